From an optimization exercise on the open Yosys and OpenROAD flow, aimed at small area, a short achievable clock period and few clock cycles per item; shortcuts taken in it are not production practice. Function was checked by simulation only, so behaviour that the tests miss may differ from the original. Runs are listed by start time; runs that overlapped did not see each other's results, and the first one shown may already differ from the original design. The series may have gaps, and a smaller design here may also do less where the tests do not look. Power is estimated from default activity; no workload was simulated.

`flow/run.sh`:
```
#!/bin/bash
# synth_recipe.tcl (not shown) runs the flow's synth.tcl, then flattens the netlist and writes it again
# the make line also repeats each setting of config.mk as NAME=value (left out here)
make -C /OpenROAD-flow-scripts/flow DESIGN_CONFIG=/design/flow/config.mk WORK_HOME=/design/flow/orfs CLKGATE_MAP_FILE= SYNTH_SCRIPT=/design/flow/synth_recipe.tcl finish
```
`flow/config.mk`:
```
export PLATFORM = sky130hd
export DESIGN_NAME = cubic_spline_temporal_upsampler_core
export DESIGN_NICKNAME = cubic_spline_temporal_upsampler_core
export VERILOG_FILES = /design/flow/design.v
export SDC_FILE = /design/flow/constraint.sdc
export NUM_CORES = 4
export LEC_CHECK = 0
export CAP_MARGIN = 20
export CORE_MARGIN = 2
export CORE_UTILIZATION = 30
export SLEW_MARGIN = 20
```
`flow/constraint.sdc`:
```
create_clock -name core_clock -period 12.0 [get_ports {clk_i}]
set_input_delay 2.4000 -clock core_clock [delete_from_list [all_inputs] [get_ports {clk_i}]]
set_output_delay 2.4000 -clock core_clock [all_outputs]
set_load 0.01 [all_outputs]
```
`flow/design.v`:
```
package csu_pkg;
  localparam int unsigned PIX_W    = 8;
  localparam int unsigned Q_W      = 6;
  localparam int unsigned J_W      = 6;
  localparam int unsigned DIV_W    = 64;
  localparam int unsigned DIV_CNT_W = 7;
  localparam logic [Q_W-1:0] Q_MAX = 6'd32;
  localparam logic [PIX_W-1:0] PIX_MAX = 8'd255;
  localparam int unsigned EMIT_STEPS = 10;
  localparam logic CMD_LOAD = 1'b0;
  localparam logic CMD_EMIT = 1'b1;
  typedef enum logic [3:0] {
    MOP_NONE = 4'd0,
    MOP_Q2   = 4'd1,
    MOP_Q3   = 4'd2,
    MOP_Q2J  = 4'd3,
    MOP_JJ   = 4'd4,
    MOP_JJJ  = 4'd5,
    MOP_QJJ  = 4'd6,
    MOP_T1   = 4'd7,
    MOP_T2   = 4'd8,
    MOP_T3   = 4'd9,
    MOP_T4   = 4'd10,
    MOP_T5   = 4'd11,
    MOP_CORR = 4'd12
  } mop_e;
  typedef enum logic [1:0] {
    CW_ZERO = 2'd0,
    CW_DIV  = 2'd1,
    CW_BACK = 2'd2
  } cw_sel_e;
  typedef enum logic [1:0] {
    DSEL_SWEEP = 2'd0,
    DSEL_RHS   = 2'd1,
    DSEL_EMIT  = 2'd2
  } dsel_e;
  typedef struct packed {
    logic    y_we;
    logic    s_we;
    logic    c_we;
    logic    s_wzero;
    cw_sel_e c_wsel;
    logic    cap_y0;
    logic    cap_y1;
    logic    cap_y2;
    logic    cap_s;
    logic    cap_ca;
    logic    cap_cb;
    mop_e    mop;
    logic    div_start;
    dsel_e   dsel;
  } ctrl_t;
  typedef struct packed {
    logic             div_done;
    logic [PIX_W-1:0] pixel;
    logic [PIX_W-1:0] y1;
  } stat_t;
  function automatic logic signed [31:0] sat32(input logic signed [63:0] v);
    if (v > 64'sd2147483647) begin
      sat32 = 32'sh7fffffff;
    end else if (v < -64'sd2147483648) begin
      sat32 = 32'sh80000000;
    end else begin
      sat32 = v[31:0];
    end
  endfunction
endpackage
module csu_divider (
  input  logic                                clk_i,
  input  logic                                rst_ni,
  input  logic                                start_i,
  input  logic signed [csu_pkg::DIV_W-1:0]    num_i,
  input  logic        [csu_pkg::DIV_W-1:0]    den_i,
  output logic                                done_o,
  output logic signed [csu_pkg::DIV_W-1:0]    quo_o
);
  localparam int unsigned W = csu_pkg::DIV_W;
  logic [W-1:0]                   rem_q, qt_q, den_q;
  logic                           neg_q, busy_q, done_q;
  logic [csu_pkg::DIV_CNT_W-1:0]  cnt_q;
  logic [W-1:0]                   mag;
  logic [W:0]                     rem_sh, rem_sub;
  logic                           ge;
  assign mag     = (num_i < 0 ? W'(-num_i) : W'(num_i)) + (den_i >> 1);
  assign rem_sh  = {rem_q, qt_q[W-1]};
  assign rem_sub = rem_sh - {1'b0, den_q};
  assign ge      = rem_sh >= {1'b0, den_q};
  always_ff @(posedge clk_i or negedge rst_ni) begin
    if (!rst_ni) begin
      busy_q <= 1'b0;
      done_q <= 1'b0;
      cnt_q  <= '0;
    end else begin
      done_q <= 1'b0;
      if (start_i) begin
        busy_q <= 1'b1;
        cnt_q  <= csu_pkg::DIV_CNT_W'(W);
      end else if (busy_q) begin
        cnt_q <= cnt_q - 1'b1;
        if (cnt_q == csu_pkg::DIV_CNT_W'(1)) begin
          busy_q <= 1'b0;
          done_q <= 1'b1;
        end
      end
    end
  end
  always_ff @(posedge clk_i) begin
    if (start_i) begin
      qt_q  <= mag;
      rem_q <= '0;
      den_q <= den_i;
      neg_q <= num_i < 0;
    end else if (busy_q) begin
      rem_q <= ge ? rem_sub[W-1:0] : rem_sh[W-1:0];
      qt_q  <= {qt_q[W-2:0], ge};
    end
  end
  assign done_o = done_q;
  assign quo_o  = neg_q ? -$signed(qt_q) : $signed(qt_q);
endmodule
module csu_datapath #(
  parameter int unsigned MAX_SAMPLES = 64,
  parameter int unsigned FRAC_BITS   = 16,
  parameter int unsigned AW          = $clog2(MAX_SAMPLES)
) (
  input  logic                          clk_i,
  input  logic                          rst_ni,
  input  csu_pkg::ctrl_t                ctl_i,
  input  logic [AW-1:0]                 y_ra_i,
  input  logic [AW-1:0]                 s_ra_i,
  input  logic [AW-1:0]                 c_ra_i,
  input  logic [AW-1:0]                 y_wa_i,
  input  logic [AW-1:0]                 s_wa_i,
  input  logic [AW-1:0]                 c_wa_i,
  input  logic [csu_pkg::PIX_W-1:0]     sample_i,
  input  logic [csu_pkg::Q_W-1:0]       qe_i,
  input  logic [csu_pkg::J_W-1:0]       j_i,
  output csu_pkg::stat_t                stat_o
);
  localparam logic signed [63:0] ONE  = 64'sd1 <<< FRAC_BITS;
  localparam logic signed [63:0] HALF = ONE >>> 1;
  logic [7:0]         y_mem [MAX_SAMPLES];
  logic signed [31:0] s_mem [MAX_SAMPLES];
  logic signed [31:0] c_mem [MAX_SAMPLES];
  logic [7:0]         y_rd_q;
  logic signed [31:0] s_rd_q, c_rd_q;
  logic [7:0]         y0_q, y1_q, y2_q;
  logic signed [31:0] sw_q, ca_q, cb_q;
  logic [10:0]        q2_q;
  logic [15:0]        q3_q;
  logic [14:0]        q2j_q, jjj_q, qjj_q;
  logic [9:0]         jj_q;
  logic signed [63:0] acc_q, prod_q;
  csu_pkg::mop_e      pend_q;
  logic signed [35:0] mul_a, mul_b;
  logic signed [71:0] prod_full;
  logic [17:0]        q3x3;
  logic [16:0]        q2jx3, qjjx3;
  logic signed [8:0]  dy;
  logic signed [34:0] c2;
  logic signed [32:0] cd;
  logic signed [9:0]  diff;
  logic signed [11:0] diff3;
  logic signed [63:0] rhs, corr, back;
  logic signed [63:0] div_num, div_quo;
  logic [63:0]        div_den;
  logic               div_done;
  logic signed [31:0] s_wd, c_wd;
  always_ff @(posedge clk_i) begin
    if (ctl_i.y_we) y_mem[y_wa_i] <= sample_i;
    y_rd_q <= y_mem[y_ra_i];
  end
  always_ff @(posedge clk_i) begin
    if (ctl_i.s_we) s_mem[s_wa_i] <= s_wd;
    s_rd_q <= s_mem[s_ra_i];
  end
  always_ff @(posedge clk_i) begin
    if (ctl_i.c_we) c_mem[c_wa_i] <= c_wd;
    c_rd_q <= c_mem[c_ra_i];
  end
  always_ff @(posedge clk_i) begin
    if (ctl_i.cap_y0) y0_q <= y_rd_q;
    if (ctl_i.cap_y1) y1_q <= y_rd_q;
    if (ctl_i.cap_y2) y2_q <= y_rd_q;
    if (ctl_i.cap_s)  sw_q <= s_rd_q;
    if (ctl_i.cap_ca) ca_q <= c_rd_q;
    if (ctl_i.cap_cb) cb_q <= c_rd_q;
  end
  assign q3x3  = {1'b0, q3_q, 1'b0} + 18'(q3_q);
  assign q2jx3 = {1'b0, q2j_q, 1'b0} + 17'(q2j_q);
  assign qjjx3 = {1'b0, qjj_q, 1'b0} + 17'(qjj_q);
  assign dy    = $signed({1'b0, y1_q}) - $signed({1'b0, y0_q});
  assign c2    = (35'(ca_q) <<< 1) + 35'(cb_q);
  assign cd    = 33'(cb_q) - 33'(ca_q);
  always_comb begin
    mul_a = '0;
    mul_b = '0;
    case (ctl_i.mop)
      csu_pkg::MOP_Q2:   begin mul_a = 36'(qe_i);  mul_b = 36'(qe_i); end
      csu_pkg::MOP_Q3:   begin mul_a = 36'(q2_q);  mul_b = 36'(qe_i); end
      csu_pkg::MOP_Q2J:  begin mul_a = 36'(q2_q);  mul_b = 36'(j_i);  end
      csu_pkg::MOP_JJ:   begin mul_a = 36'(j_i);   mul_b = 36'(j_i);  end
      csu_pkg::MOP_JJJ:  begin mul_a = 36'(jj_q);  mul_b = 36'(j_i);  end
      csu_pkg::MOP_QJJ:  begin mul_a = 36'(qe_i);  mul_b = 36'(jj_q); end
      csu_pkg::MOP_T1:   begin mul_a = 36'(q3x3);  mul_b = 36'(y0_q); end
      csu_pkg::MOP_T2:   begin mul_a = 36'(q2jx3); mul_b = 36'(dy);   end
      csu_pkg::MOP_T3:   begin mul_a = 36'(q2j_q); mul_b = 36'(c2);   end
      csu_pkg::MOP_T4:   begin mul_a = 36'(qjjx3); mul_b = 36'(ca_q); end
      csu_pkg::MOP_T5:   begin mul_a = 36'(jjj_q); mul_b = 36'(cd);   end
      csu_pkg::MOP_CORR: begin mul_a = 36'(sw_q);  mul_b = 36'(ca_q); end
      default: ;
    endcase
  end
  assign prod_full = mul_a * mul_b;
  always_ff @(posedge clk_i or negedge rst_ni) begin
    if (!rst_ni) begin
      pend_q <= csu_pkg::MOP_NONE;
    end else begin
      pend_q <= ctl_i.mop;
    end
  end
  always_ff @(posedge clk_i) begin
    prod_q <= prod_full[63:0];
    case (pend_q)
      csu_pkg::MOP_Q2:   q2_q  <= prod_q[10:0];
      csu_pkg::MOP_Q3:   q3_q  <= prod_q[15:0];
      csu_pkg::MOP_Q2J:  q2j_q <= prod_q[14:0];
      csu_pkg::MOP_JJ:   jj_q  <= prod_q[9:0];
      csu_pkg::MOP_JJJ:  jjj_q <= prod_q[14:0];
      csu_pkg::MOP_QJJ:  qjj_q <= prod_q[14:0];
      csu_pkg::MOP_T1:   acc_q <= prod_q <<< FRAC_BITS;
      csu_pkg::MOP_T2:   acc_q <= acc_q + (prod_q <<< FRAC_BITS);
      csu_pkg::MOP_T3:   acc_q <= acc_q - prod_q;
      csu_pkg::MOP_T4:   acc_q <= acc_q + prod_q;
      csu_pkg::MOP_T5:   acc_q <= acc_q + prod_q;
      csu_pkg::MOP_CORR: acc_q <= prod_q;
      default: ;
    endcase
  end
  assign diff  = $signed({2'b0, y0_q}) - $signed({1'b0, y1_q, 1'b0}) + $signed({2'b0, y2_q});
  assign diff3 = (12'(diff) <<< 1) + 12'(diff);
  assign rhs   = (64'(diff3) <<< FRAC_BITS) - 64'(ca_q);
  always_comb begin
    div_num = ONE <<< FRAC_BITS;
    div_den = 64'((ONE <<< 2) - 64'(sw_q));
    case (ctl_i.dsel)
      csu_pkg::DSEL_SWEEP: ;
      csu_pkg::DSEL_RHS:   div_num = rhs <<< FRAC_BITS;
      csu_pkg::DSEL_EMIT: begin
        div_num = acc_q;
        div_den = 64'(q3x3) << FRAC_BITS;
      end
      default: ;
    endcase
  end
  csu_divider u_div (
    .clk_i   (clk_i),
    .rst_ni  (rst_ni),
    .start_i (ctl_i.div_start),
    .num_i   (div_num),
    .den_i   (div_den),
    .done_o  (div_done),
    .quo_o   (div_quo)
  );
  assign corr = (acc_q >= 0) ? ((acc_q + HALF) >>> FRAC_BITS)
                             : -((-acc_q + HALF) >>> FRAC_BITS);
  assign back = 64'(cb_q) - corr;
  assign s_wd = ctl_i.s_wzero ? 32'sd0 : csu_pkg::sat32(div_quo);
  always_comb begin
    case (ctl_i.c_wsel)
      csu_pkg::CW_DIV:  c_wd = csu_pkg::sat32(div_quo);
      csu_pkg::CW_BACK: c_wd = csu_pkg::sat32(back);
      default:          c_wd = 32'sd0;
    endcase
  end
  always_comb begin
    stat_o.div_done = div_done;
    stat_o.y1       = y1_q;
    if (div_quo < 0) begin
      stat_o.pixel = '0;
    end else if (div_quo > 64'sd255) begin
      stat_o.pixel = csu_pkg::PIX_MAX;
    end else begin
      stat_o.pixel = div_quo[7:0];
    end
  end
endmodule
module csu_ctrl #(
  parameter int unsigned MAX_SAMPLES = 64,
  parameter int unsigned AW          = $clog2(MAX_SAMPLES),
  parameter int unsigned CW          = $clog2(MAX_SAMPLES + 1)
) (
  input  logic                       clk_i,
  input  logic                       rst_ni,
  input  logic                       in_valid_i,
  output logic                       in_ready_o,
  input  logic                       in_cmd_i,
  input  logic                       in_last_i,
  input  logic                       cfg_valid_i,
  output logic                       cfg_ready_o,
  input  logic [csu_pkg::Q_W-1:0]    cfg_q_i,
  output logic                       out_valid_o,
  input  logic                       out_ready_i,
  output logic [csu_pkg::PIX_W-1:0]  out_pixel_o,
  output logic                       out_seg_end_o,
  output logic                       out_seq_end_o,
  output logic                       out_error_o,
  input  csu_pkg::stat_t             stat_i,
  output csu_pkg::ctrl_t             ctl_o,
  output logic [AW-1:0]              y_ra_o,
  output logic [AW-1:0]              s_ra_o,
  output logic [AW-1:0]              c_ra_o,
  output logic [AW-1:0]              y_wa_o,
  output logic [AW-1:0]              s_wa_o,
  output logic [AW-1:0]              c_wa_o,
  output logic [csu_pkg::Q_W-1:0]    qe_o,
  output logic [csu_pkg::J_W-1:0]    j_o
);
  typedef enum logic [26:0] {
    ST_IDLE   = 27'd1 << 0,
    ST_F_INIT = 27'd1 << 1,
    ST_F_RA   = 27'd1 << 2,
    ST_F_RB   = 27'd1 << 3,
    ST_F_RC   = 27'd1 << 4,
    ST_F_RD   = 27'd1 << 5,
    ST_F_DS   = 27'd1 << 6,
    ST_F_DW   = 27'd1 << 7,
    ST_F_RS   = 27'd1 << 8,
    ST_F_RW   = 27'd1 << 9,
    ST_F_END  = 27'd1 << 10,
    ST_B_RA   = 27'd1 << 11,
    ST_B_RB   = 27'd1 << 12,
    ST_B_RC   = 27'd1 << 13,
    ST_B_WT   = 27'd1 << 14,
    ST_B_WR   = 27'd1 << 15,
    ST_S_DONE = 27'd1 << 16,
    ST_E_RA   = 27'd1 << 17,
    ST_E_RB   = 27'd1 << 18,
    ST_E_RC   = 27'd1 << 19,
    ST_E_WQ   = 27'd1 << 20,
    ST_E_OP   = 27'd1 << 21,
    ST_E_DS   = 27'd1 << 22,
    ST_E_DW   = 27'd1 << 23,
    ST_E_PUSH = 27'd1 << 24,
    ST_E_FIN  = 27'd1 << 25,
    ST_ERR    = 27'd1 << 26
  } state_e;
  state_e                     state_q, state_d;
  logic [CW-1:0]              cnt_q, cnt_d;
  logic [AW-1:0]              seg_q, seg_d;
  logic                       solved_q, solved_d;
  logic [AW-1:0]              i_q, i_d;
  logic [csu_pkg::J_W-1:0]    j_q, j_d;
  logic [csu_pkg::Q_W-1:0]    qe_q, qe_d;
  logic                       final_q, final_d;
  logic [3:0]                 step_q, step_d;
  logic [csu_pkg::Q_W-1:0]    qreg_q;
  logic                       ov_q, ov_d;
  logic [csu_pkg::PIX_W-1:0]  opix_q, opix_d;
  logic                       oseg_q, oseg_d, oseq_q, oseq_d, oerr_q, oerr_d;
  logic [CW-1:0]              cnt_eff, cnt_m1, cnt_m2;
  logic [CW:0]                seg_p1;
  logic [AW-1:0]              emit_i;
  logic                       out_free;
  logic [csu_pkg::Q_W-1:0]    q_clamp;
  assign cnt_eff  = solved_q ? '0 : cnt_q;
  assign cnt_m1   = cnt_q - CW'(1);
  assign cnt_m2   = cnt_q - CW'(2);
  assign seg_p1   = (CW+1)'(seg_q) + 1'b1;
  assign emit_i   = (seg_p1 >= (CW+1)'(cnt_q)) ? cnt_m2[AW-1:0] : seg_q;
  assign out_free = !ov_q || out_ready_i;
  assign q_clamp  = (qreg_q == '0) ? csu_pkg::Q_W'(1) :
                    (qreg_q > csu_pkg::Q_MAX) ? csu_pkg::Q_MAX : qreg_q;
  always_comb begin
    state_d  = state_q;
    cnt_d    = cnt_q;
    seg_d    = seg_q;
    solved_d = solved_q;
    i_d      = i_q;
    j_d      = j_q;
    qe_d     = qe_q;
    final_d  = final_q;
    step_d   = step_q;
    ov_d     = ov_q && !out_ready_i;
    opix_d   = opix_q;
    oseg_d   = oseg_q;
    oseq_d   = oseq_q;
    oerr_d   = oerr_q;
    ctl_o    = '0;
    ctl_o.mop    = csu_pkg::MOP_NONE;
    ctl_o.c_wsel = csu_pkg::CW_ZERO;
    ctl_o.dsel   = csu_pkg::DSEL_SWEEP;
    y_ra_o   = i_q;
    s_ra_o   = i_q;
    c_ra_o   = i_q;
    y_wa_o   = cnt_eff[AW-1:0];
    s_wa_o   = i_q;
    c_wa_o   = i_q;
    case (state_q)
      ST_IDLE: begin
        if (in_valid_i) begin
          if (in_cmd_i == csu_pkg::CMD_LOAD) begin
            if (solved_q) begin
              solved_d = 1'b0;
              seg_d    = '0;
            end
            cnt_d = cnt_eff;
            if (cnt_eff < CW'(MAX_SAMPLES)) begin
              ctl_o.y_we = 1'b1;
              cnt_d      = cnt_eff + 1'b1;
            end
            if (in_last_i) state_d = ST_F_INIT;
          end else if (!solved_q || cnt_q < CW'(2)) begin
            if (solved_q) begin
              solved_d = 1'b0;
              cnt_d    = '0;
              seg_d    = '0;
            end
            state_d = ST_ERR;
          end else begin
            i_d     = emit_i;
            final_d = (CW'(emit_i) + CW'(2)) == cnt_q;
            qe_d    = q_clamp;
            j_d     = '0;
            state_d = ST_E_RA;
          end
        end
      end
      ST_F_INIT: begin
        if (cnt_q < CW'(2)) begin
          state_d = ST_S_DONE;
        end else begin
          ctl_o.s_we    = 1'b1;
          ctl_o.s_wzero = 1'b1;
          ctl_o.c_we    = 1'b1;
          s_wa_o        = '0;
          c_wa_o        = '0;
          i_d           = AW'(1);
          state_d       = (cnt_q == CW'(2)) ? ST_F_END : ST_F_RA;
        end
      end
      ST_F_RA: begin
        y_ra_o  = i_q - 1'b1;
        s_ra_o  = i_q - 1'b1;
        c_ra_o  = i_q - 1'b1;
        state_d = ST_F_RB;
      end
      ST_F_RB: begin
        ctl_o.cap_y0 = 1'b1;
        ctl_o.cap_s  = 1'b1;
        ctl_o.cap_ca = 1'b1;
        state_d      = ST_F_RC;
      end
      ST_F_RC: begin
        ctl_o.cap_y1 = 1'b1;
        y_ra_o       = i_q + 1'b1;
        state_d      = ST_F_RD;
      end
      ST_F_RD: begin
        ctl_o.cap_y2 = 1'b1;
        state_d      = ST_F_DS;
      end
      ST_F_DS: begin
        ctl_o.div_start = 1'b1;
        state_d         = ST_F_DW;
      end
      ST_F_DW: begin
        if (stat_i.div_done) begin
          ctl_o.s_we = 1'b1;
          state_d    = ST_F_RS;
        end
      end
      ST_F_RS: begin
        ctl_o.div_start = 1'b1;
        ctl_o.dsel      = csu_pkg::DSEL_RHS;
        state_d         = ST_F_RW;
      end
      ST_F_RW: begin
        ctl_o.dsel = csu_pkg::DSEL_RHS;
        if (stat_i.div_done) begin
          ctl_o.c_we   = 1'b1;
          ctl_o.c_wsel = csu_pkg::CW_DIV;
          if ((CW'(i_q) + CW'(2)) == cnt_q) begin
            state_d = ST_F_END;
          end else begin
            i_d     = i_q + 1'b1;
            state_d = ST_F_RA;
          end
        end
      end
      ST_F_END: begin
        ctl_o.s_we    = 1'b1;
        ctl_o.s_wzero = 1'b1;
        ctl_o.c_we    = 1'b1;
        s_wa_o        = cnt_m1[AW-1:0];
        c_wa_o        = cnt_m1[AW-1:0];
        i_d           = cnt_m2[AW-1:0];
        state_d       = (cnt_q >= CW'(3)) ? ST_B_RA : ST_S_DONE;
      end
      ST_B_RA: begin
        c_ra_o  = i_q + 1'b1;
        state_d = ST_B_RB;
      end
      ST_B_RB: begin
        ctl_o.cap_s  = 1'b1;
        ctl_o.cap_ca = 1'b1;
        state_d      = ST_B_RC;
      end
      ST_B_RC: begin
        ctl_o.cap_cb = 1'b1;
        ctl_o.mop    = csu_pkg::MOP_CORR;
        state_d      = ST_B_WT;
      end
      ST_B_WT: state_d = ST_B_WR;
      ST_B_WR: begin
        ctl_o.c_we   = 1'b1;
        ctl_o.c_wsel = csu_pkg::CW_BACK;
        if (i_q == AW'(1)) begin
          state_d = ST_S_DONE;
        end else begin
          i_d     = i_q - 1'b1;
          state_d = ST_B_RA;
        end
      end
      ST_S_DONE: begin
        solved_d = 1'b1;
        seg_d    = '0;
        state_d  = ST_IDLE;
      end
      ST_E_RA: begin
        ctl_o.mop = csu_pkg::MOP_Q2;
        state_d   = ST_E_RB;
      end
      ST_E_RB: begin
        ctl_o.cap_y0 = 1'b1;
        ctl_o.cap_ca = 1'b1;
        y_ra_o       = i_q + 1'b1;
        c_ra_o       = i_q + 1'b1;
        state_d      = ST_E_RC;
      end
      ST_E_RC: begin
        ctl_o.cap_y1 = 1'b1;
        ctl_o.cap_cb = 1'b1;
        ctl_o.mop    = csu_pkg::MOP_Q3;
        state_d      = ST_E_WQ;
      end
      ST_E_WQ: begin
        step_d  = '0;
        state_d = ST_E_OP;
      end
      ST_E_OP: begin
        case (step_q)
          4'd0:    ctl_o.mop = csu_pkg::MOP_JJ;
          4'd1:    ctl_o.mop = csu_pkg::MOP_Q2J;
          4'd2:    ctl_o.mop = csu_pkg::MOP_JJJ;
          4'd3:    ctl_o.mop = csu_pkg::MOP_QJJ;
          4'd4:    ctl_o.mop = csu_pkg::MOP_T1;
          4'd5:    ctl_o.mop = csu_pkg::MOP_T2;
          4'd6:    ctl_o.mop = csu_pkg::MOP_T3;
          4'd7:    ctl_o.mop = csu_pkg::MOP_T4;
          4'd8:    ctl_o.mop = csu_pkg::MOP_T5;
          default: ctl_o.mop = csu_pkg::MOP_NONE;
        endcase
        if (step_q == 4'(csu_pkg::EMIT_STEPS - 1)) begin
          state_d = ST_E_DS;
        end else begin
          step_d = step_q + 1'b1;
        end
      end
      ST_E_DS: begin
        ctl_o.div_start = 1'b1;
        ctl_o.dsel      = csu_pkg::DSEL_EMIT;
        state_d         = ST_E_DW;
      end
      ST_E_DW: begin
        if (stat_i.div_done) state_d = ST_E_PUSH;
      end
      ST_E_PUSH: begin
        if (out_free) begin
          ov_d   = 1'b1;
          opix_d = stat_i.pixel;
          oseq_d = 1'b0;
          oerr_d = 1'b0;
          oseg_d = !final_q && (j_q == qe_q - 1'b1);
          if (j_q == qe_q - 1'b1) begin
            if (final_q) begin
              state_d = ST_E_FIN;
            end else begin
              seg_d   = i_q + 1'b1;
              state_d = ST_IDLE;
            end
          end else begin
            j_d     = j_q + 1'b1;
            step_d  = '0;
            state_d = ST_E_OP;
          end
        end
      end
      ST_E_FIN: begin
        if (out_free) begin
          ov_d     = 1'b1;
          opix_d   = stat_i.y1;
          oseg_d   = 1'b1;
          oseq_d   = 1'b1;
          oerr_d   = 1'b0;
          solved_d = 1'b0;
          cnt_d    = '0;
          seg_d    = '0;
          state_d  = ST_IDLE;
        end
      end
      ST_ERR: begin
        if (out_free) begin
          ov_d    = 1'b1;
          opix_d  = '0;
          oseg_d  = 1'b1;
          oseq_d  = 1'b0;
          oerr_d  = 1'b1;
          state_d = ST_IDLE;
        end
      end
      default: state_d = ST_IDLE;
    endcase
  end
  always_ff @(posedge clk_i or negedge rst_ni) begin
    if (!rst_ni) begin
      state_q  <= ST_IDLE;
      cnt_q    <= '0;
      seg_q    <= '0;
      solved_q <= 1'b0;
      i_q      <= '0;
      j_q      <= '0;
      qe_q     <= csu_pkg::Q_W'(1);
      final_q  <= 1'b0;
      step_q   <= '0;
      ov_q     <= 1'b0;
      qreg_q   <= csu_pkg::Q_W'(2);
    end else begin
      state_q  <= state_d;
      cnt_q    <= cnt_d;
      seg_q    <= seg_d;
      solved_q <= solved_d;
      i_q      <= i_d;
      j_q      <= j_d;
      qe_q     <= qe_d;
      final_q  <= final_d;
      step_q   <= step_d;
      ov_q     <= ov_d;
      if (cfg_valid_i) qreg_q <= cfg_q_i;
    end
  end
  always_ff @(posedge clk_i) begin
    opix_q <= opix_d;
    oseg_q <= oseg_d;
    oseq_q <= oseq_d;
    oerr_q <= oerr_d;
  end
  assign in_ready_o    = state_q == ST_IDLE;
  assign cfg_ready_o   = 1'b1;
  assign out_valid_o   = ov_q;
  assign out_pixel_o   = opix_q;
  assign out_seg_end_o = oseg_q;
  assign out_seq_end_o = oseq_q;
  assign out_error_o   = oerr_q;
  assign qe_o          = qe_q;
  assign j_o           = j_q;
endmodule
module cubic_spline_temporal_upsampler_core #(
  parameter int unsigned MAX_SAMPLES = 64,
  parameter int unsigned FRAC_BITS   = 16
) (
  input  logic                       clk_i,
  input  logic                       rst_ni,
  input  logic                       in_valid_i,
  output logic                       in_ready_o,
  input  logic                       in_cmd_i,
  input  logic [csu_pkg::PIX_W-1:0]  in_sample_i,
  input  logic                       in_last_i,
  output logic                       out_valid_o,
  input  logic                       out_ready_i,
  output logic [csu_pkg::PIX_W-1:0]  out_pixel_o,
  output logic                       out_seg_end_o,
  output logic                       out_seq_end_o,
  output logic                       out_error_o,
  input  logic                       cfg_valid_i,
  output logic                       cfg_ready_o,
  input  logic [csu_pkg::Q_W-1:0]    cfg_q_i
);
  localparam int unsigned AW = $clog2(MAX_SAMPLES);
  csu_pkg::ctrl_t              ctl;
  csu_pkg::stat_t              stat;
  logic [AW-1:0]               y_ra, s_ra, c_ra, y_wa, s_wa, c_wa;
  logic [csu_pkg::Q_W-1:0]     qe;
  logic [csu_pkg::J_W-1:0]     j;
  csu_ctrl #(
    .MAX_SAMPLES (MAX_SAMPLES)
  ) u_ctrl (
    .clk_i         (clk_i),
    .rst_ni        (rst_ni),
    .in_valid_i    (in_valid_i),
    .in_ready_o    (in_ready_o),
    .in_cmd_i      (in_cmd_i),
    .in_last_i     (in_last_i),
    .cfg_valid_i   (cfg_valid_i),
    .cfg_ready_o   (cfg_ready_o),
    .cfg_q_i       (cfg_q_i),
    .out_valid_o   (out_valid_o),
    .out_ready_i   (out_ready_i),
    .out_pixel_o   (out_pixel_o),
    .out_seg_end_o (out_seg_end_o),
    .out_seq_end_o (out_seq_end_o),
    .out_error_o   (out_error_o),
    .stat_i        (stat),
    .ctl_o         (ctl),
    .y_ra_o        (y_ra),
    .s_ra_o        (s_ra),
    .c_ra_o        (c_ra),
    .y_wa_o        (y_wa),
    .s_wa_o        (s_wa),
    .c_wa_o        (c_wa),
    .qe_o          (qe),
    .j_o           (j)
  );
  csu_datapath #(
    .MAX_SAMPLES (MAX_SAMPLES),
    .FRAC_BITS   (FRAC_BITS)
  ) u_dp (
    .clk_i    (clk_i),
    .rst_ni   (rst_ni),
    .ctl_i    (ctl),
    .y_ra_i   (y_ra),
    .s_ra_i   (s_ra),
    .c_ra_i   (c_ra),
    .y_wa_i   (y_wa),
    .s_wa_i   (s_wa),
    .c_wa_i   (c_wa),
    .sample_i (in_sample_i),
    .qe_i     (qe),
    .j_i      (j),
    .stat_o   (stat)
  );
endmodule
```
==> results.ini, run 1 <==
[floorplanning]
initial_core_util_pct=30.11
ioPinCount=35
num_rows=353
die_w_um=967.0
core_area_mm2=0.9240
die_height_um=967.0
dieArea_mm2=0.9351

[yosys]
synth.top_cell.area_share_pct=53.80
synth-seq-cells=5269
synth_edf_count=4985
yosysTopAreaCell=edfxtp_1
yosys-top-cells-count=edfxtp_1 (4985), nand2_1 (3572), inv_1 (1417)
syn_area_per_cell_um2=12.71
ys_warn_count=3
synthDistinctLibCells=111
synth_async_sr_flop_share_pct=1.594
synth_cells=21885
synth_flop_cell=edfxtp_1
synth_area_leaders=edfxtp_1 (54%), fa_1 (8.7%), mux4_2 (6.0%)
yosysMostFrequentCell=edfxtp_1
syn_area_mm2=0.2782
yosysSeqAreaShare_pct=56.00

[clocking]
clock_latency_ns=1.16
cts_tree=built
clockRootBuffer=clkbuf_16
cts_max_level=6
cts_made_buffers=563
cts_sinks=5269
clock_path_buffers=4
postCtsHoldBufs=0
cts.clk_slew.worst_paths_ns=0.06

[placed_design]
gp_congestion=0.9626
placedInstanceArea_mm2=0.2993
dpl.cell_count=33852
dpl.hpwl_mm=630.8
post-place-ws_ns=-0.1662
io_buffers=33

[global_route]
track_usage_pct=19.29
grt_pass1_vias=185147
antenna_found_initial=86
grt_overflow=0
grt_pass1_wl_mm=1340
grt_max_degree=144

[sta]
finalSetupViolations=0
skew_ns=0.1263
relSlewSlack_pct=18.03
hold_ws_ns=0.3940
fin_tns_setup_ns=0
tightest_slew_ns=1.222
fmax_mhz=85.26
fin_ws_ns=0.2716
hold_viol=0
period_share_pct=97.74
min_period_ns=11.73
slew_viol_final=0

[power]
ir_worst_vdd_v=0.0001920
finalPower_mw=51.75
p_per_area_mw_per_mm2=162.8
leakagePower_nw=113.3

[run_status]
status=complete, no violations

[setup_path]
cp_max_fo=15
cp_slowest_cell=edfxtp_1
endpoint=u_dp.prod_q[63]$_DFF_P_
worstPathArrival_ns=12.75
r2r-end=u_dp.prod_q[63]$_DFF_P_
cp.required_ns=13.02
critPathLaunchType=register
crit_cells=43
rr_startpoint=u_dp.cb_q[5]$_DFFE_PP_
end_kind=register
cp_slowest_stage_delay_ns=0.53
cpMostUsedCell=fa_1
reg2reg_setup_slack_ns=0.27
crit_buf_inv=9
worst_r2r_path_depth=43
cp_top_family=adder cells
worstSetupPathType=reg2reg
startpoint=u_dp.cb_q[5]$_DFFE_PP_

[route]
drt-vias-per-instance=5.391
dr_wl_met2_mm=427.1
dr.pass1.iters=7
wl_per_cell_um=26.76
routed_wl_mm=935.6
vias=188453
wl_met1_mm=388.4
drc=0
wl_met3_mm=79.52
topRoutingLayerUsed=met5
drtIter0Drc=22901
ant_nets=0

[cells_and_area]
fin_area_mm2=0.3179
drive_above_1_share_pct=12.86
layout.cells.non_filler=34959
synthToLayoutAreaGrowth_pct=14.27
utilization_pct=34.41
nets=24127
fillers=89662

[worst_hold_path]
hold_path.class=reg2reg

[job]
maxCapViolCount=0

==> worst register-to-register path, delay by kind of cell (launching register included) <==
family	cells	cell delay [ns]
DFF	1	0.53
and+or+nand+nor	8	1.78
AOI/OAI and AO/OA	13	3.16
buffers and inverters	9	1.23
xor gates and xnor gates	3	0.48
adders and majority gates	10	4.50
==> layer usage <==
| metal | GRT usage (%) | up-vias |
|---|---|---|
| met2 | 30.49 | 8897 |
| met3 | 3.129 | 1570 |
| met1 | 26.77 | 97321 |
| li1 | - | 80643 |
| met5 | 0 | - |
| met4 | 7.270 | 22 |
==> where the power goes <==
group / total (mW) / switching (mW) / internal (mW)
clock network: 17.1 / 7.57 / 9.51
registers: 21.0 / 0.317 / 20.7
logic: 13.7 / 9.04 / 4.63
==> what timing repair did <==
| item | in CTS | in global routing |
|---|---|---|
| endpoints found under the setup margin | 3 | 13 |
| pin swaps | 0 | 6 |
| setup buffers | 3 | 13 |
| cloned | 0 | 1 |
| resized for setup | 8 | 48 |
| endpoints found under the hold margin | 0 | 0 |
==> cells by family after synthesis <==
kind of cell	Yosys count	synth area share, %
compound gates	3520	8.397
simple gates	6858	10.96
xor+xnor	767	2.419
buf+inv	2620	3.614
mux	935	6.725
fa+ha+maj	1914	11.88
other cells	2	0.002699
flops	5269	56.00
==> cell type report <==
cell class                      instances  area (µm²)  area share [%]
Sequential cell                      5269      155800           49.01
Multi-Input combinational cell      13996      114500           36.02
Tap cell                            12247       15320           4.820
Clock buffer                          725       14990           4.715
Timing Repair Buffer                  935        8762           2.756
Inverter                             1426        5359           1.686
Clock inverter                        302        3032          0.9536
Antenna cell                           58       145.1         0.04565
Timing Repair inverter                  1       5.005        0.001574
==> sequential cells by signal, summed over array words and instances, names as in the netlist, 35 cells and up <==
register and cells:
u_dp.s_mem 2048, u_dp.acc_q 64, u_dp.c_mem 2048, u_dp.prod_q 64, u_dp.y_mem 512, u_dp.u_div.rem_q 64
u_dp.u_div.qt_q 64, u_dp.u_div.den_q 35
==> cell usage in the layout, fill, tap and decap left out, types with 72 or more instances in the layout <==
cell	netlist	routed
ha_1	701	698
clkinv_2	0	72
nand3_1	766	765
o21a_1	100	99
a311oi_1	205	205
a21o_1	251	250
and3_1	284	284
buf_12	0	131
a211oi_1	144	139
o31ai_1	92	86
a31oi_1	230	225
clkbuf_16	0	571
clkinv_1	8	132
mux2i_1	165	165
a221oi_1	159	156
dfrtp_1	81	80
o21bai_1	85	85
clkbuf_1	885	141
xor2_1	302	297
fa_1	1213	1213
nor2_1	1057	887
mux4_2	745	745
nand2_1	3572	3556
and2_1	200	199
dfxtp_1	200	200
or3_1	93	93
nor2_4	0	163
o21ai_0	576	563
nor4_1	111	103
buf_4	3	767
inv_1	1417	1415
nand4_1	105	105
xnor2_1	464	454
edfxtp_1	4985	4985
nand2b_1	124	121
nor3_1	240	231
a21oi_1	1013	1002
==> how the worst min path moves through the flow <==
stage / startpoint / end / slack [ns] / depth (start not counted)
after floorplan: u_dp.s_rd_q[0]$_DFF_P_ / u_dp.sw_q[0]$_DFFE_PP_ / 0.39 / 0
after global placement: u_dp.s_rd_q[2]$_DFF_P_ / u_dp.sw_q[2]$_DFFE_PP_ / 0.39 / 0
after detailed placement: u_dp.s_rd_q[12]$_DFF_P_ / u_dp.sw_q[12]$_DFFE_PP_ / 0.39 / 0
after CTS: u_dp.s_rd_q[13]$_DFF_P_ / u_dp.sw_q[13]$_DFFE_PP_ / 0.40 / 0
after global routing: u_dp.s_rd_q[13]$_DFF_P_ / u_dp.sw_q[13]$_DFFE_PP_ / 0.40 / 0
final: u_dp.s_rd_q[13]$_DFF_P_ / u_dp.sw_q[13]$_DFFE_PP_ / 0.39 / 0
Testbench counts, summed over its fixed seeds: cycles 582,151, items 5,529.
==> run 2, diff against run 1 <==
==> flow/design.v (replaced) <==
package csu_pkg;
  localparam int unsigned PIX_W = 8;
  localparam int unsigned Q_W   = 6;
  localparam int unsigned C_W   = 27;    
  localparam int unsigned E_W   = 46;    
  localparam int unsigned OQ_D  = 4;     
endpackage
module csu_divider #(
  parameter int HI = 9,
  parameter int LO = 7
) (
  input  logic [26:0]      rem_i,
  input  logic [16:0]      m_i,
  output logic [26:0]      rem_o,
  output logic [HI-LO:0]   q_o
);
  always_comb begin
    logic [26:0] r;
    logic [27:0] t;
    r = rem_i;
    for (int i = 0; i <= HI - LO; i++) begin
      t = {1'b0, r} - (28'(m_i) << (HI - i));
      q_o[HI-LO-i] = !t[27];
      if (!t[27]) r = t[26:0];
    end
    rem_o = r;
  end
endmodule
module csu_datapath (
  input  logic [5:0]         k_i,
  input  logic signed [26:0] cfwd_i,
  input  logic signed [26:0] cnext_i,
  output logic signed [26:0] c_o
);
  logic signed [42:0] c, x, t;
  logic k2, k3, kge2, kge3, kge4;
  assign c    = 43'(cnext_i);
  assign k2   = k_i == 6'd2;
  assign k3   = k_i == 6'd3;
  assign kge2 = k_i >= 6'd2;
  assign kge3 = k_i >= 6'd3;
  assign kge4 = k_i >= 6'd4;
  assign x = (c <<< 14)
           + (kge2 ? (c <<< 10) : 43'sd0)
           + (k2 ? (c <<< 6) : kge3 ? (c <<< 7) : 43'sd0)
           + (k2 ? (c <<< 2) : kge3 ? (c <<< 4) : 43'sd0)
           + (k3 ? (c <<< 1) : kge4 ? (c <<< 3) : 43'sd0);
  assign t   = (x + 43'sd32768 - 43'(cnext_i[26])) >>> 16;
  assign c_o = 27'(43'(cfwd_i) - t);
endmodule
module csu_ctrl (
  input  logic [5:0]  qreg_i,
  output logic [5:0]  q_o,
  output logic [10:0] q2_o,
  output logic [16:0] m_o,
  output logic [40:0] k_o
);
  logic [5:0]  q;
  logic [10:0] q2;
  logic [16:0] m;
  assign q    = (qreg_i == 6'd0) ? 6'd1 : (qreg_i > 6'd32) ? 6'd32 : qreg_i;
  assign q2   = 11'(q) * 11'(q);
  assign m    = 17'(q2) * 17'(q) * 17'd3;
  assign q_o  = q;
  assign q2_o = q2;
  assign m_o  = m;
  assign k_o  = (41'(m) << 24) + (41'(m) << 15);
endmodule
module cubic_spline_temporal_upsampler_core #(
  parameter int unsigned MAX_SAMPLES = 64,
  parameter int unsigned FRAC_BITS   = 16
) (
  input  logic                       clk_i,
  input  logic                       rst_ni,
  input  logic                       in_valid_i,
  output logic                       in_ready_o,
  input  logic                       in_cmd_i,
  input  logic [csu_pkg::PIX_W-1:0]  in_sample_i,
  input  logic                       in_last_i,
  output logic                       out_valid_o,
  input  logic                       out_ready_i,
  output logic [csu_pkg::PIX_W-1:0]  out_pixel_o,
  output logic                       out_seg_end_o,
  output logic                       out_seq_end_o,
  output logic                       out_error_o,
  input  logic                       cfg_valid_i,
  output logic                       cfg_ready_o,
  input  logic [csu_pkg::Q_W-1:0]    cfg_q_i
);
  localparam int unsigned CW = csu_pkg::C_W;
  localparam int unsigned EW = csu_pkg::E_W;
  localparam int unsigned OD = csu_pkg::OQ_D;
  logic [7:0]          y_mem [64];
  logic [CW-1:0]       c_mem [62];      
  logic [5:0]  qreg_q;
  logic        cfg_d1_q;
  logic [5:0]  pq_q;
  logic [10:0] pq_q2;
  logic [16:0] pq_m;
  logic [40:0] pq_k;
  logic [5:0]  qc;
  logic [10:0] qc2;
  logic [16:0] qm;
  logic [40:0] qk;
  csu_ctrl u_q (.qreg_i(qreg_q), .q_o(qc), .q2_o(qc2), .m_o(qm), .k_o(qk));
  always_ff @(posedge clk_i or negedge rst_ni) begin
    if (!rst_ni) begin
      qreg_q   <= 6'd2;
      cfg_d1_q <= 1'b0;
    end else begin
      if (cfg_valid_i) qreg_q <= cfg_q_i;
      cfg_d1_q <= cfg_valid_i;
    end
  end
  always_ff @(posedge clk_i) begin
    pq_q  <= qc;
    pq_q2 <= qc2;
    pq_m  <= qm;
    pq_k  <= qk;
  end
  logic        req_full_q, req_cmd_q, req_last_q;
  logic [7:0]  req_smp_q;
  logic [6:0]  n_q;
  logic        solved_q;
  logic [5:0]  seg_q;
  logic [1:0]  fst_q;                  
  logic signed [11:0] fx_q;            
  logic [5:0]  fk_q;                   
  logic [7:0]  ya_q, yb_q;             
  logic signed [CW-1:0] negc_q, cprev_q;
  logic [26:0] fqe_q;
  logic        fs_q;
  logic [2:0]  falo_q;
  logic        pend_q, bp_q;
  logic [5:0]  bk_q;
  logic signed [CW-1:0] cnext_q;
  logic [7:0]          rd_y_q;
  logic signed [CW-1:0] rd_c_q;
  logic        rd_v_q, pv_v_q, b_v_q, h_v_q;
  logic [6:0]  sp_ptr_q;
  logic        rd_last_q;
  logic [7:0]  pv_y_q;
  logic signed [CW-1:0] pv_c_q;
  logic signed [39:0] b_p2_q;
  logic signed [32:0] b_p1_q;
  logic signed [27:0] b_c_q;
  logic [7:0]  b_y0_q, b_y1_q;
  logic        b_fin_q;
  logic signed [EW-1:0] h_d1_q, h_d2_q, h_d3_q;
  logic [7:0]  h_y0_q, h_y1_q;
  logic        h_fin_q;
  logic        e_run_q, e_byp_q, e_fin_q;
  logic [5:0]  e_cnt_q;
  logic signed [EW-1:0] e_num_q, e_d1_q, e_d2_q, e_d3_q;
  logic [7:0]  e_y0_q, e_ylast_q, e_bpix_q;
  logic [2:0]  e_bfl_q;                
  logic        s1_v_q, s2_v_q;
  logic        s1_byp_q, s2_byp_q, s1_neg_q, s2_neg_q, s1_ovf_q, s2_ovf_q;
  logic [26:0] s1_r_q, s2_r_q;
  logic [2:0]  s1_qb_q;
  logic [5:0]  s2_qb_q;
  logic [7:0]  s1_y_q, s2_y_q;         
  logic [2:0]  s1_fl_q, s2_fl_q;
  logic [10:0] oq_q [OD];
  logic [2:0]  oq_cnt_q;
  logic [2:0]  occ_q;
  logic credit, issue, xfer;
  logic eng_free, is_err, emit_ok, load_ok, consume, rdy, acc;
  logic c_load, c_emit, c_emit_ok_seg;
  logic [6:0] l_idx;
  logic       l_store, l_fwd;
  logic       flush, sp_act;
  logic       h_take, h_free, b_to_h, b_free, r_to_b, r_to_pv, r_free, rd_issue;
  logic       bp_start;
  assign credit = occ_q < 3'(OD);
  assign xfer   = (oq_cnt_q != 3'd0) && out_ready_i;
  assign issue  = credit && (e_run_q || e_byp_q);
  assign eng_free = (!e_run_q && !e_byp_q) ||
                    (credit && ((e_run_q && e_cnt_q == 6'd1 && !e_fin_q) || (!e_run_q && e_byp_q)));
  assign is_err   = !solved_q || n_q < 7'd2;
  assign emit_ok  = !pend_q && !bp_q && fst_q == 2'd0 && eng_free && (is_err || h_v_q);
  assign load_ok  = !pend_q && !bp_q && fst_q != 2'd1;
  assign consume  = req_full_q && (req_cmd_q ? emit_ok : load_ok);
  assign rdy      = !req_full_q || consume;
  assign acc      = in_valid_i && rdy;
  assign c_load   = consume && !req_cmd_q;
  assign c_emit   = consume && req_cmd_q;
  assign c_emit_ok_seg = c_emit && !is_err;
  assign l_idx    = solved_q ? 7'd0 : n_q;
  assign l_store  = l_idx < 7'd64;
  assign l_fwd    = l_store && l_idx >= 7'd2;
  assign bp_start = pend_q && !bp_q && fst_q == 2'd0;
  always_ff @(posedge clk_i or negedge rst_ni) begin
    if (!rst_ni) begin
      req_full_q <= 1'b0;
    end else begin
      if (acc) req_full_q <= 1'b1;
      else if (consume) req_full_q <= 1'b0;
    end
  end
  always_ff @(posedge clk_i) begin
    if (acc) begin
      req_cmd_q  <= in_cmd_i;
      req_smp_q  <= in_sample_i;
      req_last_q <= in_last_i;
    end
  end
  always_ff @(posedge clk_i) begin
    if (c_load && l_store) y_mem[l_idx[5:0]] <= req_smp_q;
  end
  logic signed [28:0] f_m;
  logic [27:0]        f_abs;
  logic [29:0]        f_a;
  logic [57:0]        f_prod;
  logic [17:0]        f_d;
  logic [18:0]        f_rem;
  logic               f_neg;
  logic signed [CW-1:0] f_cpos, f_cneg, f_c, f_nc;
  logic signed [11:0] f_df;
  assign f_df = $signed({4'd0, ya_q}) - $signed({3'd0, yb_q, 1'b0}) + $signed({4'd0, req_smp_q});
  always_comb begin
    case (fk_q)
      6'd1:    begin f_a = 30'd536870912; f_d = 18'd0;      end
      6'd2:    begin f_a = 30'd572662307; f_d = 18'd245760; end
      6'd3:    begin f_a = 30'd575218208; f_d = 18'd244668; end
      6'd4:    begin f_a = 30'd575401646; f_d = 18'd244590; end
      default: begin f_a = 30'd575415761; f_d = 18'd244584; end
    endcase
  end
  assign f_m    = {fx_q[11], fx_q, 16'd0} + 29'(negc_q);
  assign f_abs  = f_m[28] ? 28'(-f_m) : 28'(f_m);
  assign f_prod = 58'(f_abs) * 58'(f_a) + 58'(31'd1 << 30);
  assign f_rem  = {falo_q, 16'd0} + 19'(f_d >> 1) - 19'(fqe_q[18:0] * 19'(f_d));
  assign f_neg  = (fk_q != 6'd1) && f_rem[18];
  assign f_cpos = f_neg ? CW'(fqe_q - 27'd1) : CW'(fqe_q);
  assign f_cneg = f_neg ? CW'(27'd1 - fqe_q) : CW'(-fqe_q);
  assign f_c    = fs_q ? f_cneg : f_cpos;
  assign f_nc   = fs_q ? f_cpos : f_cneg;
  always_ff @(posedge clk_i or negedge rst_ni) begin
    if (!rst_ni) begin
      fst_q <= 2'd0;
    end else begin
      case (fst_q)
        2'd1:    fst_q <= 2'd2;
        2'd2:    fst_q <= (c_load && l_fwd) ? 2'd1 : 2'd0;
        default: fst_q <= (c_load && l_fwd) ? 2'd1 : 2'd0;
      endcase
    end
  end
  always_ff @(posedge clk_i) begin
    if (c_load && l_store) begin
      yb_q <= req_smp_q;
      ya_q <= yb_q;
      if (l_idx < 7'd2) begin
        negc_q  <= '0;
        cprev_q <= '0;
      end
      if (l_fwd) begin
        fx_q <= (f_df <<< 1) + f_df;
        fk_q <= l_idx[5:0] - 6'd1;
      end
    end
    if (fst_q == 2'd1) begin
      fqe_q  <= f_prod[57:31];
      fs_q   <= f_m[28];
      falo_q <= f_abs[2:0];
    end
    if (fst_q == 2'd2) begin
      negc_q  <= f_nc;
      cprev_q <= f_c;
    end
  end
  logic signed [CW-1:0] b_cf;
  csu_datapath u_bs (.k_i(bk_q), .cfwd_i(rd_c_q), .cnext_i(cnext_q), .c_o(b_cf));
  always_ff @(posedge clk_i) begin
    if (fst_q == 2'd2) c_mem[fk_q - 6'd1] <= f_c;
    else if (bp_q) c_mem[bk_q - 6'd1] <= b_cf;
  end
  logic [5:0] c_ra;
  logic       c_rz;
  always_comb begin
    if (bp_start) begin
      c_ra = 6'(n_q - 7'd3);
      c_rz = 1'b0;
    end else if (bp_q) begin
      c_ra = bk_q - 6'd1;
      c_rz = 1'b0;
    end else begin
      c_ra = sp_ptr_q[5:0];
      c_rz = (sp_ptr_q == 7'd0) || (sp_ptr_q == n_q - 7'd1);
    end
  end
  always_ff @(posedge clk_i) begin
    if (rd_issue) rd_y_q <= y_mem[sp_ptr_q[5:0]];
    if (rd_issue || bp_start || bp_q) rd_c_q <= c_rz ? '0 : c_mem[c_ra - 6'd1];
  end
  assign flush    = cfg_valid_i || cfg_d1_q;
  assign sp_act   = solved_q && !flush;
  assign h_take   = c_emit_ok_seg;
  assign h_free   = !h_v_q || h_take;
  assign b_to_h   = b_v_q && h_free;
  assign b_free   = !b_v_q || b_to_h;
  assign r_to_b   = rd_v_q && pv_v_q && b_free;
  assign r_to_pv  = rd_v_q && !pv_v_q;
  assign r_free   = !rd_v_q || r_to_b || r_to_pv;
  assign rd_issue = sp_act && !bp_q && r_free && (sp_ptr_q < n_q);
  logic signed [28:0] s_a2;
  logic signed [8:0]  s_dy;
  logic signed [EW-1:0] h_pc;
  assign h_pc = EW'(b_p1_q) + EW'(b_c_q);
  logic signed [39:0] s_p2;
  logic signed [32:0] s_p1;
  logic signed [27:0] s_c;
  assign s_dy = $signed({1'b0, rd_y_q}) - $signed({1'b0, pv_y_q});
  assign s_a2 = (29'(s_dy) <<< 17) + (29'(s_dy) <<< 16)
              - (29'(pv_c_q) <<< 1) - 29'(rd_c_q);
  assign s_p2 = 40'(s_a2) * $signed({29'd0, pq_q2});
  assign s_p1 = 33'(pv_c_q) * $signed({27'd0, pq_q});
  assign s_c  = 28'(rd_c_q) - 28'(pv_c_q);
  always_ff @(posedge clk_i or negedge rst_ni) begin
    if (!rst_ni) begin
      rd_v_q   <= 1'b0;
      pv_v_q   <= 1'b0;
      b_v_q    <= 1'b0;
      h_v_q    <= 1'b0;
      sp_ptr_q <= '0;
    end else if (!sp_act) begin
      rd_v_q   <= 1'b0;
      pv_v_q   <= 1'b0;
      b_v_q    <= 1'b0;
      h_v_q    <= 1'b0;
      sp_ptr_q <= 7'(seg_q);
    end else begin
      if (rd_issue) begin
        rd_v_q   <= 1'b1;
        sp_ptr_q <= sp_ptr_q + 7'd1;
      end else if (r_to_b || r_to_pv) begin
        rd_v_q <= 1'b0;
      end
      if (r_to_pv) pv_v_q <= 1'b1;
      if (r_to_b) b_v_q <= 1'b1;
      else if (b_to_h) b_v_q <= 1'b0;
      if (b_to_h) h_v_q <= 1'b1;
      else if (h_take) h_v_q <= 1'b0;
    end
  end
  always_ff @(posedge clk_i) begin
    if (rd_issue) rd_last_q <= sp_ptr_q == n_q - 7'd1;
    if (r_to_pv || r_to_b) begin
      pv_y_q <= rd_y_q;
      pv_c_q <= rd_c_q;
    end
    if (r_to_b) begin
      b_p2_q  <= s_p2;
      b_p1_q  <= s_p1;
      b_c_q   <= s_c;
      b_y0_q  <= pv_y_q;
      b_y1_q  <= rd_y_q;
      b_fin_q <= rd_last_q;
    end
    if (b_to_h) begin
      h_d1_q  <= EW'(b_p2_q) + (EW'(b_p1_q) <<< 1) + EW'(b_p1_q) + EW'(b_c_q);
      h_d2_q  <= (h_pc <<< 2) + (h_pc <<< 1);
      h_d3_q  <= (EW'(b_c_q) <<< 2) + (EW'(b_c_q) <<< 1);
      h_y0_q  <= b_y0_q;
      h_y1_q  <= b_y1_q;
      h_fin_q <= b_fin_q;
    end
  end
  always_ff @(posedge clk_i or negedge rst_ni) begin
    if (!rst_ni) begin
      n_q      <= '0;
      solved_q <= 1'b0;
      seg_q    <= '0;
      pend_q   <= 1'b0;
      bp_q     <= 1'b0;
      bk_q     <= '0;
    end else begin
      if (c_load) begin
        if (solved_q) begin
          solved_q <= 1'b0;
          seg_q    <= '0;
        end
        n_q <= l_store ? l_idx + 7'd1 : l_idx;
        if (req_last_q) pend_q <= 1'b1;
      end
      if (c_emit) begin
        if (is_err) begin
          if (solved_q) begin
            solved_q <= 1'b0;
            n_q      <= '0;
            seg_q    <= '0;
          end
        end else if (h_fin_q) begin
          solved_q <= 1'b0;
          n_q      <= '0;
          seg_q    <= '0;
        end else begin
          seg_q <= seg_q + 6'd1;
        end
      end
      if (bp_start) begin
        if (n_q >= 7'd4) begin
          bp_q <= 1'b1;
          bk_q <= 6'(n_q - 7'd3);
        end else begin
          pend_q   <= 1'b0;
          solved_q <= 1'b1;
          seg_q    <= '0;
        end
      end
      if (bp_q) begin
        if (bk_q == 6'd1) begin
          bp_q     <= 1'b0;
          pend_q   <= 1'b0;
          solved_q <= 1'b1;
          seg_q    <= '0;
        end else begin
          bk_q <= bk_q - 6'd1;
        end
      end
    end
  end
  always_ff @(posedge clk_i) begin
    if (bp_start) cnext_q <= cprev_q;
    else if (bp_q) cnext_q <= b_cf;
  end
  always_ff @(posedge clk_i or negedge rst_ni) begin
    if (!rst_ni) begin
      e_run_q <= 1'b0;
      e_byp_q <= 1'b0;
      e_cnt_q <= '0;
      e_fin_q <= 1'b0;
    end else begin
      if (issue) begin
        if (e_run_q) begin
          e_cnt_q <= e_cnt_q - 6'd1;
          if (e_cnt_q == 6'd1) begin
            e_run_q <= 1'b0;
            if (e_fin_q) e_byp_q <= 1'b1;
          end
        end else begin
          e_byp_q <= 1'b0;
        end
      end
      if (c_emit) begin
        if (is_err) begin
          e_byp_q <= 1'b1;
        end else begin
          e_run_q <= 1'b1;
          e_cnt_q <= pq_q;
          e_fin_q <= h_fin_q;
        end
      end
    end
  end
  always_ff @(posedge clk_i) begin
    if (issue && e_run_q) begin
      e_num_q <= e_num_q + e_d1_q;
      e_d1_q  <= e_d1_q + e_d2_q;
      e_d2_q  <= e_d2_q + e_d3_q;
      if (e_cnt_q == 6'd1 && e_fin_q) begin
        e_bpix_q <= e_ylast_q;
        e_bfl_q  <= 3'b110;
      end
    end
    if (c_emit) begin
      if (is_err) begin
        e_bpix_q <= 8'd0;
        e_bfl_q  <= 3'b101;
      end else begin
        e_num_q   <= EW'(pq_k);
        e_d1_q    <= h_d1_q;
        e_d2_q    <= h_d2_q;
        e_d3_q    <= h_d3_q;
        e_y0_q    <= h_y0_q;
        e_ylast_q <= h_y1_q;
      end
    end
  end
  logic signed [29:0] i_n;
  logic        i_neg, i_big;
  logic [26:0] d1_r, d2_r, d3_r;
  logic [2:0]  d1_q;
  logic [3:0]  d2_q;
  logic [2:0]  d3_q;
  logic [9:0]  fin_qq;
  logic signed [10:0] fin_v;
  logic [7:0]  fin_pix;
  logic [10:0] fin_item;
  assign i_n   = e_num_q[EW-1:16];
  assign i_neg = i_n[29];
  assign i_big = !i_n[29] && (i_n[28:27] != 2'b00);
  csu_divider #(.HI(9), .LO(7)) u_d1 (.rem_i(27'(i_n)), .m_i(pq_m), .rem_o(d1_r), .q_o(d1_q));
  csu_divider #(.HI(6), .LO(3)) u_d2 (.rem_i(s1_r_q),   .m_i(pq_m), .rem_o(d2_r), .q_o(d2_q));
  csu_divider #(.HI(2), .LO(0)) u_d3 (.rem_i(s2_r_q),   .m_i(pq_m), .rem_o(d3_r), .q_o(d3_q));
  assign fin_qq  = {1'b0, s2_qb_q, d3_q};
  assign fin_v   = $signed({3'd0, s2_y_q}) + $signed({1'b0, fin_qq[8:0]}) - 11'sd256;
  assign fin_pix = s2_byp_q ? s2_y_q :
                   (s2_neg_q || (!s2_ovf_q && fin_v < 0)) ? 8'd0 :
                   (s2_ovf_q || fin_v > 11'sd255) ? 8'd255 : fin_v[7:0];
  assign fin_item = {fin_pix, s2_fl_q};
  always_ff @(posedge clk_i or negedge rst_ni) begin
    if (!rst_ni) begin
      s1_v_q <= 1'b0;
      s2_v_q <= 1'b0;
    end else begin
      s1_v_q <= issue;
      s2_v_q <= s1_v_q;
    end
  end
  always_ff @(posedge clk_i) begin
    if (issue) begin
      s1_byp_q <= !e_run_q;
      s1_neg_q <= i_neg;
      s1_ovf_q <= i_big || d1_q[2];
      s1_r_q   <= d1_r;
      s1_qb_q  <= d1_q;
      s1_y_q   <= e_run_q ? e_y0_q : e_bpix_q;
      s1_fl_q  <= e_run_q ? {(e_cnt_q == 6'd1) && !e_fin_q, 2'b00} : e_bfl_q;
    end
    s2_byp_q <= s1_byp_q;
    s2_neg_q <= s1_neg_q;
    s2_ovf_q <= s1_ovf_q;
    s2_r_q   <= d2_r;
    s2_qb_q  <= {s1_qb_q[1:0], d2_q};
    s2_y_q   <= s1_y_q;
    s2_fl_q  <= s1_fl_q;
  end
  always_ff @(posedge clk_i or negedge rst_ni) begin
    if (!rst_ni) begin
      oq_cnt_q <= '0;
      occ_q    <= '0;
    end else begin
      oq_cnt_q <= oq_cnt_q + 3'(s2_v_q) - 3'(xfer);
      occ_q    <= occ_q + 3'(issue) - 3'(xfer);
    end
  end
  always_ff @(posedge clk_i) begin
    for (int e = 0; e < int'(OD); e++) begin
      if (s2_v_q && (3'(e) == oq_cnt_q - 3'(xfer))) oq_q[e] <= fin_item;
      else if (xfer && e < int'(OD) - 1) oq_q[e] <= oq_q[e+1];
    end
  end
  assign in_ready_o    = rdy;
  assign cfg_ready_o   = 1'b1;
  assign out_valid_o   = oq_cnt_q != 3'd0;
  assign out_pixel_o   = oq_q[0][10:3];
  assign out_seg_end_o = oq_q[0][2];
  assign out_seq_end_o = oq_q[0][1];
  assign out_error_o   = oq_q[0][0];
endmodule
==> results.ini, run 2 <==
[worst_hold_path]
hold_path.class=reg2reg
worst_hold_path.endpoint=s2_r_q[2]$_DFF_P_
min_path_cells=0
min_from=s1_r_q[2]$_DFFE_PP_

[clocking]
cts_tree=built
cts_sinks=3092
postCtsHoldBufs=0
clockRootBuffer=clkbuf_16
cts.clk_slew.worst_paths_ns=0.06
cts_made_buffers=324
clock_path_buffers=4
clock_latency_ns=1.02
cts_max_level=5

[sta]
rsz0062_at_grt=false
slew_viol_final=0
tightest_slew_ns=1.217
fmax_mhz=88.63
min_period_ns=11.28
hold_viol=0
fin_ws_ns=0.7167
skew_ns=0.1220
period_share_pct=94.03
relSlewSlack_pct=18.35
finalSetupViolations=0

[yosys]
syn_area_mm2=0.1958
yosys-top-cells-count=edfxtp_1 (2790), inv_1 (1883), ha_1 (1409)
yosysMostFrequentCell=edfxtp_1
synth_comb_area_leader=adder cells
ys_warn_count=5
synth_edf_count=2790
synthDistinctLibCells=114
synth_compound_area_share_pct=7.980
synth_fa_ha_area_share_pct=22.08
yosysTopAreaCell=edfxtp_1
synth_area_leaders=edfxtp_1 (43%), fa_1 (13%), ha_1 (9.0%)
synth-seq-cells=3092
synth.top_cell.area_share_pct=42.79
yosysSeqAreaShare_pct=46.03
synth_mux_area_share_pct=7.769
yosys.area_share.simple_pct=8.176
synth_async_sr_flop_share_pct=1.940
syn_area_per_cell_um2=12.51
synth_flop_cell=edfxtp_1
synth_cells=15652
synthXorXnorAreaFrac_pct=3.371

[setup_path]
critPathLaunchType=register
r2r-end=fqe_q[26]$_DFFE_PP_
cp_top_family=adder cells
end_kind=register
cp_max_fo=6
rr_startpoint=negc_q[2]$_SDFFCE_PN0P_
crit_buf_inv=6
worstSetupPathType=reg2reg
cpMostUsedCell=fa_1
cp_slowest_stage_delay_ns=0.53
startpoint=negc_q[2]$_SDFFCE_PN0P_
worst_r2r_path_depth=40
cp_slowest_cell=fa_1
reg2reg_setup_slack_ns=0.72
worstPathArrival_ns=12.02
cp.required_ns=12.74

[cells_and_area]
final_common_cell=edfxtp_1
drive_above_1_share_pct=11.00
fillers=63467
largest_register=c_mem
nets=18638
utilization_pct=33.86
final_cell_mix=edfxtp_1 (2790), inv_1 (1880), ha_1 (1408)
largest_register_ffs=1674
synthToLayoutAreaGrowth_pct=12.40

[global_route]
grt_max_degree=139
grt_pass1_wl_mm=775.7
track_usage_pct=15.17
grt_overflow=0
grt_pass1_vias=125112
antenna_found_initial=11

[route]
drc=0
routed_wl_mm=509.9
drtIter0Drc=10292
dr.pass1.iters=6
ant_nets=0
wl_per_cell_um=20.52
vias=122405
drt-vias-per-instance=4.927

[run_status]
status=complete, no violations

[placed_design]
dpl.hpwl_mm=362.0
io_buffers=33
gp_congestion=0.9051
post-place-ws_ns=-0.1240

[floorplanning]
core_area_mm2=0.6500
dieArea_mm2=0.6591
die_w_um=811.9
die_height_um=811.9
initial_core_util_pct=30.12
ioPinCount=35
num_rows=296

[job]
maxCapViolCount=0

## run 2: cell types whose count changed after synthesis, moves of 466 or more
cell / before / now
clkbuf_1: 885 / 405
edfxtp_1: 4985 / 2790
ha_1: 701 / 1409
inv_1: 1417 / 1883
nand2_1: 3572 / 1213
nand3_1: 766 / 148
## run 2: worst max path at each step
stage	endpoint	slack (ns)	cells past startpoint
5_1_grt	oq_q[0][6]$_DFFE_PP_	0.02	57
2_1_floorplan	c_mem[0][25]$_DFFE_PP_	0.26	35
6_report	fqe_q[26]$_DFFE_PP_	0.72	40
3_5_place_dp	fqe_q[26]$_DFFE_PP_	-0.12	42
3_3_place_gp	oq_q[0][8]$_DFFE_PP_	-0.21	57
4_1_cts	fqe_q[26]$_DFFE_PP_	0.04	42
## run 2: per-layer routing
metal	up-vias	global-route usage, %	wire, µm
met2	3483	25.19	239500
met1	62266	21.20	227100
met3	622	1.682	29290
li1	56030	-	-
met4	4	3.872	13960
met5	-	0	21
## run 2: cell type report
| class | instances | area [µm²] | area share [%] |
|---|---|---|---|
| multi-input cells | 10211 | 97750 | 44.42 |
| diodes | 5 | 12.51 | 0.005686 |
| well taps | 8642 | 10810 | 4.913 |
| repair buffers | 408 | 3498 | 1.590 |
| inverters | 1893 | 7113 | 3.232 |
| clock buffers | 387 | 8488 | 3.857 |
| flip-flops and latches | 3092 | 90140 | 40.96 |
| clock inverters | 206 | 2255 | 1.025 |
## run 2: cell families (layout without fill, tap and decap cells)
| family | after synthesis | in the layout |
|---|---|---|
| AND/OR/NAND/NOR | 3464 | 3464 |
| flip-flops | 3092 | 3092 |
| adder cells (fa/ha/maj) | 2688 | 2688 |
| AO/OA/AOI/OAI | 2479 | 2479 |
| buffers and inverters | 2386 | 2894 |
| multiplexers | 789 | 789 |
| XOR/XNOR | 752 | 752 |
| other | 2 | 44 |
## run 2: through the flow
stage	std cells	hold slack, ns	TNS (ns)	instance area [µm²]
2_1_floorplan	15689	0.3233	0	195900
3_3_place_gp	24234	0.3262	-5.107	209000
3_5_place_dp	24240	0.3278	-0.1827	209100
4_1_cts	24833	0.2395	0	219900
5_1_grt	24841	0.2858	0	220100
6_report	24844	0.2514	0	220100
## run 2: what timing repair did
action,in CTS,in global routing
pin swaps,0,3
gates cloned,0,0
setup buffers,0,2
gates resized for setup,2,30
endpoints found under the setup margin,12,71
Testbench counts for the RTL of run 2, summed over its fixed seeds: cycles 9,179, items 5,529.
Power of run 2 is left out: the tool's default activity adds up to more than one toggle a clock period on the data nets, which glitch-free logic cannot reach.
==> run 3, diff against run 2 <==
--- a/flow/design.v
+++ b/flow/design.v
@@ -6,33 +6,122 @@
   localparam int unsigned OQ_D  = 4;     
 endpackage
 module csu_divider #(
-  parameter int HI = 9,
-  parameter int LO = 7
+  parameter int HI = 8,
+  parameter int LO = 6
 ) (
-  input  logic [26:0]      rem_i,
+  input  logic [25:0]      rem_i,
   input  logic [16:0]      m_i,
-  output logic [26:0]      rem_o,
+  output logic [25:0]      rem_o,
   output logic [HI-LO:0]   q_o
 );
   always_comb begin
-    logic [26:0] r;
-    logic [27:0] t;
+    logic [25:0] r;
+    logic [18:0] t;
     r = rem_i;
     for (int i = 0; i <= HI - LO; i++) begin
-      t = {1'b0, r} - (28'(m_i) << (HI - i));
-      q_o[HI-LO-i] = !t[27];
-      if (!t[27]) r = t[26:0];
+      t = {1'b0, r[(HI-i)+:18]} - {2'b0, m_i};
+      q_o[HI-LO-i] = !t[18];
+      if (!t[18]) r[(HI-i)+:18] = t[17:0];
     end
     rem_o = r;
   end
 endmodule
+module csu_csa #(
+  parameter int N = 3,
+  parameter int W = 8
+) (
+  input  logic [N*W-1:0] rows_i,
+  output logic [W-1:0]   s_o,
+  output logic [W-1:0]   c_o
+);
+  localparam int G  = N / 3;
+  localparam int R  = N % 3;
+  localparam int N2 = 2 * G + R;
+  if (N == 1) begin : g_one
+    assign s_o = rows_i[W-1:0];
+    assign c_o = '0;
+  end else if (N == 2) begin : g_two
+    assign s_o = rows_i[W-1:0];
+    assign c_o = rows_i[2*W-1:W];
+  end else begin : g_lvl
+    logic [N2*W-1:0] nx;
+    for (genvar t = 0; t < G; t++) begin : g_fa
+      logic [W-1:0] x, y, z, cy;
+      assign x  = rows_i[(3*t)*W +: W];
+      assign y  = rows_i[(3*t+1)*W +: W];
+      assign z  = rows_i[(3*t+2)*W +: W];
+      assign cy = (x & y) | (x & z) | (y & z);
+      assign nx[(2*t)*W +: W]   = x ^ y ^ z;
+      assign nx[(2*t+1)*W +: W] = {cy[W-2:0], 1'b0};
+    end
+    for (genvar t = 0; t < R; t++) begin : g_pass
+      assign nx[(2*G+t)*W +: W] = rows_i[(3*G+t)*W +: W];
+    end
+    csu_csa #(.N(N2), .W(W)) u_next (.rows_i(nx), .s_o(s_o), .c_o(c_o));
+  end
+endmodule
+module csu_mul #(
+  parameter int AW = 29,
+  parameter int BW = 30,
+  parameter int PW = 60
+) (
+  input  logic signed [AW-1:0] a_i,
+  input  logic [BW-1:0]        b_i,
+  input  logic [PW-1:0]        add_i,
+  output logic [PW-1:0]        p_o
+);
+  localparam int ND = (AW + 1) / 2;
+  localparam int WB = BW + 1;           
+  localparam int NR = ND + 3;
+  function automatic logic [PW-1:0] sx_const();
+    logic [PW-1:0] k;
+    k = '0;
+    for (int j = 0; j < ND; j++) begin
+      if (2 * j + WB < PW) k = k - (PW'(1) << (2 * j + WB));
+    end
+    sx_const = k;
+  endfunction
+  logic [2*ND:0]    ax;
+  logic [NR*PW-1:0] rows;
+  logic [PW-1:0]    negrow;
+  logic [PW-1:0]    s, c;
+  assign ax = {{(2*ND+1-AW-1){a_i[AW-1]}}, a_i, 1'b0};
+  for (genvar j = 0; j < ND; j++) begin : g_pp
+    logic b2, b1, b0, one, two, neg;
+    logic [WB-1:0] mag;
+    logic [WB:0]   r;
+    assign b0  = ax[2*j];
+    assign b1  = ax[2*j+1];
+    assign b2  = ax[2*j+2];
+    assign one = b1 ^ b0;
+    assign two = (b2 & !b1 & !b0) | (!b2 & b1 & b0);
+    assign neg = b2;
+    assign mag = one ? {1'b0, b_i} : two ? {b_i, 1'b0} : '0;
+    assign r   = {!neg, neg ? ~mag : mag};
+    assign rows[j*PW +: PW] = PW'({{PW{1'b0}}, r} << (2 * j));
+    assign negrow[2*j] = neg;
+    if (2 * j + 1 < PW) begin : g_gap
+      assign negrow[2*j+1] = 1'b0;
+    end
+  end
+  if (2 * ND < PW) begin : g_negtop
+    assign negrow[PW-1:2*ND] = '0;
+  end
+  assign rows[ND*PW +: PW]     = negrow;
+  assign rows[(ND+1)*PW +: PW] = sx_const();
+  assign rows[(ND+2)*PW +: PW] = add_i;
+  csu_csa #(.N(NR), .W(PW)) u_tree (.rows_i(rows), .s_o(s), .c_o(c));
+  assign p_o = s + c;
+endmodule
 module csu_datapath (
   input  logic [5:0]         k_i,
   input  logic signed [26:0] cfwd_i,
   input  logic signed [26:0] cnext_i,
   output logic signed [26:0] c_o
 );
-  logic signed [42:0] c, x, t;
+  logic signed [42:0] c;
+  logic [42:0] t1, t2, t3, t4, t5, s, cy, sum;
+  logic [7*43-1:0] rows;
   logic k2, k3, kge2, kge3, kge4;
   assign c    = 43'(cnext_i);
   assign k2   = k_i == 6'd2;
@@ -40,20 +129,22 @@
   assign kge2 = k_i >= 6'd2;
   assign kge3 = k_i >= 6'd3;
   assign kge4 = k_i >= 6'd4;
-  assign x = (c <<< 14)
-           + (kge2 ? (c <<< 10) : 43'sd0)
-           + (k2 ? (c <<< 6) : kge3 ? (c <<< 7) : 43'sd0)
-           + (k2 ? (c <<< 2) : kge3 ? (c <<< 4) : 43'sd0)
-           + (k3 ? (c <<< 1) : kge4 ? (c <<< 3) : 43'sd0);
-  assign t   = (x + 43'sd32768 - 43'(cnext_i[26])) >>> 16;
-  assign c_o = 27'(43'(cfwd_i) - t);
+  assign t1 = c <<< 14;
+  assign t2 = kge2 ? (c <<< 10) : '0;
+  assign t3 = k2 ? (c <<< 6) : kge3 ? (c <<< 7) : '0;
+  assign t4 = k2 ? (c <<< 2) : kge3 ? (c <<< 4) : '0;
+  assign t5 = k3 ? (c <<< 1) : kge4 ? (c <<< 3) : '0;
+  assign rows = {43'(cfwd_i) <<< 16, ~t1, ~t2, ~t3, ~t4, ~t5,
+                 43'd32772 | 43'(cnext_i[26])};
+  csu_csa #(.N(7), .W(43)) u_tree (.rows_i(rows), .s_o(s), .c_o(cy));
+  assign sum = s + cy;
+  assign c_o = sum[42:16];
 endmodule
 module csu_ctrl (
   input  logic [5:0]  qreg_i,
   output logic [5:0]  q_o,
   output logic [10:0] q2_o,
-  output logic [16:0] m_o,
-  output logic [40:0] k_o
+  output logic [16:0] m_o
 );
   logic [5:0]  q;
   logic [10:0] q2;
@@ -64,7 +155,6 @@
   assign q_o  = q;
   assign q2_o = q2;
   assign m_o  = m;
-  assign k_o  = (41'(m) << 24) + (41'(m) << 15);
 endmodule
 module cubic_spline_temporal_upsampler_core #(
   parameter int unsigned MAX_SAMPLES = 64,
@@ -97,12 +187,10 @@
   logic [5:0]  pq_q;
   logic [10:0] pq_q2;
   logic [16:0] pq_m;
-  logic [40:0] pq_k;
   logic [5:0]  qc;
   logic [10:0] qc2;
   logic [16:0] qm;
-  logic [40:0] qk;
-  csu_ctrl u_q (.qreg_i(qreg_q), .q_o(qc), .q2_o(qc2), .m_o(qm), .k_o(qk));
+  csu_ctrl u_q (.qreg_i(qreg_q), .q_o(qc), .q2_o(qc2), .m_o(qm));
   always_ff @(posedge clk_i or negedge rst_ni) begin
     if (!rst_ni) begin
       qreg_q   <= 6'd2;
@@ -116,7 +204,6 @@
     pq_q  <= qc;
     pq_q2 <= qc2;
     pq_m  <= qm;
-    pq_k  <= qk;
   end
   logic        req_full_q, req_cmd_q, req_last_q;
   logic [7:0]  req_smp_q;
@@ -128,7 +215,7 @@
   logic [5:0]  fk_q;                   
   logic [7:0]  ya_q, yb_q;             
   logic signed [CW-1:0] negc_q, cprev_q;
-  logic [26:0] fqe_q;
+  logic signed [26:0] fqe_q;          
   logic        fs_q;
   logic [2:0]  falo_q;
   logic        pend_q, bp_q;
@@ -136,7 +223,7 @@
   logic signed [CW-1:0] cnext_q;
   logic [7:0]          rd_y_q;
   logic signed [CW-1:0] rd_c_q;
-  logic        rd_v_q, pv_v_q, b_v_q, h_v_q;
+  logic        rd_v_q, pv_v_q, b_v_q;
   logic [6:0]  sp_ptr_q;
   logic        rd_last_q;
   logic [7:0]  pv_y_q;
@@ -146,9 +233,6 @@
   logic signed [27:0] b_c_q;
   logic [7:0]  b_y0_q, b_y1_q;
   logic        b_fin_q;
-  logic signed [EW-1:0] h_d1_q, h_d2_q, h_d3_q;
-  logic [7:0]  h_y0_q, h_y1_q;
-  logic        h_fin_q;
   logic        e_run_q, e_byp_q, e_fin_q;
   logic [5:0]  e_cnt_q;
   logic signed [EW-1:0] e_num_q, e_d1_q, e_d2_q, e_d3_q;
@@ -156,7 +240,7 @@
   logic [2:0]  e_bfl_q;                
   logic        s1_v_q, s2_v_q;
   logic        s1_byp_q, s2_byp_q, s1_neg_q, s2_neg_q, s1_ovf_q, s2_ovf_q;
-  logic [26:0] s1_r_q, s2_r_q;
+  logic [25:0] s1_r_q, s2_r_q;
   logic [2:0]  s1_qb_q;
   logic [5:0]  s2_qb_q;
   logic [7:0]  s1_y_q, s2_y_q;         
@@ -170,7 +254,7 @@
   logic [6:0] l_idx;
   logic       l_store, l_fwd;
   logic       flush, sp_act;
-  logic       h_take, h_free, b_to_h, b_free, r_to_b, r_to_pv, r_free, rd_issue;
+  logic       b_take, b_free, r_to_b, r_to_pv, r_free, rd_issue;
   logic       bp_start;
   assign credit = occ_q < 3'(OD);
   assign xfer   = (oq_cnt_q != 3'd0) && out_ready_i;
@@ -178,7 +262,7 @@
   assign eng_free = (!e_run_q && !e_byp_q) ||
                     (credit && ((e_run_q && e_cnt_q == 6'd1 && !e_fin_q) || (!e_run_q && e_byp_q)));
   assign is_err   = !solved_q || n_q < 7'd2;
-  assign emit_ok  = !pend_q && !bp_q && fst_q == 2'd0 && eng_free && (is_err || h_v_q);
+  assign emit_ok  = !pend_q && !bp_q && fst_q == 2'd0 && eng_free && (is_err || b_v_q);
   assign load_ok  = !pend_q && !bp_q && fst_q != 2'd1;
   assign consume  = req_full_q && (req_cmd_q ? emit_ok : load_ok);
   assign rdy      = !req_full_q || consume;
@@ -209,14 +293,16 @@
     if (c_load && l_store) y_mem[l_idx[5:0]] <= req_smp_q;
   end
   logic signed [28:0] f_m;
-  logic [27:0]        f_abs;
   logic [29:0]        f_a;
-  logic [57:0]        f_prod;
   logic [17:0]        f_d;
-  logic [18:0]        f_rem;
+  logic [18:0]        f_rb, f_radd, f_rem;
   logic               f_neg;
   logic signed [CW-1:0] f_cpos, f_cneg, f_c, f_nc;
   logic signed [11:0] f_df;
+  logic signed [28:0] mul_a;
+  logic [29:0]        mul_b;
+  logic [59:0]        mul_add, mul_p;
+  logic signed [28:0] a_a2_q;           
   assign f_df = $signed({4'd0, ya_q}) - $signed({3'd0, yb_q, 1'b0}) + $signed({4'd0, req_smp_q});
   always_comb begin
     case (fk_q)
@@ -227,15 +313,21 @@
       default: begin f_a = 30'd575415761; f_d = 18'd244584; end
     endcase
   end
-  assign f_m    = {fx_q[11], fx_q, 16'd0} + 29'(negc_q);
-  assign f_abs  = f_m[28] ? 28'(-f_m) : 28'(f_m);
-  assign f_prod = 58'(f_abs) * 58'(f_a) + 58'(31'd1 << 30);
-  assign f_rem  = {falo_q, 16'd0} + 19'(f_d >> 1) - 19'(fqe_q[18:0] * 19'(f_d));
+  assign f_m = {fx_q[11], fx_q, 16'd0} + 29'(negc_q);
+  assign mul_a   = solved_q ? a_a2_q : f_m;
+  assign mul_b   = solved_q ? 30'(pq_q2) : f_a;
+  assign mul_add = solved_q ? 60'd0 : (f_m[28] ? 60'h3fffffff : 60'h40000000);
+  csu_mul #(.AW(29), .BW(30), .PW(60)) u_mul (
+    .a_i(mul_a), .b_i(mul_b), .add_i(mul_add), .p_o(mul_p));
+  assign f_rb   = fs_q ? 19'(f_d) : 19'(19'd0 - 19'(f_d));
+  assign f_radd = fs_q ? 19'(f_d >> 1) - {falo_q, 16'd0} : 19'(f_d >> 1) + {falo_q, 16'd0};
+  csu_mul #(.AW(20), .BW(19), .PW(19)) u_rem (
+    .a_i({1'b0, fqe_q[18:0]}), .b_i(f_rb), .add_i(f_radd), .p_o(f_rem));
   assign f_neg  = (fk_q != 6'd1) && f_rem[18];
-  assign f_cpos = f_neg ? CW'(fqe_q - 27'd1) : CW'(fqe_q);
-  assign f_cneg = f_neg ? CW'(27'd1 - fqe_q) : CW'(-fqe_q);
-  assign f_c    = fs_q ? f_cneg : f_cpos;
-  assign f_nc   = fs_q ? f_cpos : f_cneg;
+  assign f_cpos = fs_q ? CW'(fqe_q + 27'sd1) : CW'(fqe_q - 27'sd1);
+  assign f_cneg = fs_q ? CW'(-fqe_q - 27'sd1) : CW'(27'sd1 - fqe_q);
+  assign f_c    = f_neg ? f_cpos : CW'(fqe_q);
+  assign f_nc   = f_neg ? f_cneg : CW'(-fqe_q);
   always_ff @(posedge clk_i or negedge rst_ni) begin
     if (!rst_ni) begin
       fst_q <= 2'd0;
@@ -261,9 +353,9 @@
       end
     end
     if (fst_q == 2'd1) begin
-      fqe_q  <= f_prod[57:31];
+      fqe_q  <= mul_p[57:31];
       fs_q   <= f_m[28];
-      falo_q <= f_abs[2:0];
+      falo_q <= f_m[2:0];
     end
     if (fst_q == 2'd2) begin
       negc_q  <= f_nc;
@@ -294,77 +386,86 @@
     if (rd_issue) rd_y_q <= y_mem[sp_ptr_q[5:0]];
     if (rd_issue || bp_start || bp_q) rd_c_q <= c_rz ? '0 : c_mem[c_ra - 6'd1];
   end
+  logic       a_v_q, a_fin_q;
+  logic [7:0] a_y0_q, a_y1_q;
+  logic signed [CW-1:0] a_c0_q;
+  logic signed [27:0]   a_c_q;
+  logic       r_to_a, a_to_b, a_free;
   assign flush    = cfg_valid_i || cfg_d1_q;
   assign sp_act   = solved_q && !flush;
-  assign h_take   = c_emit_ok_seg;
-  assign h_free   = !h_v_q || h_take;
-  assign b_to_h   = b_v_q && h_free;
-  assign b_free   = !b_v_q || b_to_h;
-  assign r_to_b   = rd_v_q && pv_v_q && b_free;
+  assign b_take   = c_emit_ok_seg;
+  assign b_free   = !b_v_q || b_take;
+  assign a_to_b   = a_v_q && b_free;
+  assign a_free   = !a_v_q || a_to_b;
+  assign r_to_a   = rd_v_q && pv_v_q && a_free;
   assign r_to_pv  = rd_v_q && !pv_v_q;
-  assign r_free   = !rd_v_q || r_to_b || r_to_pv;
+  assign r_free   = !rd_v_q || r_to_a || r_to_pv;
   assign rd_issue = sp_act && !bp_q && r_free && (sp_ptr_q < n_q);
   logic signed [28:0] s_a2;
   logic signed [8:0]  s_dy;
-  logic signed [EW-1:0] h_pc;
-  assign h_pc = EW'(b_p1_q) + EW'(b_c_q);
-  logic signed [39:0] s_p2;
   logic signed [32:0] s_p1;
-  logic signed [27:0] s_c;
+  logic [33*6-1:0]    s_p1_rows;
+  logic [32:0]        s_p1_s, s_p1_c;
+  logic [29*4-1:0]    s_a2_rows;
+  logic [28:0]        s_a2_s, s_a2_c;
   assign s_dy = $signed({1'b0, rd_y_q}) - $signed({1'b0, pv_y_q});
-  assign s_a2 = (29'(s_dy) <<< 17) + (29'(s_dy) <<< 16)
-              - (29'(pv_c_q) <<< 1) - 29'(rd_c_q);
-  assign s_p2 = 40'(s_a2) * $signed({29'd0, pq_q2});
-  assign s_p1 = 33'(pv_c_q) * $signed({27'd0, pq_q});
-  assign s_c  = 28'(rd_c_q) - 28'(pv_c_q);
+  assign s_a2_rows = {29'(s_dy) <<< 17, 29'(s_dy) <<< 16,
+                      ~(29'(pv_c_q) <<< 1), ~(29'(rd_c_q))};
+  csu_csa #(.N(4), .W(29)) u_a2 (.rows_i(s_a2_rows), .s_o(s_a2_s), .c_o(s_a2_c));
+  assign s_a2 = s_a2_s + s_a2_c + 29'd2;
+  for (genvar j = 0; j < 6; j++) begin : g_p1
+    assign s_p1_rows[j*33 +: 33] = pq_q[j] ? (33'(a_c0_q) <<< j) : 33'd0;
+  end
+  csu_csa #(.N(6), .W(33)) u_p1 (.rows_i(s_p1_rows), .s_o(s_p1_s), .c_o(s_p1_c));
+  assign s_p1 = s_p1_s + s_p1_c;
   always_ff @(posedge clk_i or negedge rst_ni) begin
     if (!rst_ni) begin
       rd_v_q   <= 1'b0;
       pv_v_q   <= 1'b0;
+      a_v_q    <= 1'b0;
       b_v_q    <= 1'b0;
-      h_v_q    <= 1'b0;
       sp_ptr_q <= '0;
     end else if (!sp_act) begin
       rd_v_q   <= 1'b0;
       pv_v_q   <= 1'b0;
+      a_v_q    <= 1'b0;
       b_v_q    <= 1'b0;
-      h_v_q    <= 1'b0;
       sp_ptr_q <= 7'(seg_q);
     end else begin
       if (rd_issue) begin
         rd_v_q   <= 1'b1;
         sp_ptr_q <= sp_ptr_q + 7'd1;
-      end else if (r_to_b || r_to_pv) begin
+      end else if (r_to_a || r_to_pv) begin
         rd_v_q <= 1'b0;
       end
       if (r_to_pv) pv_v_q <= 1'b1;
-      if (r_to_b) b_v_q <= 1'b1;
-      else if (b_to_h) b_v_q <= 1'b0;
-      if (b_to_h) h_v_q <= 1'b1;
-      else if (h_take) h_v_q <= 1'b0;
+      if (r_to_a) a_v_q <= 1'b1;
+      else if (a_to_b) a_v_q <= 1'b0;
+      if (a_to_b) b_v_q <= 1'b1;
+      else if (b_take) b_v_q <= 1'b0;
     end
   end
   always_ff @(posedge clk_i) begin
     if (rd_issue) rd_last_q <= sp_ptr_q == n_q - 7'd1;
-    if (r_to_pv || r_to_b) begin
+    if (r_to_pv || r_to_a) begin
       pv_y_q <= rd_y_q;
       pv_c_q <= rd_c_q;
     end
-    if (r_to_b) begin
-      b_p2_q  <= s_p2;
+    if (r_to_a) begin
+      a_a2_q  <= s_a2;
+      a_c0_q  <= pv_c_q;
+      a_c_q   <= 28'(rd_c_q) - 28'(pv_c_q);
+      a_y0_q  <= pv_y_q;
+      a_y1_q  <= rd_y_q;
+      a_fin_q <= rd_last_q;
+    end
+    if (a_to_b) begin
+      b_p2_q  <= 40'(mul_p);
       b_p1_q  <= s_p1;
-      b_c_q   <= s_c;
-      b_y0_q  <= pv_y_q;
-      b_y1_q  <= rd_y_q;
-      b_fin_q <= rd_last_q;
-    end
-    if (b_to_h) begin
-      h_d1_q  <= EW'(b_p2_q) + (EW'(b_p1_q) <<< 1) + EW'(b_p1_q) + EW'(b_c_q);
-      h_d2_q  <= (h_pc <<< 2) + (h_pc <<< 1);
-      h_d3_q  <= (EW'(b_c_q) <<< 2) + (EW'(b_c_q) <<< 1);
-      h_y0_q  <= b_y0_q;
-      h_y1_q  <= b_y1_q;
-      h_fin_q <= b_fin_q;
+      b_c_q   <= a_c_q;
+      b_y0_q  <= a_y0_q;
+      b_y1_q  <= a_y1_q;
+      b_fin_q <= a_fin_q;
     end
   end
   always_ff @(posedge clk_i or negedge rst_ni) begin
@@ -391,7 +492,7 @@
             n_q      <= '0;
             seg_q    <= '0;
           end
-        end else if (h_fin_q) begin
+        end else if (b_fin_q) begin
           solved_q <= 1'b0;
           n_q      <= '0;
           seg_q    <= '0;
@@ -425,6 +526,12 @@
     if (bp_start) cnext_q <= cprev_q;
     else if (bp_q) cnext_q <= b_cf;
   end
+  logic [EW*4-1:0] e_l1_rows, e_l2_rows;
+  logic [EW-1:0]   e_l1_s, e_l1_c, e_l2_s, e_l2_c;
+  assign e_l1_rows = {EW'(b_p2_q), EW'(b_p1_q) <<< 1, EW'(b_p1_q), EW'(b_c_q)};
+  assign e_l2_rows = {EW'(b_p1_q) <<< 2, EW'(b_p1_q) <<< 1, EW'(b_c_q) <<< 2, EW'(b_c_q) <<< 1};
+  csu_csa #(.N(4), .W(EW)) u_l1 (.rows_i(e_l1_rows), .s_o(e_l1_s), .c_o(e_l1_c));
+  csu_csa #(.N(4), .W(EW)) u_l2 (.rows_i(e_l2_rows), .s_o(e_l2_s), .c_o(e_l2_c));
   always_ff @(posedge clk_i or negedge rst_ni) begin
     if (!rst_ni) begin
       e_run_q <= 1'b0;
@@ -449,7 +556,7 @@
         end else begin
           e_run_q <= 1'b1;
           e_cnt_q <= pq_q;
-          e_fin_q <= h_fin_q;
+          e_fin_q <= b_fin_q;
         end
       end
     end
@@ -469,31 +576,31 @@
         e_bpix_q <= 8'd0;
         e_bfl_q  <= 3'b101;
       end else begin
-        e_num_q   <= EW'(pq_k);
-        e_d1_q    <= h_d1_q;
-        e_d2_q    <= h_d2_q;
-        e_d3_q    <= h_d3_q;
-        e_y0_q    <= h_y0_q;
-        e_ylast_q <= h_y1_q;
+        e_num_q   <= (EW'(pq_m) << 24) + (EW'(pq_m) << 15);
+        e_d1_q    <= e_l1_s + e_l1_c;
+        e_d2_q    <= e_l2_s + e_l2_c;
+        e_d3_q    <= (EW'(b_c_q) <<< 2) + (EW'(b_c_q) <<< 1);
+        e_y0_q    <= b_y0_q;
+        e_ylast_q <= b_y1_q;
       end
     end
   end
   logic signed [29:0] i_n;
   logic        i_neg, i_big;
-  logic [26:0] d1_r, d2_r, d3_r;
-  logic [2:0]  d1_q;
-  logic [3:0]  d2_q;
-  logic [2:0]  d3_q;
+  logic [18:0] i_ov;
+  logic [25:0] d1_r, d2_r, d3_r;
+  logic [2:0]  d1_q, d2_q, d3_q;
   logic [9:0]  fin_qq;
   logic signed [10:0] fin_v;
   logic [7:0]  fin_pix;
   logic [10:0] fin_item;
   assign i_n   = e_num_q[EW-1:16];
   assign i_neg = i_n[29];
-  assign i_big = !i_n[29] && (i_n[28:27] != 2'b00);
-  csu_divider #(.HI(9), .LO(7)) u_d1 (.rem_i(27'(i_n)), .m_i(pq_m), .rem_o(d1_r), .q_o(d1_q));
-  csu_divider #(.HI(6), .LO(3)) u_d2 (.rem_i(s1_r_q),   .m_i(pq_m), .rem_o(d2_r), .q_o(d2_q));
-  csu_divider #(.HI(2), .LO(0)) u_d3 (.rem_i(s2_r_q),   .m_i(pq_m), .rem_o(d3_r), .q_o(d3_q));
+  assign i_ov  = {1'b0, i_n[26:9]} - {2'b0, pq_m};
+  assign i_big = !i_n[29] && ((i_n[28:27] != 2'b00) || !i_ov[18]);
+  csu_divider #(.HI(8), .LO(6)) u_d1 (.rem_i(i_n[25:0]), .m_i(pq_m), .rem_o(d1_r), .q_o(d1_q));
+  csu_divider #(.HI(5), .LO(3)) u_d2 (.rem_i(s1_r_q),    .m_i(pq_m), .rem_o(d2_r), .q_o(d2_q));
+  csu_divider #(.HI(2), .LO(0)) u_d3 (.rem_i(s2_r_q),    .m_i(pq_m), .rem_o(d3_r), .q_o(d3_q));
   assign fin_qq  = {1'b0, s2_qb_q, d3_q};
   assign fin_v   = $signed({3'd0, s2_y_q}) + $signed({1'b0, fin_qq[8:0]}) - 11'sd256;
   assign fin_pix = s2_byp_q ? s2_y_q :
@@ -513,7 +620,7 @@
     if (issue) begin
       s1_byp_q <= !e_run_q;
       s1_neg_q <= i_neg;
-      s1_ovf_q <= i_big || d1_q[2];
+      s1_ovf_q <= i_big;
       s1_r_q   <= d1_r;
       s1_qb_q  <= d1_q;
       s1_y_q   <= e_run_q ? e_y0_q : e_bpix_q;
@@ -523,7 +630,7 @@
     s2_neg_q <= s1_neg_q;
     s2_ovf_q <= s1_ovf_q;
     s2_r_q   <= d2_r;
-    s2_qb_q  <= {s1_qb_q[1:0], d2_q};
+    s2_qb_q  <= {s1_qb_q, d2_q};
     s2_y_q   <= s1_y_q;
     s2_fl_q  <= s1_fl_q;
   end
--- a/flow/config.mk
+++ b/flow/config.mk
@@ -5,6 +5,7 @@
 export SDC_FILE = /design/flow/constraint.sdc
 export NUM_CORES = 4
 export LEC_CHECK = 0
+export ABC_CLOCK_PERIOD_IN_PS = 5000
 export CAP_MARGIN = 20
 export CORE_MARGIN = 2
 export CORE_UTILIZATION = 30
==> results.ini, run 3 <==
[run_status]
status=complete, no violations

[clocking]
cts_max_level=5
postCtsHoldBufs=0
clockRootBuffer=clkbuf_16
cts_made_buffers=325
cts_sinks=3041
clock_latency_ns=0.98
cts.clk_slew.worst_paths_ns=0.06
clock_path_buffers=4
cts_tree=built

[worst_hold_path]
min_from=s1_y_q[5]$_DFFE_PP_
min_path_cells=0
worst_hold_path.endpoint=s2_y_q[5]$_DFF_P_
hold_path.class=reg2reg

[yosys]
syn_area_mm2=0.1900
ys_warn_count=6
synthDistinctLibCells=105
yosys-top-cells-count=edfxtp_1 (2763), inv_1 (1380), a21oi_1 (1158)
yosysTopAreaCell=edfxtp_1
yosysMostFrequentCell=edfxtp_1
synth-seq-cells=3041
synth_cells=15805
synth_flop_cell=edfxtp_1
yosysSeqAreaShare_pct=46.74
synth_area_leaders=edfxtp_1 (44%), fa_1 (9.7%), ha_1 (7.0%)
synth_edf_count=2763
syn_area_per_cell_um2=12.02
synth_async_sr_flop_share_pct=1.973
synth.top_cell.area_share_pct=43.66

[setup_path]
rr_startpoint=s2_r_q[2]$_DFF_P_
worstPathArrival_ns=11.72
r2r-end=oq_q[2][3]$_DFFE_PP_
critPathLaunchType=register
cp_max_fo=15
cp.required_ns=12.66
worstSetupPathType=reg2reg
cpMostUsedCell=a21oi_1
startpoint=s2_r_q[2]$_DFF_P_
worst_r2r_path_depth=51
cp_slowest_stage_delay_ns=0.43
end_kind=register
cp_slowest_cell=fa_1
reg2reg_setup_slack_ns=0.95

[sta]
slew_viol_final=0
period_share_pct=92.12
tightest_slew_ns=1.210
relSlewSlack_pct=19.12
finalSetupViolations=0
min_period_ns=11.05
fin_tns_setup_ns=0
fmax_mhz=90.46
hold_viol=0
rsz0062_at_grt=false
skew_ns=0.08079

[floorplanning]
die_w_um=799.9
num_rows=292
die_height_um=799.9
dieArea_mm2=0.6399
ioPinCount=35
core_area_mm2=0.6317
initial_core_util_pct=30.09

[cells_and_area]
drive_above_1_share_pct=10.87
largest_register=c_mem
synthToLayoutAreaGrowth_pct=11.35
final_cell_mix=edfxtp_1 (2763), inv_1 (1376), a21oi_1 (1146)
final_common_cell=edfxtp_1
largest_register_ffs=1674
nets=17708

[route]
routed_wl_mm=548.0
drt-vias-per-instance=5.259
drtIter0Drc=12254
ant_nets=0
drc=0
wl_per_cell_um=22.50
vias=128105
dr.pass1.iters=10

[placed_design]
dpl.hpwl_mm=383.4
gp_congestion=0.9337
io_buffers=33

[global_route]
grt_pass1_vias=125825
grt_max_degree=128
antenna_found_initial=18
track_usage_pct=16.66
grt_overflow=0
grt_pass1_wl_mm=817.0

[job]
maxCapViolCount=0

run 3: layout make-up:
cell class / instances / area [µm²]
inverter: 1396 / 5253
tap: 8379 / 10480
fill: 61935 / 420100
multi-input combinational: 10555 / 93750
antenna: 10 / 25.02
timing repair buffer: 382 / 3102
clock inverter: 185 / 1511
clock buffer: 409 / 8647
sequential: 3041 / 88850
run 3: worst max-delay path by stage:
stage,end,cells past startpoint
2_1_floorplan,b_c_q[0]$_DFFE_PP_,8
3_3_place_gp,oq_q[2][10]$_DFFE_PP_,48
3_5_place_dp,oq_q[2][4]$_DFFE_PP_,50
4_1_cts,oq_q[2][4]$_DFFE_PP_,50
5_1_grt,oq_q[2][3]$_DFFE_PP_,51
6_report,oq_q[2][3]$_DFFE_PP_,51
run 3: metal layers:
metal	track usage, %	wire (µm)	vias to the layer above
li1	-	-	57847
met1	22.19	227000	64174
met2	27.04	253300	5002
met3	2.482	39190	1078
met4	7.230	28380	4
met5	0	29	-
run 3: worst max-delay path, delay by kind of cell (launching register included):
kind                     cells  cell delay [ns]
multiplexers                 3             0.85
flip-flops                   1             0.29
AO/OA/AOI/OAI               33             6.50
adder cells (fa/ha/maj)      6             1.90
AND/OR/NAND/NOR              5             0.73
buffers and inverters        4             0.50
run 3: logic make-up (layout without fill, tap and decap cells):
family / after synthesis / count (layout) / synth area share (%)
AOI/OAI and AO/OA: 3865 / 3865 / 12.83
xor gates and xnor gates: 782 / 782 / 3.626
adders and majority gates: 1991 / 1991 / 16.74
buffers and inverters: 2216 / 2372 / 4.427
DFF: 3041 / 3041 / 46.74
muxes: 795 / 795 / 8.047
other: 2 / 19 / 0.003952
and+or+nand+nor: 3113 / 3113 / 7.582
run 3: stage by stage:
stage	setup WS (ns)	std cells	instance area (µm²)	utilization (%)	hold slack, ns
3_3_place_gp	0.3358	23751	201400	31.88	0.3271
5_1_grt	0.001713	24349	211600	33.50	0.3476
3_5_place_dp	0.6352	23751	201400	31.88	0.3269
4_1_cts	0.5592	24345	211500	33.49	0.3411
6_report	0.9458	24357	211600	33.50	0.3400
2_1_floorplan	0.6350	15812	190100	-	0.3233
run 3: timing repair:
action,in CTS,in global routing
setup endpoints to repair,0,29
resized for setup,0,5
setup buffers,0,1
Testbench counts for the RTL of run 3, summed over its fixed seeds: cycles 9,179, items 5,529.
Power of run 3 is left out for the same reason.
==> run 4, diff against run 3 <==
--- a/flow/config.mk
+++ b/flow/config.mk
@@ -5,8 +5,8 @@
 export SDC_FILE = /design/flow/constraint.sdc
 export NUM_CORES = 4
 export LEC_CHECK = 0
-export ABC_CLOCK_PERIOD_IN_PS = 5000
 export CAP_MARGIN = 20
 export CORE_MARGIN = 2
 export CORE_UTILIZATION = 30
+export SETUP_SLACK_MARGIN = 5
 export SLEW_MARGIN = 20
==> results.ini, run 4 <==
[setup_path]
cp.required_ns=12.65
cp_max_fo=8
cpMostUsedCell=a21oi_2
cp_slowest_stage_delay_ns=0.38
worstPathArrival_ns=10.01
cp_slowest_cell=dfxtp_4
critPathLaunchType=register
worstSetupPathType=reg2reg
end_kind=register

[floorplanning]
num_rows=292
initial_core_util_pct=30.09
dieArea_mm2=0.6399
ioPinCount=35
die_height_um=799.9
die_w_um=799.9
core_area_mm2=0.6317

[placed_design]
dpl.hpwl_mm=385.2
io_buffers=33
gp_congestion=0.9439
dpl.cell_count=23727

[sta]
hold_ws_ns=0.3339
tightest_slew_ns=1.170
finalSetupViolations=0
min_period_ns=9.366
slew_viol_final=0
fmax_mhz=106.8
relSlewSlack_pct=21.20
skew_ns=0.1315
rsz0062_at_grt=true
fin_tns_setup_ns=0
period_share_pct=78.05
hold_viol=0

[worst_hold_path]
hold_path.class=reg2reg

[clocking]
cts_max_level=5
cts_tree=built
cts_sinks=3041
clockRootBuffer=clkbuf_16
clock_latency_ns=1.01
cts.clk_slew.worst_paths_ns=0.06
clock_path_buffers=4
cts_made_buffers=326

[yosys]
synth-seq-cells=3041
syn_area_mm2=0.1900
yosysSeqAreaShare_pct=46.74
synth_async_sr_flop_share_pct=1.973
synth_edf_count=2763
synth.top_cell.area_share_pct=43.66
yosys-top-cells-count=edfxtp_1 (2763), inv_1 (1380), a21oi_1 (1158)
syn_area_per_cell_um2=12.02
yosysMostFrequentCell=edfxtp_1
ys_warn_count=6
synth_flop_cell=edfxtp_1
yosysTopAreaCell=edfxtp_1
synthDistinctLibCells=105
synth_cells=15805
synth_area_leaders=edfxtp_1 (44%), fa_1 (9.7%), ha_1 (7.0%)

[global_route]
grt_pass1_vias=132783
grt_pass1_wl_mm=897.2
grt_max_degree=119
grt_overflow=0
antenna_found_initial=47
track_usage_pct=18.60

[cells_and_area]
final_cell_mix=edfxtp_1 (2763), inv_1 (1323), a21oi_1 (1009)
final_common_cell=edfxtp_1
synthToLayoutAreaGrowth_pct=22.51
largest_register_ffs=1674
largest_register=c_mem
layout.cells.non_filler=25288
nets=18633
drive_above_1_share_pct=20.49

[route]
drtIter0Drc=16696
ant_nets=0
drt-vias-per-instance=5.421
wl_per_cell_um=24.91
vias=137089
routed_wl_mm=630.0
drc=0
dr.pass1.iters=30

[job]
maxCapViolCount=0

[run_status]
status=complete, no violations

-- run 4: cell counts after synthesis --
Identical to the previous run, type by type.
-- run 4: worst paths after layout --
path	startpoint	to	slack, ns	cells past startpoint
setup / recovery	pq_m[0]$_DFF_P_	oq_q[2][3]$_DFFE_PP_	2.63	49
hold / removal	s1_y_q[1]$_DFFE_PP_	s2_y_q[1]$_DFF_P_	0.33	0
setup reg to reg	pq_m[0]$_DFF_P_	oq_q[2][3]$_DFFE_PP_	2.63	49
hold reg to reg	s1_y_q[1]$_DFFE_PP_	s2_y_q[1]$_DFF_P_	0.33	0
max in group asynchronous	rst_ni	sp_ptr_q[1]$_DFFE_PN0P_	9.31	2
min in group asynchronous	rst_ni	qreg_q[5]$_DFFE_PN0P_	1.42	1
-- run 4: metal layers --
layer	vias to the layer above	track usage [%]	wire length [µm]
li1	59873	-	-
met1	68517	24.75	247200
met2	7017	29.30	281600
met3	1670	3.458	61130
met4	12	8.924	40050
met5	-	0	76
-- run 4: final cells by class --
class,count,area (µm²)
sequential,3041,88870
antenna,15,37.54
tap,8379,10480
fill,59700,398900
clock inverter,192,2176
timing repair buffer,1279,17520
multi-input combinational,10581,99740
timing repair inverter,1,8.758
inverter,1396,5405
clock buffer,404,8587
-- run 4: timing repair --
action / in CTS / in global routing
pin swaps: 263 / 342
resized for setup: 1052 / 532
hold buffers: 0 / 0
endpoints found under the setup margin: 1894 / 1889
cloned: 168 / 60
setup buffers: 498 / 214
-- run 4: cells by family (layout without fill, tap and decap cells) --
kind of cell,Yosys count,count (layout),synth area share [%]
compound gates,3865,3873,12.83
xor+xnor,782,782,3.626
fa+ha+maj,1991,1991,16.74
buf+inv,2216,3272,4.427
flops,3041,3041,46.74
mux,795,807,8.047
other cells,2,24,0.003952
simple gates,3113,3119,7.582
-- run 4: stage by stage --
step	setup WS, ns	utilization, %	instance area [µm²]
floorplan	2.770	-	192700
global placement	1.267	32.09	202700
detailed placement	1.514	32.14	203000
CTS	2.528	35.95	227100
global route	2.125	36.85	232800
finish	2.634	36.86	232800
-- run 4: worst max-delay path, delay by kind of cell (launching register included) --
family	cells	cell delay [ns]
adders and majority gates	6	1.65
and+or+nand+nor	5	0.73
AOI/OAI and AO/OA	33	5.35
buffers and inverters	2	0.18
DFF	1	0.38
muxes	3	0.80
Power of run 4 is left out for the same reason.
==> run 5, diff against run 4 <==
--- a/flow/design.v
+++ b/flow/design.v
@@ -4,6 +4,7 @@
   localparam int unsigned C_W   = 27;    
   localparam int unsigned E_W   = 46;    
   localparam int unsigned OQ_D  = 4;     
+  localparam int unsigned DV_S  = 2;     
 endpackage
 module csu_divider #(
   parameter int HI = 8,
@@ -68,6 +69,8 @@
   input  logic signed [AW-1:0] a_i,
   input  logic [BW-1:0]        b_i,
   input  logic [PW-1:0]        add_i,
+  output logic [PW-1:0]        s_o,
+  output logic [PW-1:0]        c_o,
   output logic [PW-1:0]        p_o
 );
   localparam int ND = (AW + 1) / 2;
@@ -111,10 +114,43 @@
   assign rows[(ND+1)*PW +: PW] = sx_const();
   assign rows[(ND+2)*PW +: PW] = add_i;
   csu_csa #(.N(NR), .W(PW)) u_tree (.rows_i(rows), .s_o(s), .c_o(c));
+  assign s_o = s;
+  assign c_o = c;
   assign p_o = s + c;
 endmodule
+module csu_div4 #(
+  parameter int T = 0
+) (
+  input  logic [25:0] rem_i,
+  input  logic [16:0] m_i,
+  input  logic [18:0] m3_i,
+  output logic [25:0] rem_o,
+  output logic [1:0]  q_o
+);
+  logic [18:0] w;
+  logic [19:0] t1, t2, t3;
+  assign w  = rem_i[T +: 19];
+  assign t1 = {1'b0, w} - {3'b0, m_i};
+  assign t2 = {1'b0, w} - {2'b0, m_i, 1'b0};
+  assign t3 = {1'b0, w} - {1'b0, m3_i};
+  always_comb begin
+    rem_o = rem_i;
+    if (!t3[19]) begin
+      q_o = 2'd3;
+      rem_o[T +: 19] = t3[18:0];
+    end else if (!t2[19]) begin
+      q_o = 2'd2;
+      rem_o[T +: 19] = t2[18:0];
+    end else if (!t1[19]) begin
+      q_o = 2'd1;
+      rem_o[T +: 19] = t1[18:0];
+    end else begin
+      q_o = 2'd0;
+    end
+  end
+endmodule
 module csu_datapath (
-  input  logic [5:0]         k_i,
+  input  logic [4:0]         kf_i,      
   input  logic signed [26:0] cfwd_i,
   input  logic signed [26:0] cnext_i,
   output logic signed [26:0] c_o
@@ -124,11 +160,7 @@
   logic [7*43-1:0] rows;
   logic k2, k3, kge2, kge3, kge4;
   assign c    = 43'(cnext_i);
-  assign k2   = k_i == 6'd2;
-  assign k3   = k_i == 6'd3;
-  assign kge2 = k_i >= 6'd2;
-  assign kge3 = k_i >= 6'd3;
-  assign kge4 = k_i >= 6'd4;
+  assign {k2, k3, kge2, kge3, kge4} = kf_i;
   assign t1 = c <<< 14;
   assign t2 = kge2 ? (c <<< 10) : '0;
   assign t3 = k2 ? (c <<< 6) : kge3 ? (c <<< 7) : '0;
@@ -144,17 +176,24 @@
   input  logic [5:0]  qreg_i,
   output logic [5:0]  q_o,
   output logic [10:0] q2_o,
-  output logic [16:0] m_o
+  output logic [16:0] m_o,
+  output logic [18:0] m3_o
 );
-  logic [5:0]  q;
-  logic [10:0] q2;
-  logic [16:0] m;
-  assign q    = (qreg_i == 6'd0) ? 6'd1 : (qreg_i > 6'd32) ? 6'd32 : qreg_i;
-  assign q2   = 11'(q) * 11'(q);
-  assign m    = 17'(q2) * 17'(q) * 17'd3;
-  assign q_o  = q;
-  assign q2_o = q2;
-  assign m_o  = m;
+  logic [5:0] q;
+  assign q   = (qreg_i == 6'd0) ? 6'd1 : (qreg_i > 6'd32) ? 6'd32 : qreg_i;
+  assign q_o = q;
+  always_comb begin
+    q2_o = '0;
+    m_o  = '0;
+    m3_o = '0;
+    for (int i = 1; i <= 32; i++) begin
+      if (q == 6'(i)) begin
+        q2_o = 11'(i * i);
+        m_o  = 17'(3 * i * i * i);
+        m3_o = 19'(9 * i * i * i);
+      end
+    end
+  end
 endmodule
 module cubic_spline_temporal_upsampler_core #(
   parameter int unsigned MAX_SAMPLES = 64,
@@ -187,10 +226,12 @@
   logic [5:0]  pq_q;
   logic [10:0] pq_q2;
   logic [16:0] pq_m;
+  logic [18:0] pq_m3;
   logic [5:0]  qc;
   logic [10:0] qc2;
   logic [16:0] qm;
-  csu_ctrl u_q (.qreg_i(qreg_q), .q_o(qc), .q2_o(qc2), .m_o(qm));
+  logic [18:0] qm3;
+  csu_ctrl u_q (.qreg_i(qreg_q), .q_o(qc), .q2_o(qc2), .m_o(qm), .m3_o(qm3));
   always_ff @(posedge clk_i or negedge rst_ni) begin
     if (!rst_ni) begin
       qreg_q   <= 6'd2;
@@ -204,6 +245,7 @@
     pq_q  <= qc;
     pq_q2 <= qc2;
     pq_m  <= qm;
+    pq_m3 <= qm3;
   end
   logic        req_full_q, req_cmd_q, req_last_q;
   logic [7:0]  req_smp_q;
@@ -211,13 +253,13 @@
   logic        solved_q;
   logic [5:0]  seg_q;
   logic [1:0]  fst_q;                  
+  logic        fpx_q;                  
+  logic [5:0]  fxk_q;                  
+  logic signed [28:0] fm_q;            
   logic signed [11:0] fx_q;            
   logic [5:0]  fk_q;                   
   logic [7:0]  ya_q, yb_q;             
-  logic signed [CW-1:0] negc_q, cprev_q;
-  logic signed [26:0] fqe_q;          
-  logic        fs_q;
-  logic [2:0]  falo_q;
+  logic signed [CW-1:0] negc_q, cprev_q;    
   logic        pend_q, bp_q;
   logic [5:0]  bk_q;
   logic signed [CW-1:0] cnext_q;
@@ -228,7 +270,6 @@
   logic        rd_last_q;
   logic [7:0]  pv_y_q;
   logic signed [CW-1:0] pv_c_q;
-  logic signed [39:0] b_p2_q;
   logic signed [32:0] b_p1_q;
   logic signed [27:0] b_c_q;
   logic [7:0]  b_y0_q, b_y1_q;
@@ -238,13 +279,12 @@
   logic signed [EW-1:0] e_num_q, e_d1_q, e_d2_q, e_d3_q;
   logic [7:0]  e_y0_q, e_ylast_q, e_bpix_q;
   logic [2:0]  e_bfl_q;                
-  logic        s1_v_q, s2_v_q;
-  logic        s1_byp_q, s2_byp_q, s1_neg_q, s2_neg_q, s1_ovf_q, s2_ovf_q;
-  logic [25:0] s1_r_q, s2_r_q;
-  logic [2:0]  s1_qb_q;
-  logic [5:0]  s2_qb_q;
-  logic [7:0]  s1_y_q, s2_y_q;         
-  logic [2:0]  s1_fl_q, s2_fl_q;
+  localparam int unsigned NS = csu_pkg::DV_S;
+  logic [NS:1]        st_v_q, st_byp_q, st_neg_q, st_ovf_q;
+  logic [NS:1][25:0]  st_r_q;
+  logic [NS:1][7:0]   st_qb_q;
+  logic [NS:1][7:0]   st_y_q;           
+  logic [NS:1][2:0]   st_fl_q;
   logic [10:0] oq_q [OD];
   logic [2:0]  oq_cnt_q;
   logic [2:0]  occ_q;
@@ -256,6 +296,7 @@
   logic       flush, sp_act;
   logic       b_take, b_free, r_to_b, r_to_pv, r_free, rd_issue;
   logic       bp_start;
+  logic       r_to_a, a_to_b, a_free;
   assign credit = occ_q < 3'(OD);
   assign xfer   = (oq_cnt_q != 3'd0) && out_ready_i;
   assign issue  = credit && (e_run_q || e_byp_q);
@@ -263,7 +304,7 @@
                     (credit && ((e_run_q && e_cnt_q == 6'd1 && !e_fin_q) || (!e_run_q && e_byp_q)));
   assign is_err   = !solved_q || n_q < 7'd2;
   assign emit_ok  = !pend_q && !bp_q && fst_q == 2'd0 && eng_free && (is_err || b_v_q);
-  assign load_ok  = !pend_q && !bp_q && fst_q != 2'd1;
+  assign load_ok  = !pend_q && !bp_q && (fst_q == 2'd0 || fst_q == 2'd1);
   assign consume  = req_full_q && (req_cmd_q ? emit_ok : load_ok);
   assign rdy      = !req_full_q || consume;
   assign acc      = in_valid_i && rdy;
@@ -293,50 +334,47 @@
     if (c_load && l_store) y_mem[l_idx[5:0]] <= req_smp_q;
   end
   logic signed [28:0] f_m;
-  logic [29:0]        f_a;
-  logic [17:0]        f_d;
-  logic [18:0]        f_rb, f_radd, f_rem;
-  logic               f_neg;
-  logic signed [CW-1:0] f_cpos, f_cneg, f_c, f_nc;
+  logic               f_mneg;
+  logic [45:0]        f_a;
   logic signed [11:0] f_df;
   logic signed [28:0] mul_a;
-  logic [29:0]        mul_b;
-  logic [59:0]        mul_add, mul_p;
+  logic [45:0]        mul_b;
+  logic [74:0]        mul_add, mul_s, mul_c, mul_p, mul_s_q, mul_c_q;
+  logic [74:0]        f_sum;
+  logic signed [CW-1:0] f_c;
   logic signed [28:0] a_a2_q;           
   assign f_df = $signed({4'd0, ya_q}) - $signed({3'd0, yb_q, 1'b0}) + $signed({4'd0, req_smp_q});
   always_comb begin
     case (fk_q)
-      6'd1:    begin f_a = 30'd536870912; f_d = 18'd0;      end
-      6'd2:    begin f_a = 30'd572662307; f_d = 18'd245760; end
-      6'd3:    begin f_a = 30'd575218208; f_d = 18'd244668; end
-      6'd4:    begin f_a = 30'd575401646; f_d = 18'd244590; end
-      default: begin f_a = 30'd575415761; f_d = 18'd244584; end
+      6'd1:    f_a = 46'd35184372088832;
+      6'd2:    f_a = 46'd37529996894755;
+      6'd3:    f_a = 46'd37697500436734;
+      6'd4:    f_a = 46'd37709522208001;
+      default: f_a = 46'd37710447277234;
     endcase
   end
-  assign f_m = {fx_q[11], fx_q, 16'd0} + 29'(negc_q);
+  assign f_m    = fm_q;
+  assign f_mneg = f_m[28] && (f_m != '1);
   assign mul_a   = solved_q ? a_a2_q : f_m;
-  assign mul_b   = solved_q ? 30'(pq_q2) : f_a;
-  assign mul_add = solved_q ? 60'd0 : (f_m[28] ? 60'h3fffffff : 60'h40000000);
-  csu_mul #(.AW(29), .BW(30), .PW(60)) u_mul (
-    .a_i(mul_a), .b_i(mul_b), .add_i(mul_add), .p_o(mul_p));
-  assign f_rb   = fs_q ? 19'(f_d) : 19'(19'd0 - 19'(f_d));
-  assign f_radd = fs_q ? 19'(f_d >> 1) - {falo_q, 16'd0} : 19'(f_d >> 1) + {falo_q, 16'd0};
-  csu_mul #(.AW(20), .BW(19), .PW(19)) u_rem (
-    .a_i({1'b0, fqe_q[18:0]}), .b_i(f_rb), .add_i(f_radd), .p_o(f_rem));
-  assign f_neg  = (fk_q != 6'd1) && f_rem[18];
-  assign f_cpos = fs_q ? CW'(fqe_q + 27'sd1) : CW'(fqe_q - 27'sd1);
-  assign f_cneg = fs_q ? CW'(-fqe_q - 27'sd1) : CW'(27'sd1 - fqe_q);
-  assign f_c    = f_neg ? f_cpos : CW'(fqe_q);
-  assign f_nc   = f_neg ? f_cneg : CW'(-fqe_q);
+  assign mul_b   = solved_q ? 46'(pq_q2) : f_a;
+  assign mul_add = solved_q ? 75'd0 : 75'(f_a) + (f_mneg ? 75'h3fffffffffff : 75'h400000000000);
+  csu_mul #(.AW(29), .BW(46), .PW(75)) u_mul (
+    .a_i(mul_a), .b_i(mul_b), .add_i(mul_add), .s_o(mul_s), .c_o(mul_c), .p_o(mul_p));
+  assign f_sum = mul_s_q + mul_c_q;
+  assign f_c   = f_sum[73:47];
   always_ff @(posedge clk_i or negedge rst_ni) begin
     if (!rst_ni) begin
       fst_q <= 2'd0;
+      fpx_q <= 1'b0;
     end else begin
       case (fst_q)
+        2'd3:    fst_q <= 2'd1;
         2'd1:    fst_q <= 2'd2;
-        2'd2:    fst_q <= (c_load && l_fwd) ? 2'd1 : 2'd0;
-        default: fst_q <= (c_load && l_fwd) ? 2'd1 : 2'd0;
+        2'd2:    fst_q <= fpx_q ? 2'd1 : 2'd0;
+        default: fst_q <= (c_load && l_fwd) ? 2'd3 : 2'd0;
       endcase
+      if (fst_q == 2'd2) fpx_q <= 1'b0;
+      if (fst_q == 2'd1 && c_load && l_fwd) fpx_q <= 1'b1;
     end
   end
   always_ff @(posedge clk_i) begin
@@ -344,29 +382,52 @@
       yb_q <= req_smp_q;
       ya_q <= yb_q;
       if (l_idx < 7'd2) begin
-        negc_q  <= '0;
+        negc_q  <= '1;
         cprev_q <= '0;
       end
       if (l_fwd) begin
-        fx_q <= (f_df <<< 1) + f_df;
-        fk_q <= l_idx[5:0] - 6'd1;
+        fx_q  <= (f_df <<< 1) + f_df;
+        fxk_q <= l_idx[5:0] - 6'd1;
       end
     end
-    if (fst_q == 2'd1) begin
-      fqe_q  <= mul_p[57:31];
-      fs_q   <= f_m[28];
-      falo_q <= f_m[2:0];
+    if (fst_q == 2'd1 || a_to_b) begin
+      mul_s_q <= mul_s;
+      mul_c_q <= mul_c;
+    end
+    if (fst_q == 2'd3) begin
+      fm_q <= {fx_q[11], fx_q, 16'd0} + 29'(negc_q);
+      fk_q <= fxk_q;
     end
     if (fst_q == 2'd2) begin
-      negc_q  <= f_nc;
+      negc_q  <= ~f_c;
       cprev_q <= f_c;
+      if (fpx_q) begin
+        fm_q <= {fx_q[11], fx_q, 16'd0} + 29'(~f_c);
+        fk_q <= fxk_q;
+      end
     end
   end
   logic signed [CW-1:0] b_cf;
-  csu_datapath u_bs (.k_i(bk_q), .cfwd_i(rd_c_q), .cnext_i(cnext_q), .c_o(b_cf));
+  function automatic logic [4:0] kflags(input logic [5:0] k);
+    kflags = {k == 6'd2, k == 6'd3, k >= 6'd2, k >= 6'd3, k >= 6'd4};
+  endfunction
+  logic [4:0] bkf_q;
+  always_ff @(posedge clk_i) begin
+    if (bp_start) bkf_q <= kflags(6'(n_q - 7'd3));
+    else if (bp_q) bkf_q <= kflags(bk_q - 6'd1);
+  end
+  csu_datapath u_bs (.kf_i(bkf_q), .cfwd_i(rd_c_q), .cnext_i(cnext_q), .c_o(b_cf));
+  logic                 cw_en_q;
+  logic [5:0]           cw_a_q;
+  logic signed [CW-1:0] cw_d_q;
+  always_ff @(posedge clk_i or negedge rst_ni) begin
+    if (!rst_ni) cw_en_q <= 1'b0;
+    else         cw_en_q <= (fst_q == 2'd2) || bp_q;
+  end
   always_ff @(posedge clk_i) begin
-    if (fst_q == 2'd2) c_mem[fk_q - 6'd1] <= f_c;
-    else if (bp_q) c_mem[bk_q - 6'd1] <= b_cf;
+    cw_a_q <= (fst_q == 2'd2) ? fk_q - 6'd1 : bk_q - 6'd1;
+    cw_d_q <= (fst_q == 2'd2) ? f_c : b_cf;
+    if (cw_en_q) c_mem[cw_a_q] <= cw_d_q;
   end
   logic [5:0] c_ra;
   logic       c_rz;
@@ -390,7 +451,6 @@
   logic [7:0] a_y0_q, a_y1_q;
   logic signed [CW-1:0] a_c0_q;
   logic signed [27:0]   a_c_q;
-  logic       r_to_a, a_to_b, a_free;
   assign flush    = cfg_valid_i || cfg_d1_q;
   assign sp_act   = solved_q && !flush;
   assign b_take   = c_emit_ok_seg;
@@ -460,7 +520,6 @@
       a_fin_q <= rd_last_q;
     end
     if (a_to_b) begin
-      b_p2_q  <= 40'(mul_p);
       b_p1_q  <= s_p1;
       b_c_q   <= a_c_q;
       b_y0_q  <= a_y0_q;
@@ -526,11 +585,12 @@
     if (bp_start) cnext_q <= cprev_q;
     else if (bp_q) cnext_q <= b_cf;
   end
-  logic [EW*4-1:0] e_l1_rows, e_l2_rows;
+  logic [EW*5-1:0] e_l1_rows;
+  logic [EW*4-1:0] e_l2_rows;
   logic [EW-1:0]   e_l1_s, e_l1_c, e_l2_s, e_l2_c;
-  assign e_l1_rows = {EW'(b_p2_q), EW'(b_p1_q) <<< 1, EW'(b_p1_q), EW'(b_c_q)};
+  assign e_l1_rows = {mul_s_q[EW-1:0], mul_c_q[EW-1:0], EW'(b_p1_q) <<< 1, EW'(b_p1_q), EW'(b_c_q)};
   assign e_l2_rows = {EW'(b_p1_q) <<< 2, EW'(b_p1_q) <<< 1, EW'(b_c_q) <<< 2, EW'(b_c_q) <<< 1};
-  csu_csa #(.N(4), .W(EW)) u_l1 (.rows_i(e_l1_rows), .s_o(e_l1_s), .c_o(e_l1_c));
+  csu_csa #(.N(5), .W(EW)) u_l1 (.rows_i(e_l1_rows), .s_o(e_l1_s), .c_o(e_l1_c));
   csu_csa #(.N(4), .W(EW)) u_l2 (.rows_i(e_l2_rows), .s_o(e_l2_s), .c_o(e_l2_c));
   always_ff @(posedge clk_i or negedge rst_ni) begin
     if (!rst_ni) begin
@@ -588,9 +648,10 @@
   logic signed [29:0] i_n;
   logic        i_neg, i_big;
   logic [18:0] i_ov;
-  logic [25:0] d1_r, d2_r, d3_r;
-  logic [2:0]  d1_q, d2_q, d3_q;
-  logic [9:0]  fin_qq;
+  logic [25:0] r8, r6, r4, r2, r0;
+  logic [0:0]  q8;
+  logic [1:0]  q6, q4, q2, q0;
+  logic [8:0]  fin_qq;
   logic signed [10:0] fin_v;
   logic [7:0]  fin_pix;
   logic [10:0] fin_item;
@@ -598,54 +659,56 @@
   assign i_neg = i_n[29];
   assign i_ov  = {1'b0, i_n[26:9]} - {2'b0, pq_m};
   assign i_big = !i_n[29] && ((i_n[28:27] != 2'b00) || !i_ov[18]);
-  csu_divider #(.HI(8), .LO(6)) u_d1 (.rem_i(i_n[25:0]), .m_i(pq_m), .rem_o(d1_r), .q_o(d1_q));
-  csu_divider #(.HI(5), .LO(3)) u_d2 (.rem_i(s1_r_q),    .m_i(pq_m), .rem_o(d2_r), .q_o(d2_q));
-  csu_divider #(.HI(2), .LO(0)) u_d3 (.rem_i(s2_r_q),    .m_i(pq_m), .rem_o(d3_r), .q_o(d3_q));
-  assign fin_qq  = {1'b0, s2_qb_q, d3_q};
-  assign fin_v   = $signed({3'd0, s2_y_q}) + $signed({1'b0, fin_qq[8:0]}) - 11'sd256;
-  assign fin_pix = s2_byp_q ? s2_y_q :
-                   (s2_neg_q || (!s2_ovf_q && fin_v < 0)) ? 8'd0 :
-                   (s2_ovf_q || fin_v > 11'sd255) ? 8'd255 : fin_v[7:0];
-  assign fin_item = {fin_pix, s2_fl_q};
+  csu_divider #(.HI(8), .LO(8)) u_d8 (.rem_i(i_n[25:0]), .m_i(pq_m), .rem_o(r8), .q_o(q8));
+  csu_div4 #(.T(6)) u_d6 (.rem_i(r8),         .m_i(pq_m), .m3_i(pq_m3), .rem_o(r6), .q_o(q6));
+  csu_div4 #(.T(4)) u_d4 (.rem_i(st_r_q[1]),  .m_i(pq_m), .m3_i(pq_m3), .rem_o(r4), .q_o(q4));
+  csu_div4 #(.T(2)) u_d2 (.rem_i(r4),         .m_i(pq_m), .m3_i(pq_m3), .rem_o(r2), .q_o(q2));
+  csu_div4 #(.T(0)) u_d0 (.rem_i(st_r_q[NS]), .m_i(pq_m), .m3_i(pq_m3), .rem_o(r0), .q_o(q0));
+  assign fin_qq  = {st_qb_q[NS][6:0], q0};
+  assign fin_v   = $signed({3'd0, st_y_q[NS]}) + $signed({2'b0, fin_qq}) - 11'sd256;
+  assign fin_pix = st_byp_q[NS] ? st_y_q[NS] :
+                   (st_neg_q[NS] || (!st_ovf_q[NS] && fin_v < 0)) ? 8'd0 :
+                   (st_ovf_q[NS] || fin_v > 11'sd255) ? 8'd255 : fin_v[7:0];
+  assign fin_item = {fin_pix, st_fl_q[NS]};
   always_ff @(posedge clk_i or negedge rst_ni) begin
     if (!rst_ni) begin
-      s1_v_q <= 1'b0;
-      s2_v_q <= 1'b0;
+      st_v_q <= '0;
     end else begin
-      s1_v_q <= issue;
-      s2_v_q <= s1_v_q;
+      st_v_q <= {st_v_q[NS-1:1], issue};
     end
   end
   always_ff @(posedge clk_i) begin
     if (issue) begin
-      s1_byp_q <= !e_run_q;
-      s1_neg_q <= i_neg;
-      s1_ovf_q <= i_big;
-      s1_r_q   <= d1_r;
-      s1_qb_q  <= d1_q;
-      s1_y_q   <= e_run_q ? e_y0_q : e_bpix_q;
-      s1_fl_q  <= e_run_q ? {(e_cnt_q == 6'd1) && !e_fin_q, 2'b00} : e_bfl_q;
-    end
-    s2_byp_q <= s1_byp_q;
-    s2_neg_q <= s1_neg_q;
-    s2_ovf_q <= s1_ovf_q;
-    s2_r_q   <= d2_r;
-    s2_qb_q  <= {s1_qb_q, d2_q};
-    s2_y_q   <= s1_y_q;
-    s2_fl_q  <= s1_fl_q;
+      st_byp_q[1] <= !e_run_q;
+      st_neg_q[1] <= i_neg;
+      st_ovf_q[1] <= i_big;
+      st_r_q[1]   <= r6;
+      st_qb_q[1]  <= {5'd0, q8, q6};
+      st_y_q[1]   <= e_run_q ? e_y0_q : e_bpix_q;
+      st_fl_q[1]  <= e_run_q ? {(e_cnt_q == 6'd1) && !e_fin_q, 2'b00} : e_bfl_q;
+    end
+    for (int i = 2; i <= int'(NS); i++) begin
+      st_byp_q[i] <= st_byp_q[i-1];
+      st_neg_q[i] <= st_neg_q[i-1];
+      st_ovf_q[i] <= st_ovf_q[i-1];
+      st_r_q[i]   <= r2;
+      st_qb_q[i]  <= {st_qb_q[i-1][2:0], q4, q2};
+      st_y_q[i]   <= st_y_q[i-1];
+      st_fl_q[i]  <= st_fl_q[i-1];
+    end
   end
   always_ff @(posedge clk_i or negedge rst_ni) begin
     if (!rst_ni) begin
       oq_cnt_q <= '0;
       occ_q    <= '0;
     end else begin
-      oq_cnt_q <= oq_cnt_q + 3'(s2_v_q) - 3'(xfer);
+      oq_cnt_q <= oq_cnt_q + 3'(st_v_q[NS]) - 3'(xfer);
       occ_q    <= occ_q + 3'(issue) - 3'(xfer);
     end
   end
   always_ff @(posedge clk_i) begin
     for (int e = 0; e < int'(OD); e++) begin
-      if (s2_v_q && (3'(e) == oq_cnt_q - 3'(xfer))) oq_q[e] <= fin_item;
+      if (st_v_q[NS] && (3'(e) == oq_cnt_q - 3'(xfer))) oq_q[e] <= fin_item;
       else if (xfer && e < int'(OD) - 1) oq_q[e] <= oq_q[e+1];
     end
   end
==> results.ini, run 5 <==
[run_status]
status=complete, no violations

[setup_path]
reg2reg_setup_slack_ns=4.92
cp_max_fo=45
worstPathArrival_ns=7.80
crit_chain=buf_16 -> nand2_1 -> a21boi_4 -> buf_4 -> clkinv_2 -> buf_4 -> nor2_2 -> a221oi_1 -> o21ai_0 -> buf_4 -> fa_1 -> fa_1 -> inv_1 -> fa_1 -> fa_1 -> fa_1 -> inv_1 -> fa_1
rr_startpoint=solved_q$_DFF_PN0_
end_kind=register
r2r-end=mul_s_q[52]$_DFFE_PP_
worstSetupPathType=reg2reg
critPathLaunchType=register
cpMostUsedCell=fa_1
worst_r2r_path_depth=18
cp.required_ns=12.72
crit_buf_inv=7
cp_slowest_stage_delay_ns=0.60
cp_slowest_cell=nor2_2
cp_top_family=adder cells
crit_cells=18

[global_route]
grt_max_degree=133
grt_pass1_vias=134287
grt_busiest_layer=met2
grtUsageMet1_pct=24.79
grt_overflow=0
grt_use_met3_pct=3.928
use_met2_pct=29.75
antenna_found_initial=30
track_usage_pct=18.71
grt_pass1_wl_mm=938.7

[clocking]
clockRootBuffer=clkbuf_16
cts_sinks=3209
cts.clk_slew.worst_paths_ns=0.06
cts_made_buffers=328
clock_path_buffers=4
clock_latency_ns=1.00
cts_max_level=5
cts_tree=built
postCtsHoldBufs=0

[route]
drt-vias-per-instance=5.409
drc=0
dr.pass1.iters=9
ant_nets=0
vias=137371
routed_wl_mm=650.6
wl_per_cell_um=25.62
drtIter0Drc=15913

[yosys]
syn_area_mm2=0.1997
synthDistinctLibCells=118
yosysTopAreaCell=edfxtp_1
synth_async_sr_flop_share_pct=1.932
yosys-top-cells-count=edfxtp_1 (2843), inv_1 (1317), a21oi_1 (1205)
syn_area_per_cell_um2=12.18
synth_edf_count=2843
yosysSeqAreaShare_pct=46.56
synth_flop_cell=edfxtp_1
synth.top_cell.area_share_pct=42.74
synth_cells=16403
synth_area_leaders=edfxtp_1 (43%), fa_1 (11%), mux4_2 (6.8%)
synth-seq-cells=3209
ys_warn_count=9
yosysMostFrequentCell=edfxtp_1

[sta]
period_share_pct=59.02
fmax_mhz=141.2
skew_ns=0.1010
hold_viol=0
rsz0062_at_grt=true
hold_ws_ns=0.3318
min_period_ns=7.082
slew_viol_final=0
fin_tns_setup_ns=0
fin_ws_ns=4.918
relSlewSlack_pct=10.54
finalSetupViolations=0
tightest_slew_ns=1.332

[worst_hold_path]
worst_hold_path.endpoint=st_byp_q[2]$_DFF_P_
hold_path.class=reg2reg
min_path_cells=0
min_from=st_byp_q[1]$_DFFE_PP_

[cells_and_area]
fillers=64951
drive_above_1_share_pct=11.98
final_cell_mix=edfxtp_1 (2843), inv_1 (1307), a21oi_1 (1186)
largest_register_ffs=1674
synthToLayoutAreaGrowth_pct=11.81
layout.cells.non_filler=25395
largest_register=c_mem
nets=18396
final_common_cell=edfxtp_1

[placed_design]
gp_congestion=0.9744
post-place-ws_ns=2.809
dpl.cell_count=24733
io_buffers=33
dpl.hpwl_mm=452.1

[floorplanning]
ioPinCount=35
core_area_mm2=0.6633
die_w_um=820.0
num_rows=299
initial_core_util_pct=30.11
die_height_um=820.0
dieArea_mm2=0.6724

[job]
maxCapViolCount=0

run 5: layout make-up:
cell class	count	area (µm²)	share of cell area (%)
Tap cell	8879	11110	4.974
Inverter	1334	5060	2.266
Multi-Input combinational cell	10951	99710	44.64
Clock inverter	179	1753	0.7849
Sequential cell	3209	93120	41.69
Timing Repair Buffer	413	3824	1.712
Antenna cell	8	20.02	0.008963
Clock buffer	422	8752	3.919
run 5: layer usage:
layer	vias to the layer above	routed length (µm)
li1	60097	-
met4	14	32870
met5	-	86
met3	1490	56990
met2	6389	296000
met1	69381	264600
run 5: per-stage QoR:
stage               utilization [%]  area, µm²
finish                        33.67     223300
global placement              31.84     211200
floorplan                         -     199800
detailed placement            31.85     211300
CTS                           33.55     222500
global route                  33.67     223300
run 5: cell families (layout without fill, tap and decap cells):
group | Yosys count | in the layout | share of synthesized area, %
and+or+nand+nor | 3109 | 3112 | 7.242
DFF | 3209 | 3209 | 46.56
xor gates and xnor gates | 826 | 826 | 3.635
buffers and inverters | 2248 | 2348 | 4.362
muxes | 838 | 839 | 8.015
AOI/OAI and AO/OA | 4029 | 4030 | 12.69
adders and majority gates | 2143 | 2143 | 17.49
other | 1 | 9 | 0.001877
run 5: timing repair:
| item | in CTS | in global routing |
|---|---|---|
| pin swaps | 12 | 8 |
| gates resized for setup | 154 | 121 |
| setup buffers | 22 | 16 |
| setup endpoints to repair | 173 | 142 |
| cloned | 6 | 2 |
run 5: worst reg2reg max path: stages (launching register included):
cell,delay (ns)
dfrtp_4,0.53
buf_16,0.22
nand2_1,0.35
a21boi_4,0.19
buf_4,0.19
clkinv_2,0.45
buf_4,0.51
nor2_2,0.63
a221oi_1,0.16
o21ai_0,0.45
buf_4,0.25
fa_1,0.43
fa_1,0.52
inv_1,0.05
fa_1,0.54
fa_1,0.43
fa_1,0.49
inv_1,0.05
fa_1,0.44
run 5: worst max-delay path by stage:
stage	endpoint	slack, ns	from
global route	mul_s_q[45]$_DFFE_PP_	4.95	fk_q[1]$_DFF_P_
detailed placement	mul_s_q[45]$_DFFE_PP_	2.81	fk_q[0]$_DFF_P_
global placement	mul_s_q[15]$_DFFE_PP_	3.10	fk_q[0]$_DFF_P_
floorplan	a_a2_q[0]$_DFFE_PP_	5.04	e_cnt_q[4]$_DFF_PN0_
CTS	mul_s_q[28]$_DFFE_PP_	5.00	solved_q$_DFF_PN0_
finish	mul_s_q[52]$_DFFE_PP_	4.92	solved_q$_DFF_PN0_
Testbench counts for the RTL of run 5, summed over its fixed seeds: cycles 9,211, items 5,529.
Power of run 5 is left out for the same reason.
==> run 6, diff against run 5 <==
==> flow/flow/run.sh (new file) <==
#!/bin/bash
# The standard layout, with ORFS's timing repair aiming 8 ns below the
# clock period instead of at it. Everything else is the standard flow.
set -euo pipefail
export SETUP_SLACK_MARGIN=8
bash standard.sh > flow_standard.log 2>&1
==> flow/standard.sh (new file) <==
#!/bin/bash
# synth_recipe.tcl (not shown) runs the flow's synth.tcl, then flattens the netlist and writes it again
# the make line also repeats each setting of config.mk as NAME=value (left out here)
make -C /OpenROAD-flow-scripts/flow DESIGN_CONFIG=/design/flow/config.mk WORK_HOME=/design/flow/orfs CLKGATE_MAP_FILE= SYNTH_SCRIPT=/design/flow/synth_recipe.tcl "${@:-finish}"
--- a/flow/config.mk
+++ b/flow/config.mk
@@ -8,5 +8,4 @@
 export CAP_MARGIN = 20
 export CORE_MARGIN = 2
 export CORE_UTILIZATION = 30
-export SETUP_SLACK_MARGIN = 5
 export SLEW_MARGIN = 20
removed: flow/run.sh
==> results.ini, run 6 <==
[run_status]
status=complete, no violations

[route]
drc=0
drt-vias-per-instance=5.596
routed_wl_mm=740.2
dr.pass1.iters=15
drtIter0Drc=19043
ant_nets=0
vias=149899
wl_per_cell_um=27.63

[yosys]
synthDistinctLibCells=118
synth-seq-cells=3209
yosysMostFrequentCell=edfxtp_1
syn_area_per_cell_um2=12.18
synth_area_leaders=edfxtp_1 (43%), fa_1 (11%), mux4_2 (6.8%)
synth_flop_cell=edfxtp_1
syn_area_mm2=0.1997
synth_edf_count=2843
synth_comb_area_leader=adder cells
synth_async_sr_flop_share_pct=1.932
ys_warn_count=9
yosysSeqAreaShare_pct=46.56
yosys-top-cells-count=edfxtp_1 (2843), inv_1 (1317), a21oi_1 (1205)
synthXorXnorAreaFrac_pct=3.635
synth_mux_area_share_pct=8.015
yosysTopAreaCell=edfxtp_1
synth.top_cell.area_share_pct=42.74
synth_fa_ha_area_share_pct=17.49
synth_cells=16403
synth_compound_area_share_pct=12.69
yosys.area_share.simple_pct=7.242

[placed_design]
dpl.cell_count=24731
gp_congestion=0.9885
io_buffers=33
dpl.hpwl_mm=454.5

[setup_path]
worstPathArrival_ns=7.09
cp_max_fo=15
cp_slowest_stage_delay_ns=0.60
worst_r2r_path_depth=23
crit_cells=23
worstSetupPathType=reg2reg
crit_buf_inv=4
crit_chain=nand2_2 -> nor4_4 -> a21boi_4 -> buf_12 -> buf_4 -> ha_4 -> o21ba_2 -> o2111ai_4 -> a31oi_4 -> nand4b_1 -> nand3_2 -> a211o_1 -> o21ai_4 -> a31o_2 -> a21o_4 -> xnor2_2 -> nor2_1 -> ha_1 -> fa_1 -> inv_2 -> fa_2 -> inv_2 -> fa_2
end_kind=register
cp.required_ns=12.76
critPathLaunchType=register
cp_slowest_cell=fa_2
cp_top_family=adder cells
rr_startpoint=fm_q[2]$_DFF_P_
reg2reg_setup_slack_ns=5.67
r2r-end=mul_s_q[39]$_DFFE_PP_

[cells_and_area]
nets=19784
largest_register_ffs=1674
fillers=61959
drive_above_1_share_pct=29.93
final_cell_mix=edfxtp_1 (2843), inv_1 (1109), buf_4 (1016)
largest_register=c_mem
synthToLayoutAreaGrowth_pct=27.35
final_common_cell=edfxtp_1
multi_input_area_mm2=0.1123
layout.cells.non_filler=26786
regArea_mm2=0.09321

[sta]
min_period_ns=6.327
rsz0062_at_grt=true
period_share_pct=52.73
finalSetupViolations=0
slew_viol_final=0
fmax_mhz=158.0
hold_viol=0
skew_ns=0.09049
fin_tns_setup_ns=0
tightest_slew_ns=1.141
relSlewSlack_pct=23.90

[floorplanning]
die_height_um=820.0
die_w_um=820.0
ioPinCount=35
dieArea_mm2=0.6724
initial_core_util_pct=30.11
num_rows=299
core_area_mm2=0.6633

[worst_hold_path]
min_path_cells=0
worst_hold_path.endpoint=u_d0.w[1]$_DFF_P_
min_from=r2[1]$_DFFE_PP_
hold_path.class=reg2reg

[job]
maxCapViolCount=0

[clocking]
cts_made_buffers=329
clock_latency_ns=1.01
cts_tree=built
clock_path_buffers=4
clockRootBuffer=clkbuf_16
cts.clk_slew.worst_paths_ns=0.10
postCtsHoldBufs=0
cts_max_level=5
cts_sinks=3209

[global_route]
track_usage_pct=20.81
grt_overflow=0
grt_pass1_wl_mm=1034
antenna_found_initial=50
grt_max_degree=143
grt_pass1_vias=143261

==> run 6: final cells by class <==
cell class                      instances  area share [%]
Antenna cell                           26         0.02558
Clock buffer                          420           3.508
Clock inverter                        167          0.6989
Inverter                             1334           2.081
Multi-Input combinational cell      10961           44.14
Sequential cell                      3209           36.64
Tap cell                             8879           4.367
Timing Repair Buffer                 1788           8.526
Timing Repair inverter                  2        0.008362
==> run 6: routing by layer <==
layer  part of all wire, %  wire length, µm  global-route usage (%)
met5                  0.12              852                  0.6499
met4                   6.9            50980                   10.51
met3                    11            84240                   6.650
met2                    44           322500                   31.74
met1                    38           281700                   26.52
==> run 6: worst max-delay path by stage <==
stage | startpoint | slack, ns | to
after floorplan | fm_q[20]$_DFF_P_ | 6.23 | mul_s_q[44]$_DFFE_PP_
after global placement | solved_q$_DFF_PN0_ | 3.82 | mul_s_q[52]$_DFFE_PP_
after detailed placement | solved_q$_DFF_PN0_ | 3.87 | mul_s_q[52]$_DFFE_PP_
after CTS | fk_q[2]$_DFF_P_ | 5.77 | mul_s_q[15]$_DFFE_PP_
after global routing | fk_q[3]$_DFF_P_ | 5.54 | mul_s_q[29]$_DFFE_PP_
final | fm_q[2]$_DFF_P_ | 5.67 | mul_s_q[39]$_DFFE_PP_
==> run 6: worst register-to-register path: cells and delay by family, from the launching register on <==
| family | cells | cell delay [ns] |
|---|---|---|
| adder cells (fa/ha/maj) | 5 | 2.38 |
| AO/OA/AOI/OAI | 8 | 1.67 |
| flip-flops | 1 | 0.35 |
| AND/OR/NAND/NOR | 5 | 1.07 |
| XOR/XNOR | 1 | 0.14 |
| buffers and inverters | 4 | 0.46 |
==> run 6: timing repair <==
action,4_1_cts,5_1_grt
setup buffers,795,473
resized for setup,2416,1217
pin swaps,679,844
setup endpoints to repair,1220,995
cloned,137,32
==> run 6: logic make-up after synthesis <==
kind of cell / Yosys count
AO/OA/AOI/OAI: 4029
flip-flops: 3209
AND/OR/NAND/NOR: 3109
buffers and inverters: 2248
adder cells (fa/ha/maj): 2143
multiplexers: 838
XOR/XNOR: 826
other: 1
==> run 6: per-stage QoR <==
step	util (%)	hold WS, ns	area (µm²)	worst slack, ns
6_report	38.35	0.3418	254400	5.673
5_1_grt	38.34	0.3458	254300	5.545
4_1_cts	36.84	0.3424	244400	5.770
3_5_place_dp	32.08	0.3279	212800	3.870
3_3_place_gp	32.02	0.3246	212400	3.815
2_1_floorplan	-	0.3233	201800	6.228
Power of run 6 is left out for the same reason.
==> run 7, diff against run 6 <==
--- a/flow/design.v
+++ b/flow/design.v
@@ -3,8 +3,8 @@
   localparam int unsigned Q_W   = 6;
   localparam int unsigned C_W   = 27;    
   localparam int unsigned E_W   = 46;    
-  localparam int unsigned OQ_D  = 4;     
-  localparam int unsigned DV_S  = 2;     
+  localparam int unsigned OQ_D  = 7;     
+  localparam int unsigned DV_S  = 5;     
 endpackage
 module csu_divider #(
   parameter int HI = 8,
@@ -64,18 +64,19 @@
 module csu_mul #(
   parameter int AW = 29,
   parameter int BW = 30,
-  parameter int PW = 60
+  parameter int PW = 60,
+  parameter int NA = 1                  
 ) (
   input  logic signed [AW-1:0] a_i,
   input  logic [BW-1:0]        b_i,
-  input  logic [PW-1:0]        add_i,
+  input  logic [NA*PW-1:0]     add_i,
   output logic [PW-1:0]        s_o,
   output logic [PW-1:0]        c_o,
   output logic [PW-1:0]        p_o
 );
   localparam int ND = (AW + 1) / 2;
   localparam int WB = BW + 1;           
-  localparam int NR = ND + 3;
+  localparam int NR = ND + 2 + NA;
   function automatic logic [PW-1:0] sx_const();
     logic [PW-1:0] k;
     k = '0;
@@ -112,7 +113,7 @@
   end
   assign rows[ND*PW +: PW]     = negrow;
   assign rows[(ND+1)*PW +: PW] = sx_const();
-  assign rows[(ND+2)*PW +: PW] = add_i;
+  assign rows[(ND+2)*PW +: NA*PW] = add_i;
   csu_csa #(.N(NR), .W(PW)) u_tree (.rows_i(rows), .s_o(s), .c_o(c));
   assign s_o = s;
   assign c_o = c;
@@ -157,7 +158,7 @@
 );
   logic signed [42:0] c;
   logic [42:0] t1, t2, t3, t4, t5, s, cy, sum;
-  logic [7*43-1:0] rows;
+  logic [6*43-1:0] rows;
   logic k2, k3, kge2, kge3, kge4;
   assign c    = 43'(cnext_i);
   assign {k2, k3, kge2, kge3, kge4} = kf_i;
@@ -166,12 +167,92 @@
   assign t3 = k2 ? (c <<< 6) : kge3 ? (c <<< 7) : '0;
   assign t4 = k2 ? (c <<< 2) : kge3 ? (c <<< 4) : '0;
   assign t5 = k3 ? (c <<< 1) : kge4 ? (c <<< 3) : '0;
-  assign rows = {43'(cfwd_i) <<< 16, ~t1, ~t2, ~t3, ~t4, ~t5,
-                 43'd32772 | 43'(cnext_i[26])};
-  csu_csa #(.N(7), .W(43)) u_tree (.rows_i(rows), .s_o(s), .c_o(cy));
+  assign rows = {{cfwd_i, 16'd32772 | 16'(cnext_i[26])}, ~t1, ~t2, ~t3, ~t4, ~t5};
+  csu_csa #(.N(6), .W(43)) u_tree (.rows_i(rows), .s_o(s), .c_o(cy));
   assign sum = s + cy;
   assign c_o = sum[42:16];
 endmodule
+module csu_fdmul (
+  input  logic [28:0] m_i,
+  input  logic [4:0]  cls_i,
+  input  logic        nots_i,
+  output logic [75:0] s_o,
+  output logic [75:0] c_o
+);
+  localparam int W = 76;
+  logic [1443:0] rows;
+  function automatic logic [W-1:0] prow(input logic [28:0] m, input int p);
+    logic [W-1:0] r;
+    r = W'({!m[28], m[27:0]}) << p;
+    prow = r;
+  endfunction
+  function automatic logic [W-1:0] nrow(input logic [28:0] m, input int p);
+    logic [W-1:0] r;
+    r = W'({m[28], ~m[27:0]}) << p;
+    nrow = r;
+  endfunction
+  assign rows[0*W +: W] = (cls_i[0] ? prow(m_i, 45) : '0)
+                         | (cls_i[1] ? prow(m_i, 45) : '0)
+                         | (cls_i[2] ? prow(m_i, 45) : '0)
+                         | (cls_i[3] ? prow(m_i, 45) : '0)
+                         | (cls_i[4] ? prow(m_i, 45) : '0);
+  assign rows[1*W +: W] = (cls_i[1] ? prow(m_i, 41) : '0)
+                         | (cls_i[2] ? prow(m_i, 41) : '0)
+                         | (cls_i[3] ? prow(m_i, 41) : '0)
+                         | (cls_i[4] ? prow(m_i, 41) : '0);
+  assign rows[2*W +: W] = (cls_i[1] ? prow(m_i, 37) : '0)
+                         | (cls_i[2] ? prow(m_i, 38) : '0)
+                         | (cls_i[3] ? prow(m_i, 38) : '0)
+                         | (cls_i[4] ? prow(m_i, 38) : '0);
+  assign rows[3*W +: W] = (cls_i[1] ? prow(m_i, 33) : '0)
+                         | (cls_i[2] ? prow(m_i, 35) : '0)
+                         | (cls_i[3] ? prow(m_i, 36) : '0)
+                         | (cls_i[4] ? prow(m_i, 36) : '0);
+  assign rows[4*W +: W] = (cls_i[1] ? prow(m_i, 29) : '0)
+                         | (cls_i[2] ? prow(m_i, 32) : '0)
+                         | (cls_i[3] ? nrow(m_i, 34) : '0)
+                         | (cls_i[4] ? nrow(m_i, 34) : '0);
+  assign rows[5*W +: W] = (cls_i[1] ? prow(m_i, 25) : '0)
+                         | (cls_i[2] ? prow(m_i, 29) : '0)
+                         | (cls_i[3] ? nrow(m_i, 28) : '0)
+                         | (cls_i[4] ? prow(m_i, 29) : '0);
+  assign rows[6*W +: W] = (cls_i[1] ? prow(m_i, 21) : '0)
+                         | (cls_i[2] ? prow(m_i, 25) : '0)
+                         | (cls_i[3] ? nrow(m_i, 24) : '0)
+                         | (cls_i[4] ? prow(m_i, 27) : '0);
+  assign rows[7*W +: W] = (cls_i[1] ? prow(m_i, 17) : '0)
+                         | (cls_i[2] ? prow(m_i, 21) : '0)
+                         | (cls_i[3] ? nrow(m_i, 22) : '0)
+                         | (cls_i[4] ? nrow(m_i, 25) : '0);
+  assign rows[8*W +: W] = (cls_i[1] ? prow(m_i, 13) : '0)
+                         | (cls_i[2] ? nrow(m_i, 15) : '0)
+                         | (cls_i[3] ? nrow(m_i, 20) : '0)
+                         | (cls_i[4] ? nrow(m_i, 22) : '0);
+  assign rows[9*W +: W] = (cls_i[1] ? prow(m_i, 9) : '0)
+                         | (cls_i[2] ? nrow(m_i, 13) : '0)
+                         | (cls_i[3] ? nrow(m_i, 18) : '0)
+                         | (cls_i[4] ? prow(m_i, 20) : '0);
+  assign rows[10*W +: W] = (cls_i[1] ? prow(m_i, 5) : '0)
+                         | (cls_i[2] ? nrow(m_i, 11) : '0)
+                         | (cls_i[3] ? prow(m_i, 16) : '0)
+                         | (cls_i[4] ? prow(m_i, 15) : '0);
+  assign rows[11*W +: W] = (cls_i[1] ? prow(m_i, 2) : '0)
+                         | (cls_i[2] ? prow(m_i, 8) : '0)
+                         | (cls_i[3] ? prow(m_i, 10) : '0)
+                         | (cls_i[4] ? nrow(m_i, 12) : '0);
+  assign rows[12*W +: W] = (cls_i[1] ? nrow(m_i, 0) : '0)
+                         | (cls_i[2] ? nrow(m_i, 1) : '0)
+                         | (cls_i[3] ? prow(m_i, 8) : '0)
+                         | (cls_i[4] ? prow(m_i, 10) : '0);
+  assign rows[13*W +: W] = (cls_i[3] ? prow(m_i, 0) : '0)
+                         | (cls_i[4] ? prow(m_i, 8) : '0);
+  assign rows[14*W +: W] = (cls_i[4] ? nrow(m_i, 6) : '0);
+  assign rows[15*W +: W] = (cls_i[4] ? nrow(m_i, 4) : '0);
+  assign rows[16*W +: W] = (cls_i[4] ? prow(m_i, 1) : '0);
+  assign rows[17*W +: W] = (cls_i[0] ? 76'd66113130865728149258239 : '0) | (cls_i[1] ? 76'd65483482003690385187363 : '0) | (cls_i[2] ? 76'd65438518091094859710719 : '0) | (cls_i[3] ? 76'd65425911594651744273664 : '0) | (cls_i[4] ? 76'd65425799082705314415873 : '0);
+  assign rows[18*W +: W] = {75'd0, nots_i};
+  csu_csa #(.N(19), .W(W)) u_tree (.rows_i(rows), .s_o(s_o), .c_o(c_o));
+endmodule
 module csu_ctrl (
   input  logic [5:0]  qreg_i,
   output logic [5:0]  q_o,
@@ -270,19 +351,20 @@
   logic        rd_last_q;
   logic [7:0]  pv_y_q;
   logic signed [CW-1:0] pv_c_q;
-  logic signed [32:0] b_p1_q;
+  logic signed [EW-1:0] b_d2_q;         
   logic signed [27:0] b_c_q;
   logic [7:0]  b_y0_q, b_y1_q;
   logic        b_fin_q;
   logic        e_run_q, e_byp_q, e_fin_q;
   logic [5:0]  e_cnt_q;
+  logic        e_one_q;                
   logic signed [EW-1:0] e_num_q, e_d1_q, e_d2_q, e_d3_q;
   logic [7:0]  e_y0_q, e_ylast_q, e_bpix_q;
   logic [2:0]  e_bfl_q;                
   localparam int unsigned NS = csu_pkg::DV_S;
   logic [NS:1]        st_v_q, st_byp_q, st_neg_q, st_ovf_q;
-  logic [NS:1][25:0]  st_r_q;
-  logic [NS:1][7:0]   st_qb_q;
+  logic [4:1][25:0]   st_r_q;
+  logic [NS:1][8:0]   st_qb_q;
   logic [NS:1][7:0]   st_y_q;           
   logic [NS:1][2:0]   st_fl_q;
   logic [10:0] oq_q [OD];
@@ -301,7 +383,7 @@
   assign xfer   = (oq_cnt_q != 3'd0) && out_ready_i;
   assign issue  = credit && (e_run_q || e_byp_q);
   assign eng_free = (!e_run_q && !e_byp_q) ||
-                    (credit && ((e_run_q && e_cnt_q == 6'd1 && !e_fin_q) || (!e_run_q && e_byp_q)));
+                    (credit && ((e_run_q && e_one_q && !e_fin_q) || (!e_run_q && e_byp_q)));
   assign is_err   = !solved_q || n_q < 7'd2;
   assign emit_ok  = !pend_q && !bp_q && fst_q == 2'd0 && eng_free && (is_err || b_v_q);
   assign load_ok  = !pend_q && !bp_q && (fst_q == 2'd0 || fst_q == 2'd1);
@@ -335,33 +417,33 @@
   end
   logic signed [28:0] f_m;
   logic               f_mneg;
-  logic [45:0]        f_a;
   logic signed [11:0] f_df;
-  logic signed [28:0] mul_a;
-  logic [45:0]        mul_b;
-  logic [74:0]        mul_add, mul_s, mul_c, mul_p, mul_s_q, mul_c_q;
-  logic [74:0]        f_sum;
+  logic [75:0]        fd_s, fd_c, mul_s_q, mul_c_q;
+  logic [45:0]        su_s, su_c, su_p;
+  logic [75:0]        f_sum, f_ns, f_nc, f_nsum;
   logic signed [CW-1:0] f_c;
+  logic signed [28:0] f_mn;
   logic signed [28:0] a_a2_q;           
+  logic signed [32:0] a_p1_q;           
+  logic signed [27:0] a_c_q;            
   assign f_df = $signed({4'd0, ya_q}) - $signed({3'd0, yb_q, 1'b0}) + $signed({4'd0, req_smp_q});
-  always_comb begin
-    case (fk_q)
-      6'd1:    f_a = 46'd35184372088832;
-      6'd2:    f_a = 46'd37529996894755;
-      6'd3:    f_a = 46'd37697500436734;
-      6'd4:    f_a = 46'd37709522208001;
-      default: f_a = 46'd37710447277234;
-    endcase
-  end
+  function automatic logic [4:0] kclass(input logic [5:0] k);
+    kclass = {k >= 6'd5, k == 6'd4, k == 6'd3, k == 6'd2, k == 6'd1};
+  endfunction
+  logic [4:0] fcls_q;
   assign f_m    = fm_q;
   assign f_mneg = f_m[28] && (f_m != '1);
-  assign mul_a   = solved_q ? a_a2_q : f_m;
-  assign mul_b   = solved_q ? 46'(pq_q2) : f_a;
-  assign mul_add = solved_q ? 75'd0 : 75'(f_a) + (f_mneg ? 75'h3fffffffffff : 75'h400000000000);
-  csu_mul #(.AW(29), .BW(46), .PW(75)) u_mul (
-    .a_i(mul_a), .b_i(mul_b), .add_i(mul_add), .s_o(mul_s), .c_o(mul_c), .p_o(mul_p));
+  csu_fdmul u_fdmul (.m_i(f_m), .cls_i(fcls_q), .nots_i(!f_mneg), .s_o(fd_s), .c_o(fd_c));
+  csu_mul #(.AW(29), .BW(11), .PW(46), .NA(3)) u_mul (
+    .a_i(a_a2_q), .b_i(pq_q2),
+    .add_i({46'(a_p1_q) << 1, 46'(a_p1_q), 46'(a_c_q)}),
+    .s_o(su_s), .c_o(su_c), .p_o(su_p));
   assign f_sum = mul_s_q + mul_c_q;
   assign f_c   = f_sum[73:47];
+  csu_csa #(.N(3), .W(76)) u_fn (
+    .rows_i({{fx_q[11], fx_q, 63'd0}, ~mul_s_q, ~mul_c_q}), .s_o(f_ns), .c_o(f_nc));
+  assign f_nsum = f_ns + f_nc + 76'd1;
+  assign f_mn   = f_nsum[75:47];
   always_ff @(posedge clk_i or negedge rst_ni) begin
     if (!rst_ni) begin
       fst_q <= 2'd0;
@@ -391,19 +473,21 @@
       end
     end
     if (fst_q == 2'd1 || a_to_b) begin
-      mul_s_q <= mul_s;
-      mul_c_q <= mul_c;
+      mul_s_q <= solved_q ? 76'(su_s) : fd_s;
+      mul_c_q <= solved_q ? 76'(su_c) : fd_c;
     end
     if (fst_q == 2'd3) begin
       fm_q <= {fx_q[11], fx_q, 16'd0} + 29'(negc_q);
       fk_q <= fxk_q;
+      fcls_q <= kclass(fxk_q);
     end
     if (fst_q == 2'd2) begin
       negc_q  <= ~f_c;
       cprev_q <= f_c;
       if (fpx_q) begin
-        fm_q <= {fx_q[11], fx_q, 16'd0} + 29'(~f_c);
+        fm_q <= f_mn;
         fk_q <= fxk_q;
+        fcls_q <= kclass(fxk_q);
       end
     end
   end
@@ -429,28 +513,31 @@
     cw_d_q <= (fst_q == 2'd2) ? f_c : b_cf;
     if (cw_en_q) c_mem[cw_a_q] <= cw_d_q;
   end
-  logic [5:0] c_ra;
-  logic       c_rz;
+  logic [5:0] c_ri, sp_ri_q, bp_ri_q;
+  logic       c_rz, sp_rz_q;
+  logic [6:0] sp_ptr_d;
   always_comb begin
     if (bp_start) begin
-      c_ra = 6'(n_q - 7'd3);
+      c_ri = 6'(n_q - 7'd4);
       c_rz = 1'b0;
     end else if (bp_q) begin
-      c_ra = bk_q - 6'd1;
+      c_ri = bp_ri_q;
       c_rz = 1'b0;
     end else begin
-      c_ra = sp_ptr_q[5:0];
-      c_rz = (sp_ptr_q == 7'd0) || (sp_ptr_q == n_q - 7'd1);
+      c_ri = sp_ri_q;
+      c_rz = sp_rz_q;
     end
   end
   always_ff @(posedge clk_i) begin
     if (rd_issue) rd_y_q <= y_mem[sp_ptr_q[5:0]];
-    if (rd_issue || bp_start || bp_q) rd_c_q <= c_rz ? '0 : c_mem[c_ra - 6'd1];
+    if (rd_issue || bp_start || bp_q) rd_c_q <= c_rz ? '0 : c_mem[c_ri];
+    sp_ri_q <= 6'(sp_ptr_d) - 6'd1;
+    sp_rz_q <= (sp_ptr_d == 7'd0) || (sp_ptr_d == n_q - 7'd1);
+    if (bp_start) bp_ri_q <= 6'(n_q - 7'd5);
+    else if (bp_q) bp_ri_q <= bp_ri_q - 6'd1;
   end
   logic       a_v_q, a_fin_q;
   logic [7:0] a_y0_q, a_y1_q;
-  logic signed [CW-1:0] a_c0_q;
-  logic signed [27:0]   a_c_q;
   assign flush    = cfg_valid_i || cfg_d1_q;
   assign sp_act   = solved_q && !flush;
   assign b_take   = c_emit_ok_seg;
@@ -464,6 +551,10 @@
   logic signed [28:0] s_a2;
   logic signed [8:0]  s_dy;
   logic signed [32:0] s_p1;
+  logic [EW*4-1:0] e_l2_rows;
+  logic [EW-1:0]   e_l2_s, e_l2_c;
+  assign e_l2_rows = {EW'(a_p1_q) <<< 2, EW'(a_p1_q) <<< 1, EW'(a_c_q) <<< 2, EW'(a_c_q) <<< 1};
+  csu_csa #(.N(4), .W(EW)) u_l2 (.rows_i(e_l2_rows), .s_o(e_l2_s), .c_o(e_l2_c));
   logic [33*6-1:0]    s_p1_rows;
   logic [32:0]        s_p1_s, s_p1_c;
   logic [29*4-1:0]    s_a2_rows;
@@ -474,10 +565,15 @@
   csu_csa #(.N(4), .W(29)) u_a2 (.rows_i(s_a2_rows), .s_o(s_a2_s), .c_o(s_a2_c));
   assign s_a2 = s_a2_s + s_a2_c + 29'd2;
   for (genvar j = 0; j < 6; j++) begin : g_p1
-    assign s_p1_rows[j*33 +: 33] = pq_q[j] ? (33'(a_c0_q) <<< j) : 33'd0;
+    assign s_p1_rows[j*33 +: 33] = pq_q[j] ? (33'(pv_c_q) <<< j) : 33'd0;
   end
   csu_csa #(.N(6), .W(33)) u_p1 (.rows_i(s_p1_rows), .s_o(s_p1_s), .c_o(s_p1_c));
   assign s_p1 = s_p1_s + s_p1_c;
+  always_comb begin
+    if (!sp_act) sp_ptr_d = 7'(seg_q);
+    else if (rd_issue) sp_ptr_d = sp_ptr_q + 7'd1;
+    else sp_ptr_d = sp_ptr_q;
+  end
   always_ff @(posedge clk_i or negedge rst_ni) begin
     if (!rst_ni) begin
       rd_v_q   <= 1'b0;
@@ -513,14 +609,14 @@
     end
     if (r_to_a) begin
       a_a2_q  <= s_a2;
-      a_c0_q  <= pv_c_q;
+      a_p1_q  <= s_p1;
       a_c_q   <= 28'(rd_c_q) - 28'(pv_c_q);
       a_y0_q  <= pv_y_q;
       a_y1_q  <= rd_y_q;
       a_fin_q <= rd_last_q;
     end
     if (a_to_b) begin
-      b_p1_q  <= s_p1;
+      b_d2_q  <= e_l2_s + e_l2_c;
       b_c_q   <= a_c_q;
       b_y0_q  <= a_y0_q;
       b_y1_q  <= a_y1_q;
@@ -585,24 +681,19 @@
     if (bp_start) cnext_q <= cprev_q;
     else if (bp_q) cnext_q <= b_cf;
   end
-  logic [EW*5-1:0] e_l1_rows;
-  logic [EW*4-1:0] e_l2_rows;
-  logic [EW-1:0]   e_l1_s, e_l1_c, e_l2_s, e_l2_c;
-  assign e_l1_rows = {mul_s_q[EW-1:0], mul_c_q[EW-1:0], EW'(b_p1_q) <<< 1, EW'(b_p1_q), EW'(b_c_q)};
-  assign e_l2_rows = {EW'(b_p1_q) <<< 2, EW'(b_p1_q) <<< 1, EW'(b_c_q) <<< 2, EW'(b_c_q) <<< 1};
-  csu_csa #(.N(5), .W(EW)) u_l1 (.rows_i(e_l1_rows), .s_o(e_l1_s), .c_o(e_l1_c));
-  csu_csa #(.N(4), .W(EW)) u_l2 (.rows_i(e_l2_rows), .s_o(e_l2_s), .c_o(e_l2_c));
   always_ff @(posedge clk_i or negedge rst_ni) begin
     if (!rst_ni) begin
       e_run_q <= 1'b0;
       e_byp_q <= 1'b0;
       e_cnt_q <= '0;
+      e_one_q <= 1'b0;
       e_fin_q <= 1'b0;
     end else begin
       if (issue) begin
         if (e_run_q) begin
           e_cnt_q <= e_cnt_q - 6'd1;
-          if (e_cnt_q == 6'd1) begin
+          e_one_q <= e_cnt_q == 6'd2;
+          if (e_one_q) begin
             e_run_q <= 1'b0;
             if (e_fin_q) e_byp_q <= 1'b1;
           end
@@ -616,6 +707,7 @@
         end else begin
           e_run_q <= 1'b1;
           e_cnt_q <= pq_q;
+          e_one_q <= pq_q == 6'd1;
           e_fin_q <= b_fin_q;
         end
       end
@@ -626,7 +718,7 @@
       e_num_q <= e_num_q + e_d1_q;
       e_d1_q  <= e_d1_q + e_d2_q;
       e_d2_q  <= e_d2_q + e_d3_q;
-      if (e_cnt_q == 6'd1 && e_fin_q) begin
+      if (e_one_q && e_fin_q) begin
         e_bpix_q <= e_ylast_q;
         e_bfl_q  <= 3'b110;
       end
@@ -637,8 +729,8 @@
         e_bfl_q  <= 3'b101;
       end else begin
         e_num_q   <= (EW'(pq_m) << 24) + (EW'(pq_m) << 15);
-        e_d1_q    <= e_l1_s + e_l1_c;
-        e_d2_q    <= e_l2_s + e_l2_c;
+        e_d1_q    <= mul_s_q[EW-1:0] + mul_c_q[EW-1:0];
+        e_d2_q    <= b_d2_q;
         e_d3_q    <= (EW'(b_c_q) <<< 2) + (EW'(b_c_q) <<< 1);
         e_y0_q    <= b_y0_q;
         e_ylast_q <= b_y1_q;
@@ -660,11 +752,11 @@
   assign i_ov  = {1'b0, i_n[26:9]} - {2'b0, pq_m};
   assign i_big = !i_n[29] && ((i_n[28:27] != 2'b00) || !i_ov[18]);
   csu_divider #(.HI(8), .LO(8)) u_d8 (.rem_i(i_n[25:0]), .m_i(pq_m), .rem_o(r8), .q_o(q8));
-  csu_div4 #(.T(6)) u_d6 (.rem_i(r8),         .m_i(pq_m), .m3_i(pq_m3), .rem_o(r6), .q_o(q6));
-  csu_div4 #(.T(4)) u_d4 (.rem_i(st_r_q[1]),  .m_i(pq_m), .m3_i(pq_m3), .rem_o(r4), .q_o(q4));
-  csu_div4 #(.T(2)) u_d2 (.rem_i(r4),         .m_i(pq_m), .m3_i(pq_m3), .rem_o(r2), .q_o(q2));
-  csu_div4 #(.T(0)) u_d0 (.rem_i(st_r_q[NS]), .m_i(pq_m), .m3_i(pq_m3), .rem_o(r0), .q_o(q0));
-  assign fin_qq  = {st_qb_q[NS][6:0], q0};
+  csu_div4 #(.T(6)) u_d6 (.rem_i(st_r_q[1]), .m_i(pq_m), .m3_i(pq_m3), .rem_o(r6), .q_o(q6));
+  csu_div4 #(.T(4)) u_d4 (.rem_i(st_r_q[2]), .m_i(pq_m), .m3_i(pq_m3), .rem_o(r4), .q_o(q4));
+  csu_div4 #(.T(2)) u_d2 (.rem_i(st_r_q[3]), .m_i(pq_m), .m3_i(pq_m3), .rem_o(r2), .q_o(q2));
+  csu_div4 #(.T(0)) u_d0 (.rem_i(st_r_q[4]), .m_i(pq_m), .m3_i(pq_m3), .rem_o(r0), .q_o(q0));
+  assign fin_qq  = st_qb_q[NS];
   assign fin_v   = $signed({3'd0, st_y_q[NS]}) + $signed({2'b0, fin_qq}) - 11'sd256;
   assign fin_pix = st_byp_q[NS] ? st_y_q[NS] :
                    (st_neg_q[NS] || (!st_ovf_q[NS] && fin_v < 0)) ? 8'd0 :
@@ -682,20 +774,25 @@
       st_byp_q[1] <= !e_run_q;
       st_neg_q[1] <= i_neg;
       st_ovf_q[1] <= i_big;
-      st_r_q[1]   <= r6;
-      st_qb_q[1]  <= {5'd0, q8, q6};
+      st_r_q[1]   <= r8;
+      st_qb_q[1]  <= {8'd0, q8};
       st_y_q[1]   <= e_run_q ? e_y0_q : e_bpix_q;
-      st_fl_q[1]  <= e_run_q ? {(e_cnt_q == 6'd1) && !e_fin_q, 2'b00} : e_bfl_q;
+      st_fl_q[1]  <= e_run_q ? {e_one_q && !e_fin_q, 2'b00} : e_bfl_q;
     end
     for (int i = 2; i <= int'(NS); i++) begin
       st_byp_q[i] <= st_byp_q[i-1];
       st_neg_q[i] <= st_neg_q[i-1];
       st_ovf_q[i] <= st_ovf_q[i-1];
-      st_r_q[i]   <= r2;
-      st_qb_q[i]  <= {st_qb_q[i-1][2:0], q4, q2};
       st_y_q[i]   <= st_y_q[i-1];
       st_fl_q[i]  <= st_fl_q[i-1];
     end
+    st_r_q[2]  <= r6;
+    st_qb_q[2] <= {st_qb_q[1][6:0], q6};
+    st_r_q[3]  <= r4;
+    st_qb_q[3] <= {st_qb_q[2][6:0], q4};
+    st_r_q[4]  <= r2;
+    st_qb_q[4] <= {st_qb_q[3][6:0], q2};
+    st_qb_q[5] <= {st_qb_q[4][6:0], q0};
   end
   always_ff @(posedge clk_i or negedge rst_ni) begin
     if (!rst_ni) begin
==> flow/run.sh (new file) <==
#!/bin/bash
# synth_recipe.tcl (not shown) runs the flow's synth.tcl, then flattens the netlist and writes it again
# the make line also repeats each setting of config.mk as NAME=value (left out here)
make -C /OpenROAD-flow-scripts/flow DESIGN_CONFIG=/design/flow/config.mk WORK_HOME=/design/flow/orfs CLKGATE_MAP_FILE= SYNTH_SCRIPT=/design/flow/synth_recipe.tcl finish
--- a/flow/config.mk
+++ b/flow/config.mk
@@ -8,4 +8,5 @@
 export CAP_MARGIN = 20
 export CORE_MARGIN = 2
 export CORE_UTILIZATION = 30
+export SETUP_SLACK_MARGIN = 5
 export SLEW_MARGIN = 20
removed: flow/flow/run.sh
removed: flow/standard.sh
==> results.ini, run 7 <==
[global_route]
grt_pass1_vias=133821
grt_overflow=0
antenna_found_initial=27
grt_max_degree=103
track_usage_pct=16.92
grt_pass1_wl_mm=886.3

[route]
dr_wl_met2_mm=283.4
dr.pass1.iters=6
drtIter0Drc=12289
wl_met3_mm=41.93
vias=133363
ant_nets=0
drc=0
routed_wl_mm=600.6
drt-vias-per-instance=5.101
wl_per_cell_um=22.98
wl_met1_mm=253.8
topRoutingLayerUsed=met5

[job]
maxCapViolCount=0

[yosys]
synth-seq-cells=3389
synth_flop_cell=edfxtp_1
synth_area_leaders=edfxtp_1 (43%), fa_1 (11%), ha_1 (8.1%)
synth_edf_count=2904
ys_warn_count=10
syn_area_mm2=0.2045
syn_area_per_cell_um2=12.07
synth.top_cell.area_share_pct=42.64
yosys-top-cells-count=edfxtp_1 (2904), inv_1 (1959), nand2_1 (1580)
yosysTopAreaCell=edfxtp_1
yosysSeqAreaShare_pct=47.55
synthDistinctLibCells=106
synth_async_sr_flop_share_pct=1.947
synth_cells=16952
yosysMostFrequentCell=edfxtp_1

[sta]
slew_viol_final=0
fmax_mhz=147.6
hold_ws_ns=0.3129
min_period_ns=6.774
rsz0062_at_grt=false
tightest_slew_ns=1.150
skew_ns=0.1415
hold_viol=0
finalSetupViolations=0
fin_tns_setup_ns=0
period_share_pct=56.45
relSlewSlack_pct=23.13

[setup_path]
worstSetupPathType=reg2out
cp_slowest_stage_delay_ns=0.59
cp_slowest_cell=dfrtp_1
cp_max_fo=13
crit_chain=nor3_2 -> and3_1 -> nand2b_1 -> o21ai_0 -> a2111oi_1 -> nand2b_2 -> clkdlybuf4s50_1
rr_startpoint=fcls_q[1]$_DFF_P_
end_kind=output port
worstPathArrival_ns=4.37
critPathLaunchType=register
cp.required_ns=9.60
startpoint=n_q[2]$_DFF_PN0_

[floorplanning]
initial_core_util_pct=30.07
dieArea_mm2=0.6884
die_w_um=829.7
num_rows=303
ioPinCount=35
core_area_mm2=0.6801
die_height_um=829.7

[cells_and_area]
synthToLayoutAreaGrowth_pct=11.19
fillers=67128
largest_register_ffs=1674
regArea_mm2=0.09731
nets=19289
final_common_cell=edfxtp_1
drive_above_1_share_pct=9.894
utilization_pct=33.44
largest_register=c_mem
multi_input_area_mm2=0.09761
final_cell_mix=edfxtp_1 (2904), inv_1 (1958), nand2_1 (1578)

[clocking]
cts.clk_slew.worst_paths_ns=0.06
cts_sinks=3389
clock_latency_ns=1.05
cts_resized=1
cts_setup_buffers=0
clock_path_buffers=4
cts_max_level=5
cts_tree=built
clockRootBuffer=clkbuf_16
cts_made_buffers=355
postCtsHoldBufs=0

[run_status]
status=complete, no violations

[placed_design]
dpl.hpwl_mm=427.3
io_buffers=33
gp_congestion=0.9598

[worst_hold_path]
hold_path.class=reg2reg
min_from=st_qb_q[11]$_DFF_P_

[run 7: critical path: cells and delay by family, from the launching register on]
kind,cells,cell delay [ns]
buffers and inverters,1,0.59
and+or+nand+nor,4,1.50
AOI/OAI and AO/OA,2,0.71
DFF,1,0.59
[run 7: metrics by stage]
| stage | cells | area (µm²) | worst slack [ns] |
|---|---|---|---|
| after floorplan | 16952 | 204500 | 5.529 |
| after global placement | 25481 | 215800 | 5.502 |
| after detailed placement | 25483 | 215900 | 5.432 |
| after CTS | 26127 | 227300 | 5.081 |
| after global routing | 26133 | 227400 | 5.067 |
| final | 26142 | 227400 | 5.226 |
[run 7: cell type report]
type / instances / share of cell area [%]
Multi-Input combinational cell: 10859 / 42.92
Sequential cell: 3389 / 42.79
Antenna cell: 13 / 0.01430
Tap cell: 8997 / 4.950
Inverter: 1968 / 3.249
Clock inverter: 207 / 0.8704
Clock buffer: 437 / 4.165
Timing Repair Buffer: 272 / 1.042
[run 7: layer usage]
metal	track usage (%)	vias to the layer above
met5	0	-
met4	5.370	6
met3	2.717	948
met2	28.05	4574
met1	22.71	67727
li1	-	60108
[run 7: logic make-up after synthesis]
kind of cell	Yosys count	synth area share, %
other cells	1	0.001833
fa+ha+maj	2423	18.83
buf+inv	2704	5.004
flops	3389	47.55
xor+xnor	626	2.681
mux	759	7.299
compound gates	3086	9.594
simple gates	3964	9.048
[run 7: final timing paths]
check | end | cells after the start | slack (ns)
min in group asynchronous | qreg_q[5]$_DFFE_PN0P_ | 1 | 1.46
max in group asynchronous | sp_ptr_q[1]$_DFF_PN0_ | 2 | 9.37
max | in_ready_o | 7 | 5.23
max reg2reg | mul_s_q[45]$_DFFE_PP_ | 14 | 5.38
min reg2reg | st_qb_q[22]$_DFF_P_ | 0 | 0.31
min | st_qb_q[22]$_DFF_P_ | 0 | 0.31
Testbench counts for the RTL of run 7, summed over its fixed seeds: cycles 9,307, items 5,529.
Power of run 7 is not shown: the default activity estimate is doubtful for this run.
==> run 8, diff against run 7 <==
==> flow/flow/run.sh (new file) <==
#!/bin/bash
# The standard layout, with ORFS's timing repair aiming 6.5 ns below the
# clock period instead of 5 ns. Everything else is the standard flow.
set -euo pipefail
export SETUP_SLACK_MARGIN=6.5
bash standard.sh > flow_standard.log 2>&1
==> flow/standard.sh (new file) <==
#!/bin/bash
# synth_recipe.tcl (not shown) runs the flow's synth.tcl, then flattens the netlist and writes it again
# the make line also repeats each setting of config.mk as NAME=value (left out here)
make -C /OpenROAD-flow-scripts/flow DESIGN_CONFIG=/design/flow/config.mk WORK_HOME=/design/flow/orfs CLKGATE_MAP_FILE= SYNTH_SCRIPT=/design/flow/synth_recipe.tcl "${@:-finish}"
--- a/flow/config.mk
+++ b/flow/config.mk
@@ -8,5 +8,4 @@
 export CAP_MARGIN = 20
 export CORE_MARGIN = 2
 export CORE_UTILIZATION = 30
-export SETUP_SLACK_MARGIN = 5
 export SLEW_MARGIN = 20
removed: flow/run.sh
==> results.ini, run 8 <==
[route]
ant_nets=0
wl_per_cell_um=22.70
routed_wl_mm=597.8
vias=134890
drt-vias-per-instance=5.122
drtIter0Drc=13001
drc=0
dr.pass1.iters=7

[worst_hold_path]
hold_path.class=reg2reg
min_from=r4[2]$_DFF_P_
min_path_cells=0

[clocking]
cts_sinks=3389
cts.clk_slew.worst_paths_ns=0.06
clockRootBuffer=clkbuf_16
cts_made_buffers=352
postCtsHoldBufs=0
cts_max_level=5
clock_path_buffers=4
cts_tree=built
clock_latency_ns=1.01

[setup_path]
cp_max_fo=6
startpoint=bkf_q[4]$_DFFE_PP_
cp.required_ns=12.66
worstPathArrival_ns=6.20
rr_startpoint=bkf_q[4]$_DFFE_PP_
worstSetupPathType=reg2reg
crit_chain=buf_12 -> nor2b_4 -> buf_6 -> buf_16 -> a22oi_1 -> fa_1 -> fa_1 -> inv_1 -> fa_1 -> inv_1 -> ha_4 -> a21oi_1 -> nand2_1 -> a221o_1 -> a31oi_4 -> o211ai_1 -> o211ai_1 -> o31ai_2 -> o41a_1 -> a21oi_2 -> xnor2_2 -> o21ai_1
cp_slowest_stage_delay_ns=0.52
cp_slowest_cell=fa_1
cp_top_family=compound AO/OA/AOI/OAI gates
crit_cells=22
end_kind=register
cpMostUsedCell=fa_1
critPathLaunchType=register
worst_r2r_path_depth=22
crit_buf_inv=5

[sta]
hold_viol=0
period_share_pct=46.12
skew_ns=0.1353
fmax_mhz=180.7
tightest_slew_ns=1.112
fin_tns_setup_ns=0
rsz0062_at_grt=true
min_period_ns=5.534
relSlewSlack_pct=25.85
finalSetupViolations=0
slew_viol_final=0

[yosys]
synth_async_sr_flop_share_pct=1.947
yosys-top-cells-count=edfxtp_1 (2904), inv_1 (1959), nand2_1 (1580)
synth-seq-cells=3389
synth_area_leaders=edfxtp_1 (43%), fa_1 (11%), ha_1 (8.1%)
synth_flop_cell=edfxtp_1
syn_area_per_cell_um2=12.07
synth.top_cell.area_share_pct=42.64
yosysTopAreaCell=edfxtp_1
ys_warn_count=10
yosysMostFrequentCell=edfxtp_1
synthDistinctLibCells=106
syn_area_mm2=0.2045
synth_edf_count=2904
synth_cells=16952
yosysSeqAreaShare_pct=47.55

[floorplanning]
core_area_mm2=0.6801
initial_core_util_pct=30.07
die_height_um=829.7
die_w_um=829.7
ioPinCount=35
num_rows=303
dieArea_mm2=0.6884

[global_route]
grt_pass1_vias=134782
grt_pass1_wl_mm=883.1
antenna_found_initial=34
grt_max_degree=114
grt_overflow=0
track_usage_pct=16.77

[cells_and_area]
final_cell_mix=edfxtp_1 (2904), inv_1 (1944), nand2_1 (1546)
final_common_cell=edfxtp_1
nets=19482
synthToLayoutAreaGrowth_pct=12.78
largest_register_ffs=1674
largest_register=c_mem
drive_above_1_share_pct=12.16

[placed_design]
gp_congestion=0.9559
dpl.hpwl_mm=419.0
io_buffers=33

[job]
maxCapViolCount=0

[run_status]
status=complete, no violations

[run 8: cell count changes in the layout (fill, tap and decap cells not counted), sizes merged]
cell	before	now
diode	13	8
clkinv	165	158
clkdlybuf4s50	32	31
nor2	870	871
bufinv	18	19
bufbuf	0	2
clkbuf	437	454
inv	1976	1978
o21ai	599	600
buf	240	421
[run 8: what timing repair did]
| item | 4_1_cts | 5_1_grt |
|---|---|---|
| pin swaps | 27 | 91 |
| setup endpoints to repair | 246 | 146 |
| resized for setup | 172 | 301 |
| setup buffers | 71 | 96 |
| cloned | 8 | 10 |
[run 8: layer usage]
metal	global-route usage [%]	routed length (µm)	up-vias
li1	-	-	60575
met2	27.30	275900	4983
met4	5.433	22930	8
met5	0	44	-
met1	23.01	254800	68350
met3	2.515	44140	974
[run 8: stage by stage]
step	util, %	cell area [µm²]	hold slack [ns]	instances	worst slack (ns)
global placement	31.74	215800	0.3107	25496	5.602
global route	33.91	230700	0.3290	26329	6.172
floorplan	-	204500	0.3096	16952	5.529
CTS	33.60	228500	0.3241	26220	6.301
finish	33.92	230700	0.3223	26334	6.466
detailed placement	31.74	215900	0.3121	25496	5.664
[run 8: cell families after synthesis]
group	count (synthesis)	synth area share [%]
AND/OR/NAND/NOR	3964	9.048
flip-flops	3389	47.55
AO/OA/AOI/OAI	3086	9.594
buffers and inverters	2704	5.004
adder cells (fa/ha/maj)	2423	18.83
multiplexers	759	7.299
XOR/XNOR	626	2.681
other	1	0.001833
[run 8: cell type report]
| class | count | area [µm²] |
|---|---|---|
| clock buffers | 443 | 9339 |
| clock inverters | 202 | 1922 |
| inverters | 1968 | 7413 |
| well taps | 8997 | 11260 |
| fillers | 66904 | 449500 |
| repair inverters | 1 | 8.758 |
| flip-flops and latches | 3389 | 97340 |
| repair buffers | 465 | 4459 |
| diodes | 8 | 20.02 |
| multi-input cells | 10861 | 98910 |
[run 8: final timing paths]
path                            slack, ns               endpoint
worst max-delay path                 6.47  cnext_q[26]$_DFFE_PP_
worst min-delay path                 0.32     st_r_q[54]$_DFF_P_
worst max register to register       6.47  cnext_q[26]$_DFFE_PP_
worst min register to register       0.32     st_r_q[54]$_DFF_P_
max in group asynchronous            9.10  sp_ptr_q[0]$_DFF_PN0_
min in group asynchronous            1.45  qreg_q[3]$_DFFE_PN0P_
Power of run 8 is not shown: the default activity estimate is doubtful for this run.
==> run 9, diff against run 8 <==
--- a/flow/design.v
+++ b/flow/design.v
@@ -396,7 +396,7 @@
   assign l_idx    = solved_q ? 7'd0 : n_q;
   assign l_store  = l_idx < 7'd64;
   assign l_fwd    = l_store && l_idx >= 7'd2;
-  assign bp_start = pend_q && !bp_q && fst_q == 2'd0;
+  assign bp_start = pend_q && !bp_q && (fst_q == 2'd0 || (fst_q == 2'd2 && !fpx_q));
   always_ff @(posedge clk_i or negedge rst_ni) begin
     if (!rst_ni) begin
       req_full_q <= 1'b0;
@@ -678,7 +678,7 @@
     end
   end
   always_ff @(posedge clk_i) begin
-    if (bp_start) cnext_q <= cprev_q;
+    if (bp_start) cnext_q <= (fst_q == 2'd2) ? f_c : cprev_q;
     else if (bp_q) cnext_q <= b_cf;
   end
   always_ff @(posedge clk_i or negedge rst_ni) begin
==> flow/flow/run.sh (replaced) <==
#!/bin/bash
# The standard layout, with ORFS's timing repair aiming 7 ns below the
# clock period instead of 5 ns. Everything else is the standard flow.
set -euo pipefail
export SETUP_SLACK_MARGIN=7
bash standard.sh > flow_standard.log 2>&1
==> results.ini, run 9 <==
[setup_path]
r2r-end=cnext_q[24]$_DFFE_PP_
cp.required_ns=12.75
worstPathArrival_ns=6.35
reg2reg_setup_slack_ns=6.40
worst_r2r_path_depth=24
critPathLaunchType=register
rr_startpoint=bkf_q[4]$_DFFE_PP_
end_kind=register
worstSetupPathType=reg2reg
cp_max_fo=23

[clocking]
cts_sinks=3389
cts_max_level=5
cts_made_buffers=349
clock_path_buffers=4
clockRootBuffer=clkbuf_16
cts_tree=built
cts.clk_slew.worst_paths_ns=0.06
clock_latency_ns=1.02

[sta]
slew_viol_final=0
finalSetupViolations=0
skew_ns=0.1186
fin_ws_ns=6.403
rsz0062_at_grt=true
fmax_mhz=178.7
min_period_ns=5.597
relSlewSlack_pct=11.84
hold_viol=0
fin_tns_setup_ns=0
tightest_slew_ns=1.308
period_share_pct=46.64
hold_ws_ns=0.3032

[yosys]
ys_warn_count=10
yosysSeqAreaShare_pct=47.47
yosysMostFrequentCell=edfxtp_1
yosys-top-cells-count=edfxtp_1 (2904), inv_1 (1988), nand2_1 (1615)
synth_cells=17022
yosysTopAreaCell=edfxtp_1
synth_flop_cell=edfxtp_1
syn_area_per_cell_um2=12.03
syn_area_mm2=0.2048
synthDistinctLibCells=104
synth_async_sr_flop_share_pct=1.947
synth_area_leaders=edfxtp_1 (43%), fa_1 (11%), ha_1 (8.1%)
synth_edf_count=2904
synth.top_cell.area_share_pct=42.57
synth-seq-cells=3389

[placed_design]
io_buffers=33
placedInstanceArea_mm2=0.2164
gp_congestion=0.9869
post-place-ws_ns=5.386
dpl.hpwl_mm=424.8

[cells_and_area]
synthToLayoutAreaGrowth_pct=15.76
largest_register=c_mem
nets=19821
fin_area_mm2=0.2371
final_cell_mix=edfxtp_1 (2904), inv_1 (1888), nand2_1 (1497)
fillers=65893
final_common_cell=edfxtp_1
drive_above_1_share_pct=16.76
largest_register_ffs=1674

[route]
drt-vias-per-instance=5.173
drtIter0Drc=13963
dr.pass1.iters=7
vias=138010
drc=0
routed_wl_mm=625.8
wl_per_cell_um=23.46
ant_nets=0

[worst_hold_path]
worst_hold_path.endpoint=st_qb_q[44]$_DFF_P_
min_from=st_qb_q[33]$_DFF_P_
hold_path.class=reg2reg
min_path_cells=0

[run_status]
status=complete, no violations

[floorplanning]
die_height_um=830.3
initial_core_util_pct=30.10
dieArea_mm2=0.6894
num_rows=303
ioPinCount=35
core_area_mm2=0.6805
die_w_um=830.3

[global_route]
grt_pass1_vias=137882
grt_busiest_layer=met2
antenna_found_initial=32
grt_max_degree=157
grtUsageMet1_pct=23.00
track_usage_pct=17.32
grt_pass1_wl_mm=908.3
grt_use_met3_pct=2.861
use_met2_pct=28.48
grt_overflow=0

[job]
maxCapViolCount=0

run 9: cell types whose count changed after synthesis, sizes merged, moves of 18 or more:
cell and delta:
nand3 +69, a21o -56, a21oi -51, nand2 +35, inv +31, a211o +24
o21bai -23, clkbuf +22, buf -20, nand2b -20, a211oi -18, o21ai +18
run 9: cells by family after synthesis:
family | share of synthesized area (%)
muxes | 7.459
adders and majority gates | 18.80
xor gates and xnor gates | 2.578
other | 0.001831
buffers and inverters | 5.042
and+or+nand+nor | 9.242
DFF | 47.47
AOI/OAI and AO/OA | 9.404
run 9: metal layers:
layer / share of wire (%) / wire length [µm]
met1: 41 / 255600
met5: 0.018 / 115
met4: 4.7 / 29610
met2: 47 / 291600
met3: 7.8 / 48950
run 9: what timing repair did:
item,CTS,global route
setup buffers,249,156
endpoints found under the setup margin,261,267
cloned,23,15
hold buffers,0,0
gates resized for setup,680,588
pin swaps,150,245
run 9: through the flow:
step / utilization (%) / std cells
2_1_floorplan: - / 17022
4_1_cts: 34.25 / 26494
6_report: 34.85 / 26678
5_1_grt: 34.84 / 26666
3_5_place_dp: 31.80 / 25579
3_3_place_gp: 31.79 / 25579
run 9: layout make-up:
type	count	area (µm²)	share of cell area (%)
Clock buffer	431	9343	3.940
Antenna cell	12	30.03	0.01266
Sequential cell	3389	97380	41.07
Inverter	1999	7592	3.202
Tap cell	8997	11260	4.747
Clock inverter	212	2337	0.9856
Multi-Input combinational cell	10899	101600	42.83
Timing Repair inverter	1	8.758	0.003694
Timing Repair Buffer	738	7620	3.213
run 9: worst max-delay path by stage:
stage / slack [ns] / end / start
detailed placement: 5.39 / mul_s_q[45]$_DFFE_PP_ / fcls_q[3]$_DFF_P_
global placement: 5.47 / mul_s_q[45]$_DFFE_PP_ / fcls_q[3]$_DFF_P_
CTS: 6.39 / in_ready_o / e_fin_q$_DFFE_PN0P_
global route: 6.16 / cnext_q[24]$_DFFE_PP_ / bkf_q[4]$_DFFE_PP_
finish: 6.40 / cnext_q[24]$_DFFE_PP_ / bkf_q[4]$_DFFE_PP_
floorplan: 6.70 / mul_c_q[10]$_DFFE_PP_ / occ_q[1]$_DFF_PN0_
run 9: worst max-delay path: stages (launching register included):
cell and delay (ns):
edfxtp_1 0.47, buf_12 0.17, nor2b_4 0.17, buf_12 0.19
a22oi_1 0.11, fa_1 0.57, inv_1 0.05, fa_1 0.48
inv_1 0.05, fa_2 0.57, ha_4 0.23, a21o_1 0.15
a21o_1 0.16, a21o_1 0.18, a21o_1 0.18, a21oi_2 0.16
o21a_1 0.20, a211o_1 0.19, a41oi_2 0.16, buf_4 0.19
buf_4 0.14, o41ai_4 0.25, xnor2_1 0.13, nor2_1 0.10
a31oi_1 0.05
Testbench counts for the RTL of run 9, summed over its fixed seeds: cycles 9,275, items 5,529.
Power of run 9 is not shown: the default activity estimate is doubtful for this run.
==> run 10, diff against run 9 <==
--- a/flow/config.mk
+++ b/flow/config.mk
@@ -7,5 +7,5 @@
 export LEC_CHECK = 0
 export CAP_MARGIN = 20
 export CORE_MARGIN = 2
-export CORE_UTILIZATION = 30
+export CORE_UTILIZATION = 50
 export SLEW_MARGIN = 20
==> results.ini, run 10 <==
[global_route]
grt_max_degree=129
grt_overflow=0
grt_pass1_vias=135412
antenna_found_initial=11
track_usage_pct=28.96
grt_pass1_wl_mm=891.8

[setup_path]
critPathLaunchType=register
cp_max_fo=7
cp_slowest_stage_delay_ns=0.56
end_kind=register
crit_chain=buf_12 -> nor2b_4 -> buf_12 -> buf_12 -> a22oi_2 -> fa_1 -> inv_2 -> fa_1 -> inv_2 -> fa_1 -> ha_4 -> nand3_4 -> nor2_4 -> nand4_1 -> a41oi_4 -> nand4bb_1 -> a211o_1 -> a41oi_2 -> nand3_1 -> a21oi_2 -> buf_4 -> buf_6 -> xnor2_4 -> a22oi_2
worstPathArrival_ns=6.40
reg2reg_setup_slack_ns=6.29
cp.required_ns=12.70
cp_slowest_cell=fa_1
worstSetupPathType=reg2reg

[yosys]
syn_area_mm2=0.2048
synth_cells=17022
yosysSeqAreaShare_pct=47.47
yosys-top-cells-count=edfxtp_1 (2904), inv_1 (1988), nand2_1 (1615)
synth_area_leaders=edfxtp_1 (43%), fa_1 (11%), ha_1 (8.1%)
yosysMostFrequentCell=edfxtp_1
synth_edf_count=2904
syn_area_per_cell_um2=12.03
yosysTopAreaCell=edfxtp_1
synth.top_cell.area_share_pct=42.57
synthDistinctLibCells=104
synth_async_sr_flop_share_pct=1.947
ys_warn_count=10
synth-seq-cells=3389
synth_flop_cell=edfxtp_1

[sta]
rsz0062_at_grt=true
relSlewSlack_pct=22.63
period_share_pct=47.55
tightest_slew_ns=1.158
slew_viol_final=0
hold_viol=0
fmax_mhz=175.3
min_period_ns=5.706
skew_ns=0.09327
fin_tns_setup_ns=0
finalSetupViolations=0

[clocking]
clock_path_buffers=4
cts.clk_slew.worst_paths_ns=0.06
cts_tree=built
clockRootBuffer=clkbuf_16
cts_made_buffers=365
cts_max_level=5
clock_latency_ns=1.01
cts_sinks=3389

[route]
drtIter0Drc=12616
ant_nets=0
vias=136266
drt-vias-per-instance=5.882
wl_per_cell_um=26.42
dr.pass1.iters=8
drc=0
routed_wl_mm=611.9

[floorplanning]
num_rows=235
ioPinCount=35
dieArea_mm2=0.4148
die_height_um=644.1
initial_core_util_pct=50.12
die_w_um=644.1
core_area_mm2=0.4087

[cells_and_area]
synthToLayoutAreaGrowth_pct=13.93
multi_input_area_mm2=0.1020
largest_register=c_mem
final_common_cell=edfxtp_1
nets=19844
final_cell_mix=edfxtp_1 (2904), inv_1 (1894), nand2_1 (1497)
largest_register_ffs=1674
fillers=33718
drive_above_1_share_pct=17.24
regArea_mm2=0.09738

[run_status]
status=complete, no violations

[placed_design]
gp_congestion=1.047
io_buffers=33
dpl.hpwl_mm=422.2

[job]
maxCapViolCount=0

[worst_hold_path]
hold_path.class=reg2reg

[run 10: changes by cell type in the layout (fill, tap and decap cells not counted), sizes merged]
cell and change:
clkinvlp +7, dlymetal6s2s +1, buf +11, bufinv +1, bufbuf -6, clkbuf +19
diode -1, nor2 +4, inv -3
[run 10: layout make-up]
cell class | instances | share of cell area (%)
Tap cell | 5451 | 2.923
Timing Repair inverter | 1 | 0.003753
Clock inverter | 217 | 0.9897
Inverter | 1999 | 3.259
Antenna cell | 11 | 0.01180
Multi-Input combinational cell | 10903 | 43.69
Clock buffer | 453 | 4.188
Timing Repair Buffer | 741 | 3.210
Sequential cell | 3389 | 41.73
[run 10: per-layer routing]
| metal | GRT usage, % | share of wire (%) | vias to the layer above |
|---|---|---|---|
| met5 | 0.2081 | 0.030 | - |
| met1 | 37.82 | 40 | 68357 |
| li1 | - | - | 61474 |
| met2 | 46.98 | 47 | 5050 |
| met4 | 14.85 | 6.3 | 10 |
| met3 | 4.566 | 7.0 | 1375 |
[run 10: worst paths after layout]
check                              startpoint                     to  cells after the start
hold / removal             st_y_q[30]$_DFF_P_     st_y_q[38]$_DFF_P_                      0
min in group asynchronous              rst_ni     occ_q[1]$_DFF_PN0_                      1
setup / recovery           bkf_q[4]$_DFFE_PP_  cnext_q[25]$_DFFE_PP_                     24
setup reg to reg           bkf_q[4]$_DFFE_PP_  cnext_q[25]$_DFFE_PP_                     24
max in group asynchronous              rst_ni     solved_q$_DFF_PN0_                      2
hold reg to reg            st_y_q[30]$_DFF_P_     st_y_q[38]$_DFF_P_                      0
[run 10: cell families after synthesis]
family                     Yosys count  synth area share, %
buffers and inverters             2737                5.042
DFF                               3389                47.47
AOI/OAI and AO/OA                 3009                9.404
and+or+nand+nor                   4068                9.242
xor gates and xnor gates           603                2.578
other                                1             0.001831
adders and majority gates         2423                18.80
muxes                              792                7.459
[run 10: timing repair]
| action | 4_1_cts | 5_1_grt |
|---|---|---|
| gates cloned | 23 | 13 |
| gates resized for setup | 850 | 470 |
| hold buffers | 0 | 0 |
| setup endpoints to repair | 286 | 304 |
| setup buffers | 299 | 136 |
| pin swaps | 210 | 331 |
[run 10: worst max-delay path: cells and delay by family, from the launching register on]
family | cells | cell delay (ns)
XOR/XNOR | 1 | 0.12
flip-flops | 1 | 0.46
AO/OA/AOI/OAI | 6 | 1.18
AND/OR/NAND/NOR | 6 | 1.00
buffers and inverters | 7 | 0.77
adder cells (fa/ha/maj) | 4 | 1.89
[run 10: per-stage QoR]
stage | utilization (%) | hold WS, ns | setup WS (ns) | area [µm²] | std cells
after global placement | 51.84 | 0.3108 | 5.865 | 211900 | 22010
after detailed placement | 51.84 | 0.3121 | 5.808 | 211900 | 22010
after CTS | 56.27 | 0.2901 | 6.421 | 230000 | 23002
final | 57.10 | 0.2963 | 6.294 | 233400 | 23165
after floorplan | - | 0.3096 | 6.698 | 205300 | 17022
after global routing | 57.09 | 0.2987 | 6.121 | 233300 | 23156
Power of run 10 is not shown: the default activity estimate is doubtful for this run.
==> run 11, diff against run 10 <==
==> flow/flow/run.sh (replaced) <==
#!/bin/bash
# The standard layout, with ORFS's timing repair aiming 6.5 ns below the
# clock period instead of 5 ns. Everything else is the standard flow.
set -euo pipefail
export SETUP_SLACK_MARGIN=6.5
bash standard.sh > flow_standard.log 2>&1
--- a/flow/config.mk
+++ b/flow/config.mk
@@ -7,5 +7,5 @@
 export LEC_CHECK = 0
 export CAP_MARGIN = 20
 export CORE_MARGIN = 2
-export CORE_UTILIZATION = 50
+export CORE_UTILIZATION = 30
 export SLEW_MARGIN = 20
==> results.ini, run 11 <==
[clocking]
clock_path_buffers=4
clockRootBuffer=clkbuf_16
cts_max_level=5
postCtsHoldBufs=0
clock_latency_ns=1.02
cts_made_buffers=351
cts_sinks=3389
cts_tree=built
cts.clk_slew.worst_paths_ns=0.06

[route]
dr.pass1.iters=8
ant_nets=0
vias=134953
drt-vias-per-instance=5.112
drc=0
routed_wl_mm=602.2
drtIter0Drc=13318
wl_per_cell_um=22.81

[sta]
min_period_ns=5.710
fin_tns_setup_ns=0
skew_ns=0.1003
relSlewSlack_pct=26.90
rsz0062_at_grt=true
hold_viol=0
tightest_slew_ns=1.085
finalSetupViolations=0
period_share_pct=47.58
fmax_mhz=175.1
slew_viol_final=0

[global_route]
antenna_found_initial=27
grt_max_degree=177
grt_overflow=0
grt_pass1_vias=135059
track_usage_pct=16.89
grt_pass1_wl_mm=888.1

[yosys]
synth_async_sr_flop_share_pct=1.947
synth_edf_count=2904
yosys-top-cells-count=edfxtp_1 (2904), inv_1 (1988), nand2_1 (1615)
synth_cells=17022
synth_area_leaders=edfxtp_1 (43%), fa_1 (11%), ha_1 (8.1%)
syn_area_per_cell_um2=12.03
synth.top_cell.area_share_pct=42.57
synth_flop_cell=edfxtp_1
yosysMostFrequentCell=edfxtp_1
synthDistinctLibCells=104
yosysTopAreaCell=edfxtp_1
syn_area_mm2=0.2048
yosysSeqAreaShare_pct=47.47
ys_warn_count=10
synth-seq-cells=3389

[setup_path]
end_kind=register
cp.required_ns=12.71
endpoint=cnext_q[26]$_DFFE_PP_
worstPathArrival_ns=6.42
rr_startpoint=bkf_q[4]$_DFFE_PP_
worstSetupPathType=reg2reg
reg2reg_setup_slack_ns=6.29
startpoint=bkf_q[4]$_DFFE_PP_
critPathLaunchType=register
cp_max_fo=6
r2r-end=cnext_q[26]$_DFFE_PP_
worst_r2r_path_depth=23

[floorplanning]
ioPinCount=35
dieArea_mm2=0.6894
initial_core_util_pct=30.10
die_height_um=830.3
num_rows=303
die_w_um=830.3
core_area_mm2=0.6805

[cells_and_area]
final_common_cell=edfxtp_1
nets=19540
largest_register_ffs=1674
final_cell_mix=edfxtp_1 (2904), inv_1 (1979), nand2_1 (1582)
largest_register=c_mem
drive_above_1_share_pct=12.07
synthToLayoutAreaGrowth_pct=12.66
fillers=66640

[job]
maxCapViolCount=0

[run_status]
status=complete, no violations

[placed_design]
io_buffers=33
gp_congestion=0.9517
dpl.hpwl_mm=424.3

[worst_hold_path]
min_path_cells=0
hold_path.class=reg2reg

-- run 11: cell count changes in the layout (fill, tap and decap cells not counted), sizes merged, moves of 4 or more --
cell	delta
clkinvlp	-17
bufbuf	-7
clkbuf	-26
clkinv	+11
nor2	-4
bufinv	+10
buf	-276
-- run 11: cell type report --
class                           count  area (µm²)  area share [%]
Multi-Input combinational cell  10897       98620           42.74
Timing Repair Buffer              458        4094           1.774
Antenna cell                       10       25.02         0.01084
Clock inverter                    224        2567           1.113
Sequential cell                  3389       97340           42.18
Tap cell                         8997       11260           4.878
Inverter                         1999        7557           3.275
Clock buffer                      427        9306           4.033
-- run 11: worst max-delay path, cell delays in order (launching register included) --
cell and delay, ns:
edfxtp_1 0.45, buf_12 0.16, nor2b_4 0.14, buf_4 0.14
clkbuf_16 0.13, a22oi_1 0.08, fa_1 0.54, inv_1 0.05
fa_1 0.48, inv_1 0.05, fa_1 0.49, ha_4 0.32
nand3_4 0.09, nor2_4 0.13, nand4_1 0.25, a41oi_4 0.39
nand4bb_4 0.17, a211o_1 0.38, a41oi_4 0.28, nand3_2 0.13
a21oi_2 0.20, a21oi_2 0.10, xnor2_2 0.23, a22oi_2 0.08
-- run 11: kinds of logic (layout without fill, tap and decap cells) --
group / after synthesis / after routing / share of synthesized area, %
and+or+nand+nor: 4068 / 4068 / 9.242
DFF: 3389 / 3389 / 47.47
AOI/OAI and AO/OA: 3009 / 3010 / 9.404
buffers and inverters: 2737 / 3108 / 5.042
adders and majority gates: 2423 / 2423 / 18.80
muxes: 792 / 792 / 7.459
xor gates and xnor gates: 603 / 603 / 2.578
other: 1 / 11 / 0.001831
-- run 11: worst min path at each step --
stage                     startpoint                   to  slack (ns)
2_1_floorplan          r4[0]$_DFF_P_        r2[0]$_DFF_P_        0.31
3_3_place_gp     st_neg_q[4]$_DFF_P_  st_neg_q[5]$_DFF_P_        0.31
3_5_place_dp      st_fl_q[5]$_DFF_P_   st_fl_q[8]$_DFF_P_        0.31
4_1_cts        st_qb_q[9]$_SDFF_PN1_  st_qb_q[20]$_DFF_P_        0.32
5_1_grt          st_neg_q[4]$_DFF_P_  st_neg_q[5]$_DFF_P_        0.33
6_report         st_byp_q[4]$_DFF_P_  st_byp_q[5]$_DFF_P_        0.32
-- run 11: repair_timing --
| item | 4_1_cts | 5_1_grt |
|---|---|---|
| endpoints found under the setup margin | 186 | 136 |
| pin swaps | 9 | 61 |
| gates resized for setup | 105 | 266 |
| gates cloned | 3 | 8 |
| setup buffers | 53 | 90 |
-- run 11: metal layers --
metal / vias up / share of wire [%] / wire length (µm) / GRT usage, %
met2: 4707 / 47 / 281400 / 27.69
met4: 10 / 4.4 / 26220 / 6.254
met1: 68381 / 42 / 252400 / 22.72
met3: 1032 / 7.0 / 42090 / 2.475
met5: - / 0.016 / 96 / 0
li1: 60823 / - / - / -
-- run 11: through the flow --
step                      std cells  util, %  cell area [µm²]  setup slack (ns)  hold WS, ns
after floorplan               17022        -           204900             6.516       0.3096
after global placement        25586    31.77           216200             5.414       0.3117
after detailed placement      25586    31.77           216200             5.408       0.3121
after CTS                     26293    33.64           228900             6.382       0.3221
after global routing          26391    33.91           230700             6.129       0.3316
final                         26401    33.91           230800             6.290       0.3217
Power of run 11 is not shown: the default activity estimate is doubtful for this run.

==> separate check: timing with driven ports <==
The flow's constraints put no driver on any port. The routed layouts listed below were extracted and timed again, unchanged, in two steps. Step 1, drivers: a clkbuf_16 drives clk_i and a buf_2 each remaining input, both assumed. Step 2 also shifts input and output timing later by t, the mid clock arrival at the registers, as if the neighbouring blocks saw the same clock. Three values: ideal ports, drivers, drivers and shift; two values: the first two.
| run | t (ns) | setup WS [ns] | worst setup path at the end | worst data-port slew with drivers (ns) |
|---|---|---|---|---|
| run 1 | 1.259 | 0.272 / 0.272 / 0.272 | register to register | 0.56 |
| run 2 | 1.071 | 0.717 / 0.717 / 0.717 | register to register | 0.19 |
| run 3 | 1.063 | 0.946 / 0.946 / 0.946 | register to register | 0.19 |
| run 4 | 1.078 | 2.634 / 2.634 / 2.634 | register to register | 0.21 |
| run 5 | 1.083 | 4.918 / 4.918 / 4.918 | register to register | 0.09 |
| run 6 | 1.109 | 5.673 / 5.673 / 5.673 | register to register | 0.08 |
| run 7 | 1.103 | 5.226 / 5.100 / 5.377 | register to register | 0.18 |
| run 8 | 1.078 | 6.466 / 6.466 / 5.756 | input to register | 0.12 |
| run 9 | 1.075 | 6.403 / 6.403 / 6.169 | input to register | 0.09 |
| run 10 | 1.073 | 6.294 / 6.294 / 6.261 | input to register | 0.08 |
| run 11 | 1.079 | 6.290 / 6.290 / 5.923 | input to register | 0.06 |
After both steps setup and hold are still met in every run listed. The setup slack of run 8, which loses most, moves by 0.000 ns with the drivers and by -0.710 ns with both steps.
